From an optimization exercise on the open Yosys and OpenROAD flow, aimed at small area, a short achievable clock period and few clock cycles per item; shortcuts taken in it are not production practice.
RTL that was checked went through simulation tests only; none was proved equivalent to the original.
Runs are listed by start time; runs that overlapped did not see each other's results, and the first one shown may already differ from the original design.
Not every run is shown, and edits may drop behaviour that the tests do not exercise.
For runs 2, 5 and 11 to 14, only the layout was checked, not whether the RTL still works.

==> design.v <==
`default_nettype none
module prefix_adder #(
    parameter int WIDTH = 32
) (
    input  logic [WIDTH-1:0] a_i,
    input  logic [WIDTH-1:0] b_i,
    input  logic             cin_i,
    output logic [WIDTH-1:0] sum_o,
    output logic             cout_o
);
    assign {cout_o, sum_o} = {1'b0, a_i} + {1'b0, b_i} + {{WIDTH{1'b0}}, cin_i};
endmodule
`default_nettype wire
`default_nettype none
module sm_adder (
    input  logic [32:0] a_i,
    input  logic [32:0] b_i,
    output logic [32:0] sum_o
);
    logic                  a_sign;
    logic [32-1:0] a_mag;
    logic                  b_sign;
    logic [32-1:0] b_mag;
    logic                  same_sign;
    logic [32-1:0] b_operand;
    logic [32-1:0] raw_sum;
    logic                  raw_cout;
    logic [32-1:0] neg_sum;
    logic [32-1:0] res_mag;
    logic                  res_sign;
    assign a_sign = a_i[32];
    assign a_mag  = a_i[32-1:0];
    assign b_sign = b_i[32];
    assign b_mag  = b_i[32-1:0];
    assign same_sign = (a_sign == b_sign);
    assign b_operand = same_sign ? b_mag : ~b_mag;
    prefix_adder #(
        .WIDTH (32)
    ) u_add (
        .a_i    (a_mag),
        .b_i    (b_operand),
        .cin_i  (~same_sign),
        .sum_o  (raw_sum),
        .cout_o (raw_cout)
    );
    prefix_adder #(
        .WIDTH (32)
    ) u_recomp (
        .a_i    (~raw_sum),
        .b_i    ({32{1'b0}}),
        .cin_i  (1'b1),
        .sum_o  (neg_sum),
        .cout_o ()
    );
    always_comb
    begin
        if (same_sign || raw_cout)
        begin
            res_mag  = raw_sum;
            res_sign = a_sign;
        end
        else
        begin
            res_mag  = neg_sum;
            res_sign = b_sign;
        end
    end
    assign sum_o = {res_sign & (res_mag != '0), res_mag};
endmodule
`default_nettype wire
`default_nettype none
module mcm_lane (
    input  logic                  clk,
    input  logic                  rst_n,
    input  logic                  capture_i,
    input  logic [16:0]    sample_i,
    input  logic [3:0]  code_i,
    output logic [32:0]   product_o
);
    logic [16:0]    sample_q;
    logic [3:0]  code_q;
    logic                  mul_en_q;
    logic [32-1:0] x;
    logic [32:0]   x3;
    logic [32:0]   x5;
    logic [32:0]   x9;
    logic [32:0]   x15;
    logic [32:0]   x49;
    logic [32:0]   x181;
    logic [32:0]   x251;
    logic [32-1:0] sel_mag;
    always_ff @(posedge clk)
    begin
        if (capture_i)
        begin
            sample_q <= sample_i;
            code_q   <= code_i;
        end
    end
    always_ff @(posedge clk or negedge rst_n)
    begin
        if (!rst_n)
            mul_en_q <= 1'b0;
        else
            mul_en_q <= capture_i;
    end
    assign x = {{(32 - 16){1'b0}}, sample_q[16-1:0]};
    sm_adder u_x3 (.a_i({1'b0, x << 1}), .b_i({1'b0, x}), .sum_o(x3));
    sm_adder u_x5 (.a_i({1'b0, x << 2}), .b_i({1'b0, x}), .sum_o(x5));
    sm_adder u_x9 (.a_i({1'b0, x << 3}), .b_i({1'b0, x}), .sum_o(x9));
    sm_adder u_x15 (.a_i({1'b0, x << 4}), .b_i({1'b1, x}), .sum_o(x15));
    sm_adder u_x49 (.a_i({1'b0, x << 6}), .b_i({1'b1, x15[32-1:0]}), .sum_o(x49));
    sm_adder u_x181 (
        .a_i   ({1'b0, x49[32-1:0] << 2}),
        .b_i   ({1'b1, x15[32-1:0]}),
        .sum_o (x181)
    );
    sm_adder u_x251 (.a_i({1'b0, x << 8}), .b_i({1'b1, x5[32-1:0]}), .sum_o(x251));
    always_comb
    begin
        case (code_q[3-1:0])
            3'd0:    sel_mag = x;
            3'd1:    sel_mag = x3[32-1:0];
            3'd2:    sel_mag = x5[32-1:0];
            3'd3:    sel_mag = x9[32-1:0];
            3'd4:    sel_mag = x15[32-1:0];
            3'd5:    sel_mag = x49[32-1:0];
            3'd6:    sel_mag = x181[32-1:0];
            default: sel_mag = x251[32-1:0];
        endcase
    end
    always_ff @(posedge clk)
    begin
        if (mul_en_q)
        begin
            product_o[32-1:0] <= sel_mag;
            product_o[32]     <= (sample_q[16] ^ code_q[3]) & (sel_mag != '0);
        end
    end
endmodule
`default_nettype wire
`default_nettype none
module adder_tree (
    input  logic                                 clk,
    input  logic                                 rst_n,
    input  logic                                 sum_en_i,
    input  logic [8*(32+1)-1:0] products_i,
    output logic [32:0]                  sum_o
);
    localparam int word_w = 32 + 1;
    logic [8/2*word_w-1:0] lvl1;
    logic [8/4*word_w-1:0] lvl2;
    logic [word_w-1:0]              total;
    for (genvar i = 0; i < 8/2; i++)
    begin : g_lvl1
        sm_adder u_add (
            .a_i   (products_i[(2*i)*word_w +: word_w]),
            .b_i   (products_i[(2*i+1)*word_w +: word_w]),
            .sum_o (lvl1[i*word_w +: word_w])
        );
    end
    for (genvar i = 0; i < 8/4; i++)
    begin : g_lvl2
        sm_adder u_add (
            .a_i   (lvl1[(2*i)*word_w +: word_w]),
            .b_i   (lvl1[(2*i+1)*word_w +: word_w]),
            .sum_o (lvl2[i*word_w +: word_w])
        );
    end
    sm_adder u_root (.a_i(lvl2[0 +: word_w]), .b_i(lvl2[word_w +: word_w]), .sum_o(total));
    always_ff @(posedge clk or negedge rst_n)
    begin
        if (!rst_n)
            sum_o <= '0;
        else if (sum_en_i)
            sum_o <= total;
    end
endmodule
`default_nettype wire
`default_nettype none
module req_ack_ctrl (
    input  logic clk,
    input  logic rst_n,
    input  logic req_i,
    output logic capture_o,
    output logic sum_en_o,
    output logic ack_o
);
    typedef enum logic [2:0] {
        st_idle,
        st_capture,
        st_multiply,
        st_sum,
        st_hold,
        st_release
    } state_t;
    state_t state_q;
    state_t state_d;
    always_comb
    begin
        state_d = state_q;
        case (state_q)
            st_idle:
                if (req_i)
                    state_d = st_capture;
            st_capture:  state_d = st_multiply;
            st_multiply: state_d = st_sum;
            st_sum:      state_d = st_hold;
            st_hold:
                if (!req_i)
                    state_d = st_release;
            st_release:  state_d = req_i ? st_capture : st_idle;
            default:     state_d = st_idle;
        endcase
    end
    always_ff @(posedge clk or negedge rst_n)
    begin
        if (!rst_n)
            state_q <= st_idle;
        else
            state_q <= state_d;
    end
    assign capture_o = (state_q == st_capture);
    assign sum_en_o  = (state_q == st_sum);
    assign ack_o     = (state_q == st_hold);
endmodule
`default_nettype wire
`default_nettype none
module mcm_dct_top (
    input  logic                                 clk,
    input  logic                                 rst_n,
    input  logic                                 req_i,
    input  logic [8*(16+1)-1:0]  samples_i,
    input  logic [8*(3+1)-1:0] codes_i,
    output logic                                 ack_o,
    output logic [32:0]                  result_o
);
    localparam int in_w   = 16 + 1;
    localparam int code_w = 3 + 1;
    localparam int word_w = 32 + 1;
    logic                            capture;
    logic                            sum_en;
    logic [8*word_w-1:0]    products;
    req_ack_ctrl u_ctrl (
        .clk       (clk),
        .rst_n     (rst_n),
        .req_i     (req_i),
        .capture_o (capture),
        .sum_en_o  (sum_en),
        .ack_o     (ack_o)
    );
    for (genvar i = 0; i < 8; i++)
    begin : g_lane
        mcm_lane u_lane (
            .clk       (clk),
            .rst_n     (rst_n),
            .capture_i (capture),
            .sample_i  (samples_i[i*in_w +: in_w]),
            .code_i    (codes_i[i*code_w +: code_w]),
            .product_o (products[i*word_w +: word_w])
        );
    end
    adder_tree u_tree (
        .clk        (clk),
        .rst_n      (rst_n),
        .sum_en_i   (sum_en),
        .products_i (products),
        .sum_o      (result_o)
    );
endmodule
`default_nettype wire
==> run.sh <==
#!/bin/bash
# synth_recipe.tcl (not shown) runs the flow's synth.tcl, then flattens the netlist and writes it again
# the make line also repeats each setting of config.mk as NAME=value (left out here)
make -C /OpenROAD-flow-scripts/flow DESIGN_CONFIG=/design/flow/config.mk WORK_HOME=/design/flow/orfs CLKGATE_MAP_FILE= SYNTH_SCRIPT=/design/flow/synth_recipe.tcl finish
==> config.mk <==
export PLATFORM = sky130hd
export DESIGN_NAME = mcm_dct_top
export DESIGN_NICKNAME = mcm_dct_top
export VERILOG_FILES = /design/flow/design.v
export SDC_FILE = /design/flow/constraint.sdc
export NUM_CORES = 4
export LEC_CHECK = 0
export CAP_MARGIN = 20
export CORE_MARGIN = 2
export CORE_UTILIZATION = 40
export SLEW_MARGIN = 20
==> constraint.sdc <==
create_clock -name core_clock -period 26.0 [get_ports {clk}]
set_input_delay 5.2000 -clock core_clock [delete_from_list [all_inputs] [get_ports {clk}]]
set_output_delay 5.2000 -clock core_clock [all_outputs]
set_load 0.01 [all_outputs]
==> flow_metrics.py, run 1 <==
metrics = {
    "outcome": {
        "status": "finished clean",
    },
    "layout": {
        "layout_common_cells": "xnor2_1 (1651), a21oi_1 (1396), nor2_1 (1267)",
        "layout.nets": 16500,
        "area_delta_synth_final_pct": 7.72,
        "fin_area_um2": 121000,
        "final_core_util_pct": 43.3,
        "final_common_cell": "xnor2_1",
        "drive_gt1_share_pct": 4.27,
    },
    "sta": {
        "fin_crit_ps": 21000,
        "fmax_ghz": 0.0476,
        "setup_violations": 0,
        "clock_skew_ps": 88.2,
        "final-hold-violation-count": 0,
        "rsz0062_at_grt": "no",
        "finalCritPeriodShare_pct": 80.8,
        "worst_pin_slew_ps": 1150,
        "tns_ps": 0,
        "finalMaxSlewViolations": 0,
        "slew_headroom_pct": 23.1,
    },
    "cts": {
        "htree_num_levels": 3,
        "cts_inserted_buffers": 72,
        "post_cts_resize_count": 0,
        "clk_path_buf_depth": 4,
        "ctsHoldBuffers": 0,
        "clk_latency_ps": 840,
        "cts_num_sinks": 469,
        "post_cts_buffers": 0,
        "clkTransAtPathRegs_ps": 80,
        "root_buffer": "clkbuf_16",
        "cts_tree": "built",
    },
    "yosys": {
        "synth_area_leaders": "ha_1 (14%), xnor2_1 (13%), edfxtp_1 (12%), a21oi_1 (6.2%), xor2_1 (4.7%)",
        "async_flop_share_pct": 7.89,
        "synth.yosys.warnings": 4,
        "synth_top_flop_cell": "edfxtp_1",
        "synthDominantCellAreaShare_pct": 13.5,
        "synth_edf_count": 432,
        "postSynthAreaPerCell_um2": 7.43,
        "yosysSeqAreaShare_pct": 12.4,
        "yosysTopAreaCell": "ha_1",
        "ys_ff_latch": 469,
        "synth_cells": 15100,
        "synthDistinctLibCells": 131,
        "syn_area_um2": 112000,
    },
    "detailed_routing": {
        "vias_per_cell": 5.96,
        "wl_per_cell_um": 20.6,
        "wl_mm": 388,
        "drc": 0,
        "drtIter0Drc": 10400,
        "drtPass1Iterations": 8,
        "vias": 112000,
        "ant_nets": 0,
    },
    "place": {
        "placed_area_um2": 118000,
        "gp_congestion": 0.979,
        "dp_hpwl_mm": 309,
        "portBuffers": 204,
    },
    "job": {
        "maxCapViolCount": 0,
    },
    "floorplan": {
        "fp.dieW_um": 533,
        "ios": 205,
        "initial_core_util_pct": 40.2,
        "std_cell_rows": 194,
        "core_um2": 279000,
        "die_y_um": 533,
        "dieArea_um2": 284000,
    },
    "setup_path": {
        "crit_fanout": 32,
        "worstPathArrival_ps": 21680,
        "max_stage_delay_ps": 790,
        "crit_required_ps": 26680,
        "path_buf_inv": 3,
        "endpoint_kind": "register",
        "worst_path_most_repeated_cell": "o21ai_0",
        "startpoint_type": "register",
        "rrSetupSlack_ps": 5000,
        "crit_path_top_delay_cell": "a2111oi_0",
        "critPathKind": "register to register",
        "cp_top_family": "compound AO/OA/AOI/OAI gates",
    },
    "global_route": {
        "track_usage_pct": 26.0,
        "grt_overflow_total": 0,
        "grt_pass1_wl_mm": 598,
        "antenna_found_initial": 3,
        "grt_max_degree": 75,
        "grt_pass1_vias": 103000,
    },
    "worst_hold_path": {
        "hp-class": "register to register",
    },
}
kinds of logic (layout without fill, tap and decap cells):
kind of cell             Yosys count  after routing  synth area share (%)
flip-flops                       469            469                  12.4
adder cells (fa/ha/maj)         1243           1243                  14.1
XOR/XNOR                        2262           2262                  17.8
buffers and inverters           1341           1315                  4.53
multiplexers                     150            150                  1.94
AND/OR/NAND/NOR                 4833           4833                  21.4
AO/OA/AOI/OAI                   4785           4785                  27.9
other                              1             43               0.00335
final timing paths:
check	from	end	cells after the start
max	g_lane[1].u_lane.product_o[32]$_DFFE_PP_	u_tree.sum_o[32]$_DFFE_PN0N_	76
max reg2reg	g_lane[1].u_lane.product_o[32]$_DFFE_PP_	u_tree.sum_o[32]$_DFFE_PN0N_	76
max in group asynchronous	rst_n	g_lane[2].u_lane.mul_en_q$_DFF_PN0_	1
min in group asynchronous	rst_n	u_tree.sum_o[32]$_DFFE_PN0N_	1
min reg2reg	u_tree.sum_o[14]$_DFFE_PN0N_	u_tree.sum_o[14]$_DFFE_PN0N_	1
min	u_tree.sum_o[14]$_DFFE_PN0N_	u_tree.sum_o[14]$_DFFE_PN0N_	1
cell type report:
| type | instances | area [µm²] |
|---|---|---|
| multi-input cells | 13300 | 93400 |
| inverters | 808 | 3030 |
| fillers | 28500 | 158000 |
| clock inverters | 44 | 489 |
| flip-flops and latches | 469 | 13900 |
| well taps | 3724 | 4660 |
| repair buffers | 383 | 3380 |
| clock buffers | 80 | 1840 |
| diodes | 3 | 7.51 |
cells in the mapped netlist, types with 33 or more instances:
cell,count
o31ai_1,96
nand4_1,169
buf_1,55
xor2_1,600
o41ai_1,33
o22ai_1,129
and2_1,103
a21boi_0,54
or3_1,171
a211o_1,48
clkbuf_1,457
ha_1,1212
a2111oi_0,60
a21o_1,333
nor3b_1,59
a221o_1,59
a22oi_1,48
nor3_1,435
nor2b_1,211
a221oi_1,83
or2_2,99
nor4_1,142
o21a_1,256
a31oi_1,176
nand2_1,1175
or4_1,62
inv_1,789
mux2i_1,76
o211ai_1,123
o21ai_0,899
edfxtp_1,432
nor2_1,1268
mux4_2,51
nand3b_1,53
and3_1,168
nand3_1,341
nand2b_1,181
a31o_2,35
xnor2_1,1654
dfrtp_1,37
a21oi_1,1397
a211oi_1,128
o21bai_1,367
o2111ai_1,43
o221ai_1,55
per-layer routing:
metal | GRT usage [%] | wire [µm]
met1 | 37.6 | 184000
met2 | 40.9 | 168000
met3 | 2.60 | 25900
met4 | 6.62 | 10000
met5 | 0 | 0
per-stage QoR:
stage / std cells / hold WS (ps) / setup slack (ps)
finish: 18800 / 476 / 5000
global route: 18800 / 521 / 3320
CTS: 18800 / 480 / 5140
detailed placement: 18700 / 468 / 5160
global placement: 18700 / 461 / 5530
floorplan: 15100 / 457 / 7820
flip-flops by register name, summed over array words and instances, names as in the netlist:
| signal | cells |
|---|---|
| g_lane.u_lane.product_o | 264 |
| u_tree.sum_o | 33 |
| u_ctrl.state_q | 3 |
| g_lane.u_lane.code_q | 32 |
| g_lane.u_lane.mul_en_q | 1 |
| g_lane.u_lane.sample_q | 136 |
worst reg2reg max path: cells and delay by family (launching register included):
kind,cells,cell delay [ps]
flops,1,460
simple gates,18,5260
compound gates,46,11570
buf+inv,3,1010
fa+ha+maj,3,1230
xor+xnor,6,1420
Testbench counts, summed over its fixed seeds: cycles 10,240, items 2,048.
Power of run 1 is not shown: default switching activity piles up to over one toggle a cycle in this logic, so the estimate is an artifact.
==> run 2: too many edits to list; what changed since run 1 <==
design.v: 271 -> 1428 lines; modules unchanged: 0
  prefix_adder: edited, 11 -> 119 lines
  sm_adder: edited, 55 -> 15 lines
  mcm_lane: edited, 69 -> 53 lines
  mcm_lane_ctrl: new, 56 lines
  mcm_lane_rows: new, 114 lines
  adder_tree: edited, 36 -> 992 lines, shown in part
  csa_fa: new, 10 lines
  csa_ha: new, 9 lines
  req_ack_ctrl: edited, 46 -> 14 lines
  mcm_dct_top: edited, 42 -> 32 lines
  code outside the modules changed too, not shown
==> module prefix_adder as of run 2 <==
module prefix_adder #(
    parameter int WIDTH = 28
) (
    input  logic [WIDTH-1:0] a_i,
    input  logic [WIDTH-1:0] b_i,
    output logic [WIDTH-1:0] p_o,
    output logic [WIDTH-1:0] c0_o,
    output logic [WIDTH-1:0] c1_o
);
    logic [WIDTH-1:0] p;
    logic [WIDTH-1:0] g;
    assign p = a_i ^ b_i;
    assign g = a_i & b_i;
    assign p_o = p;
    logic gg1, pg1, gg2, pg2, gg3, pg3, gg4, pg4, gg5, pg5, gg6, pg6, gg7, pg7, gg8, pg8;
    logic gg9, pg9, gg10, pg10, gg11, pg11, gg12, pg12, gg13, pg13, gg14, pg14, gg15, pg15, gg16, pg16;
    logic gg17, pg17, gg18, pg18, gg19, pg19, gg20, pg20, gg21, pg21, gg22, pg22, gg23, pg23, gg24, pg24;
    logic gg25, pg25, gg26, pg26, gg27, pg27, gg28, pg28, gg29, pg29, gg30, pg30, gg31, pg31, gg32, pg32;
    logic gg33, pg33, gg34, pg34, gg35, pg35, gg36, pg36, gg37, pg37, gg38, pg38, gg39, pg39, gg40, pg40;
    logic gg41, pg41, gg42, pg42, gg43, pg43, gg44, pg44, gg45, pg45, gg46, pg46, gg47, pg47, gg48, pg48;
    assign gg1 = g[1] | (p[1] & g[0]);
    assign pg1 = p[1] & p[0];
    assign gg2 = g[3] | (p[3] & g[2]);
    assign pg2 = p[3] & p[2];
    assign gg3 = g[5] | (p[5] & g[4]);
    assign pg3 = p[5] & p[4];
    assign gg4 = g[7] | (p[7] & g[6]);
    assign pg4 = p[7] & p[6];
    assign gg5 = g[9] | (p[9] & g[8]);
    assign pg5 = p[9] & p[8];
    assign gg6 = g[11] | (p[11] & g[10]);
    assign pg6 = p[11] & p[10];
    assign gg7 = g[13] | (p[13] & g[12]);
    assign pg7 = p[13] & p[12];
    assign gg8 = g[15] | (p[15] & g[14]);
    assign pg8 = p[15] & p[14];
    assign gg9 = g[17] | (p[17] & g[16]);
    assign pg9 = p[17] & p[16];
    assign gg10 = g[19] | (p[19] & g[18]);
    assign pg10 = p[19] & p[18];
    assign gg11 = g[21] | (p[21] & g[20]);
    assign pg11 = p[21] & p[20];
    assign gg12 = g[23] | (p[23] & g[22]);
    assign pg12 = p[23] & p[22];
    assign gg13 = g[25] | (p[25] & g[24]);
    assign pg13 = p[25] & p[24];
    assign gg14 = g[27] | (p[27] & g[26]);
    assign pg14 = p[27] & p[26];
    assign gg15 = gg2 | (pg2 & gg1);
    assign pg15 = pg2 & pg1;
    assign gg16 = gg4 | (pg4 & gg3);
    assign pg16 = pg4 & pg3;
    assign gg17 = gg6 | (pg6 & gg5);
    assign pg17 = pg6 & pg5;
    assign gg18 = gg8 | (pg8 & gg7);
    assign pg18 = pg8 & pg7;
    assign gg19 = gg10 | (pg10 & gg9);
    assign pg19 = pg10 & pg9;
    assign gg20 = gg12 | (pg12 & gg11);
    assign pg20 = pg12 & pg11;
    assign gg21 = gg14 | (pg14 & gg13);
    assign pg21 = pg14 & pg13;
    assign gg22 = gg16 | (pg16 & gg15);
    assign pg22 = pg16 & pg15;
    assign gg23 = gg18 | (pg18 & gg17);
    assign pg23 = pg18 & pg17;
    assign gg24 = gg20 | (pg20 & gg19);
    assign pg24 = pg20 & pg19;
    assign gg25 = gg23 | (pg23 & gg22);
    assign pg25 = pg23 & pg22;
    assign gg26 = gg24 | (pg24 & gg25);
    assign pg26 = pg24 & pg25;
    assign gg27 = gg17 | (pg17 & gg22);
    assign pg27 = pg17 & pg22;
    assign gg28 = gg19 | (pg19 & gg25);
    assign pg28 = pg19 & pg25;
    assign gg29 = gg21 | (pg21 & gg26);
    assign pg29 = pg21 & pg26;
    assign gg30 = gg3 | (pg3 & gg15);
    assign pg30 = pg3 & pg15;
    assign gg31 = gg5 | (pg5 & gg22);
    assign pg31 = pg5 & pg22;
    assign gg32 = gg7 | (pg7 & gg27);
    assign pg32 = pg7 & pg27;
    assign gg33 = gg9 | (pg9 & gg25);
    assign pg33 = pg9 & pg25;
    assign gg34 = gg11 | (pg11 & gg28);
    assign pg34 = pg11 & pg28;
    assign gg35 = gg13 | (pg13 & gg26);
    assign pg35 = pg13 & pg26;
    assign gg36 = g[2] | (p[2] & gg1);
    assign pg36 = p[2] & pg1;
    assign gg37 = g[4] | (p[4] & gg15);
    assign pg37 = p[4] & pg15;
    assign gg38 = g[6] | (p[6] & gg30);
    assign pg38 = p[6] & pg30;
    assign gg39 = g[8] | (p[8] & gg22);
    assign pg39 = p[8] & pg22;
    assign gg40 = g[10] | (p[10] & gg31);
    assign pg40 = p[10] & pg31;
    assign gg41 = g[12] | (p[12] & gg27);
    assign pg41 = p[12] & pg27;
    assign gg42 = g[14] | (p[14] & gg32);
    assign pg42 = p[14] & pg32;
    assign gg43 = g[16] | (p[16] & gg25);
    assign pg43 = p[16] & pg25;
    assign gg44 = g[18] | (p[18] & gg33);
    assign pg44 = p[18] & pg33;
    assign gg45 = g[20] | (p[20] & gg28);
    assign pg45 = p[20] & pg28;
    assign gg46 = g[22] | (p[22] & gg34);
    assign pg46 = p[22] & pg34;
    assign gg47 = g[24] | (p[24] & gg26);
    assign pg47 = p[24] & pg26;
    assign gg48 = g[26] | (p[26] & gg35);
    assign pg48 = p[26] & pg35;
    assign c0_o = {gg48, gg35, gg47, gg26, gg46, gg34, gg45, gg28, gg44, gg33, gg43, gg25, gg42, gg32, gg41, gg27, gg40, gg31, gg39, gg22, gg38, gg30, gg37, gg15, gg36, gg1, g[0], 1'b0};
    assign c1_o = {gg48 | pg48, gg35 | pg35, gg47 | pg47, gg26 | pg26, gg46 | pg46, gg34 | pg34, gg45 | pg45, gg28 | pg28, gg44 | pg44, gg33 | pg33, gg43 | pg43, gg25 | pg25, gg42 | pg42, gg32 | pg32, gg41 | pg41, gg27 | pg27, gg40 | pg40, gg31 | pg31, gg39 | pg39, gg22 | pg22, gg38 | pg38, gg30 | pg30, gg37 | pg37, gg15 | pg15, gg36 | pg36, gg1 | pg1, g[0] | p[0], 1'b1};
endmodule
==> module sm_adder as of run 2 <==
module sm_adder (
    input  logic [27:0]         a_i,
    input  logic [27:0]         b_i,
    output logic [32:0] sum_o
);
    logic [27:0] p;
    logic [27:0] c0;
    logic [27:0] c1;
    logic        neg;
    logic [26:0] mag;
    prefix_adder #(.WIDTH(28)) u_add (.a_i(a_i), .b_i(b_i), .p_o(p), .c0_o(c0), .c1_o(c1));
    assign neg   = p[27] ^ c1[27];
    assign mag   = p[26:0] ^ (neg ? ~c0[26:0] : c1[26:0]);
    assign sum_o = {neg, {(32 - 27){1'b0}}, mag};
endmodule
==> module mcm_lane as of run 2 <==
module mcm_lane (
    input  logic [16:0]   sample_i,
    input  logic [3:0] code_i,
    output logic [91-1:0] pp_o
);
    logic s0, ga3, npa, nqa, np4, nq4, np6, nq6, np8, nq8, qa, q4, q6, q8, nq4c, nq6c, nq8c, ns0;
    mcm_lane_ctrl u_ctrl (
        .sign_i (sample_i[16]),
        .code_i (code_i),
        .s0_o (s0),
        .ga3_o (ga3),
        .npa_o (npa),
        .nqa_o (nqa),
        .np4_o (np4),
        .nq4_o (nq4),
        .np6_o (np6),
        .nq6_o (nq6),
        .np8_o (np8),
        .nq8_o (nq8),
        .qa_o (qa),
        .q4_o (q4),
        .q6_o (q6),
        .q8_o (q8),
        .nq4c_o (nq4c),
        .nq6c_o (nq6c),
        .nq8c_o (nq8c),
        .ns0_o (ns0)
    );
    mcm_lane_rows u_rows (
        .x_i   (sample_i[16-1:0]),
        .s0_i  (s0),
        .ga3_i (ga3),
        .npa_i (npa),
        .nqa_i (nqa),
        .np4_i (np4),
        .nq4_i (nq4),
        .np6_i (np6),
        .nq6_i (nq6),
        .np8_i (np8),
        .nq8_i (nq8),
        .row_o (pp_o[80:0])
    );
    assign pp_o[81] = s0;   
    assign pp_o[82] = qa;   
    assign pp_o[83] = q4;   
    assign pp_o[84] = q6;   
    assign pp_o[85] = q8;   
    assign pp_o[86] = ns0;   
    assign pp_o[87] = nqa;   
    assign pp_o[88] = nq4c;   
    assign pp_o[89] = nq6c;   
    assign pp_o[90] = nq8c;   
endmodule
==> module mcm_lane_ctrl as of run 2 <==
module mcm_lane_ctrl (
    input  logic       sign_i,
    input  logic [3:0] code_i,
    output logic       s0_o,
    output logic       ga3_o,
    output logic       npa_o,
    output logic       nqa_o,
    output logic       np4_o,
    output logic       nq4_o,
    output logic       np6_o,
    output logic       nq6_o,
    output logic       np8_o,
    output logic       nq8_o,
    output logic       qa_o,
    output logic       q4_o,
    output logic       q6_o,
    output logic       q8_o,
    output logic       nq4c_o,
    output logic       nq6c_o,
    output logic       nq8c_o,
    output logic       ns0_o
);
    logic [2:0] idx;
    logic       t;
    logic       ga2, ga, g4, g6, g8, sa, s4, s6, s8, s0;
    assign idx = code_i[2:0];
    assign t   = sign_i ^ code_i[3];
    assign ga2 = ((idx == 3'd1) | (idx == 3'd2) | (idx == 3'd6) | (idx == 3'd7));
    assign ga3_o = ((idx == 3'd3));
    assign ga  = ga2 | ga3_o;
    assign g4  = ((idx == 3'd4) | (idx == 3'd5) | (idx == 3'd6));
    assign g6  = ((idx == 3'd5) | (idx == 3'd6));
    assign g8  = ((idx == 3'd6) | (idx == 3'd7));
    assign s0  = t ^ ((idx == 3'd1) | (idx == 3'd4) | (idx == 3'd7));
    assign sa  = t ^ ((idx == 3'd7));
    assign s4  = t ^ ((idx == 3'd5) | (idx == 3'd6));
    assign s6  = t ^ ((idx == 3'd6));
    assign s8  = t ^ 1'b0;
    assign s0_o  = s0;
    assign ns0_o = ~s0;
    assign npa_o = ~(ga & ~sa);
    assign nqa_o = ~(ga & sa);
    assign np4_o = ~(g4 & ~s4);
    assign nq4_o = ~(g4 & s4);
    assign np6_o = ~(g6 & ~s6);
    assign nq6_o = ~(g6 & s6);
    assign np8_o = ~(g8 & ~s8);
    assign nq8_o = ~(g8 & s8);
    assign qa_o   = ga & sa;
    assign q4_o   = g4 & s4;
    assign q6_o   = g6 & s6;
    assign q8_o   = g8 & s8;
    assign nq4c_o = ~q4_o;
    assign nq6c_o = ~q6_o;
    assign nq8c_o = ~q8_o;
endmodule
==> module mcm_lane_rows as of run 2 <==
module mcm_lane_rows (
    input  logic [15:0] x_i,
    input  logic        s0_i,
    input  logic        ga3_i,
    input  logic        npa_i,
    input  logic        nqa_i,
    input  logic        np4_i,
    input  logic        nq4_i,
    input  logic        np6_i,
    input  logic        nq6_i,
    input  logic        np8_i,
    input  logic        nq8_i,
    output logic [80:0] row_o
);
    logic [16:0] xs;
    assign xs[0] = ~(ga3_i ? 1'b0 : x_i[0]);
    assign xs[1] = ~(ga3_i ? x_i[0] : x_i[1]);
    assign xs[2] = ~(ga3_i ? x_i[1] : x_i[2]);
    assign xs[3] = ~(ga3_i ? x_i[2] : x_i[3]);
    assign xs[4] = ~(ga3_i ? x_i[3] : x_i[4]);
    assign xs[5] = ~(ga3_i ? x_i[4] : x_i[5]);
    assign xs[6] = ~(ga3_i ? x_i[5] : x_i[6]);
    assign xs[7] = ~(ga3_i ? x_i[6] : x_i[7]);
    assign xs[8] = ~(ga3_i ? x_i[7] : x_i[8]);
    assign xs[9] = ~(ga3_i ? x_i[8] : x_i[9]);
    assign xs[10] = ~(ga3_i ? x_i[9] : x_i[10]);
    assign xs[11] = ~(ga3_i ? x_i[10] : x_i[11]);
    assign xs[12] = ~(ga3_i ? x_i[11] : x_i[12]);
    assign xs[13] = ~(ga3_i ? x_i[12] : x_i[13]);
    assign xs[14] = ~(ga3_i ? x_i[13] : x_i[14]);
    assign xs[15] = ~(ga3_i ? x_i[14] : x_i[15]);
    assign xs[16] = ~(ga3_i ? x_i[15] : 1'b0);
    assign row_o[0] = x_i[0] ^ s0_i;   
    assign row_o[1] = x_i[1] ^ s0_i;   
    assign row_o[2] = x_i[2] ^ s0_i;   
    assign row_o[3] = x_i[3] ^ s0_i;   
    assign row_o[4] = x_i[4] ^ s0_i;   
    assign row_o[5] = x_i[5] ^ s0_i;   
    assign row_o[6] = x_i[6] ^ s0_i;   
    assign row_o[7] = x_i[7] ^ s0_i;   
    assign row_o[8] = x_i[8] ^ s0_i;   
    assign row_o[9] = x_i[9] ^ s0_i;   
    assign row_o[10] = x_i[10] ^ s0_i;   
    assign row_o[11] = x_i[11] ^ s0_i;   
    assign row_o[12] = x_i[12] ^ s0_i;   
    assign row_o[13] = x_i[13] ^ s0_i;   
    assign row_o[14] = x_i[14] ^ s0_i;   
    assign row_o[15] = x_i[15] ^ s0_i;   
    assign row_o[16] = ~(xs[0] ? nqa_i : npa_i);   
    assign row_o[17] = ~(xs[1] ? nqa_i : npa_i);   
    assign row_o[18] = ~(xs[2] ? nqa_i : npa_i);   
    assign row_o[19] = ~(xs[3] ? nqa_i : npa_i);   
    assign row_o[20] = ~(xs[4] ? nqa_i : npa_i);   
    assign row_o[21] = ~(xs[5] ? nqa_i : npa_i);   
    assign row_o[22] = ~(xs[6] ? nqa_i : npa_i);   
    assign row_o[23] = ~(xs[7] ? nqa_i : npa_i);   
    assign row_o[24] = ~(xs[8] ? nqa_i : npa_i);   
    assign row_o[25] = ~(xs[9] ? nqa_i : npa_i);   
    assign row_o[26] = ~(xs[10] ? nqa_i : npa_i);   
    assign row_o[27] = ~(xs[11] ? nqa_i : npa_i);   
    assign row_o[28] = ~(xs[12] ? nqa_i : npa_i);   
    assign row_o[29] = ~(xs[13] ? nqa_i : npa_i);   
    assign row_o[30] = ~(xs[14] ? nqa_i : npa_i);   
    assign row_o[31] = ~(xs[15] ? nqa_i : npa_i);   
    assign row_o[32] = ~(xs[16] ? nqa_i : npa_i);   
    assign row_o[33] = ~(x_i[0] ? np4_i : nq4_i);   
    assign row_o[34] = ~(x_i[1] ? np4_i : nq4_i);   
    assign row_o[35] = ~(x_i[2] ? np4_i : nq4_i);   
    assign row_o[36] = ~(x_i[3] ? np4_i : nq4_i);   
    assign row_o[37] = ~(x_i[4] ? np4_i : nq4_i);   
    assign row_o[38] = ~(x_i[5] ? np4_i : nq4_i);   
    assign row_o[39] = ~(x_i[6] ? np4_i : nq4_i);   
    assign row_o[40] = ~(x_i[7] ? np4_i : nq4_i);   
    assign row_o[41] = ~(x_i[8] ? np4_i : nq4_i);   
    assign row_o[42] = ~(x_i[9] ? np4_i : nq4_i);   
    assign row_o[43] = ~(x_i[10] ? np4_i : nq4_i);   
    assign row_o[44] = ~(x_i[11] ? np4_i : nq4_i);   
    assign row_o[45] = ~(x_i[12] ? np4_i : nq4_i);   
    assign row_o[46] = ~(x_i[13] ? np4_i : nq4_i);   
    assign row_o[47] = ~(x_i[14] ? np4_i : nq4_i);   
    assign row_o[48] = ~(x_i[15] ? np4_i : nq4_i);   
    assign row_o[49] = ~(x_i[0] ? np6_i : nq6_i);   
    assign row_o[50] = ~(x_i[1] ? np6_i : nq6_i);   
    assign row_o[51] = ~(x_i[2] ? np6_i : nq6_i);   
    assign row_o[52] = ~(x_i[3] ? np6_i : nq6_i);   
    assign row_o[53] = ~(x_i[4] ? np6_i : nq6_i);   
    assign row_o[54] = ~(x_i[5] ? np6_i : nq6_i);   
    assign row_o[55] = ~(x_i[6] ? np6_i : nq6_i);   
    assign row_o[56] = ~(x_i[7] ? np6_i : nq6_i);   
    assign row_o[57] = ~(x_i[8] ? np6_i : nq6_i);   
    assign row_o[58] = ~(x_i[9] ? np6_i : nq6_i);   
    assign row_o[59] = ~(x_i[10] ? np6_i : nq6_i);   
    assign row_o[60] = ~(x_i[11] ? np6_i : nq6_i);   
    assign row_o[61] = ~(x_i[12] ? np6_i : nq6_i);   
    assign row_o[62] = ~(x_i[13] ? np6_i : nq6_i);   
    assign row_o[63] = ~(x_i[14] ? np6_i : nq6_i);   
    assign row_o[64] = ~(x_i[15] ? np6_i : nq6_i);   
    assign row_o[65] = ~(x_i[0] ? np8_i : nq8_i);   
    assign row_o[66] = ~(x_i[1] ? np8_i : nq8_i);   
    assign row_o[67] = ~(x_i[2] ? np8_i : nq8_i);   
    assign row_o[68] = ~(x_i[3] ? np8_i : nq8_i);   
    assign row_o[69] = ~(x_i[4] ? np8_i : nq8_i);   
    assign row_o[70] = ~(x_i[5] ? np8_i : nq8_i);   
    assign row_o[71] = ~(x_i[6] ? np8_i : nq8_i);   
    assign row_o[72] = ~(x_i[7] ? np8_i : nq8_i);   
    assign row_o[73] = ~(x_i[8] ? np8_i : nq8_i);   
    assign row_o[74] = ~(x_i[9] ? np8_i : nq8_i);   
    assign row_o[75] = ~(x_i[10] ? np8_i : nq8_i);   
    assign row_o[76] = ~(x_i[11] ? np8_i : nq8_i);   
    assign row_o[77] = ~(x_i[12] ? np8_i : nq8_i);   
    assign row_o[78] = ~(x_i[13] ? np8_i : nq8_i);   
    assign row_o[79] = ~(x_i[14] ? np8_i : nq8_i);   
    assign row_o[80] = ~(x_i[15] ? np8_i : nq8_i);   
endmodule
==> module adder_tree, changes in run 2, first 39 of 1024 lines <==
@@ -1,36 +1,992 @@
 module adder_tree (
-    input  logic                                 clk,
-    input  logic                                 rst_n,
-    input  logic                                 sum_en_i,
-    input  logic [8*(32+1)-1:0] products_i,
-    output logic [32:0]                  sum_o
+    input  logic                clk,
+    input  logic [727:0]        pp,
+    output logic [32:0] sum_o
 );
-    localparam int word_w = 32 + 1;
-    logic [8/2*word_w-1:0] lvl1;
-    logic [8/4*word_w-1:0] lvl2;
-    logic [word_w-1:0]              total;
-    for (genvar i = 0; i < 8/2; i++)
-    begin : g_lvl1
-        sm_adder u_add (
-            .a_i   (products_i[(2*i)*word_w +: word_w]),
-            .b_i   (products_i[(2*i+1)*word_w +: word_w]),
-            .sum_o (lvl1[i*word_w +: word_w])
-        );
-    end
-    for (genvar i = 0; i < 8/4; i++)
-    begin : g_lvl2
-        sm_adder u_add (
-            .a_i   (lvl1[(2*i)*word_w +: word_w]),
-            .b_i   (lvl1[(2*i+1)*word_w +: word_w]),
-            .sum_o (lvl2[i*word_w +: word_w])
-        );
-    end
-    sm_adder u_root (.a_i(lvl2[0 +: word_w]), .b_i(lvl2[word_w +: word_w]), .sum_o(total));
-    always_ff @(posedge clk or negedge rst_n)
+    logic s752, c752, s755, c755, s758, c758, s761, c761, s764, c764, s767, c767;
+    logic s770, c770, s773, c773, s776, c776, s779, c779, s782, c782, s785, c785;
+    logic s788, c788, s791, c791, s794, c794, s797, c797, s800, c800, s803, c803;
+    logic s806, c806, s809, c809, s812, c812, s815, c815, s818, c818, s821, c821;
+    logic s824, c824, s827, c827, s830, c830, s833, c833, s836, c836, s839, c839;
+    logic s842, c842, s845, c845, s848, c848, s851, c851, s854, c854, s857, c857;
==> module csa_fa as of run 2 <==
module csa_fa (
    input  logic a_i,
    input  logic b_i,
    input  logic c_i,
    output logic s_o,
    output logic c_o
);
    assign s_o = a_i ^ b_i ^ c_i;
    assign c_o = (a_i & b_i) | (a_i & c_i) | (b_i & c_i);
endmodule
==> module csa_ha as of run 2 <==
module csa_ha (
    input  logic a_i,
    input  logic b_i,
    output logic s_o,
    output logic c_o
);
    assign s_o = a_i ^ b_i;
    assign c_o = a_i & b_i;
endmodule
==> module req_ack_ctrl as of run 2 <==
module req_ack_ctrl (
    input  logic clk,
    input  logic rst_n,
    input  logic req_i,
    output logic ack_o
);
    always_ff @(posedge clk or negedge rst_n)
    begin
        if (!rst_n)
            ack_o <= 1'b0;
        else
            ack_o <= req_i;
    end
endmodule
==> module mcm_dct_top as of run 2 <==
module mcm_dct_top (
    input  logic                                  clk,
    input  logic                                  rst_n,
    input  logic                                  req_i,
    input  logic [8*(16+1)-1:0]   samples_i,
    input  logic [8*(3+1)-1:0] codes_i,
    output logic                                  ack_o,
    output logic [32:0]                   result_o
);
    localparam int in_w   = 16 + 1;
    localparam int code_w = 3 + 1;
    logic [8*91-1:0] pp;
    req_ack_ctrl u_ctrl (
        .clk   (clk),
        .rst_n (rst_n),
        .req_i (req_i),
        .ack_o (ack_o)
    );
    for (genvar i = 0; i < 8; i++)
    begin : g_lane
        mcm_lane u_lane (
            .sample_i (samples_i[i*in_w +: in_w]),
            .code_i   (codes_i[i*code_w +: code_w]),
            .pp_o     (pp[i*91 +: 91])
        );
    end
    adder_tree u_tree (
        .clk   (clk),
        .pp    (pp),
        .sum_o (result_o)
    );
endmodule
--- a/config.mk
+++ b/config.mk
@@ -11 +11,2 @@
 export SLEW_MARGIN = 20
+export SYNTH_HIERARCHICAL = 1
==> flow_metrics.py, run 2 <==
metrics = {
    "outcome": {
        "status": "finished clean",
    },
    "cts": {
        "post_cts_buffers": 0,
        "post_cts_resize_count": 0,
        "cts_inserted_buffers": 9,
        "root_buffer": "clkbuf_16",
        "clk_path_buf_depth": 2,
        "ctsHoldBuffers": 0,
        "cts_tree": "built",
        "cts_num_sinks": 57,
        "htree_num_levels": 3,
        "clkTransAtPathRegs_ps": 70,
    },
    "floorplan": {
        "std_cell_rows": 99,
        "initial_core_util_pct": 40.3,
        "dieArea_um2": 75600,
        "ios": 205,
        "fp.dieW_um": 275,
        "core_um2": 72800,
        "die_y_um": 275,
    },
    "setup_path": {
        "crit_required_ps": 26260,
        "critPathKind": "input port to register",
        "endpoint_kind": "register",
        "startpoint_type": "input port",
        "cp_top_family": "adder cells",
        "crit_path_top_delay_cell": "a211oi_4",
        "worst_path_most_repeated_cell": "fa_1",
        "path_buf_inv": 1,
        "max_stage_delay_ps": 970,
        "crit_path_start": "codes_i[11]",
        "critical_path.cell_chain": "clkdlybuf4s50_1 > xnor2_2 > nor2_1 > a211oi_4 > mux2i_1 > fa_1 > fa_1 > fa_1 > fa_1 > fa_1 > fa_1 > fa_1 > fa_1 > ha_1",
        "crit_fanout": 18,
        "endpoint": "u_tree.cut_q[29]$_DFF_P_",
        "worstPathArrival_ps": 12160,
        "cp.depth": 14,
    },
    "layout": {
        "largestRegisters": "u_tree.cut_q: 56 flops, u_ctrl.ack_o: 1 flops",
        "top_register": "u_tree.cut_q",
        "layout_common_cells": "mux2i_1 (675), fa_1 (672), clkdlybuf4s50_1 (199)",
        "area_delta_synth_final_pct": 5.84,
        "fillerInstances": 6831,
        "layout.nets": 3375,
        "final_common_cell": "mux2i_1",
        "final-seq-area_um2": 1150,
        "drive_gt1_share_pct": 5.68,
        "multi_input_area_um2": 25500,
        "largest_reg_flops": 56,
    },
    "place": {
        "gp_congestion": 0.988,
        "portBuffers": 199,
        "dp_hpwl_mm": 91.5,
    },
    "global_route": {
        "grt_pass1_wl_mm": 152,
        "grt_pass1_vias": 21400,
        "track_usage_pct": 28.6,
        "grt_overflow_total": 0,
        "grt_max_degree": 19,
        "antenna_found_initial": 3,
    },
    "sta": {
        "rsz0062_at_grt": "no",
        "fin_crit_ps": 11900,
        "tns_ps": 0,
        "fmax_ghz": 0.0840,
        "finalMaxSlewViolations": 0,
        "finalCritPeriodShare_pct": 45.8,
        "setup_violations": 0,
        "final-hold-violation-count": 0,
        "worst_pin_slew_ps": 1190,
        "slew_headroom_pct": 20.7,
    },
    "detailed_routing": {
        "vias": 19600,
        "wl_per_cell_um": 31.1,
        "ant_nets": 0,
        "drc": 0,
        "drtIter0Drc": 1418,
        "drtPass1Iterations": 5,
        "vias_per_cell": 5.71,
        "wl_mm": 107,
    },
    "yosys": {
        "syn_area_um2": 29400,
        "synth_cells": 2595,
        "synth.yosys.warnings": 8,
        "postSynthAreaPerCell_um2": 11.3,
    },
    "worst_hold_path": {
        "hp-class": "input port to asynchronous set/reset pin",
    },
    "job": {
        "maxCapViolCount": 0,
    },
}
==> run 2: per-layer routing <==
metal	GRT usage, %	part of all wire [%]
met1	34.1	37
met4	22.4	9.6
met3	2.78	4.8
met5	0	0.012
met2	47.6	49
==> run 2: cell type report <==
class | instances | area share [%]
clock inverters | 4 | 0.237
repair buffers | 253 | 7.72
well taps | 959 | 3.86
flip-flops and latches | 57 | 3.69
multi-input cells | 1990 | 81.8
clock buffers | 12 | 0.857
inverters | 147 | 1.77
diodes | 3 | 0.0241
==> run 2: worst min-delay path by stage <==
stage,depth (start not counted),from,slack (ps),end
floorplan,0,rst_n,4900,u_ctrl.ack_o$_DFF_PN0_
global placement,1,rst_n,5350,u_ctrl.ack_o$_DFF_PN0_
detailed placement,1,rst_n,5350,u_ctrl.ack_o$_DFF_PN0_
CTS,1,rst_n,4960,u_ctrl.ack_o$_DFF_PN0_
global route,1,rst_n,4960,u_ctrl.ack_o$_DFF_PN0_
finish,1,rst_n,4960,u_ctrl.ack_o$_DFF_PN0_
==> run 2: per-stage QoR <==
stage               hold WS [ps]  std cells  setup slack, ps  cell area (µm²)  util (%)
global route                4960       3423            13940            31100      42.7
finish                      4960       3425            14100            31100      42.7
detailed placement          5350       3406            13850            30700      42.2
CTS                         4960       3422            14210            31100      42.7
floorplan                   4900       2599            15350            29400         -
global placement            5350       3405            13950            30700      42.2
Power of run 2 is left out for the same reason.
==> inputs of run 3 (changes only) <==
--- a/design.v
+++ b/design.v
@@ -495,4 +495,4 @@
     logic [27:0] op_b;
-    assign s752 = ~(pp[81] ^ pp[172]);
-    assign c752 = pp[81] | pp[172];
+    csa_xnor u_s752 (.a_i(pp[81]), .b_i(pp[172]), .y_o(s752));
+    csa_or u_c752 (.a_i(pp[81]), .b_i(pp[172]), .y_o(c752));
     csa_fa u_s755 (.a_i(pp[263]), .b_i(pp[354]), .c_i(pp[445]), .s_o(s755), .c_o(c755));
@@ -504,4 +504,4 @@
     csa_ha u_s773 (.a_i(s764), .b_i(s767), .s_o(s773), .c_o(c773));
-    assign s776 = ~(pp[1] ^ pp[92]);
-    assign c776 = pp[1] | pp[92];
+    csa_xnor u_s776 (.a_i(pp[1]), .b_i(pp[92]), .y_o(s776));
+    csa_or u_c776 (.a_i(pp[1]), .b_i(pp[92]), .y_o(c776));
     csa_fa u_s779 (.a_i(pp[183]), .b_i(pp[274]), .c_i(pp[365]), .s_o(s779), .c_o(c779));
@@ -513,4 +513,4 @@
     csa_ha u_s797 (.a_i(c773), .b_i(s791), .s_o(s797), .c_o(c797));
-    assign s800 = ~(pp[82] ^ pp[173]);
-    assign c800 = pp[82] | pp[173];
+    csa_xnor u_s800 (.a_i(pp[82]), .b_i(pp[173]), .y_o(s800));
+    csa_or u_c800 (.a_i(pp[82]), .b_i(pp[173]), .y_o(c800));
     csa_fa u_s803 (.a_i(pp[264]), .b_i(pp[355]), .c_i(pp[446]), .s_o(s803), .c_o(c803));
@@ -530,4 +530,4 @@
     csa_ha u_s845 (.a_i(c797), .b_i(s839), .s_o(s845), .c_o(c845));
-    assign s848 = ~(pp[3] ^ pp[17]);
-    assign c848 = pp[3] | pp[17];
+    csa_xnor u_s848 (.a_i(pp[3]), .b_i(pp[17]), .y_o(s848));
+    csa_or u_c848 (.a_i(pp[3]), .b_i(pp[17]), .y_o(c848));
     csa_fa u_s851 (.a_i(pp[94]), .b_i(pp[108]), .c_i(pp[185]), .s_o(s851), .c_o(c851));
@@ -547,4 +547,4 @@
     csa_ha u_s893 (.a_i(c842), .b_i(s887), .s_o(s893), .c_o(c893));
-    assign s896 = ~(pp[83] ^ pp[174]);
-    assign c896 = pp[83] | pp[174];
+    csa_xnor u_s896 (.a_i(pp[83]), .b_i(pp[174]), .y_o(s896));
+    csa_or u_c896 (.a_i(pp[83]), .b_i(pp[174]), .y_o(c896));
     csa_fa u_s899 (.a_i(pp[265]), .b_i(pp[356]), .c_i(pp[447]), .s_o(s899), .c_o(c899));
@@ -572,4 +572,4 @@
     csa_ha u_s965 (.a_i(c893), .b_i(s959), .s_o(s965), .c_o(c965));
-    assign s968 = ~(pp[5] ^ pp[19]);
-    assign c968 = pp[5] | pp[19];
+    csa_xnor u_s968 (.a_i(pp[5]), .b_i(pp[19]), .y_o(s968));
+    csa_or u_c968 (.a_i(pp[5]), .b_i(pp[19]), .y_o(c968));
     csa_fa u_s971 (.a_i(pp[34]), .b_i(pp[96]), .c_i(pp[110]), .s_o(s971), .c_o(c971));
@@ -597,4 +597,4 @@
     csa_ha u_s1037 (.a_i(c965), .b_i(c962), .s_o(s1037), .c_o(c1037));
-    assign s1040 = ~(pp[84] ^ pp[175]);
-    assign c1040 = pp[84] | pp[175];
+    csa_xnor u_s1040 (.a_i(pp[84]), .b_i(pp[175]), .y_o(s1040));
+    csa_or u_c1040 (.a_i(pp[84]), .b_i(pp[175]), .y_o(c1040));
     csa_fa u_s1043 (.a_i(pp[266]), .b_i(pp[357]), .c_i(pp[448]), .s_o(s1043), .c_o(c1043));
@@ -630,4 +630,4 @@
     csa_ha u_s1133 (.a_i(c1034), .b_i(c1037), .s_o(s1133), .c_o(c1133));
-    assign s1136 = ~(pp[7] ^ pp[21]);
-    assign c1136 = pp[7] | pp[21];
+    csa_xnor u_s1136 (.a_i(pp[7]), .b_i(pp[21]), .y_o(s1136));
+    csa_or u_c1136 (.a_i(pp[7]), .b_i(pp[21]), .y_o(c1136));
     csa_fa u_s1139 (.a_i(pp[36]), .b_i(pp[50]), .c_i(pp[98]), .s_o(s1139), .c_o(c1139));
@@ -663,4 +663,4 @@
     csa_ha u_s1229 (.a_i(c1130), .b_i(c1133), .s_o(s1229), .c_o(c1229));
-    assign s1232 = ~(pp[85] ^ pp[176]);
-    assign c1232 = pp[85] | pp[176];
+    csa_xnor u_s1232 (.a_i(pp[85]), .b_i(pp[176]), .y_o(s1232));
+    csa_or u_c1232 (.a_i(pp[85]), .b_i(pp[176]), .y_o(c1232));
     csa_fa u_s1235 (.a_i(pp[267]), .b_i(pp[358]), .c_i(pp[449]), .s_o(s1235), .c_o(c1235));
@@ -704,4 +704,4 @@
     csa_ha u_s1349 (.a_i(c1226), .b_i(c1229), .s_o(s1349), .c_o(c1349));
-    assign s1352 = ~(pp[9] ^ pp[23]);
-    assign c1352 = pp[9] | pp[23];
+    csa_xnor u_s1352 (.a_i(pp[9]), .b_i(pp[23]), .y_o(s1352));
+    csa_or u_c1352 (.a_i(pp[9]), .b_i(pp[23]), .y_o(c1352));
     csa_fa u_s1355 (.a_i(pp[38]), .b_i(pp[52]), .c_i(pp[66]), .s_o(s1355), .c_o(c1355));
@@ -745,4 +745,4 @@
     csa_ha u_s1469 (.a_i(c1346), .b_i(c1349), .s_o(s1469), .c_o(c1469));
-    assign s1472 = ~(pp[10] ^ pp[24]);
-    assign c1472 = pp[10] | pp[24];
+    csa_xnor u_s1472 (.a_i(pp[10]), .b_i(pp[24]), .y_o(s1472));
+    csa_or u_c1472 (.a_i(pp[10]), .b_i(pp[24]), .y_o(c1472));
     csa_fa u_s1475 (.a_i(pp[39]), .b_i(pp[53]), .c_i(pp[67]), .s_o(s1475), .c_o(c1475));
@@ -786,4 +786,4 @@
     csa_ha u_s1589 (.a_i(c1466), .b_i(s1586), .s_o(s1589), .c_o(c1589));
-    assign s1592 = ~(pp[11] ^ pp[25]);
-    assign c1592 = pp[11] | pp[25];
+    csa_xnor u_s1592 (.a_i(pp[11]), .b_i(pp[25]), .y_o(s1592));
+    csa_or u_c1592 (.a_i(pp[11]), .b_i(pp[25]), .y_o(c1592));
     csa_fa u_s1595 (.a_i(pp[40]), .b_i(pp[54]), .c_i(pp[68]), .s_o(s1595), .c_o(c1595));
@@ -827,4 +827,4 @@
     csa_ha u_s1709 (.a_i(c1586), .b_i(s1706), .s_o(s1709), .c_o(c1709));
-    assign s1712 = ~(pp[12] ^ pp[26]);
-    assign c1712 = pp[12] | pp[26];
+    csa_xnor u_s1712 (.a_i(pp[12]), .b_i(pp[26]), .y_o(s1712));
+    csa_or u_c1712 (.a_i(pp[12]), .b_i(pp[26]), .y_o(c1712));
     csa_fa u_s1715 (.a_i(pp[41]), .b_i(pp[55]), .c_i(pp[69]), .s_o(s1715), .c_o(c1715));
@@ -868,4 +868,4 @@
     csa_ha u_s1829 (.a_i(c1706), .b_i(s1826), .s_o(s1829), .c_o(c1829));
-    assign s1832 = ~(pp[13] ^ pp[27]);
-    assign c1832 = pp[13] | pp[27];
+    csa_xnor u_s1832 (.a_i(pp[13]), .b_i(pp[27]), .y_o(s1832));
+    csa_or u_c1832 (.a_i(pp[13]), .b_i(pp[27]), .y_o(c1832));
     csa_fa u_s1835 (.a_i(pp[42]), .b_i(pp[56]), .c_i(pp[70]), .s_o(s1835), .c_o(c1835));
@@ -909,4 +909,4 @@
     csa_ha u_s1949 (.a_i(c1826), .b_i(s1946), .s_o(s1949), .c_o(c1949));
-    assign s1952 = ~(pp[14] ^ pp[28]);
-    assign c1952 = pp[14] | pp[28];
+    csa_xnor u_s1952 (.a_i(pp[14]), .b_i(pp[28]), .y_o(s1952));
+    csa_or u_c1952 (.a_i(pp[14]), .b_i(pp[28]), .y_o(c1952));
     csa_fa u_s1955 (.a_i(pp[43]), .b_i(pp[57]), .c_i(pp[71]), .s_o(s1955), .c_o(c1955));
@@ -950,4 +950,4 @@
     csa_ha u_s2069 (.a_i(c1946), .b_i(s2066), .s_o(s2069), .c_o(c2069));
-    assign s2072 = ~(pp[15] ^ pp[29]);
-    assign c2072 = pp[15] | pp[29];
+    csa_xnor u_s2072 (.a_i(pp[15]), .b_i(pp[29]), .y_o(s2072));
+    csa_or u_c2072 (.a_i(pp[15]), .b_i(pp[29]), .y_o(c2072));
     csa_fa u_s2075 (.a_i(pp[44]), .b_i(pp[58]), .c_i(pp[72]), .s_o(s2075), .c_o(c2075));
@@ -991,4 +991,4 @@
     csa_ha u_s2189 (.a_i(c2066), .b_i(s2186), .s_o(s2189), .c_o(c2189));
-    assign s2192 = ~(pp[86] ^ pp[177]);
-    assign c2192 = pp[86] | pp[177];
+    csa_xnor u_s2192 (.a_i(pp[86]), .b_i(pp[177]), .y_o(s2192));
+    csa_or u_c2192 (.a_i(pp[86]), .b_i(pp[177]), .y_o(c2192));
     csa_fa u_s2195 (.a_i(pp[268]), .b_i(pp[359]), .c_i(pp[450]), .s_o(s2195), .c_o(c2195));
@@ -1032,4 +1032,4 @@
     csa_ha u_s2309 (.a_i(c2186), .b_i(s2306), .s_o(s2309), .c_o(c2309));
-    assign s2312 = ~(pp[31] ^ pp[46]);
-    assign c2312 = pp[31] | pp[46];
+    csa_xnor u_s2312 (.a_i(pp[31]), .b_i(pp[46]), .y_o(s2312));
+    csa_or u_c2312 (.a_i(pp[31]), .b_i(pp[46]), .y_o(c2312));
     csa_fa u_s2315 (.a_i(pp[60]), .b_i(pp[74]), .c_i(pp[122]), .s_o(s2315), .c_o(c2315));
@@ -1069,4 +1069,4 @@
     csa_ha u_s2417 (.a_i(c2306), .b_i(s2414), .s_o(s2417), .c_o(c2417));
-    assign s2420 = ~(pp[32] ^ pp[47]);
-    assign c2420 = pp[32] | pp[47];
+    csa_xnor u_s2420 (.a_i(pp[32]), .b_i(pp[47]), .y_o(s2420));
+    csa_or u_c2420 (.a_i(pp[32]), .b_i(pp[47]), .y_o(c2420));
     csa_fa u_s2423 (.a_i(pp[61]), .b_i(pp[75]), .c_i(pp[123]), .s_o(s2423), .c_o(c2423));
@@ -1136,4 +1136,4 @@
     csa_fa u_s2615 (.a_i(c2513), .b_i(s2612), .c_i(c2516), .s_o(s2615), .c_o(c2615));
-    assign s2618 = ~(pp[88] ^ pp[179]);
-    assign c2618 = pp[88] | pp[179];
+    csa_xnor u_s2618 (.a_i(pp[88]), .b_i(pp[179]), .y_o(s2618));
+    csa_or u_c2618 (.a_i(pp[88]), .b_i(pp[179]), .y_o(c2618));
     csa_fa u_s2621 (.a_i(pp[270]), .b_i(pp[361]), .c_i(pp[452]), .s_o(s2621), .c_o(c2621));
@@ -1165,4 +1165,4 @@
     csa_ha u_s2699 (.a_i(c2612), .b_i(s2696), .s_o(s2699), .c_o(c2699));
-    assign s2702 = ~(pp[64] ^ pp[78]);
-    assign c2702 = pp[64] | pp[78];
+    csa_xnor u_s2702 (.a_i(pp[64]), .b_i(pp[78]), .y_o(s2702));
+    csa_or u_c2702 (.a_i(pp[64]), .b_i(pp[78]), .y_o(c2702));
     csa_fa u_s2705 (.a_i(pp[155]), .b_i(pp[169]), .c_i(pp[246]), .s_o(s2705), .c_o(c2705));
@@ -1218,4 +1218,4 @@
     csa_fa u_s2855 (.a_i(c2813), .b_i(s2852), .c_i(c2816), .s_o(s2855), .c_o(c2855));
-    assign s2858 = ~(pp[90] ^ pp[181]);
-    assign c2858 = pp[90] | pp[181];
+    csa_xnor u_s2858 (.a_i(pp[90]), .b_i(pp[181]), .y_o(s2858));
+    csa_or u_c2858 (.a_i(pp[90]), .b_i(pp[181]), .y_o(c2858));
     csa_fa u_s2861 (.a_i(pp[272]), .b_i(pp[363]), .c_i(pp[454]), .s_o(s2861), .c_o(c2861));
@@ -1233,4 +1233,4 @@
     csa_fa u_s2897 (.a_i(c2879), .b_i(s2894), .c_i(c2882), .s_o(s2897), .c_o(c2897));
-    assign s2900 = ~(c2888 ^ c2891);
-    assign c2900 = c2888 | c2891;
+    csa_xnor u_s2900 (.a_i(c2888), .b_i(c2891), .y_o(s2900));
+    csa_or u_c2900 (.a_i(c2888), .b_i(c2891), .y_o(c2900));
     csa_ha u_s2903 (.a_i(s2900), .b_i(c2894), .s_o(s2903), .c_o(c2903));
@@ -1368,2 +1368,16 @@
 endmodule
+module csa_xnor (
+    input  logic a_i,
+    input  logic b_i,
+    output logic y_o
+);
+    assign y_o = ~(a_i ^ b_i);
+endmodule
+module csa_or (
+    input  logic a_i,
+    input  logic b_i,
+    output logic y_o
+);
+    assign y_o = a_i | b_i;
+endmodule
 module csa_ha (
==> flow/run.sh (new file) <==
#!/bin/bash
# Own layout flow: the standard ORFS flow (standard.sh, unchanged synthesis), with the
# ports buffered by a plain buffer cell instead of the default choice, and setup repair
# aimed at a larger slack than the clock period needs, so that repair works on this design's
# real critical paths. Each run's full output goes to a log file in the work folder.
set -euo pipefail
export BUFFER_PORTS_ARGS="-buffer_cell sky130_fd_sc_hd__buf_2"
export SETUP_SLACK_MARGIN="${FLOW_SETUP_MARGIN:-15}"
bash standard.sh synth > run_synth.log 2>&1
bash standard.sh > run_layout.log 2>&1
==> standard.sh (new file) <==
#!/bin/bash
# synth_recipe.tcl (not shown) runs the flow's synth.tcl, then flattens the netlist and writes it again
# the make line also repeats each setting of config.mk as NAME=value (left out here)
make -C /OpenROAD-flow-scripts/flow DESIGN_CONFIG=/design/flow/config.mk WORK_HOME=/design/flow/orfs CLKGATE_MAP_FILE= SYNTH_SCRIPT=/design/flow/synth_recipe.tcl "${@:-finish}"
removed: run.sh
==> flow_metrics.py, run 3 <==
metrics = {
    "detailed_routing": {
        "wl_per_cell_um": 31.8,
        "vias": 19500,
        "ant_nets": 0,
        "drc": 0,
        "wl_mm": 107,
        "drtIter0Drc": 1838,
        "vias_per_cell": 5.81,
        "drtPass1Iterations": 5,
    },
    "outcome": {
        "status": "finished clean",
    },
    "sta": {
        "tns_ps": 0,
        "setup_violations": 0,
        "fin_crit_ps": 10890,
        "finalCritPeriodShare_pct": 41.9,
        "rsz0062_at_grt": "no",
        "final-hold-violation-count": 0,
        "finalMaxSlewViolations": 0,
        "worst_pin_slew_ps": 1090,
        "slew_headroom_pct": 26.9,
        "fmax_ghz": 0.0918,
    },
    "place": {
        "dp_hpwl_mm": 91.5,
        "portBuffers": 199,
        "gp_congestion": 1.03,
        "placed_area_um2": 29400,
    },
    "cts": {
        "ctsHoldBuffers": 0,
        "clkTransAtPathRegs_ps": 70,
        "htree_num_levels": 3,
        "cts_inserted_buffers": 9,
        "root_buffer": "clkbuf_16",
        "cts_tree": "built",
        "cts_num_sinks": 57,
        "clk_path_buf_depth": 2,
    },
    "layout": {
        "final_core_util_pct": 41.8,
        "largest_reg_flops": 56,
        "layout.nets": 3293,
        "drive_gt1_share_pct": 14.9,
        "layout_common_cells": "mux2i_1 (675), fa_1 (672), buf_2 (199)",
        "fin_area_um2": 30000,
        "top_register": "u_tree.cut_q",
        "area_delta_synth_final_pct": 3.01,
        "final_common_cell": "mux2i_1",
        "largestRegisters": "u_tree.cut_q: 56 flops, u_ctrl.ack_o: 1 flops",
    },
    "setup_path": {
        "worst_path_most_repeated_cell": "fa_1",
        "critPathKind": "input port to register",
        "critical_path.cell_chain": "buf_2 > xor2_2 > nand3_1 > mux2i_1 > fa_1 > fa_1 > fa_1 > fa_1 > fa_1 > fa_1 > fa_1 > fa_1 > ha_1",
        "startpoint_type": "input port",
        "cp_top_family": "adder cells",
        "worstPathArrival_ps": 11130,
        "endpoint_kind": "register",
        "path_buf_inv": 1,
        "crit_required_ps": 26250,
        "max_stage_delay_ps": 730,
        "crit_path_top_delay_cell": "nand3_1",
        "crit_fanout": 18,
    },
    "global_route": {
        "grt_overflow_total": 0,
        "track_usage_pct": 28.8,
        "grt_pass1_vias": 21700,
        "antenna_found_initial": 6,
        "grt_max_degree": 20,
        "grt_pass1_wl_mm": 153,
    },
    "yosys": {
        "synth_cells": 2526,
        "postSynthAreaPerCell_um2": 11.5,
        "syn_area_um2": 29100,
        "synth.yosys.warnings": 8,
    },
    "floorplan": {
        "dieArea_um2": 74900,
        "std_cell_rows": 98,
        "core_um2": 71700,
        "die_y_um": 274,
        "ios": 205,
        "fp.dieW_um": 274,
        "initial_core_util_pct": 40.6,
    },
    "job": {
        "maxCapViolCount": 0,
    },
    "worst_hold_path": {
        "hp-class": "input port to asynchronous set/reset pin",
    },
}
run 3: changes by cell type in the layout (fill, tap and decap cells not counted), moves of 23 or more:
cell,before,now
ha_1,74,51
inv_1,147,55
or2_1,1,24
xnor2_1,43,66
clkdlybuf4s50_1,199,0
buf_2,0,199
run 3: area by class of cell:
cell class              count  area [µm²]
fillers                  6831       41800
multi-input cells        2013       25600
repair buffers            263        1500
well taps                 950        1190
flip-flops and latches     57        1150
clock buffers               9         225
inverters                  55         206
clock inverters             7         128
diodes                      5        12.5
run 3: through the flow:
stage	cells	worst slack (ps)	hold slack, ps
4_1_cts	3349	14970	4580
3_3_place_gp	3331	14650	4980
5_1_grt	3359	14990	4590
6_report	3359	15110	4590
2_1_floorplan	2530	15350	4900
3_5_place_dp	3331	14560	4980
run 3: worst max path at each step:
stage                           start                        to  slack [ps]  cells after the start
after floorplan            codes_i[0]  u_tree.cut_q[39]$_DFF_P_       15350                     15
after global placement    codes_i[11]  u_tree.cut_q[29]$_DFF_P_       14650                     13
after detailed placement  codes_i[11]  u_tree.cut_q[31]$_DFF_P_       14560                     13
after CTS                 codes_i[23]  u_tree.cut_q[23]$_DFF_P_       14970                     14
after global routing      codes_i[23]  u_tree.cut_q[23]$_DFF_P_       14990                     14
final                     codes_i[27]  u_tree.cut_q[31]$_DFF_P_       15110                     13
run 3: timing repair:
| action | in CTS | in global routing |
|---|---|---|
| pin swaps | 1 | 2 |
| gates resized for setup | 6 | 14 |
| setup endpoints to repair | 6 | 22 |
| setup buffers | 2 | 5 |
run 3: routing by layer:
metal,up-vias,part of all wire [%],global-route usage [%]
met2,933,49,48.7
met4,2,9.4,21.9
met1,10400,37,33.7
li1,7915,-,-
met5,-,0.012,0
met3,296,4.6,2.99
Testbench counts for the RTL of run 3, summed over its fixed seeds: cycles 4,096, items 2,048.
Power of run 3 is left out for the same reason.
==> inputs of run 4 (changes only) <==
==> run.sh (new file) <==
#!/bin/bash
# synth_recipe.tcl (not shown) runs the flow's synth.tcl, then flattens the netlist and writes it again
# the make line also repeats each setting of config.mk as NAME=value (left out here)
make -C /OpenROAD-flow-scripts/flow DESIGN_CONFIG=/design/flow/config.mk WORK_HOME=/design/flow/orfs CLKGATE_MAP_FILE= SYNTH_SCRIPT=/design/flow/synth_recipe.tcl finish
removed: flow/run.sh
removed: standard.sh
==> flow_metrics.py, run 4 <==
metrics = {
    "outcome": {
        "status": "finished clean",
    },
    "yosys": {
        "synth_cells": 2526,
        "syn_area_um2": 29100,
        "synth.yosys.warnings": 8,
        "postSynthAreaPerCell_um2": 11.5,
    },
    "cts": {
        "post_cts_buffers": 0,
        "cts_num_sinks": 57,
        "clkTransAtPathRegs_ps": 70,
        "root_buffer": "clkbuf_16",
        "cts_tree": "built",
        "htree_num_levels": 3,
        "ctsHoldBuffers": 0,
        "cts_inserted_buffers": 9,
        "post_cts_resize_count": 0,
        "clk_path_buf_depth": 2,
    },
    "global_route": {
        "globalRouteMet2Util_pct": 49.0,
        "grt_overflow_total": 0,
        "grtUsageMet3_pct": 3.61,
        "grtUsageMet1_pct": 32.8,
        "track_usage_pct": 28.3,
        "top_usage_layer": "met2",
        "grt_max_degree": 20,
        "grt_pass1_wl_mm": 150,
        "antenna_found_initial": 1,
        "grt_pass1_vias": 21500,
    },
    "sta": {
        "fmax_ghz": 0.0860,
        "slew_headroom_pct": 20.2,
        "rsz0062_at_grt": "no",
        "setup_violations": 0,
        "finalCritPeriodShare_pct": 44.7,
        "fin_crit_ps": 11630,
        "tns_ps": 0,
        "worst_pin_slew_ps": 1200,
        "finalMaxSlewViolations": 0,
        "final-hold-violation-count": 0,
    },
    "place": {
        "portBuffers": 199,
        "dp_hpwl_mm": 90.4,
        "gp_congestion": 1.00,
    },
    "layout": {
        "largest_reg_flops": 56,
        "top_register": "u_tree.cut_q",
        "layout_common_cells": "mux2i_1 (675), fa_1 (672), clkdlybuf4s50_1 (199)",
        "layout.nets": 3287,
        "fillerInstances": 6659,
        "area_delta_synth_final_pct": 5.80,
        "drive_gt1_share_pct": 5.80,
        "final_common_cell": "mux2i_1",
        "largestRegisters": "u_tree.cut_q: 56 flops, u_ctrl.ack_o: 1 flops",
    },
    "setup_path": {
        "crit_path_top_delay_cell": "a211oi_4",
        "endpoint_kind": "register",
        "max_stage_delay_ps": 940,
        "worstPathArrival_ps": 11880,
        "startpoint_type": "input port",
        "endpoint": "u_tree.cut_q[39]$_DFF_P_",
        "crit_fanout": 17,
        "crit_path_start": "codes_i[15]",
        "crit_required_ps": 26250,
        "critPathKind": "input port to register",
        "worst_path_most_repeated_cell": "fa_1",
        "critical_path.cell_chain": "clkdlybuf4s50_1 > xor2_2 > nor2_2 > a211oi_4 > mux2i_1 > fa_1 > fa_1 > fa_1 > fa_1 > fa_1 > fa_1 > fa_1 > fa_1 > fa_1",
    },
    "floorplan": {
        "initial_core_util_pct": 40.6,
        "std_cell_rows": 98,
        "core_um2": 71700,
        "dieArea_um2": 74900,
        "fp.dieW_um": 274,
        "die_y_um": 274,
        "ios": 205,
    },
    "detailed_routing": {
        "drc": 0,
        "wl_per_cell_um": 31.1,
        "drtIter0Drc": 1769,
        "wl_mm": 104,
        "vias_per_cell": 5.77,
        "drtPass1Iterations": 5,
        "vias": 19300,
        "ant_nets": 0,
    },
    "worst_hold_path": {
        "hp-class": "input port to asynchronous set/reset pin",
    },
    "job": {
        "maxCapViolCount": 0,
    },
}
run 4: worst min path at each step:
stage	endpoint	depth (start not counted)	slack (ps)
floorplan	u_ctrl.ack_o$_DFF_PN0_	0	4900
global placement	u_ctrl.ack_o$_DFF_PN0_	1	5350
detailed placement	u_ctrl.ack_o$_DFF_PN0_	1	5350
CTS	u_ctrl.ack_o$_DFF_PN0_	1	4950
global route	u_ctrl.ack_o$_DFF_PN0_	1	4960
finish	u_ctrl.ack_o$_DFF_PN0_	1	4960
run 4: critical path, delay by kind of cell:
kind,cells,cell delay [ps]
XOR/XNOR,1,370
buffers and inverters,1,610
AO/OA/AOI/OAI,1,940
adder cells (fa/ha/maj),9,4330
AND/OR/NAND/NOR,1,160
multiplexers,1,220
run 4: metrics by stage:
step	cells	utilization [%]	worst slack (ps)	area (µm²)	hold WS, ps
finish	3350	42.9	14370	30800	4960
floorplan	2530	-	15350	29100	4900
global placement	3332	42.4	14070	30400	5350
global route	3349	42.9	14200	30800	4960
CTS	3348	42.9	14410	30800	4950
detailed placement	3332	42.4	14030	30400	5350
run 4: layer usage:
| metal | vias up | part of all wire [%] |
|---|---|---|
| met3 | 261 | 5.2 |
| met2 | 936 | 50 |
| li1 | 7900 | - |
| met1 | 10200 | 36 |
| met4 | 0 | 8.2 |
| met5 | - | 0 |
run 4: area by class of cell:
cell class              instances  area, µm²  area share (%)
diodes                          2       5.00          0.0163
clock buffers                   9        225           0.732
clock inverters                 7        128           0.415
inverters                      55        206           0.671
multi-input cells            2013      25500            82.7
flip-flops and latches         57       1150            3.72
well taps                     950       1190            3.86
repair buffers                257       2430            7.88
Power of run 4 is left out for the same reason.
## Run 5: large edit since run 4, in outline
design.v: 1442 -> 1471 lines; modules unchanged: 11
  adder_tree: edited, 992 -> 1021 lines, shown in part
==> module adder_tree, changes in run 5, first 21 of 1749 lines <==
@@ -115,14 +115,14 @@
     logic s2714, c2714, s2717, c2717, s2720, c2720, s2723, c2723, s2726, c2726, s2729, c2729;
-    logic s2732, c2732, s2735, c2735, s2738, c2738, s2741, c2741, s2744, c2744, s2747, c2747;
-    logic s2750, c2750, s2753, c2753, s2756, c2756, s2759, c2759, s2762, c2762, s2765, c2765;
-    logic s2768, c2768, s2771, c2771, s2774, c2774, s2777, c2777, s2780, c2780, s2783, c2783;
-    logic s2786, c2786, s2789, c2789, s2792, c2792, s2795, c2795, s2798, c2798, s2801, c2801;
-    logic s2804, c2804, s2807, c2807, s2810, c2810, s2813, c2813, s2816, c2816, s2819, c2819;
-    logic s2822, c2822, s2825, c2825, s2828, c2828, s2831, c2831, s2834, c2834, s2837, c2837;
-    logic s2840, c2840, s2843, c2843, s2846, c2846, s2849, c2849, s2852, c2852, s2855, c2855;
-    logic s2858, c2858, s2861, c2861, s2864, c2864, s2867, c2867, s2870, c2870, s2873, c2873;
-    logic s2876, c2876, s2879, c2879, s2882, c2882, s2885, c2885, s2888, c2888, s2891, c2891;
-    logic s2894, c2894, s2897, c2897, s2900, c2900, s2903, c2903;
-    logic [55:0] cut_d;
-    logic [55:0] cut_q;
+    logic s2732, c2732, s2735, c2735, s2738, c2738, s2741, c2741, s2744, c2744, s2833, c2833;
+    logic s2836, c2836, s2839, c2839, s2842, c2842, s2845, c2845, s2848, c2848, s2851, c2851;
+    logic s2854, c2854, s2857, c2857, s2860, c2860, s2863, c2863, s2866, c2866, s2869, c2869;
+    logic s2872, c2872, s2875, c2875, s2878, c2878, s2881, c2881, s2884, c2884, s2887, c2887;
+    logic s2890, c2890, s2893, c2893, s2896, c2896, s2899, c2899, s2902, c2902, s2905, c2905;
+    logic s2908, c2908, s2911, c2911, s2914, c2914, s2917, c2917, s2920, c2920, s2923, c2923;
+    logic s2926, c2926, s2929, c2929, s2932, c2932, s2935, c2935, s2938, c2938, s2941, c2941;
removed: run.sh
==> flow/run.sh (new file) <==
#!/bin/bash
# Own layout flow: the standard ORFS flow (standard.sh, unchanged synthesis), with the
# ports buffered by a plain buffer cell instead of the default choice, and setup repair
# aimed at a larger slack than the clock period needs, so that repair works on this design's
# real critical paths. Each run's full output goes to a log file in the work folder.
set -euo pipefail
export BUFFER_PORTS_ARGS="-buffer_cell sky130_fd_sc_hd__buf_2"
export SETUP_SLACK_MARGIN="${FLOW_SETUP_MARGIN:-17}"
bash standard.sh synth > run_synth.log 2>&1
bash standard.sh > run_layout.log 2>&1
==> standard.sh (new file) <==
#!/bin/bash
# synth_recipe.tcl (not shown) runs the flow's synth.tcl, then flattens the netlist and writes it again
# the make line also repeats each setting of config.mk as NAME=value (left out here)
make -C /OpenROAD-flow-scripts/flow DESIGN_CONFIG=/design/flow/config.mk WORK_HOME=/design/flow/orfs CLKGATE_MAP_FILE= SYNTH_SCRIPT=/design/flow/synth_recipe.tcl "${@:-finish}"
==> flow_metrics.py, run 5 <==
metrics = {
    "setup_path": {
        "critPathKind": "input port to register",
        "crit_required_ps": 26320,
        "endpoint_kind": "register",
        "startpoint_type": "input port",
        "crit_fanout": 6,
        "worstPathArrival_ps": 9820,
    },
    "layout": {
        "layout_common_cells": "mux2i_1 (497), fa_2 (361), fa_1 (311)",
        "drive_gt1_share_pct": 50.7,
        "layout.nets": 3660,
        "area_delta_synth_final_pct": 30.3,
        "fillerInstances": 6089,
        "final_common_cell": "mux2i_1",
        "final-seq-area_um2": 1730,
        "largestRegisters": "u_tree.cut_q: 85 flops, u_ctrl.ack_o: 1 flops",
        "top_register": "u_tree.cut_q",
        "multi_input_area_um2": 29400,
        "largest_reg_flops": 85,
    },
    "global_route": {
        "grt_pass1_vias": 23500,
        "grt_max_degree": 20,
        "grt_overflow_total": 0,
        "antenna_found_initial": 6,
        "grt_pass1_wl_mm": 165,
        "track_usage_pct": 30.3,
    },
    "place": {
        "portBuffers": 199,
        "gp_congestion": 0.991,
        "dp_hpwl_mm": 92.7,
        "dpl_worst_slack_ps": 15360,
    },
    "cts": {
        "ctsHoldBuffers": 0,
        "cts_num_sinks": 86,
        "cts_inserted_buffers": 9,
        "cts_tree": "built",
        "clkTransAtPathRegs_ps": 70,
        "clk_path_buf_depth": 2,
        "root_buffer": "clkbuf_16",
        "htree_num_levels": 3,
    },
    "floorplan": {
        "die_y_um": 276,
        "dieArea_um2": 76400,
        "fp.dieW_um": 276,
        "initial_core_util_pct": 40.5,
        "core_um2": 73200,
        "ios": 205,
        "std_cell_rows": 99,
    },
    "detailed_routing": {
        "vias": 22100,
        "drtPass1Iterations": 5,
        "wl_mm": 121,
        "drc": 0,
        "vias_per_cell": 5.91,
        "drtIter0Drc": 2080,
        "ant_nets": 0,
        "wl_per_cell_um": 32.3,
    },
    "sta": {
        "slew_headroom_pct": 43.3,
        "finalCritPeriodShare_pct": 36.5,
        "setup_violations": 0,
        "finalMaxSlewViolations": 0,
        "rsz0062_at_grt": "yes",
        "final-hold-violation-count": 0,
        "fin_crit_ps": 9500,
        "fin_hold_ws_ps": 4580,
        "worst_pin_slew_ps": 851,
        "tns_ps": 0,
        "fin_ws_ps": 16500,
        "fmax_ghz": 0.105,
    },
    "outcome": {
        "status": "finished clean",
    },
    "worst_hold_path": {
        "hp-class": "input port to asynchronous set/reset pin",
    },
    "yosys": {
        "synth.yosys.warnings": 8,
        "syn_area_um2": 29700,
        "synth_cells": 2555,
        "postSynthAreaPerCell_um2": 11.6,
    },
    "job": {
        "maxCapViolCount": 0,
    },
}
## run 5: worst paths after layout
path                             start                       end  cells after the start
worst max-delay path       codes_i[19]  u_tree.cut_q[54]$_DFF_P_                     16
worst min-delay path             rst_n    u_ctrl.ack_o$_DFF_PN0_                      1
max in group asynchronous        rst_n    u_ctrl.ack_o$_DFF_PN0_                      1
min in group core_clock          req_i    u_ctrl.ack_o$_DFF_PN0_                      1
## run 5: cell type report
class,count,area share (%)
antenna,6,0.0388
clock buffer,9,0.583
clock inverter,7,0.265
inverter,55,0.589
multi-input combinational,2020,76.1
sequential,86,4.47
tap,959,3.10
timing repair buffer,594,14.8
## run 5: repair_timing
item | in CTS | in global routing
setup buffers | 261 | 81
pin swaps | 169 | 169
endpoints found under the setup margin | 89 | 75
cloned | 12 | 12
gates resized for setup | 409 | 417
## run 5: critical path, stage by stage
cell and delay (ps):
buf_12 120, xnor2_4 280, buf_12 160, nor2_4 40
a211oi_4 200, buf_6 140, buf_12 110, buf_12 140
mux2i_2 90, fa_2 360, fa_2 640, fa_1 450
fa_2 550, fa_2 450, fa_2 350, fa_2 520
## run 5: through the flow
step | cell area (µm²) | cells | util [%]
global route | 38700 | 3734 | 52.8
detailed placement | 31100 | 3348 | 42.5
CTS | 36100 | 3637 | 49.3
floorplan | 31600 | 2559 | -
global placement | 31100 | 3348 | 42.5
finish | 38700 | 3736 | 52.8
## run 5: routing by layer
metal,GRT usage [%],part of all wire (%)
met4,20.8,8.8
met5,0,0
met3,3.32,7.5
met2,50.2,48
met1,37.5,36
Power of run 5 is not shown: the default activity estimate is doubtful for this run.
==> inputs of run 6 (changes only) <==
--- a/design.v
+++ b/design.v
@@ -144,3 +144,3 @@
 );
-    logic s0, ga3, npa, nqa, np4, nq4, np6, nq6, np8, nq8, qa, q4, q6, q8, nq4c, nq6c, nq8c, ns0;
+    logic s0, ns0, pa2, qa2, pa3, qa3, nqa, np4, nq4, np6, nq6, np8, nq8, qa, q4, q6, q8, nq4c, nq6c, nq8c;
     mcm_lane_ctrl u_ctrl (
@@ -149,4 +149,7 @@
         .s0_o (s0),
-        .ga3_o (ga3),
-        .npa_o (npa),
+        .ns0_o (ns0),
+        .pa2_o (pa2),
+        .qa2_o (qa2),
+        .pa3_o (pa3),
+        .qa3_o (qa3),
         .nqa_o (nqa),
@@ -164,11 +167,15 @@
         .nq6c_o (nq6c),
-        .nq8c_o (nq8c),
-        .ns0_o (ns0)
+        .nq8c_o (nq8c)
     );
+    logic [15:0] xn;
+    assign xn = ~sample_i[16-1:0];
     mcm_lane_rows u_rows (
         .x_i   (sample_i[16-1:0]),
-        .s0_i  (s0),
-        .ga3_i (ga3),
-        .npa_i (npa),
-        .nqa_i (nqa),
+        .xn_i  (xn),
+        .s0_i (s0),
+        .ns0_i (ns0),
+        .pa2_i (pa2),
+        .qa2_i (qa2),
+        .pa3_i (pa3),
+        .qa3_i (qa3),
         .np4_i (np4),
@@ -197,4 +204,7 @@
     output logic       s0_o,
-    output logic       ga3_o,
-    output logic       npa_o,
+    output logic       ns0_o,
+    output logic       pa2_o,
+    output logic       qa2_o,
+    output logic       pa3_o,
+    output logic       qa3_o,
     output logic       nqa_o,
@@ -212,4 +222,3 @@
     output logic       nq6c_o,
-    output logic       nq8c_o,
-    output logic       ns0_o
+    output logic       nq8c_o
 );
@@ -217,3 +226,3 @@
     logic       t;
-    logic       ga2, ga, g4, g6, g8, sa, s4, s6, s8, s0;
+    logic       ga2, ga3, ga, g4, g6, g8, sa, s4, s6, s8, s0;
     assign idx = code_i[2:0];
@@ -221,4 +230,4 @@
     assign ga2 = ((idx == 3'd1) | (idx == 3'd2) | (idx == 3'd6) | (idx == 3'd7));
-    assign ga3_o = ((idx == 3'd3));
-    assign ga  = ga2 | ga3_o;
+    assign ga3 = ((idx == 3'd3));
+    assign ga  = ga2 | ga3;
     assign g4  = ((idx == 3'd4) | (idx == 3'd5) | (idx == 3'd6));
@@ -233,3 +242,6 @@
     assign ns0_o = ~s0;
-    assign npa_o = ~(ga & ~sa);
+    assign pa2_o = ga2 & ~sa;
+    assign qa2_o = ga2 & sa;
+    assign pa3_o = ga3 & ~sa;
+    assign qa3_o = ga3 & sa;
     assign nqa_o = ~(ga & sa);
@@ -252,6 +264,9 @@
     input  logic [15:0] x_i,
+    input  logic [15:0] xn_i,
     input  logic        s0_i,
-    input  logic        ga3_i,
-    input  logic        npa_i,
-    input  logic        nqa_i,
+    input  logic        ns0_i,
+    input  logic        pa2_i,
+    input  logic        qa2_i,
+    input  logic        pa3_i,
+    input  logic        qa3_i,
     input  logic        np4_i,
@@ -264,101 +279,83 @@
 );
-    logic [16:0] xs;
-    assign xs[0] = ~(ga3_i ? 1'b0 : x_i[0]);
-    assign xs[1] = ~(ga3_i ? x_i[0] : x_i[1]);
-    assign xs[2] = ~(ga3_i ? x_i[1] : x_i[2]);
-    assign xs[3] = ~(ga3_i ? x_i[2] : x_i[3]);
-    assign xs[4] = ~(ga3_i ? x_i[3] : x_i[4]);
-    assign xs[5] = ~(ga3_i ? x_i[4] : x_i[5]);
-    assign xs[6] = ~(ga3_i ? x_i[5] : x_i[6]);
-    assign xs[7] = ~(ga3_i ? x_i[6] : x_i[7]);
-    assign xs[8] = ~(ga3_i ? x_i[7] : x_i[8]);
-    assign xs[9] = ~(ga3_i ? x_i[8] : x_i[9]);
-    assign xs[10] = ~(ga3_i ? x_i[9] : x_i[10]);
-    assign xs[11] = ~(ga3_i ? x_i[10] : x_i[11]);
-    assign xs[12] = ~(ga3_i ? x_i[11] : x_i[12]);
-    assign xs[13] = ~(ga3_i ? x_i[12] : x_i[13]);
-    assign xs[14] = ~(ga3_i ? x_i[13] : x_i[14]);
-    assign xs[15] = ~(ga3_i ? x_i[14] : x_i[15]);
-    assign xs[16] = ~(ga3_i ? x_i[15] : 1'b0);
-    assign row_o[0] = x_i[0] ^ s0_i;   
-    assign row_o[1] = x_i[1] ^ s0_i;   
-    assign row_o[2] = x_i[2] ^ s0_i;   
-    assign row_o[3] = x_i[3] ^ s0_i;   
-    assign row_o[4] = x_i[4] ^ s0_i;   
-    assign row_o[5] = x_i[5] ^ s0_i;   
-    assign row_o[6] = x_i[6] ^ s0_i;   
-    assign row_o[7] = x_i[7] ^ s0_i;   
-    assign row_o[8] = x_i[8] ^ s0_i;   
-    assign row_o[9] = x_i[9] ^ s0_i;   
-    assign row_o[10] = x_i[10] ^ s0_i;   
-    assign row_o[11] = x_i[11] ^ s0_i;   
-    assign row_o[12] = x_i[12] ^ s0_i;   
-    assign row_o[13] = x_i[13] ^ s0_i;   
-    assign row_o[14] = x_i[14] ^ s0_i;   
-    assign row_o[15] = x_i[15] ^ s0_i;   
-    assign row_o[16] = ~(xs[0] ? nqa_i : npa_i);   
-    assign row_o[17] = ~(xs[1] ? nqa_i : npa_i);   
-    assign row_o[18] = ~(xs[2] ? nqa_i : npa_i);   
-    assign row_o[19] = ~(xs[3] ? nqa_i : npa_i);   
-    assign row_o[20] = ~(xs[4] ? nqa_i : npa_i);   
-    assign row_o[21] = ~(xs[5] ? nqa_i : npa_i);   
-    assign row_o[22] = ~(xs[6] ? nqa_i : npa_i);   
-    assign row_o[23] = ~(xs[7] ? nqa_i : npa_i);   
-    assign row_o[24] = ~(xs[8] ? nqa_i : npa_i);   
-    assign row_o[25] = ~(xs[9] ? nqa_i : npa_i);   
-    assign row_o[26] = ~(xs[10] ? nqa_i : npa_i);   
-    assign row_o[27] = ~(xs[11] ? nqa_i : npa_i);   
-    assign row_o[28] = ~(xs[12] ? nqa_i : npa_i);   
-    assign row_o[29] = ~(xs[13] ? nqa_i : npa_i);   
-    assign row_o[30] = ~(xs[14] ? nqa_i : npa_i);   
-    assign row_o[31] = ~(xs[15] ? nqa_i : npa_i);   
-    assign row_o[32] = ~(xs[16] ? nqa_i : npa_i);   
-    assign row_o[33] = ~(x_i[0] ? np4_i : nq4_i);   
-    assign row_o[34] = ~(x_i[1] ? np4_i : nq4_i);   
-    assign row_o[35] = ~(x_i[2] ? np4_i : nq4_i);   
-    assign row_o[36] = ~(x_i[3] ? np4_i : nq4_i);   
-    assign row_o[37] = ~(x_i[4] ? np4_i : nq4_i);   
-    assign row_o[38] = ~(x_i[5] ? np4_i : nq4_i);   
-    assign row_o[39] = ~(x_i[6] ? np4_i : nq4_i);   
-    assign row_o[40] = ~(x_i[7] ? np4_i : nq4_i);   
-    assign row_o[41] = ~(x_i[8] ? np4_i : nq4_i);   
-    assign row_o[42] = ~(x_i[9] ? np4_i : nq4_i);   
-    assign row_o[43] = ~(x_i[10] ? np4_i : nq4_i);   
-    assign row_o[44] = ~(x_i[11] ? np4_i : nq4_i);   
-    assign row_o[45] = ~(x_i[12] ? np4_i : nq4_i);   
-    assign row_o[46] = ~(x_i[13] ? np4_i : nq4_i);   
-    assign row_o[47] = ~(x_i[14] ? np4_i : nq4_i);   
-    assign row_o[48] = ~(x_i[15] ? np4_i : nq4_i);   
-    assign row_o[49] = ~(x_i[0] ? np6_i : nq6_i);   
-    assign row_o[50] = ~(x_i[1] ? np6_i : nq6_i);   
-    assign row_o[51] = ~(x_i[2] ? np6_i : nq6_i);   
-    assign row_o[52] = ~(x_i[3] ? np6_i : nq6_i);   
-    assign row_o[53] = ~(x_i[4] ? np6_i : nq6_i);   
-    assign row_o[54] = ~(x_i[5] ? np6_i : nq6_i);   
-    assign row_o[55] = ~(x_i[6] ? np6_i : nq6_i);   
-    assign row_o[56] = ~(x_i[7] ? np6_i : nq6_i);   
-    assign row_o[57] = ~(x_i[8] ? np6_i : nq6_i);   
-    assign row_o[58] = ~(x_i[9] ? np6_i : nq6_i);   
-    assign row_o[59] = ~(x_i[10] ? np6_i : nq6_i);   
-    assign row_o[60] = ~(x_i[11] ? np6_i : nq6_i);   
-    assign row_o[61] = ~(x_i[12] ? np6_i : nq6_i);   
-    assign row_o[62] = ~(x_i[13] ? np6_i : nq6_i);   
-    assign row_o[63] = ~(x_i[14] ? np6_i : nq6_i);   
-    assign row_o[64] = ~(x_i[15] ? np6_i : nq6_i);   
-    assign row_o[65] = ~(x_i[0] ? np8_i : nq8_i);   
-    assign row_o[66] = ~(x_i[1] ? np8_i : nq8_i);   
-    assign row_o[67] = ~(x_i[2] ? np8_i : nq8_i);   
-    assign row_o[68] = ~(x_i[3] ? np8_i : nq8_i);   
-    assign row_o[69] = ~(x_i[4] ? np8_i : nq8_i);   
-    assign row_o[70] = ~(x_i[5] ? np8_i : nq8_i);   
-    assign row_o[71] = ~(x_i[6] ? np8_i : nq8_i);   
-    assign row_o[72] = ~(x_i[7] ? np8_i : nq8_i);   
-    assign row_o[73] = ~(x_i[8] ? np8_i : nq8_i);   
-    assign row_o[74] = ~(x_i[9] ? np8_i : nq8_i);   
-    assign row_o[75] = ~(x_i[10] ? np8_i : nq8_i);   
-    assign row_o[76] = ~(x_i[11] ? np8_i : nq8_i);   
-    assign row_o[77] = ~(x_i[12] ? np8_i : nq8_i);   
-    assign row_o[78] = ~(x_i[13] ? np8_i : nq8_i);   
-    assign row_o[79] = ~(x_i[14] ? np8_i : nq8_i);   
-    assign row_o[80] = ~(x_i[15] ? np8_i : nq8_i);   
+    assign row_o[0] = ~((x_i[0] & s0_i) | (xn_i[0] & ns0_i));   
+    assign row_o[1] = ~((x_i[1] & s0_i) | (xn_i[1] & ns0_i));   
+    assign row_o[2] = ~((x_i[2] & s0_i) | (xn_i[2] & ns0_i));   
+    assign row_o[3] = ~((x_i[3] & s0_i) | (xn_i[3] & ns0_i));   
+    assign row_o[4] = ~((x_i[4] & s0_i) | (xn_i[4] & ns0_i));   
+    assign row_o[5] = ~((x_i[5] & s0_i) | (xn_i[5] & ns0_i));   
+    assign row_o[6] = ~((x_i[6] & s0_i) | (xn_i[6] & ns0_i));   
+    assign row_o[7] = ~((x_i[7] & s0_i) | (xn_i[7] & ns0_i));   
+    assign row_o[8] = ~((x_i[8] & s0_i) | (xn_i[8] & ns0_i));   
+    assign row_o[9] = ~((x_i[9] & s0_i) | (xn_i[9] & ns0_i));   
+    assign row_o[10] = ~((x_i[10] & s0_i) | (xn_i[10] & ns0_i));   
+    assign row_o[11] = ~((x_i[11] & s0_i) | (xn_i[11] & ns0_i));   
+    assign row_o[12] = ~((x_i[12] & s0_i) | (xn_i[12] & ns0_i));   
+    assign row_o[13] = ~((x_i[13] & s0_i) | (xn_i[13] & ns0_i));   
+    assign row_o[14] = ~((x_i[14] & s0_i) | (xn_i[14] & ns0_i));   
+    assign row_o[15] = ~((x_i[15] & s0_i) | (xn_i[15] & ns0_i));   
+    assign row_o[16] = ~(~((x_i[0] & pa2_i) | (xn_i[0] & qa2_i)) & ~qa3_i);   
+    assign row_o[17] = ~(~((x_i[1] & pa2_i) | (xn_i[1] & qa2_i)) & ~((x_i[0] & pa3_i) | (xn_i[0] & qa3_i)));   
+    assign row_o[18] = ~(~((x_i[2] & pa2_i) | (xn_i[2] & qa2_i)) & ~((x_i[1] & pa3_i) | (xn_i[1] & qa3_i)));   
+    assign row_o[19] = ~(~((x_i[3] & pa2_i) | (xn_i[3] & qa2_i)) & ~((x_i[2] & pa3_i) | (xn_i[2] & qa3_i)));   
+    assign row_o[20] = ~(~((x_i[4] & pa2_i) | (xn_i[4] & qa2_i)) & ~((x_i[3] & pa3_i) | (xn_i[3] & qa3_i)));   
+    assign row_o[21] = ~(~((x_i[5] & pa2_i) | (xn_i[5] & qa2_i)) & ~((x_i[4] & pa3_i) | (xn_i[4] & qa3_i)));   
+    assign row_o[22] = ~(~((x_i[6] & pa2_i) | (xn_i[6] & qa2_i)) & ~((x_i[5] & pa3_i) | (xn_i[5] & qa3_i)));   
+    assign row_o[23] = ~(~((x_i[7] & pa2_i) | (xn_i[7] & qa2_i)) & ~((x_i[6] & pa3_i) | (xn_i[6] & qa3_i)));   
+    assign row_o[24] = ~(~((x_i[8] & pa2_i) | (xn_i[8] & qa2_i)) & ~((x_i[7] & pa3_i) | (xn_i[7] & qa3_i)));   
+    assign row_o[25] = ~(~((x_i[9] & pa2_i) | (xn_i[9] & qa2_i)) & ~((x_i[8] & pa3_i) | (xn_i[8] & qa3_i)));   
+    assign row_o[26] = ~(~((x_i[10] & pa2_i) | (xn_i[10] & qa2_i)) & ~((x_i[9] & pa3_i) | (xn_i[9] & qa3_i)));   
+    assign row_o[27] = ~(~((x_i[11] & pa2_i) | (xn_i[11] & qa2_i)) & ~((x_i[10] & pa3_i) | (xn_i[10] & qa3_i)));   
+    assign row_o[28] = ~(~((x_i[12] & pa2_i) | (xn_i[12] & qa2_i)) & ~((x_i[11] & pa3_i) | (xn_i[11] & qa3_i)));   
+    assign row_o[29] = ~(~((x_i[13] & pa2_i) | (xn_i[13] & qa2_i)) & ~((x_i[12] & pa3_i) | (xn_i[12] & qa3_i)));   
+    assign row_o[30] = ~(~((x_i[14] & pa2_i) | (xn_i[14] & qa2_i)) & ~((x_i[13] & pa3_i) | (xn_i[13] & qa3_i)));   
+    assign row_o[31] = ~(~((x_i[15] & pa2_i) | (xn_i[15] & qa2_i)) & ~((x_i[14] & pa3_i) | (xn_i[14] & qa3_i)));   
+    assign row_o[32] = ~(~qa2_i & ~((x_i[15] & pa3_i) | (xn_i[15] & qa3_i)));   
+    assign row_o[33] = ~((x_i[0] & np4_i) | (xn_i[0] & nq4_i));   
+    assign row_o[34] = ~((x_i[1] & np4_i) | (xn_i[1] & nq4_i));   
+    assign row_o[35] = ~((x_i[2] & np4_i) | (xn_i[2] & nq4_i));   
+    assign row_o[36] = ~((x_i[3] & np4_i) | (xn_i[3] & nq4_i));   
+    assign row_o[37] = ~((x_i[4] & np4_i) | (xn_i[4] & nq4_i));   
+    assign row_o[38] = ~((x_i[5] & np4_i) | (xn_i[5] & nq4_i));   
+    assign row_o[39] = ~((x_i[6] & np4_i) | (xn_i[6] & nq4_i));   
+    assign row_o[40] = ~((x_i[7] & np4_i) | (xn_i[7] & nq4_i));   
+    assign row_o[41] = ~((x_i[8] & np4_i) | (xn_i[8] & nq4_i));   
+    assign row_o[42] = ~((x_i[9] & np4_i) | (xn_i[9] & nq4_i));   
+    assign row_o[43] = ~((x_i[10] & np4_i) | (xn_i[10] & nq4_i));   
+    assign row_o[44] = ~((x_i[11] & np4_i) | (xn_i[11] & nq4_i));   
+    assign row_o[45] = ~((x_i[12] & np4_i) | (xn_i[12] & nq4_i));   
+    assign row_o[46] = ~((x_i[13] & np4_i) | (xn_i[13] & nq4_i));   
+    assign row_o[47] = ~((x_i[14] & np4_i) | (xn_i[14] & nq4_i));   
+    assign row_o[48] = ~((x_i[15] & np4_i) | (xn_i[15] & nq4_i));   
+    assign row_o[49] = ~((x_i[0] & np6_i) | (xn_i[0] & nq6_i));   
+    assign row_o[50] = ~((x_i[1] & np6_i) | (xn_i[1] & nq6_i));   
+    assign row_o[51] = ~((x_i[2] & np6_i) | (xn_i[2] & nq6_i));   
+    assign row_o[52] = ~((x_i[3] & np6_i) | (xn_i[3] & nq6_i));   
+    assign row_o[53] = ~((x_i[4] & np6_i) | (xn_i[4] & nq6_i));   
+    assign row_o[54] = ~((x_i[5] & np6_i) | (xn_i[5] & nq6_i));   
+    assign row_o[55] = ~((x_i[6] & np6_i) | (xn_i[6] & nq6_i));   
+    assign row_o[56] = ~((x_i[7] & np6_i) | (xn_i[7] & nq6_i));   
+    assign row_o[57] = ~((x_i[8] & np6_i) | (xn_i[8] & nq6_i));   
+    assign row_o[58] = ~((x_i[9] & np6_i) | (xn_i[9] & nq6_i));   
+    assign row_o[59] = ~((x_i[10] & np6_i) | (xn_i[10] & nq6_i));   
+    assign row_o[60] = ~((x_i[11] & np6_i) | (xn_i[11] & nq6_i));   
+    assign row_o[61] = ~((x_i[12] & np6_i) | (xn_i[12] & nq6_i));   
+    assign row_o[62] = ~((x_i[13] & np6_i) | (xn_i[13] & nq6_i));   
+    assign row_o[63] = ~((x_i[14] & np6_i) | (xn_i[14] & nq6_i));   
+    assign row_o[64] = ~((x_i[15] & np6_i) | (xn_i[15] & nq6_i));   
+    assign row_o[65] = ~((x_i[0] & np8_i) | (xn_i[0] & nq8_i));   
+    assign row_o[66] = ~((x_i[1] & np8_i) | (xn_i[1] & nq8_i));   
+    assign row_o[67] = ~((x_i[2] & np8_i) | (xn_i[2] & nq8_i));   
+    assign row_o[68] = ~((x_i[3] & np8_i) | (xn_i[3] & nq8_i));   
+    assign row_o[69] = ~((x_i[4] & np8_i) | (xn_i[4] & nq8_i));   
+    assign row_o[70] = ~((x_i[5] & np8_i) | (xn_i[5] & nq8_i));   
+    assign row_o[71] = ~((x_i[6] & np8_i) | (xn_i[6] & nq8_i));   
+    assign row_o[72] = ~((x_i[7] & np8_i) | (xn_i[7] & nq8_i));   
+    assign row_o[73] = ~((x_i[8] & np8_i) | (xn_i[8] & nq8_i));   
+    assign row_o[74] = ~((x_i[9] & np8_i) | (xn_i[9] & nq8_i));   
+    assign row_o[75] = ~((x_i[10] & np8_i) | (xn_i[10] & nq8_i));   
+    assign row_o[76] = ~((x_i[11] & np8_i) | (xn_i[11] & nq8_i));   
+    assign row_o[77] = ~((x_i[12] & np8_i) | (xn_i[12] & nq8_i));   
+    assign row_o[78] = ~((x_i[13] & np8_i) | (xn_i[13] & nq8_i));   
+    assign row_o[79] = ~((x_i[14] & np8_i) | (xn_i[14] & nq8_i));   
+    assign row_o[80] = ~((x_i[15] & np8_i) | (xn_i[15] & nq8_i));   
 endmodule
@@ -368,2 +365,3 @@
     input  logic                clk,
+    input  logic                load_i,
     input  logic [727:0]        pp,
@@ -1269,3 +1267,4 @@
     begin
-        cut_q <= cut_d;
+        if (load_i)
+            cut_q <= cut_d;
     end
@@ -1465,5 +1464,6 @@
     adder_tree u_tree (
-        .clk   (clk),
-        .pp    (pp),
-        .sum_o (result_o)
+        .clk    (clk),
+        .load_i (~ack_o),
+        .pp     (pp),
+        .sum_o  (result_o)
     );
--- a/flow/run.sh
+++ b/flow/run.sh
@@ -7,3 +7,3 @@
 export BUFFER_PORTS_ARGS="-buffer_cell sky130_fd_sc_hd__buf_2"
-export SETUP_SLACK_MARGIN="${FLOW_SETUP_MARGIN:-17}"
+export SETUP_SLACK_MARGIN="${FLOW_SETUP_MARGIN:-15}"
 bash standard.sh synth > run_synth.log 2>&1
==> flow_metrics.py, run 6 <==
metrics = {
    "outcome": {
        "status": "finished clean",
    },
    "sta": {
        "clock_skew_ps": 20.4,
        "final-hold-violation-count": 0,
        "rsz0062_at_grt": "no",
        "tns_ps": 0,
        "finalCritPeriodShare_pct": 41.6,
        "fmax_ghz": 0.0924,
        "finalMaxSlewViolations": 0,
        "worst_pin_slew_ps": 1140,
        "fin_crit_ps": 10820,
        "setup_violations": 0,
        "slew_headroom_pct": 23.8,
    },
    "layout": {
        "drive_gt1_share_pct": 12.3,
        "fin_area_um2": 30500,
        "layout_common_cells": "a22oi_1 (752), fa_1 (672), buf_2 (199)",
        "layout.nets": 3591,
        "largestRegisters": "u_tree.cut_q: 85 flops, u_ctrl.ack_o: 1 flops",
        "largest_reg_flops": 85,
        "top_register": "u_tree.cut_q",
        "final_common_cell": "a22oi_1",
        "area_delta_synth_final_pct": 1.73,
    },
    "cts": {
        "root_buffer": "clkbuf_16",
        "cts_inserted_buffers": 9,
        "cts_tree": "built",
        "cts_num_sinks": 86,
        "post_cts_buffers": 0,
        "clkTransAtPathRegs_ps": 80,
        "clk_path_buf_depth": 2,
        "ctsHoldBuffers": 0,
        "clk_latency_ps": 390,
        "htree_num_levels": 3,
    },
    "global_route": {
        "grt_pass1_wl_mm": 184,
        "track_usage_pct": 33.6,
        "grt_overflow_total": 0,
        "antenna_found_initial": 5,
        "grt_max_degree": 72,
        "grt_pass1_vias": 25100,
    },
    "setup_path": {
        "critPathKind": "input port to register",
        "worstPathArrival_ps": 10960,
        "path_buf_inv": 1,
        "crit_required_ps": 26130,
        "crit_path_top_delay_cell": "nand3_1",
        "endpoint_kind": "register",
        "worst_path_most_repeated_cell": "fa_1",
        "cp_top_family": "adder cells",
        "critical_path.cell_chain": "buf_2 > xnor2_1 > nand3_1 > a22oi_1 > fa_1 > fa_1 > fa_1 > fa_1 > fa_1 > fa_1 > fa_1",
        "crit_fanout": 16,
        "startpoint_type": "input port",
        "max_stage_delay_ps": 850,
    },
    "place": {
        "portBuffers": 199,
        "placed_area_um2": 30100,
        "dp_hpwl_mm": 112,
        "gp_congestion": 1.04,
    },
    "floorplan": {
        "dieArea_um2": 77200,
        "fp.dieW_um": 278,
        "std_cell_rows": 100,
        "core_um2": 74300,
        "ios": 205,
        "initial_core_util_pct": 40.3,
        "die_y_um": 278,
    },
    "detailed_routing": {
        "m1WireLength_mm": 48.0,
        "wl_mm": 130,
        "wl_met3_mm": 11.8,
        "drc": 0,
        "drtPass1Iterations": 7,
        "drtIter0Drc": 3640,
        "wl_per_cell_um": 35.4,
        "vias_per_cell": 6.72,
        "ant_nets": 0,
        "dr_wl_met2_mm": 59.4,
        "vias": 24700,
        "highest_layer": "met5",
    },
    "yosys": {
        "synth.yosys.warnings": 8,
        "synth_cells": 2780,
        "postSynthAreaPerCell_um2": 10.8,
        "syn_area_um2": 30000,
    },
    "worst_hold_path": {
        "hp-class": "register to register",
    },
    "job": {
        "maxCapViolCount": 0,
    },
}
## run 6: final cells by class
cell class,count,area [µm²]
Antenna cell,6,15.0
Clock buffer,9,225
Clock inverter,7,96.3
Fill cell,7212,43800
Inverter,184,692
Multi-Input combinational cell,2149,24200
Sequential cell,86,2580
Tap cell,969,1210
Timing Repair Buffer,267,1530
## run 6: metrics by stage
stage | hold WS [ps] | cells | util [%] | setup slack (ps)
6_report | 790 | 3677 | 41.0 | 15180
5_1_grt | 840 | 3674 | 41.0 | 15030
4_1_cts | 813 | 3670 | 40.9 | 15250
3_5_place_dp | 791 | 3654 | 40.5 | 14840
3_3_place_gp | 764 | 3654 | 40.5 | 14620
2_1_floorplan | 1780 | 2784 | - | 16050
## run 6: timing repair
item / CTS / global route
endpoints found under the setup margin: 2 / 1
cloned: 0 / 0
resized for setup: 1 / 2
## run 6: layer usage
metal	GRT usage, %	vias to the layer above
li1	-	9647
met5	0	-
met3	5.74	367
met1	43.1	12800
met2	52.4	1854
met4	22.6	2
## run 6: path summary, 6_finish.rpt
| kind | start | to | slack (ps) | cells after the start |
|---|---|---|---|---|
| min in group asynchronous | rst_n | u_ctrl.ack_o$_DFF_PN0_ | 4570 | 1 |
| min reg2reg | u_ctrl.ack_o$_DFF_PN0_ | u_tree.cut_q[5]$_DFFE_PP_ | 790 | 1 |
| max in group asynchronous | rst_n | u_ctrl.ack_o$_DFF_PN0_ | 21350 | 1 |
| max reg2reg | u_ctrl.ack_o$_DFF_PN0_ | u_tree.cut_q[76]$_DFFE_PP_ | 24250 | 3 |
| max | codes_i[15] | u_tree.cut_q[39]$_DFFE_PP_ | 15180 | 11 |
| min | u_ctrl.ack_o$_DFF_PN0_ | u_tree.cut_q[5]$_DFFE_PP_ | 790 | 1 |
Testbench counts for the RTL of run 6, summed over its fixed seeds: cycles 4,096, items 2,048.
Power of run 6 is left out: the tool's default activity adds up to more than one toggle a clock period on the data nets, which glitch-free logic cannot reach.
==> inputs of run 7 (changes only) <==
--- a/flow/run.sh
+++ b/flow/run.sh
@@ -7,3 +7,3 @@
 export BUFFER_PORTS_ARGS="-buffer_cell sky130_fd_sc_hd__buf_2"
-export SETUP_SLACK_MARGIN="${FLOW_SETUP_MARGIN:-15}"
+export SETUP_SLACK_MARGIN="${FLOW_SETUP_MARGIN:-16}"
 bash standard.sh synth > run_synth.log 2>&1
==> flow_metrics.py, run 7 <==
metrics = {
    "layout": {
        "largest_reg_flops": 85,
        "drive_gt1_share_pct": 18.8,
        "final_common_cell": "a22oi_1",
        "top_register": "u_tree.cut_q",
        "layout_common_cells": "a22oi_1 (739), fa_1 (629), buf_2 (186)",
        "area_delta_synth_final_pct": 7.18,
        "fillerInstances": 7056,
        "layout.nets": 3672,
        "largestRegisters": "u_tree.cut_q: 85 flops, u_ctrl.ack_o: 1 flops",
    },
    "place": {
        "gp_congestion": 1.04,
        "dp_hpwl_mm": 112,
        "portBuffers": 199,
    },
    "worst_hold_path": {
        "min-delay-start": "u_ctrl.ack_o$_DFF_PN0_",
        "whs_path_depth": 1,
        "hp-class": "register to register",
        "min_to": "u_tree.cut_q[5]$_DFFE_PP_",
    },
    "setup_path": {
        "rr_endpoint": "u_tree.cut_q[52]$_DFFE_PP_",
        "critPathKind": "input port to register",
        "startpoint_type": "input port",
        "endpoint_kind": "register",
        "crit_required_ps": 26140,
        "r2r-start": "u_ctrl.ack_o$_DFF_PN0_",
        "crit_path_start": "codes_i[22]",
        "r2r_cells": 3,
        "worstPathArrival_ps": 10110,
        "rrSetupSlack_ps": 24260,
        "crit_fanout": 17,
    },
    "detailed_routing": {
        "drc": 0,
        "vias_per_cell": 6.71,
        "ant_nets": 0,
        "drtIter0Drc": 3782,
        "drtPass1Iterations": 9,
        "wl_mm": 135,
        "wl_per_cell_um": 36.0,
        "vias": 25200,
    },
    "cts": {
        "cts_inserted_buffers": 9,
        "root_buffer": "clkbuf_16",
        "cts_num_sinks": 86,
        "htree_num_levels": 3,
        "clk_latency_ps": 390,
        "clk_path_buf_depth": 2,
        "cts_tree": "built",
        "clkTransAtPathRegs_ps": 80,
        "ctsHoldBuffers": 0,
    },
    "global_route": {
        "track_usage_pct": 33.9,
        "grt_max_degree": 72,
        "antenna_found_initial": 7,
        "grt_overflow_total": 0,
        "grt_pass1_vias": 25300,
        "grt_pass1_wl_mm": 185,
    },
    "sta": {
        "finalMaxSlewViolations": 0,
        "slew_headroom_pct": 39.4,
        "clock_skew_ps": 20.3,
        "rsz0062_at_grt": "yes",
        "finalCritPeriodShare_pct": 38.3,
        "fmax_ghz": 0.100,
        "setup_violations": 0,
        "fin_crit_ps": 9970,
        "worst_pin_slew_ps": 909,
        "tns_ps": 0,
        "final-hold-violation-count": 0,
    },
    "floorplan": {
        "std_cell_rows": 100,
        "core_um2": 74300,
        "ios": 205,
        "die_y_um": 278,
        "initial_core_util_pct": 40.3,
        "dieArea_um2": 77200,
        "fp.dieW_um": 278,
    },
    "yosys": {
        "synth.yosys.warnings": 8,
        "postSynthAreaPerCell_um2": 10.8,
        "syn_area_um2": 30000,
        "synth_cells": 2780,
    },
    "job": {
        "maxCapViolCount": 0,
    },
    "outcome": {
        "status": "finished clean",
    },
}
-- run 7: through the flow --
stage	instance area, µm²	util (%)	instances	setup slack, ps	hold slack, ps
floorplan	30000	-	2784	16050	1780
global placement	30100	40.5	3654	14620	764
detailed placement	30100	40.5	3654	14840	791
CTS	31100	41.8	3687	16010	813
global route	32100	43.2	3757	15960	840
finish	32100	43.2	3757	16030	788
-- run 7: how the worst max path moves through the flow --
stage                     slack (ps)                    endpoint  depth (start not counted)
after floorplan                16050  u_tree.cut_q[39]$_DFFE_PP_                         14
after global placement         14620  u_tree.cut_q[45]$_DFFE_PP_                         12
after detailed placement       14840  u_tree.cut_q[42]$_DFFE_PP_                         11
after CTS                      16010  u_tree.cut_q[45]$_DFFE_PP_                         13
after global routing           15960                result_o[22]                         15
final                          16030  u_tree.cut_q[42]$_DFFE_PP_                         12
-- run 7: area by class of cell --
| class | count | area [µm²] | area share (%) |
|---|---|---|---|
| multi-input combinational | 2154 | 25000 | 77.8 |
| sequential | 86 | 2580 | 8.02 |
| timing repair buffer | 343 | 2330 | 7.26 |
| tap | 969 | 1210 | 3.77 |
| inverter | 184 | 692 | 2.15 |
| clock buffer | 9 | 225 | 0.701 |
| clock inverter | 7 | 96.3 | 0.300 |
| antenna | 5 | 12.5 | 0.0389 |
-- run 7: layer usage --
metal | wire, µm | vias to the layer above | track usage (%)
li1 | - | 9837 | -
met1 | 48900 | 13000 | 43.2
met2 | 60500 | 1985 | 52.5
met3 | 13700 | 434 | 6.01
met4 | 12000 | 6 | 23.5
met5 | 61 | - | 0
-- run 7: critical path: stages --
cell	delay, ps
buf_2	180
xnor2_1	270
mux2i_4	180
xnor2_4	560
a22oi_1	260
fa_1	450
fa_1	560
fa_1	630
fa_1	460
fa_1	500
fa_1	410
fa_1	430
-- run 7: what timing repair did --
| action | in CTS | in global routing |
|---|---|---|
| resized for setup | 66 | 123 |
| pin swaps | 10 | 43 |
| endpoints found under the setup margin | 77 | 29 |
| cloned | 0 | 10 |
| setup buffers | 17 | 54 |
Power of run 7 is left out for the same reason.
==> inputs of run 8 (changes only) <==
--- a/config.mk
+++ b/config.mk
@@ -9,3 +9,4 @@
 export CORE_MARGIN = 2
-export CORE_UTILIZATION = 40
+export CORE_UTILIZATION = 65
+export PLACE_DENSITY = 0.75
 export SLEW_MARGIN = 20
==> flow_metrics.py, run 8 <==
metrics = {
    "setup_path": {
        "crit_required_ps": 26120,
        "critPathKind": "input port to register",
        "startpoint_type": "input port",
        "worstPathArrival_ps": 10110,
        "endpoint_kind": "register",
        "crit_fanout": 5,
    },
    "detailed_routing": {
        "vias": 26400,
        "vias_per_cell": 7.83,
        "drtPass1Iterations": 22,
        "wl_per_cell_um": 37.5,
        "drtIter0Drc": 5364,
        "wl_mm": 127,
        "drc": 0,
        "ant_nets": 0,
    },
    "cts": {
        "clk_path_buf_depth": 2,
        "cts_num_sinks": 86,
        "clkTransAtPathRegs_ps": 60,
        "ctsHoldBuffers": 0,
        "cts_inserted_buffers": 9,
        "cts_tree": "built",
        "root_buffer": "clkbuf_16",
        "htree_num_levels": 3,
        "clk_latency_ps": 390,
    },
    "sta": {
        "slew_headroom_pct": 21.8,
        "worst_pin_slew_ps": 1170,
        "tns_ps": 0,
        "final-hold-violation-count": 0,
        "fin_crit_ps": 9980,
        "clock_skew_ps": 10.4,
        "finalMaxSlewViolations": 0,
        "fmax_ghz": 0.100,
        "setup_violations": 0,
        "rsz0062_at_grt": "yes",
        "finalCritPeriodShare_pct": 38.4,
    },
    "layout": {
        "final_common_cell": "a22oi_1",
        "area_delta_synth_final_pct": 4.52,
        "layout.nets": 3658,
        "largestRegisters": "u_tree.cut_q: 85 flops, u_ctrl.ack_o: 1 flops",
        "top_register": "u_tree.cut_q",
        "layout_common_cells": "a22oi_1 (741), fa_1 (617), buf_2 (186)",
        "largest_reg_flops": 85,
        "drive_gt1_share_pct": 18.3,
    },
    "global_route": {
        "grt_max_degree": 47,
        "track_usage_pct": 52.6,
        "grt_pass1_wl_mm": 175,
        "antenna_found_initial": 11,
        "grt_overflow_total": 0,
        "grt_pass1_vias": 25900,
    },
    "floorplan": {
        "dieArea_um2": 47900,
        "initial_core_util_pct": 65.9,
        "fp.dieW_um": 219,
        "die_y_um": 219,
        "core_um2": 45500,
        "std_cell_rows": 78,
        "ios": 205,
    },
    "outcome": {
        "status": "finished clean",
    },
    "place": {
        "portBuffers": 199,
        "dp_hpwl_mm": 102,
        "gp_congestion": 1.07,
    },
    "yosys": {
        "syn_area_um2": 30000,
        "synth.yosys.warnings": 8,
        "postSynthAreaPerCell_um2": 10.8,
        "synth_cells": 2780,
    },
    "worst_hold_path": {
        "hp-class": "register to register",
    },
    "job": {
        "maxCapViolCount": 0,
    },
}
[run 8: changes by cell type in the layout (fill, tap and decap cells not counted), sizes merged]
cell,before,now
buf,327,318
bufinv,2,0
clkbuf,25,22
diode,5,7
[run 8: path summary, 6_finish.rpt]
| path | from | to | slack [ps] | cells after the start |
|---|---|---|---|---|
| max | samples_i[50] | u_tree.cut_q[51]$_DFFE_PP_ | 16020 | 14 |
| min | u_ctrl.ack_o$_DFF_PN0_ | u_tree.cut_q[2]$_DFFE_PP_ | 1150 | 1 |
| max reg2reg | u_ctrl.ack_o$_DFF_PN0_ | u_tree.cut_q[69]$_DFFE_PP_ | 24030 | 2 |
| min reg2reg | u_ctrl.ack_o$_DFF_PN0_ | u_tree.cut_q[2]$_DFFE_PP_ | 1150 | 1 |
| max in group asynchronous | rst_n | u_ctrl.ack_o$_DFF_PN0_ | 21330 | 1 |
| min in group asynchronous | rst_n | u_ctrl.ack_o$_DFF_PN0_ | 4590 | 1 |
[run 8: cell type report]
cell class | count | area, µm²
fillers | 3342 | 14100
well taps | 600 | 751
diodes | 7 | 17.5
clock inverters | 5 | 43.8
repair buffers | 329 | 2150
inverters | 184 | 692
multi-input cells | 2154 | 24900
clock buffers | 11 | 233
flip-flops and latches | 86 | 2580
[run 8: timing repair]
| action | in CTS | in global routing |
|---|---|---|
| setup buffers | 7 | 58 |
| gates resized for setup | 51 | 133 |
| pin swaps | 3 | 38 |
| setup endpoints to repair | 49 | 50 |
| gates cloned | 0 | 5 |
[run 8: per-stage QoR]
stage | util [%] | cell area, µm² | hold slack (ps) | cells | setup WS (ps)
after CTS | 66.7 | 30300 | 1150 | 3306 | 15990
after global routing | 68.9 | 31300 | 1210 | 3370 | 15930
final | 68.9 | 31300 | 1150 | 3376 | 16020
after global placement | 65.0 | 29600 | 1120 | 3282 | 14920
after detailed placement | 65.1 | 29600 | 1130 | 3283 | 14900
after floorplan | - | 30000 | 1780 | 2784 | 16050
[run 8: routing by layer]
metal  wire length, µm  GRT usage [%]  vias to the layer above
met5                95              0                        -
met4             14700           41.7                       12
met3             20300           21.3                      889
met2             51900           75.7                     2868
met1             39500           62.5                    12800
li1                  -              -                     9826
[run 8: critical path, stage by stage]
cell     delay, ps
buf_6          120
xor2_4         260
buf_6          150
nor3_4          60
or3_2          570
a22oi_1        250
nand2_1        120
fa_2           430
fa_1           460
fa_1           640
fa_2           500
fa_1           450
fa_1           450
fa_1           430
Power of run 8 is left out for the same reason.
==> inputs of run 9 (changes only) <==
--- a/flow/run.sh
+++ b/flow/run.sh
@@ -7,3 +7,3 @@
 export BUFFER_PORTS_ARGS="-buffer_cell sky130_fd_sc_hd__buf_2"
-export SETUP_SLACK_MARGIN="${FLOW_SETUP_MARGIN:-16}"
+export SETUP_SLACK_MARGIN="${FLOW_SETUP_MARGIN:-16.5}"
 bash standard.sh synth > run_synth.log 2>&1
--- a/config.mk
+++ b/config.mk
@@ -9,4 +9,3 @@
 export CORE_MARGIN = 2
-export CORE_UTILIZATION = 65
-export PLACE_DENSITY = 0.75
+export CORE_UTILIZATION = 40
 export SLEW_MARGIN = 20
==> flow_metrics.py, run 9 <==
metrics = {
    "job": {
        "maxCapViolCount": 0,
    },
    "sta": {
        "rsz0062_at_grt": "yes",
        "worst_pin_slew_ps": 994,
        "finalCritPeriodShare_pct": 37.7,
        "finalMaxSlewViolations": 0,
        "tns_ps": 0,
        "slew_headroom_pct": 33.7,
        "final-hold-violation-count": 0,
        "clock_skew_ps": 15.5,
        "fin_crit_ps": 9790,
        "setup_violations": 0,
        "fmax_ghz": 0.102,
    },
    "global_route": {
        "grtUsageMet1_pct": 44.7,
        "grt_pass1_vias": 26400,
        "globalRouteMet2Util_pct": 55.6,
        "track_usage_pct": 35.4,
        "top_usage_layer": "met2",
        "grt_overflow_total": 0,
        "antenna_found_initial": 6,
        "grtUsageMet3_pct": 6.12,
        "grt_max_degree": 57,
        "grt_pass1_wl_mm": 194,
    },
    "layout": {
        "largest_reg_flops": 85,
        "layout.nets": 3775,
        "area_delta_synth_final_pct": 19.3,
        "largestRegisters": "u_tree.cut_q: 85 flops, u_ctrl.ack_o: 1 flops",
        "final_common_cell": "a22oi_1",
        "fillerInstances": 6746,
        "layout_common_cells": "a22oi_1 (603), fa_1 (341), fa_2 (331)",
        "drive_gt1_share_pct": 39.6,
        "top_register": "u_tree.cut_q",
    },
    "cts": {
        "clkTransAtPathRegs_ps": 80,
        "ctsHoldBuffers": 0,
        "cts_num_sinks": 86,
        "cts_inserted_buffers": 9,
        "clk_path_buf_depth": 2,
        "htree_num_levels": 3,
        "root_buffer": "clkbuf_16",
        "clk_latency_ps": 390,
        "cts_tree": "built",
    },
    "floorplan": {
        "fp.dieW_um": 278,
        "ios": 205,
        "die_y_um": 278,
        "std_cell_rows": 100,
        "dieArea_um2": 77200,
        "core_um2": 74300,
        "initial_core_util_pct": 40.3,
    },
    "place": {
        "gp_congestion": 1.02,
        "portBuffers": 199,
        "dp_hpwl_mm": 112,
    },
    "setup_path": {
        "startpoint_type": "register",
        "critPathKind": "register to output port",
        "crit_fanout": 7,
        "endpoint_kind": "output port",
        "crit_required_ps": 20800,
        "worstPathArrival_ps": 4590,
    },
    "detailed_routing": {
        "wl_mm": 138,
        "drtPass1Iterations": 6,
        "wl_per_cell_um": 35.8,
        "vias": 26000,
        "drtIter0Drc": 3664,
        "ant_nets": 0,
        "vias_per_cell": 6.73,
        "drc": 0,
    },
    "yosys": {
        "syn_area_um2": 30000,
        "synth.yosys.warnings": 8,
        "synth_cells": 2780,
        "postSynthAreaPerCell_um2": 10.8,
    },
    "outcome": {
        "status": "finished clean",
    },
    "worst_hold_path": {
        "hp-class": "register to register",
    },
}
-- run 9: timing repair --
action	in CTS	in global routing
cloned	11	3
gates resized for setup	430	164
setup buffers	139	40
pin swaps	195	154
setup endpoints to repair	89	64
-- run 9: layer usage --
layer | share of wire [%] | up-vias
met3 | 8.6 | 433
met1 | 37 | 13600
met4 | 9.1 | 2
met2 | 45 | 1897
met5 | 0.0094 | -
li1 | - | 10100
-- run 9: final cells by class --
type | instances | area [µm²] | share of cell area, %
Antenna cell | 9 | 22.5 | 0.0630
Clock buffer | 10 | 229 | 0.640
Clock inverter | 6 | 68.8 | 0.192
Inverter | 184 | 692 | 1.93
Multi-Input combinational cell | 2153 | 27100 | 75.8
Sequential cell | 86 | 2580 | 7.21
Tap cell | 969 | 1210 | 3.39
Timing Repair Buffer | 447 | 3840 | 10.7
-- run 9: critical path: stages (launching register included) --
cell and delay (ps):
edfxtp_1 410, fa_2 640, ha_4 220, ha_4 210, a211o_1 310, a2111oi_4 480, o211ai_4 190, a211oi_4 490
nor2_4 90, xnor2_4 170, buf_12 140, buf_12 130, buf_16 160, mux2i_2 250, xnor2_1 140, buf_2 150
-- run 9: metrics by stage --
stage	cells	hold slack, ps	worst slack (ps)	cell area (µm²)	util, %
2_1_floorplan	2784	1780	16280	31200	-
3_3_place_gp	3646	1150	14840	31000	41.8
3_5_place_dp	3646	1170	14790	31100	41.8
4_1_cts	3812	1200	16290	34700	46.7
5_1_grt	3860	1230	16180	35800	48.1
6_report	3864	1190	16210	35800	48.1
-- run 9: final timing paths --
kind | start | end | slack (ps) | depth (start not counted)
max | u_tree.cut_q[52]$_DFFE_PP_ | result_o[23] | 16210 | 15
max reg2reg | u_ctrl.ack_o$_DFF_PN0_ | u_tree.cut_q[61]$_DFFE_PP_ | 23920 | 2
min in group asynchronous | rst_n | u_ctrl.ack_o$_DFF_PN0_ | 4560 | 1
max in group asynchronous | rst_n | u_ctrl.ack_o$_DFF_PN0_ | 21350 | 1
min reg2reg | u_ctrl.ack_o$_DFF_PN0_ | u_tree.cut_q[50]$_DFFE_PP_ | 1190 | 1
min | u_ctrl.ack_o$_DFF_PN0_ | u_tree.cut_q[50]$_DFFE_PP_ | 1190 | 1
Power of run 9 is left out for the same reason.
==> inputs of run 10 (changes only) <==
--- a/flow/run.sh
+++ b/flow/run.sh
@@ -6,4 +6,4 @@
 set -euo pipefail
-export BUFFER_PORTS_ARGS="-buffer_cell sky130_fd_sc_hd__buf_2"
-export SETUP_SLACK_MARGIN="${FLOW_SETUP_MARGIN:-16.5}"
+export BUFFER_PORTS_ARGS="-buffer_cell sky130_fd_sc_hd__buf_1"
+export SETUP_SLACK_MARGIN="${FLOW_SETUP_MARGIN:-16}"
 bash standard.sh synth > run_synth.log 2>&1
==> flow_metrics.py, run 10 <==
metrics = {
    "global_route": {
        "track_usage_pct": 34.5,
        "antenna_found_initial": 9,
        "grtUsageMet3_pct": 6.30,
        "grt_overflow_total": 0,
        "grt_pass1_vias": 25100,
        "grtUsageMet1_pct": 43.7,
        "top_usage_layer": "met2",
        "grt_pass1_wl_mm": 188,
        "globalRouteMet2Util_pct": 54.1,
        "grt_max_degree": 62,
    },
    "detailed_routing": {
        "drtPass1Iterations": 9,
        "drc": 0,
        "wl_mm": 137,
        "wl_per_cell_um": 36.3,
        "ant_nets": 0,
        "drtIter0Drc": 3815,
        "vias": 25300,
        "vias_per_cell": 6.72,
    },
    "layout": {
        "instances_no_fill": 3762,
        "final_common_cell": "a22oi_1",
        "area_delta_synth_final_pct": 6.36,
        "fin_area_um2": 31900,
        "largestRegisters": "u_tree.cut_q: 85 flops, u_ctrl.ack_o: 1 flops",
        "layout_common_cells": "a22oi_1 (747), fa_1 (649), inv_1 (183)",
        "layout.nets": 3675,
        "drive_gt1_share_pct": 13.1,
        "top_register": "u_tree.cut_q",
        "final_core_util_pct": 42.9,
        "largest_reg_flops": 85,
    },
    "cts": {
        "clk_latency_ps": 390,
        "clkTransAtPathRegs_ps": 80,
        "cts_inserted_buffers": 9,
        "htree_num_levels": 3,
        "clk_path_buf_depth": 2,
        "cts_num_sinks": 86,
        "root_buffer": "clkbuf_16",
        "cts_tree": "built",
    },
    "setup_path": {
        "critPathKind": "input port to register",
        "endpoint_kind": "register",
        "startpoint_type": "input port",
        "worstPathArrival_ps": 10090,
        "crit_fanout": 16,
        "crit_required_ps": 26120,
        "rrSetupSlack_ps": 24090,
    },
    "sta": {
        "tns_ps": 0,
        "fmax_ghz": 0.100,
        "clock_skew_ps": 12.4,
        "fin_crit_ps": 9970,
        "finalCritPeriodShare_pct": 38.3,
        "rsz0062_at_grt": "yes",
        "worst_pin_slew_ps": 925,
        "slew_headroom_pct": 38.3,
        "setup_violations": 0,
        "final-hold-violation-count": 0,
        "finalMaxSlewViolations": 0,
    },
    "place": {
        "gp_congestion": 1.06,
        "placed_area_um2": 29900,
        "portBuffers": 199,
        "place_inst": 3661,
        "dp_hpwl_mm": 114,
    },
    "outcome": {
        "status": "finished clean",
    },
    "yosys": {
        "synth.yosys.warnings": 8,
        "postSynthAreaPerCell_um2": 10.8,
        "syn_area_um2": 30000,
        "synth_cells": 2780,
    },
    "floorplan": {
        "ios": 205,
        "core_um2": 74300,
        "initial_core_util_pct": 40.3,
        "dieArea_um2": 77200,
        "die_y_um": 278,
        "fp.dieW_um": 278,
        "std_cell_rows": 100,
    },
    "worst_hold_path": {
        "hp-class": "register to register",
    },
    "job": {
        "maxCapViolCount": 0,
    },
}
## run 10: routing by layer
layer	part of all wire [%]	up-vias	wire length [µm]
met1	36	13000	49600
met4	8.7	4	11900
met3	9.6	434	13100
met5	0.017	-	23
met2	45	1979	61900
li1	-	9856	-
## run 10: path summary, 6_finish.rpt
kind | startpoint | to | cells after the start
worst max register to register | u_ctrl.ack_o$_DFF_PN0_ | u_tree.cut_q[84]$_DFFE_PP_ | 2
worst min register to register | u_ctrl.ack_o$_DFF_PN0_ | u_tree.cut_q[16]$_DFFE_PP_ | 1
max in group asynchronous | rst_n | u_ctrl.ack_o$_DFF_PN0_ | 1
min in group asynchronous | rst_n | u_ctrl.ack_o$_DFF_PN0_ | 1
worst max-delay path | samples_i[67] | u_tree.cut_q[41]$_DFFE_PP_ | 14
worst min-delay path | u_ctrl.ack_o$_DFF_PN0_ | u_tree.cut_q[16]$_DFFE_PP_ | 1
## run 10: area by class of cell
type | count | area, µm²
Timing Repair Buffer | 348 | 2140
Fill cell | 7060 | 42400
Multi-Input combinational cell | 2152 | 24900
Inverter | 184 | 692
Antenna cell | 7 | 17.5
Tap cell | 969 | 1210
Sequential cell | 86 | 2580
Clock inverter | 7 | 103
Clock buffer | 9 | 225
## run 10: per-stage QoR
stage,hold slack (ps),worst slack (ps)
4_1_cts,932,16000
3_5_place_dp,916,14830
2_1_floorplan,1780,16050
5_1_grt,985,15920
3_3_place_gp,907,14910
6_report,895,16030
## run 10: critical path, cell delays in order
cell and delay [ps]:
clkbuf_4 170, xnor2_4 290, buf_4 210, a211oi_1 50, a31oi_1 230, buf_6 260
a22oi_1 150, fa_1 580, fa_1 530, fa_1 500, fa_1 610, fa_1 450
fa_1 410, fa_1 440
## run 10: repair_timing
action                                  4_1_cts  5_1_grt
endpoints found under the setup margin       75       52
resized for setup                           100      135
cloned                                        2        4
hold endpoints to repair                      0        0
hold buffers                                  0        0
pin swaps                                    15       38
setup buffers                                26       46
Power of run 10 is left out for the same reason.
==> inputs of run 11 (changes only) <==
--- a/design.v
+++ b/design.v
@@ -1270,111 +1270,111 @@
     end
-    csa_ha u_s2833 (.a_i(cut_q[0]), .b_i(cut_q[1]), .s_o(s2833), .c_o(c2833));
-    csa_fa u_s2836 (.a_i(cut_q[3]), .b_i(cut_q[4]), .c_i(cut_q[5]), .s_o(s2836), .c_o(c2836));
-    csa_ha u_s2839 (.a_i(cut_q[6]), .b_i(c2833), .s_o(s2839), .c_o(c2839));
-    csa_fa u_s2842 (.a_i(cut_q[7]), .b_i(cut_q[8]), .c_i(cut_q[9]), .s_o(s2842), .c_o(c2842));
-    csa_ha u_s2845 (.a_i(c2836), .b_i(c2839), .s_o(s2845), .c_o(c2845));
-    csa_fa u_s2848 (.a_i(cut_q[10]), .b_i(cut_q[11]), .c_i(cut_q[12]), .s_o(s2848), .c_o(c2848));
-    csa_ha u_s2851 (.a_i(c2842), .b_i(s2848), .s_o(s2851), .c_o(c2851));
-    csa_fa u_s2854 (.a_i(cut_q[13]), .b_i(cut_q[14]), .c_i(cut_q[15]), .s_o(s2854), .c_o(c2854));
-    csa_ha u_s2857 (.a_i(c2848), .b_i(s2854), .s_o(s2857), .c_o(c2857));
-    csa_fa u_s2860 (.a_i(cut_q[16]), .b_i(cut_q[17]), .c_i(cut_q[18]), .s_o(s2860), .c_o(c2860));
-    csa_ha u_s2863 (.a_i(c2854), .b_i(s2860), .s_o(s2863), .c_o(c2863));
-    csa_fa u_s2866 (.a_i(cut_q[19]), .b_i(cut_q[20]), .c_i(cut_q[21]), .s_o(s2866), .c_o(c2866));
-    csa_ha u_s2869 (.a_i(c2860), .b_i(s2866), .s_o(s2869), .c_o(c2869));
-    csa_fa u_s2872 (.a_i(cut_q[22]), .b_i(cut_q[23]), .c_i(cut_q[24]), .s_o(s2872), .c_o(c2872));
-    csa_ha u_s2875 (.a_i(c2866), .b_i(s2872), .s_o(s2875), .c_o(c2875));
-    csa_fa u_s2878 (.a_i(cut_q[25]), .b_i(cut_q[26]), .c_i(cut_q[27]), .s_o(s2878), .c_o(c2878));
-    csa_ha u_s2881 (.a_i(c2872), .b_i(s2878), .s_o(s2881), .c_o(c2881));
-    csa_fa u_s2884 (.a_i(cut_q[28]), .b_i(cut_q[29]), .c_i(cut_q[30]), .s_o(s2884), .c_o(c2884));
-    csa_ha u_s2887 (.a_i(c2878), .b_i(s2884), .s_o(s2887), .c_o(c2887));
-    csa_fa u_s2890 (.a_i(cut_q[31]), .b_i(cut_q[32]), .c_i(cut_q[33]), .s_o(s2890), .c_o(c2890));
-    csa_ha u_s2893 (.a_i(c2884), .b_i(s2890), .s_o(s2893), .c_o(c2893));
-    csa_fa u_s2896 (.a_i(cut_q[34]), .b_i(cut_q[35]), .c_i(cut_q[36]), .s_o(s2896), .c_o(c2896));
-    csa_ha u_s2899 (.a_i(c2890), .b_i(s2896), .s_o(s2899), .c_o(c2899));
-    csa_fa u_s2902 (.a_i(cut_q[37]), .b_i(cut_q[38]), .c_i(cut_q[39]), .s_o(s2902), .c_o(c2902));
-    csa_ha u_s2905 (.a_i(c2896), .b_i(s2902), .s_o(s2905), .c_o(c2905));
-    csa_fa u_s2908 (.a_i(cut_q[40]), .b_i(cut_q[41]), .c_i(cut_q[42]), .s_o(s2908), .c_o(c2908));
-    csa_ha u_s2911 (.a_i(c2902), .b_i(s2908), .s_o(s2911), .c_o(c2911));
-    csa_fa u_s2914 (.a_i(cut_q[43]), .b_i(cut_q[44]), .c_i(cut_q[45]), .s_o(s2914), .c_o(c2914));
-    csa_ha u_s2917 (.a_i(c2908), .b_i(s2914), .s_o(s2917), .c_o(c2917));
-    csa_fa u_s2920 (.a_i(cut_q[46]), .b_i(cut_q[47]), .c_i(cut_q[48]), .s_o(s2920), .c_o(c2920));
-    csa_ha u_s2923 (.a_i(c2914), .b_i(s2920), .s_o(s2923), .c_o(c2923));
-    csa_fa u_s2926 (.a_i(cut_q[49]), .b_i(cut_q[50]), .c_i(cut_q[51]), .s_o(s2926), .c_o(c2926));
-    csa_ha u_s2929 (.a_i(c2920), .b_i(s2926), .s_o(s2929), .c_o(c2929));
-    csa_fa u_s2932 (.a_i(cut_q[52]), .b_i(cut_q[53]), .c_i(cut_q[54]), .s_o(s2932), .c_o(c2932));
-    csa_ha u_s2935 (.a_i(c2926), .b_i(s2932), .s_o(s2935), .c_o(c2935));
-    csa_fa u_s2938 (.a_i(cut_q[55]), .b_i(cut_q[56]), .c_i(cut_q[57]), .s_o(s2938), .c_o(c2938));
-    csa_ha u_s2941 (.a_i(c2932), .b_i(s2938), .s_o(s2941), .c_o(c2941));
-    csa_fa u_s2944 (.a_i(cut_q[58]), .b_i(cut_q[59]), .c_i(cut_q[60]), .s_o(s2944), .c_o(c2944));
-    csa_fa u_s2947 (.a_i(cut_q[61]), .b_i(c2938), .c_i(s2944), .s_o(s2947), .c_o(c2947));
-    csa_fa u_s2950 (.a_i(cut_q[62]), .b_i(cut_q[63]), .c_i(cut_q[64]), .s_o(s2950), .c_o(c2950));
-    csa_ha u_s2953 (.a_i(c2944), .b_i(s2950), .s_o(s2953), .c_o(c2953));
-    csa_fa u_s2956 (.a_i(cut_q[65]), .b_i(cut_q[66]), .c_i(cut_q[67]), .s_o(s2956), .c_o(c2956));
-    csa_ha u_s2959 (.a_i(c2950), .b_i(s2956), .s_o(s2959), .c_o(c2959));
-    csa_fa u_s2962 (.a_i(cut_q[68]), .b_i(cut_q[69]), .c_i(cut_q[70]), .s_o(s2962), .c_o(c2962));
-    csa_fa u_s2965 (.a_i(cut_q[71]), .b_i(c2956), .c_i(s2962), .s_o(s2965), .c_o(c2965));
-    csa_fa u_s2968 (.a_i(cut_q[72]), .b_i(cut_q[73]), .c_i(cut_q[74]), .s_o(s2968), .c_o(c2968));
-    csa_fa u_s2971 (.a_i(cut_q[75]), .b_i(c2962), .c_i(s2968), .s_o(s2971), .c_o(c2971));
-    csa_fa u_s2974 (.a_i(cut_q[76]), .b_i(cut_q[77]), .c_i(cut_q[78]), .s_o(s2974), .c_o(c2974));
-    csa_ha u_s2977 (.a_i(c2968), .b_i(s2974), .s_o(s2977), .c_o(c2977));
-    csa_fa u_s2980 (.a_i(cut_q[79]), .b_i(cut_q[80]), .c_i(cut_q[81]), .s_o(s2980), .c_o(c2980));
-    csa_fa u_s2983 (.a_i(cut_q[82]), .b_i(c2974), .c_i(s2980), .s_o(s2983), .c_o(c2983));
-    csa_xnor u_s2986 (.a_i(cut_q[83]), .b_i(cut_q[84]), .y_o(s2986));
-    csa_or u_c2986 (.a_i(cut_q[83]), .b_i(cut_q[84]), .y_o(c2986));
-    csa_ha u_s2989 (.a_i(c2980), .b_i(s2986), .s_o(s2989), .c_o(c2989));
-    assign op_a[0] = cut_q[2];
-    assign op_b[0] = s2833;
-    assign op_a[1] = s2836;
-    assign op_b[1] = s2839;
-    assign op_a[2] = s2842;
-    assign op_b[2] = s2845;
-    assign op_a[3] = c2845;
-    assign op_b[3] = s2851;
-    assign op_a[4] = c2851;
-    assign op_b[4] = s2857;
-    assign op_a[5] = c2857;
-    assign op_b[5] = s2863;
-    assign op_a[6] = c2863;
-    assign op_b[6] = s2869;
-    assign op_a[7] = c2869;
-    assign op_b[7] = s2875;
-    assign op_a[8] = c2875;
-    assign op_b[8] = s2881;
-    assign op_a[9] = c2881;
-    assign op_b[9] = s2887;
-    assign op_a[10] = c2887;
-    assign op_b[10] = s2893;
-    assign op_a[11] = c2893;
-    assign op_b[11] = s2899;
-    assign op_a[12] = c2899;
-    assign op_b[12] = s2905;
-    assign op_a[13] = c2905;
-    assign op_b[13] = s2911;
-    assign op_a[14] = c2911;
-    assign op_b[14] = s2917;
-    assign op_a[15] = c2917;
-    assign op_b[15] = s2923;
-    assign op_a[16] = c2923;
-    assign op_b[16] = s2929;
-    assign op_a[17] = c2929;
-    assign op_b[17] = s2935;
-    assign op_a[18] = c2935;
-    assign op_b[18] = s2941;
-    assign op_a[19] = c2941;
-    assign op_b[19] = s2947;
-    assign op_a[20] = s2953;
-    assign op_b[20] = c2947;
-    assign op_a[21] = c2953;
-    assign op_b[21] = s2959;
-    assign op_a[22] = c2959;
-    assign op_b[22] = s2965;
-    assign op_a[23] = c2965;
-    assign op_b[23] = s2971;
-    assign op_a[24] = s2977;
-    assign op_b[24] = c2971;
-    assign op_a[25] = c2977;
-    assign op_b[25] = s2983;
+    csa_fa u_s2833 (.a_i(cut_q[3]), .b_i(cut_q[4]), .c_i(cut_q[5]), .s_o(s2833), .c_o(c2833));
+    csa_fa u_s2836 (.a_i(cut_q[7]), .b_i(cut_q[8]), .c_i(cut_q[9]), .s_o(s2836), .c_o(c2836));
+    csa_fa u_s2839 (.a_i(cut_q[10]), .b_i(cut_q[11]), .c_i(cut_q[12]), .s_o(s2839), .c_o(c2839));
+    csa_fa u_s2842 (.a_i(cut_q[13]), .b_i(cut_q[14]), .c_i(cut_q[15]), .s_o(s2842), .c_o(c2842));
+    csa_fa u_s2845 (.a_i(cut_q[16]), .b_i(cut_q[17]), .c_i(cut_q[18]), .s_o(s2845), .c_o(c2845));
+    csa_fa u_s2848 (.a_i(cut_q[19]), .b_i(cut_q[20]), .c_i(cut_q[21]), .s_o(s2848), .c_o(c2848));
+    csa_fa u_s2851 (.a_i(cut_q[22]), .b_i(cut_q[23]), .c_i(cut_q[24]), .s_o(s2851), .c_o(c2851));
+    csa_fa u_s2854 (.a_i(cut_q[25]), .b_i(cut_q[26]), .c_i(cut_q[27]), .s_o(s2854), .c_o(c2854));
+    csa_fa u_s2857 (.a_i(cut_q[28]), .b_i(cut_q[29]), .c_i(cut_q[30]), .s_o(s2857), .c_o(c2857));
+    csa_fa u_s2860 (.a_i(cut_q[31]), .b_i(cut_q[32]), .c_i(cut_q[33]), .s_o(s2860), .c_o(c2860));
+    csa_fa u_s2863 (.a_i(cut_q[34]), .b_i(cut_q[35]), .c_i(cut_q[36]), .s_o(s2863), .c_o(c2863));
+    csa_fa u_s2866 (.a_i(cut_q[37]), .b_i(cut_q[38]), .c_i(cut_q[39]), .s_o(s2866), .c_o(c2866));
+    csa_fa u_s2869 (.a_i(cut_q[40]), .b_i(cut_q[41]), .c_i(cut_q[42]), .s_o(s2869), .c_o(c2869));
+    csa_fa u_s2872 (.a_i(cut_q[43]), .b_i(cut_q[44]), .c_i(cut_q[45]), .s_o(s2872), .c_o(c2872));
+    csa_fa u_s2875 (.a_i(cut_q[46]), .b_i(cut_q[47]), .c_i(cut_q[48]), .s_o(s2875), .c_o(c2875));
+    csa_fa u_s2878 (.a_i(cut_q[49]), .b_i(cut_q[50]), .c_i(cut_q[51]), .s_o(s2878), .c_o(c2878));
+    csa_fa u_s2881 (.a_i(cut_q[52]), .b_i(cut_q[53]), .c_i(cut_q[54]), .s_o(s2881), .c_o(c2881));
+    csa_fa u_s2884 (.a_i(cut_q[55]), .b_i(cut_q[56]), .c_i(cut_q[57]), .s_o(s2884), .c_o(c2884));
+    csa_fa u_s2887 (.a_i(cut_q[58]), .b_i(cut_q[59]), .c_i(cut_q[60]), .s_o(s2887), .c_o(c2887));
+    csa_fa u_s2890 (.a_i(cut_q[62]), .b_i(cut_q[63]), .c_i(cut_q[64]), .s_o(s2890), .c_o(c2890));
+    csa_fa u_s2893 (.a_i(cut_q[65]), .b_i(cut_q[66]), .c_i(cut_q[67]), .s_o(s2893), .c_o(c2893));
+    csa_fa u_s2896 (.a_i(cut_q[68]), .b_i(cut_q[69]), .c_i(cut_q[70]), .s_o(s2896), .c_o(c2896));
+    csa_fa u_s2899 (.a_i(cut_q[72]), .b_i(cut_q[73]), .c_i(cut_q[74]), .s_o(s2899), .c_o(c2899));
+    csa_fa u_s2902 (.a_i(cut_q[76]), .b_i(cut_q[77]), .c_i(cut_q[78]), .s_o(s2902), .c_o(c2902));
+    csa_fa u_s2905 (.a_i(cut_q[79]), .b_i(cut_q[80]), .c_i(cut_q[81]), .s_o(s2905), .c_o(c2905));
+    csa_xnor u_s2908 (.a_i(cut_q[83]), .b_i(cut_q[84]), .y_o(s2908));
+    csa_or u_c2908 (.a_i(cut_q[83]), .b_i(cut_q[84]), .y_o(c2908));
+    csa_fa u_s2911 (.a_i(cut_q[0]), .b_i(cut_q[1]), .c_i(cut_q[2]), .s_o(s2911), .c_o(c2911));
+    csa_ha u_s2914 (.a_i(cut_q[6]), .b_i(s2833), .s_o(s2914), .c_o(c2914));
+    csa_ha u_s2917 (.a_i(c2833), .b_i(s2836), .s_o(s2917), .c_o(c2917));
+    csa_ha u_s2920 (.a_i(c2836), .b_i(s2839), .s_o(s2920), .c_o(c2920));
+    csa_ha u_s2923 (.a_i(c2839), .b_i(s2842), .s_o(s2923), .c_o(c2923));
+    csa_ha u_s2926 (.a_i(c2842), .b_i(s2845), .s_o(s2926), .c_o(c2926));
+    csa_ha u_s2929 (.a_i(c2845), .b_i(s2848), .s_o(s2929), .c_o(c2929));
+    csa_ha u_s2932 (.a_i(c2848), .b_i(s2851), .s_o(s2932), .c_o(c2932));
+    csa_ha u_s2935 (.a_i(c2851), .b_i(s2854), .s_o(s2935), .c_o(c2935));
+    csa_ha u_s2938 (.a_i(c2854), .b_i(s2857), .s_o(s2938), .c_o(c2938));
+    csa_ha u_s2941 (.a_i(c2857), .b_i(s2860), .s_o(s2941), .c_o(c2941));
+    csa_ha u_s2944 (.a_i(c2860), .b_i(s2863), .s_o(s2944), .c_o(c2944));
+    csa_ha u_s2947 (.a_i(c2863), .b_i(s2866), .s_o(s2947), .c_o(c2947));
+    csa_ha u_s2950 (.a_i(c2866), .b_i(s2869), .s_o(s2950), .c_o(c2950));
+    csa_ha u_s2953 (.a_i(c2869), .b_i(s2872), .s_o(s2953), .c_o(c2953));
+    csa_ha u_s2956 (.a_i(c2872), .b_i(s2875), .s_o(s2956), .c_o(c2956));
+    csa_ha u_s2959 (.a_i(c2875), .b_i(s2878), .s_o(s2959), .c_o(c2959));
+    csa_ha u_s2962 (.a_i(c2878), .b_i(s2881), .s_o(s2962), .c_o(c2962));
+    csa_ha u_s2965 (.a_i(c2881), .b_i(s2884), .s_o(s2965), .c_o(c2965));
+    csa_fa u_s2968 (.a_i(cut_q[61]), .b_i(c2884), .c_i(s2887), .s_o(s2968), .c_o(c2968));
+    csa_ha u_s2971 (.a_i(c2887), .b_i(s2890), .s_o(s2971), .c_o(c2971));
+    csa_ha u_s2974 (.a_i(c2890), .b_i(s2893), .s_o(s2974), .c_o(c2974));
+    csa_fa u_s2977 (.a_i(cut_q[71]), .b_i(c2893), .c_i(s2896), .s_o(s2977), .c_o(c2977));
+    csa_fa u_s2980 (.a_i(cut_q[75]), .b_i(c2896), .c_i(s2899), .s_o(s2980), .c_o(c2980));
+    csa_ha u_s2983 (.a_i(c2899), .b_i(s2902), .s_o(s2983), .c_o(c2983));
+    csa_fa u_s2986 (.a_i(cut_q[82]), .b_i(c2902), .c_i(s2905), .s_o(s2986), .c_o(c2986));
+    csa_ha u_s2989 (.a_i(c2905), .b_i(s2908), .s_o(s2989), .c_o(c2989));
+    assign op_a[0] = s2911;
+    assign op_b[0] = 1'b0;
+    assign op_a[1] = s2914;
+    assign op_b[1] = c2911;
+    assign op_a[2] = s2917;
+    assign op_b[2] = c2914;
+    assign op_a[3] = s2920;
+    assign op_b[3] = c2917;
+    assign op_a[4] = s2923;
+    assign op_b[4] = c2920;
+    assign op_a[5] = s2926;
+    assign op_b[5] = c2923;
+    assign op_a[6] = s2929;
+    assign op_b[6] = c2926;
+    assign op_a[7] = s2932;
+    assign op_b[7] = c2929;
+    assign op_a[8] = s2935;
+    assign op_b[8] = c2932;
+    assign op_a[9] = s2938;
+    assign op_b[9] = c2935;
+    assign op_a[10] = s2941;
+    assign op_b[10] = c2938;
+    assign op_a[11] = s2944;
+    assign op_b[11] = c2941;
+    assign op_a[12] = s2947;
+    assign op_b[12] = c2944;
+    assign op_a[13] = s2950;
+    assign op_b[13] = c2947;
+    assign op_a[14] = s2953;
+    assign op_b[14] = c2950;
+    assign op_a[15] = s2956;
+    assign op_b[15] = c2953;
+    assign op_a[16] = s2959;
+    assign op_b[16] = c2956;
+    assign op_a[17] = s2962;
+    assign op_b[17] = c2959;
+    assign op_a[18] = s2965;
+    assign op_b[18] = c2962;
+    assign op_a[19] = s2968;
+    assign op_b[19] = c2965;
+    assign op_a[20] = s2971;
+    assign op_b[20] = c2968;
+    assign op_a[21] = s2974;
+    assign op_b[21] = c2971;
+    assign op_a[22] = s2977;
+    assign op_b[22] = c2974;
+    assign op_a[23] = s2980;
+    assign op_b[23] = c2977;
+    assign op_a[24] = s2983;
+    assign op_b[24] = c2980;
+    assign op_a[25] = s2986;
+    assign op_b[25] = c2983;
     assign op_a[26] = s2989;
-    assign op_b[26] = c2983;
-    assign op_a[27] = c2986;
+    assign op_b[26] = c2986;
+    assign op_a[27] = c2908;
     assign op_b[27] = c2989;
--- a/flow/run.sh
+++ b/flow/run.sh
@@ -6,3 +6,3 @@
 set -euo pipefail
-export BUFFER_PORTS_ARGS="-buffer_cell sky130_fd_sc_hd__buf_1"
+export BUFFER_PORTS_ARGS="-buffer_cell sky130_fd_sc_hd__buf_2"
 export SETUP_SLACK_MARGIN="${FLOW_SETUP_MARGIN:-16}"
==> flow_metrics.py, run 11 <==
metrics = {
    "layout": {
        "largestRegisters": "u_tree.cut_q: 85 flops, u_ctrl.ack_o: 1 flops",
        "multi_input_area_um2": 25000,
        "largest_reg_flops": 85,
        "fillerInstances": 7134,
        "final-seq-area_um2": 2580,
        "drive_gt1_share_pct": 18.6,
        "area_delta_synth_final_pct": 7.13,
        "final_common_cell": "a22oi_1",
        "top_register": "u_tree.cut_q",
        "layout.nets": 3683,
        "layout_common_cells": "a22oi_1 (749), fa_1 (636), buf_2 (185)",
    },
    "floorplan": {
        "die_y_um": 278,
        "dieArea_um2": 77200,
        "core_um2": 74300,
        "initial_core_util_pct": 40.4,
        "std_cell_rows": 100,
        "fp.dieW_um": 278,
        "ios": 205,
    },
    "global_route": {
        "grtUsageMet1_pct": 43.3,
        "grtUsageMet3_pct": 5.89,
        "globalRouteMet2Util_pct": 56.4,
        "grt_overflow_total": 0,
        "top_usage_layer": "met2",
        "antenna_found_initial": 8,
        "grt_pass1_vias": 25000,
        "track_usage_pct": 34.5,
        "grt_max_degree": 44,
        "grt_pass1_wl_mm": 187,
    },
    "sta": {
        "fin_hold_ws_ps": 1260,
        "fin_ws_ps": 16010,
        "tns_ps": 0,
        "rsz0062_at_grt": "yes",
        "worst_pin_slew_ps": 942,
        "finalMaxSlewViolations": 0,
        "slew_headroom_pct": 37.2,
        "clock_skew_ps": 20.2,
        "finalCritPeriodShare_pct": 38.4,
        "fin_crit_ps": 9990,
        "final-hold-violation-count": 0,
        "fmax_ghz": 0.100,
        "setup_violations": 0,
    },
    "setup_path": {
        "rrSetupSlack_ps": 23960,
        "endpoint": "u_tree.cut_q[42]$_DFFE_PP_",
        "r2r_cells": 2,
        "critPathKind": "input port to register",
        "crit_path_start": "codes_i[14]",
        "crit_fanout": 17,
        "worstPathArrival_ps": 10120,
        "crit_required_ps": 26130,
        "r2r-start": "u_ctrl.ack_o$_DFF_PN0_",
        "endpoint_kind": "register",
        "rr_endpoint": "u_tree.cut_q[79]$_DFFE_PP_",
        "startpoint_type": "input port",
    },
    "place": {
        "dpl_worst_slack_ps": 14870,
        "portBuffers": 199,
        "dp_hpwl_mm": 115,
        "gp_congestion": 1.03,
    },
    "detailed_routing": {
        "drc": 0,
        "vias_per_cell": 6.64,
        "drtPass1Iterations": 8,
        "ant_nets": 0,
        "wl_mm": 138,
        "drtIter0Drc": 3723,
        "vias": 25000,
        "wl_per_cell_um": 36.5,
    },
    "cts": {
        "cts_inserted_buffers": 9,
        "root_buffer": "clkbuf_16",
        "htree_num_levels": 3,
        "cts_tree": "built",
        "clkTransAtPathRegs_ps": 90,
        "clk_latency_ps": 380,
        "clk_path_buf_depth": 2,
        "cts_num_sinks": 86,
    },
    "worst_hold_path": {
        "hp-class": "register to register",
    },
    "yosys": {
        "syn_area_um2": 30000,
        "synth.yosys.warnings": 8,
        "postSynthAreaPerCell_um2": 10.8,
        "synth_cells": 2781,
    },
    "job": {
        "maxCapViolCount": 0,
    },
    "outcome": {
        "status": "finished clean",
    },
}
run 11: changes by cell type in the layout (fill, tap and decap cells not counted), moves of 4 or more:
cell	delta
nor2_1	-6
buf_2	+150
buf_1	-139
fa_2	+14
nor2_4	+5
mux2i_2	-4
mux2i_4	-5
clkbuf_4	+5
mux2i_1	+9
clkbuf_2	-15
fa_1	-13
run 11: metrics by stage:
stage / util [%] / std cells / cell area [µm²]
after floorplan: - / 2786 / 30000
after global placement: 40.5 / 3658 / 30100
after detailed placement: 40.5 / 3658 / 30100
after CTS: 41.7 / 3689 / 31000
after global routing: 43.2 / 3765 / 32100
final: 43.2 / 3768 / 32100
run 11: routing by layer:
metal	routed length, µm	vias up
met4	10100	6
li1	-	9865
met1	50200	13000
met2	64100	1867
met3	12900	339
met5	120	-
run 11: how the worst min path moves through the flow:
stage	cells past startpoint	start	slack, ps	end
3_5_place_dp	1	u_ctrl.ack_o$_DFF_PN0_	1300	u_tree.cut_q[1]$_DFFE_PP_
5_1_grt	1	u_ctrl.ack_o$_DFF_PN0_	1380	u_tree.cut_q[1]$_DFFE_PP_
6_report	1	u_ctrl.ack_o$_DFF_PN0_	1260	u_tree.cut_q[1]$_DFFE_PP_
3_3_place_gp	1	u_ctrl.ack_o$_DFF_PN0_	1280	u_tree.cut_q[1]$_DFFE_PP_
4_1_cts	1	u_ctrl.ack_o$_DFF_PN0_	1330	u_tree.cut_q[1]$_DFFE_PP_
2_1_floorplan	1	u_ctrl.ack_o$_DFF_PN0_	1780	u_tree.cut_q[0]$_DFFE_PP_
run 11: final cells by class:
class                      instances  area share, %
antenna                            5         0.0389
sequential                        86           8.02
tap                              969           3.77
clock inverter                     7          0.222
clock buffer                       9          0.701
inverter                         184           2.15
timing repair buffer             352           7.25
multi-input combinational       2156           77.8
run 11: critical path, stage by stage:
cell and delay, ps:
clkbuf_4 200, xnor2_1 160, mux2i_1 260, xnor2_1 100, buf_4 230, a22oi_1 520, fa_1 580, fa_1 420
fa_1 530, fa_1 590, fa_1 450, fa_1 400, fa_1 450
run 11: what timing repair did:
action	CTS	global route
setup buffers	14	68
endpoints found under the hold margin	0	0
cloned	1	6
hold buffers	0	0
setup endpoints to repair	77	50
pin swaps	10	46
resized for setup	66	114
Power of run 11 is left out for the same reason.
==> inputs of run 12 (changes only) <==
--- a/design.v
+++ b/design.v
@@ -144,3 +144,3 @@
 );
-    logic s0, ns0, pa2, qa2, pa3, qa3, nqa, np4, nq4, np6, nq6, np8, nq8, qa, q4, q6, q8, nq4c, nq6c, nq8c;
+    logic s0, ns0, pa2, qa2, ga3, ea, nea, np4, nq4, np6, nq6, np8, nq8, q4, q6, q8;
     mcm_lane_ctrl u_ctrl (
@@ -152,5 +152,5 @@
         .qa2_o (qa2),
-        .pa3_o (pa3),
-        .qa3_o (qa3),
-        .nqa_o (nqa),
+        .ga3_o (ga3),
+        .ea_o (ea),
+        .nea_o (nea),
         .np4_o (np4),
@@ -161,9 +161,5 @@
         .nq8_o (nq8),
-        .qa_o (qa),
         .q4_o (q4),
         .q6_o (q6),
-        .q8_o (q8),
-        .nq4c_o (nq4c),
-        .nq6c_o (nq6c),
-        .nq8c_o (nq8c)
+        .q8_o (q8)
     );
@@ -178,4 +174,3 @@
         .qa2_i (qa2),
-        .pa3_i (pa3),
-        .qa3_i (qa3),
+        .ga3_i (ga3),
         .np4_i (np4),
@@ -189,3 +184,3 @@
     assign pp_o[81] = s0;   
-    assign pp_o[82] = qa;   
+    assign pp_o[82] = ea;   
     assign pp_o[83] = q4;   
@@ -194,6 +189,6 @@
     assign pp_o[86] = ns0;   
-    assign pp_o[87] = nqa;   
-    assign pp_o[88] = nq4c;   
-    assign pp_o[89] = nq6c;   
-    assign pp_o[90] = nq8c;   
+    assign pp_o[87] = nea;   
+    assign pp_o[88] = nq4;   
+    assign pp_o[89] = nq6;   
+    assign pp_o[90] = nq8;   
 endmodule
@@ -207,5 +202,5 @@
     output logic       qa2_o,
-    output logic       pa3_o,
-    output logic       qa3_o,
-    output logic       nqa_o,
+    output logic       ga3_o,
+    output logic       ea_o,
+    output logic       nea_o,
     output logic       np4_o,
@@ -216,46 +211,24 @@
     output logic       nq8_o,
-    output logic       qa_o,
     output logic       q4_o,
     output logic       q6_o,
-    output logic       q8_o,
-    output logic       nq4c_o,
-    output logic       nq6c_o,
-    output logic       nq8c_o
+    output logic       q8_o
 );
-    logic [2:0] idx;
-    logic       t;
-    logic       ga2, ga3, ga, g4, g6, g8, sa, s4, s6, s8, s0;
-    assign idx = code_i[2:0];
-    assign t   = sign_i ^ code_i[3];
-    assign ga2 = ((idx == 3'd1) | (idx == 3'd2) | (idx == 3'd6) | (idx == 3'd7));
-    assign ga3 = ((idx == 3'd3));
-    assign ga  = ga2 | ga3;
-    assign g4  = ((idx == 3'd4) | (idx == 3'd5) | (idx == 3'd6));
-    assign g6  = ((idx == 3'd5) | (idx == 3'd6));
-    assign g8  = ((idx == 3'd6) | (idx == 3'd7));
-    assign s0  = t ^ ((idx == 3'd1) | (idx == 3'd4) | (idx == 3'd7));
-    assign sa  = t ^ ((idx == 3'd7));
-    assign s4  = t ^ ((idx == 3'd5) | (idx == 3'd6));
-    assign s6  = t ^ ((idx == 3'd6));
-    assign s8  = t ^ 1'b0;
-    assign s0_o  = s0;
-    assign ns0_o = ~s0;
-    assign pa2_o = ga2 & ~sa;
-    assign qa2_o = ga2 & sa;
-    assign pa3_o = ga3 & ~sa;
-    assign qa3_o = ga3 & sa;
-    assign nqa_o = ~(ga & sa);
-    assign np4_o = ~(g4 & ~s4);
-    assign nq4_o = ~(g4 & s4);
-    assign np6_o = ~(g6 & ~s6);
-    assign nq6_o = ~(g6 & s6);
-    assign np8_o = ~(g8 & ~s8);
-    assign nq8_o = ~(g8 & s8);
-    assign qa_o   = ga & sa;
-    assign q4_o   = g4 & s4;
-    assign q6_o   = g6 & s6;
-    assign q8_o   = g8 & s8;
-    assign nq4c_o = ~q4_o;
-    assign nq6c_o = ~q6_o;
-    assign nq8c_o = ~q8_o;
+    logic [3:0] key;
+    assign key = {sign_i ^ code_i[3], code_i[2:0]};
+    assign s0_o = 16'b0110110110010010 >> key;
+    assign ns0_o = 16'b1001001001101101 >> key;
+    assign pa2_o = 16'b0100011010000000 >> key;
+    assign qa2_o = 16'b1000000001000110 >> key;
+    assign ga3_o = 16'b0000100000001000 >> key;
+    assign ea_o = 16'b0111011110110001 >> key;
+    assign nea_o = 16'b1000100001001110 >> key;
+    assign np4_o = 16'b1001111111101111 >> key;
+    assign nq4_o = 16'b1110011110011111 >> key;
+    assign np6_o = 16'b1011111111011111 >> key;
+    assign nq6_o = 16'b1101111110111111 >> key;
+    assign np8_o = 16'b1111111100111111 >> key;
+    assign nq8_o = 16'b0011111111111111 >> key;
+    assign q4_o = 16'b0001100001100000 >> key;
+    assign q6_o = 16'b0010000001000000 >> key;
+    assign q8_o = 16'b1100000000000000 >> key;
 endmodule
@@ -269,4 +242,3 @@
     input  logic        qa2_i,
-    input  logic        pa3_i,
-    input  logic        qa3_i,
+    input  logic        ga3_i,
     input  logic        np4_i,
@@ -295,19 +267,19 @@
     assign row_o[15] = ~((x_i[15] & s0_i) | (xn_i[15] & ns0_i));   
-    assign row_o[16] = ~(~((x_i[0] & pa2_i) | (xn_i[0] & qa2_i)) & ~qa3_i);   
-    assign row_o[17] = ~(~((x_i[1] & pa2_i) | (xn_i[1] & qa2_i)) & ~((x_i[0] & pa3_i) | (xn_i[0] & qa3_i)));   
-    assign row_o[18] = ~(~((x_i[2] & pa2_i) | (xn_i[2] & qa2_i)) & ~((x_i[1] & pa3_i) | (xn_i[1] & qa3_i)));   
-    assign row_o[19] = ~(~((x_i[3] & pa2_i) | (xn_i[3] & qa2_i)) & ~((x_i[2] & pa3_i) | (xn_i[2] & qa3_i)));   
-    assign row_o[20] = ~(~((x_i[4] & pa2_i) | (xn_i[4] & qa2_i)) & ~((x_i[3] & pa3_i) | (xn_i[3] & qa3_i)));   
-    assign row_o[21] = ~(~((x_i[5] & pa2_i) | (xn_i[5] & qa2_i)) & ~((x_i[4] & pa3_i) | (xn_i[4] & qa3_i)));   
-    assign row_o[22] = ~(~((x_i[6] & pa2_i) | (xn_i[6] & qa2_i)) & ~((x_i[5] & pa3_i) | (xn_i[5] & qa3_i)));   
-    assign row_o[23] = ~(~((x_i[7] & pa2_i) | (xn_i[7] & qa2_i)) & ~((x_i[6] & pa3_i) | (xn_i[6] & qa3_i)));   
-    assign row_o[24] = ~(~((x_i[8] & pa2_i) | (xn_i[8] & qa2_i)) & ~((x_i[7] & pa3_i) | (xn_i[7] & qa3_i)));   
-    assign row_o[25] = ~(~((x_i[9] & pa2_i) | (xn_i[9] & qa2_i)) & ~((x_i[8] & pa3_i) | (xn_i[8] & qa3_i)));   
-    assign row_o[26] = ~(~((x_i[10] & pa2_i) | (xn_i[10] & qa2_i)) & ~((x_i[9] & pa3_i) | (xn_i[9] & qa3_i)));   
-    assign row_o[27] = ~(~((x_i[11] & pa2_i) | (xn_i[11] & qa2_i)) & ~((x_i[10] & pa3_i) | (xn_i[10] & qa3_i)));   
-    assign row_o[28] = ~(~((x_i[12] & pa2_i) | (xn_i[12] & qa2_i)) & ~((x_i[11] & pa3_i) | (xn_i[11] & qa3_i)));   
-    assign row_o[29] = ~(~((x_i[13] & pa2_i) | (xn_i[13] & qa2_i)) & ~((x_i[12] & pa3_i) | (xn_i[12] & qa3_i)));   
-    assign row_o[30] = ~(~((x_i[14] & pa2_i) | (xn_i[14] & qa2_i)) & ~((x_i[13] & pa3_i) | (xn_i[13] & qa3_i)));   
-    assign row_o[31] = ~(~((x_i[15] & pa2_i) | (xn_i[15] & qa2_i)) & ~((x_i[14] & pa3_i) | (xn_i[14] & qa3_i)));   
-    assign row_o[32] = ~(~qa2_i & ~((x_i[15] & pa3_i) | (xn_i[15] & qa3_i)));   
+    assign row_o[16] = ~((x_i[0] & pa2_i) | (xn_i[0] & qa2_i) | ga3_i);   
+    assign row_o[17] = ~((x_i[1] & pa2_i) | (xn_i[1] & qa2_i) | (xn_i[0] & ga3_i));   
+    assign row_o[18] = ~((x_i[2] & pa2_i) | (xn_i[2] & qa2_i) | (xn_i[1] & ga3_i));   
+    assign row_o[19] = ~((x_i[3] & pa2_i) | (xn_i[3] & qa2_i) | (xn_i[2] & ga3_i));   
+    assign row_o[20] = ~((x_i[4] & pa2_i) | (xn_i[4] & qa2_i) | (xn_i[3] & ga3_i));   
+    assign row_o[21] = ~((x_i[5] & pa2_i) | (xn_i[5] & qa2_i) | (xn_i[4] & ga3_i));   
+    assign row_o[22] = ~((x_i[6] & pa2_i) | (xn_i[6] & qa2_i) | (xn_i[5] & ga3_i));   
+    assign row_o[23] = ~((x_i[7] & pa2_i) | (xn_i[7] & qa2_i) | (xn_i[6] & ga3_i));   
+    assign row_o[24] = ~((x_i[8] & pa2_i) | (xn_i[8] & qa2_i) | (xn_i[7] & ga3_i));   
+    assign row_o[25] = ~((x_i[9] & pa2_i) | (xn_i[9] & qa2_i) | (xn_i[8] & ga3_i));   
+    assign row_o[26] = ~((x_i[10] & pa2_i) | (xn_i[10] & qa2_i) | (xn_i[9] & ga3_i));   
+    assign row_o[27] = ~((x_i[11] & pa2_i) | (xn_i[11] & qa2_i) | (xn_i[10] & ga3_i));   
+    assign row_o[28] = ~((x_i[12] & pa2_i) | (xn_i[12] & qa2_i) | (xn_i[11] & ga3_i));   
+    assign row_o[29] = ~((x_i[13] & pa2_i) | (xn_i[13] & qa2_i) | (xn_i[12] & ga3_i));   
+    assign row_o[30] = ~((x_i[14] & pa2_i) | (xn_i[14] & qa2_i) | (xn_i[13] & ga3_i));   
+    assign row_o[31] = ~((x_i[15] & pa2_i) | (xn_i[15] & qa2_i) | (xn_i[14] & ga3_i));   
+    assign row_o[32] = ~(qa2_i | (xn_i[15] & ga3_i));   
     assign row_o[33] = ~((x_i[0] & np4_i) | (xn_i[0] & nq4_i));   
--- a/flow/run.sh
+++ b/flow/run.sh
@@ -6,3 +6,3 @@
 set -euo pipefail
-export BUFFER_PORTS_ARGS="-buffer_cell sky130_fd_sc_hd__buf_2"
+export BUFFER_PORTS_ARGS="-buffer_cell sky130_fd_sc_hd__buf_1"
 export SETUP_SLACK_MARGIN="${FLOW_SETUP_MARGIN:-16}"
==> flow_metrics.py, run 12 <==
metrics = {
    "outcome": {
        "status": "finished clean",
    },
    "place": {
        "dp_hpwl_mm": 109,
        "gp_congestion": 1.05,
        "dpl_worst_slack_ps": 14670,
        "portBuffers": 199,
    },
    "global_route": {
        "grt_max_degree": 44,
        "antenna_found_initial": 7,
        "grt_pass1_vias": 25000,
        "grt_overflow_total": 0,
        "track_usage_pct": 35.2,
        "grt_pass1_wl_mm": 185,
    },
    "setup_path": {
        "startpoint_type": "input port",
        "endpoint_kind": "register",
        "path_buf_inv": 4,
        "crit_required_ps": 26140,
        "critical_path.cell_chain": "buf_2 > xor2_4 > buf_8 > buf_4 > nand3_1 > o211ai_1 > buf_6 > a222oi_1 > fa_1 > fa_2 > fa_1 > fa_1 > fa_2 > fa_2 > fa_1",
        "worst_path_most_repeated_cell": "fa_1",
        "cp_top_family": "adder cells",
        "crit_path_top_delay_cell": "fa_1",
        "crit_fanout": 13,
        "worstPathArrival_ps": 10150,
        "critPathKind": "input port to register",
        "max_stage_delay_ps": 600,
    },
    "job": {
        "maxCapViolCount": 0,
    },
    "yosys": {
        "synth_cells": 2597,
        "postSynthAreaPerCell_um2": 11.2,
        "syn_area_um2": 29000,
        "synth.yosys.warnings": 8,
    },
    "floorplan": {
        "fp.dieW_um": 273,
        "std_cell_rows": 98,
        "die_y_um": 273,
        "initial_core_util_pct": 40.5,
        "dieArea_um2": 74600,
        "ios": 205,
        "core_um2": 71600,
    },
    "cts": {
        "clk_latency_ps": 400,
        "htree_num_levels": 3,
        "cts_inserted_buffers": 9,
        "cts_tree": "built",
        "cts_num_sinks": 86,
        "clkTransAtPathRegs_ps": 90,
        "clk_path_buf_depth": 2,
        "root_buffer": "clkbuf_16",
    },
    "sta": {
        "rsz0062_at_grt": "yes",
        "clock_skew_ps": 25.2,
        "setup_violations": 0,
        "fmax_ghz": 0.0999,
        "final-hold-violation-count": 0,
        "finalCritPeriodShare_pct": 38.5,
        "worst_pin_slew_ps": 931,
        "slew_headroom_pct": 37.3,
        "finalMaxSlewViolations": 0,
        "tns_ps": 0,
        "fin_crit_ps": 10010,
        "fin_ws_ps": 15990,
    },
    "layout": {
        "layout_common_cells": "fa_1 (587), a22oi_1 (452), inv_1 (171)",
        "layout.nets": 3626,
        "largest_reg_flops": 85,
        "area_delta_synth_final_pct": 11.8,
        "final_common_cell": "fa_1",
        "largestRegisters": "u_tree.cut_q: 85 flops, u_ctrl.ack_o: 1 flops",
        "drive_gt1_share_pct": 19.9,
        "top_register": "u_tree.cut_q",
    },
    "detailed_routing": {
        "drc": 0,
        "drtIter0Drc": 4357,
        "wl_per_cell_um": 36.7,
        "drtPass1Iterations": 13,
        "ant_nets": 0,
        "wl_mm": 133,
        "vias": 24800,
        "vias_per_cell": 6.83,
    },
    "worst_hold_path": {
        "hp-class": "register to register",
    },
}
[run 12: routing by layer]
| layer | routed length (µm) | GRT usage, % |
|---|---|---|
| met4 | 12100 | 25.8 |
| met3 | 13600 | 8.07 |
| met5 | 46 | 0 |
| met2 | 58100 | 52.6 |
| met1 | 49200 | 44.9 |
[run 12: stage by stage]
step	instances	util, %	hold slack (ps)	area (µm²)
2_1_floorplan	2602	-	1780	29200
3_3_place_gp	3481	41.3	1190	29500
3_5_place_dp	3481	41.3	1230	29500
4_1_cts	3569	43.8	1260	31400
5_1_grt	3626	45.2	1320	32400
6_report	3633	45.2	1220	32400
[run 12: cell type report]
type | count | area (µm²)
flip-flops and latches | 86 | 2580
clock inverters | 6 | 71.3
inverters | 200 | 769
well taps | 950 | 1190
multi-input cells | 2015 | 25300
diodes | 10 | 25.0
repair buffers | 356 | 2260
clock buffers | 10 | 229
fillers | 6742 | 39200
[run 12: worst paths after layout]
check	cells after the start	slack, ps	start	to
max in group asynchronous	1	21360	rst_n	u_ctrl.ack_o$_DFF_PN0_
min in group asynchronous	1	4540	rst_n	u_ctrl.ack_o$_DFF_PN0_
worst min register to register	1	1220	u_ctrl.ack_o$_DFF_PN0_	u_tree.cut_q[1]$_DFFE_PP_
worst max-delay path	15	15990	codes_i[11]	u_tree.cut_q[54]$_DFFE_PP_
worst min-delay path	1	1220	u_ctrl.ack_o$_DFF_PN0_	u_tree.cut_q[1]$_DFFE_PP_
worst max register to register	2	24020	u_ctrl.ack_o$_DFF_PN0_	u_tree.cut_q[79]$_DFFE_PP_
[run 12: timing repair]
action,4_1_cts,5_1_grt
gates resized for setup,247,150
setup buffers,66,49
hold endpoints to repair,0,0
cloned,6,5
hold buffers,0,0
setup endpoints to repair,78,51
pin swaps,55,125
Power of run 12 is left out for the same reason.
--- run 13: outline of the changes from run 12 ---
design.v: 1443 -> 1458 lines; modules unchanged: 10
  sm_adder: edited, 15 -> 23 lines
  sm_sign: new, 7 lines
  adder_tree: edited, 1023 -> 1023 lines, shown in part
==> module sm_adder as of run 13 <==
module sm_adder (
    input  logic [27:0]         a_i,
    input  logic [27:0]         b_i,
    output logic [32:0] sum_o
);
    logic [27:0] p;
    logic [27:0] c0;
    logic [27:0] c1;
    logic        neg;
    logic [26:0] mag;
    prefix_adder #(.WIDTH(28)) u_add (.a_i(a_i), .b_i(b_i), .p_o(p), .c0_o(c0), .c1_o(c1));
    logic [2:0]  negc;
    for (genvar k = 0; k < 3; k++)
    begin : g_neg
        sm_sign u_sign (.p_i(p[27]), .c_i(c1[27]), .neg_o(negc[k]));
    end
    assign neg = negc[0];
    for (genvar i = 0; i < 27; i++)
    begin : g_mag
        assign mag[i] = p[i] ^ (negc[i % 3] ? ~c0[i] : c1[i]);
    end
    assign sum_o = {neg, {(32 - 27){1'b0}}, mag};
endmodule
==> module sm_sign as of run 13 <==
module sm_sign (
    input  logic p_i,
    input  logic c_i,
    output logic neg_o
);
    assign neg_o = p_i ^ c_i;
endmodule
==> module adder_tree, changes in run 13, first 22 of 1402 lines <==
@@ -132,687 +132,687 @@
     csa_or u_c752 (.a_i(pp[81]), .b_i(pp[172]), .y_o(c752));
-    csa_fa u_s755 (.a_i(pp[263]), .b_i(pp[354]), .c_i(pp[445]), .s_o(s755), .c_o(c755));
-    csa_fa u_s758 (.a_i(pp[536]), .b_i(pp[627]), .c_i(pp[718]), .s_o(s758), .c_o(c758));
-    csa_fa u_s761 (.a_i(pp[0]), .b_i(pp[91]), .c_i(pp[182]), .s_o(s761), .c_o(c761));
-    csa_fa u_s764 (.a_i(pp[273]), .b_i(pp[364]), .c_i(pp[455]), .s_o(s764), .c_o(c764));
-    csa_fa u_s767 (.a_i(pp[546]), .b_i(pp[637]), .c_i(s752), .s_o(s767), .c_o(c767));
-    csa_fa u_s770 (.a_i(s755), .b_i(s758), .c_i(s761), .s_o(s770), .c_o(c770));
+    csa_fa u_s755 (.a_i(pp[354]), .b_i(pp[263]), .c_i(pp[445]), .s_o(s755), .c_o(c755));
+    csa_fa u_s758 (.a_i(pp[627]), .b_i(pp[536]), .c_i(pp[718]), .s_o(s758), .c_o(c758));
+    csa_fa u_s761 (.a_i(pp[91]), .b_i(pp[0]), .c_i(pp[182]), .s_o(s761), .c_o(c761));
+    csa_fa u_s764 (.a_i(pp[364]), .b_i(pp[273]), .c_i(pp[455]), .s_o(s764), .c_o(c764));
+    csa_fa u_s767 (.a_i(pp[637]), .b_i(pp[546]), .c_i(s752), .s_o(s767), .c_o(c767));
+    csa_fa u_s770 (.a_i(s758), .b_i(s755), .c_i(s761), .s_o(s770), .c_o(c770));
     csa_xnor u_s773 (.a_i(pp[1]), .b_i(pp[92]), .y_o(s773));
     csa_or u_c773 (.a_i(pp[1]), .b_i(pp[92]), .y_o(c773));
-    csa_fa u_s776 (.a_i(pp[183]), .b_i(pp[274]), .c_i(pp[365]), .s_o(s776), .c_o(c776));
-    csa_fa u_s779 (.a_i(pp[456]), .b_i(pp[547]), .c_i(pp[638]), .s_o(s779), .c_o(c779));
-    csa_fa u_s782 (.a_i(c752), .b_i(c755), .c_i(c758), .s_o(s782), .c_o(c782));
-    csa_fa u_s785 (.a_i(c761), .b_i(c764), .c_i(s773), .s_o(s785), .c_o(c785));
-    csa_fa u_s788 (.a_i(s776), .b_i(s779), .c_i(s782), .s_o(s788), .c_o(c788));
+    csa_fa u_s776 (.a_i(pp[274]), .b_i(pp[183]), .c_i(pp[365]), .s_o(s776), .c_o(c776));
==> flow_metrics.py, run 13 <==
metrics = {
    "setup_path": {
        "crit_required_ps": 26130,
        "startpoint_type": "input port",
        "cp_top_family": "adder cells",
        "crit_fanout": 7,
        "crit_path_top_delay_cell": "a222oi_1",
        "worst_path_most_repeated_cell": "fa_2",
        "max_stage_delay_ps": 700,
        "critical_path.cell_chain": "buf_2 > xor2_4 > buf_6 > nand3_1 > o211ai_1 > buf_6 > a222oi_1 > fa_2 > fa_2 > fa_1 > fa_2 > fa_1 > fa_2 > fa_1",
        "path_buf_inv": 3,
        "endpoint_kind": "register",
        "critPathKind": "input port to register",
        "worstPathArrival_ps": 10180,
    },
    "job": {
        "maxCapViolCount": 0,
    },
    "layout": {
        "area_delta_synth_final_pct": 14.4,
        "largestRegisters": "u_tree.cut_q: 85 flops, u_ctrl.ack_o: 1 flops",
        "instances_no_fill": 3672,
        "layout_common_cells": "fa_1 (523), a22oi_1 (444), buf_4 (169)",
        "fillerInstances": 6709,
        "largest_reg_flops": 85,
        "drive_gt1_share_pct": 24.2,
        "layout.nets": 3669,
        "final_common_cell": "fa_1",
        "top_register": "u_tree.cut_q",
        "fin_area_um2": 33100,
    },
    "cts": {
        "clkTransAtPathRegs_ps": 80,
        "cts_num_sinks": 86,
        "htree_num_levels": 3,
        "ctsHoldBuffers": 0,
        "root_buffer": "clkbuf_16",
        "cts_inserted_buffers": 9,
        "clk_latency_ps": 390,
        "cts_tree": "built",
        "clk_path_buf_depth": 2,
    },
    "sta": {
        "setup_violations": 0,
        "fin_ws_ps": 15940,
        "worst_pin_slew_ps": 1120,
        "finalMaxSlewViolations": 0,
        "rsz0062_at_grt": "yes",
        "final-hold-violation-count": 0,
        "slew_headroom_pct": 24.2,
        "tns_ps": 0,
        "fin_crit_ps": 10060,
        "finalCritPeriodShare_pct": 38.7,
        "clock_skew_ps": 9.07,
        "fmax_ghz": 0.0994,
    },
    "place": {
        "place_inst": 3477,
        "gp_congestion": 1.07,
        "portBuffers": 199,
        "dp_hpwl_mm": 109,
        "placed_area_um2": 29600,
        "dpl_worst_slack_ps": 14560,
    },
    "yosys": {
        "syn_area_um2": 29000,
        "synth.yosys.warnings": 8,
        "postSynthAreaPerCell_um2": 11.1,
        "synth_cells": 2599,
    },
    "detailed_routing": {
        "vias_per_cell": 6.89,
        "drtPass1Iterations": 14,
        "vias": 25300,
        "wl_mm": 134,
        "ant_nets": 0,
        "drtIter0Drc": 5181,
        "drc": 0,
        "wl_per_cell_um": 36.4,
    },
    "floorplan": {
        "die_y_um": 273,
        "core_um2": 71600,
        "dieArea_um2": 74600,
        "ios": 205,
        "fp.dieW_um": 273,
        "std_cell_rows": 98,
        "initial_core_util_pct": 40.5,
    },
    "global_route": {
        "grt_max_degree": 60,
        "track_usage_pct": 35.1,
        "grt_overflow_total": 0,
        "antenna_found_initial": 6,
        "grt_pass1_wl_mm": 184,
        "grt_pass1_vias": 25000,
    },
    "outcome": {
        "status": "finished clean",
    },
    "worst_hold_path": {
        "hp-class": "register to register",
    },
}
run 13: final timing paths:
kind                                        startpoint                    endpoint  slack (ps)  cells past startpoint
worst min-delay path            u_ctrl.ack_o$_DFF_PN0_  u_tree.cut_q[59]$_DFFE_PP_        1070                      1
worst max register to register  u_ctrl.ack_o$_DFF_PN0_  u_tree.cut_q[52]$_DFFE_PP_       24020                      2
max in group asynchronous                        rst_n      u_ctrl.ack_o$_DFF_PN0_       21340                      1
worst min register to register  u_ctrl.ack_o$_DFF_PN0_  u_tree.cut_q[59]$_DFFE_PP_        1070                      1
min in group asynchronous                        rst_n      u_ctrl.ack_o$_DFF_PN0_        4570                      1
worst max-delay path                        codes_i[7]  u_tree.cut_q[39]$_DFFE_PP_       15940                     14
run 13: worst reg2reg max path, stage by stage (launching register included):
cell and delay, ps:
dfrtp_1 390, clkinv_2 410, buf_4 710
run 13: cell type report:
| type | count | area (µm²) | area share (%) |
|---|---|---|---|
| Multi-Input combinational cell | 2019 | 25700 | 77.5 |
| Timing Repair Buffer | 396 | 2610 | 7.88 |
| Sequential cell | 86 | 2580 | 7.78 |
| Tap cell | 950 | 1190 | 3.59 |
| Inverter | 199 | 778 | 2.35 |
| Clock buffer | 9 | 225 | 0.680 |
| Clock inverter | 7 | 75.1 | 0.227 |
| Antenna cell | 6 | 15.0 | 0.0453 |
run 13: per-stage QoR:
step | utilization [%] | hold WS [ps]
finish | 46.3 | 1070
global route | 46.3 | 1120
CTS | 44.2 | 1080
detailed placement | 41.4 | 1070
global placement | 41.4 | 1030
floorplan | - | 1780
run 13: repair_timing:
item	4_1_cts	5_1_grt
setup buffers	85	73
gates cloned	9	5
endpoints found under the setup margin	73	45
pin swaps	68	142
resized for setup	262	238
run 13: per-layer routing:
metal	routed length (µm)	share of wire [%]	GRT usage [%]
met1	48000	36	44.9
met2	58300	44	52.9
met5	35	0.026	0
met4	11400	8.5	22.3
met3	16100	12	9.29
Power of run 13 is not shown: the default activity estimate is doubtful for this run.
## Run 14: large edit since run 13, in outline
design.v: 1458 -> 1498 lines; modules unchanged: 10
  mcm_lane: edited, 55 -> 67 lines
  mcm_lane_ctrl: edited, 39 -> 48 lines
  mcm_lane_dec: new, 12 lines
  mcm_lane_xor: new, 7 lines
  adder_tree: edited, 1023 -> 1023 lines, shown in part
==> module mcm_lane, changes in run 14 <==
@@ -6,5 +6,17 @@
     logic s0, ns0, pa2, qa2, ga3, ea, nea, np4, nq4, np6, nq6, np8, nq8, q4, q6, q8;
+    logic t, d0, da, d4, d6, s0x, sa, s4, s6;
+    mcm_lane_xor u_t  (.a_i(sample_i[16]), .b_i(code_i[3]), .y_o(t));
+    mcm_lane_dec u_dec (.idx_i(code_i[3-1:0]), .d0_o(d0), .da_o(da), .d4_o(d4), .d6_o(d6));
+    mcm_lane_xor u_s0 (.a_i(t), .b_i(d0), .y_o(s0x));
+    mcm_lane_xor u_sa (.a_i(t), .b_i(da), .y_o(sa));
+    mcm_lane_xor u_s4 (.a_i(t), .b_i(d4), .y_o(s4));
+    mcm_lane_xor u_s6 (.a_i(t), .b_i(d6), .y_o(s6));
     mcm_lane_ctrl u_ctrl (
-        .sign_i (sample_i[16]),
-        .code_i (code_i),
+        .t_i   (t),
+        .idx_i (code_i[3-1:0]),
+        .s0_i  (s0x),
+        .sa_i  (sa),
+        .s4_i  (s4),
+        .s6_i  (s6),
+        .s8_i  (t),
         .s0_o (s0),
==> module mcm_lane_ctrl as of run 14 <==
module mcm_lane_ctrl (
    input  logic       t_i,
    input  logic [2:0] idx_i,
    input  logic       s0_i,
    input  logic       sa_i,
    input  logic       s4_i,
    input  logic       s6_i,
    input  logic       s8_i,
    output logic       s0_o,
    output logic       ns0_o,
    output logic       pa2_o,
    output logic       qa2_o,
    output logic       ga3_o,
    output logic       ea_o,
    output logic       nea_o,
    output logic       np4_o,
    output logic       nq4_o,
    output logic       np6_o,
    output logic       nq6_o,
    output logic       np8_o,
    output logic       nq8_o,
    output logic       q4_o,
    output logic       q6_o,
    output logic       q8_o
);
    logic ga2, ga3, g4, g6, g8;
    assign ga2 = (idx_i == 3'd1) | (idx_i == 3'd2) | (idx_i == 3'd6) | (idx_i == 3'd7);
    assign ga3 = (idx_i == 3'd3);
    assign g4  = (idx_i == 3'd4) | (idx_i == 3'd5) | (idx_i == 3'd6) | (ga3 & t_i);
    assign g6  = (idx_i == 3'd5) | (idx_i == 3'd6);
    assign g8  = (idx_i == 3'd6) | (idx_i == 3'd7);
    assign s0_o  = s0_i;
    assign ns0_o = ~s0_i;
    assign pa2_o = ga2 & sa_i;
    assign qa2_o = ga2 & ~sa_i;
    assign ga3_o = ga3;
    assign ea_o  = ~(ga2 | ga3) | (ga2 & sa_i);
    assign nea_o = ~ea_o;
    assign np4_o = ~(g4 & ~s4_i);
    assign nq4_o = ~(g4 & s4_i);
    assign q4_o  = g4 & s4_i;
    assign np6_o = ~(g6 & ~s6_i);
    assign nq6_o = ~(g6 & s6_i);
    assign q6_o  = g6 & s6_i;
    assign np8_o = ~(g8 & ~s8_i);
    assign nq8_o = ~(g8 & s8_i);
    assign q8_o  = g8 & s8_i;
endmodule
==> module mcm_lane_dec as of run 14 <==
module mcm_lane_dec (
    input  logic [2:0] idx_i,
    output logic       d0_o,
    output logic       da_o,
    output logic       d4_o,
    output logic       d6_o
);
    assign d0_o = (idx_i == 3'd1) | (idx_i == 3'd4) | (idx_i == 3'd7);
    assign da_o = (idx_i == 3'd7);
    assign d4_o = (idx_i == 3'd5) | (idx_i == 3'd6);
    assign d6_o = (idx_i == 3'd6);
endmodule
==> module mcm_lane_xor as of run 14 <==
module mcm_lane_xor (
    input  logic a_i,
    input  logic b_i,
    output logic y_o
);
    assign y_o = a_i ^ b_i;
endmodule
==> module adder_tree, changes in run 14, first 22 of 1093 lines <==
@@ -149,7 +149,7 @@
     csa_fa u_s797 (.a_i(pp[628]), .b_i(pp[537]), .c_i(pp[719]), .s_o(s797), .c_o(c797));
-    csa_fa u_s800 (.a_i(pp[16]), .b_i(pp[2]), .c_i(pp[93]), .s_o(s800), .c_o(c800));
-    csa_fa u_s803 (.a_i(pp[184]), .b_i(pp[107]), .c_i(pp[198]), .s_o(s803), .c_o(c803));
-    csa_fa u_s806 (.a_i(pp[289]), .b_i(pp[275]), .c_i(pp[366]), .s_o(s806), .c_o(c806));
-    csa_fa u_s809 (.a_i(pp[457]), .b_i(pp[380]), .c_i(pp[471]), .s_o(s809), .c_o(c809));
-    csa_fa u_s812 (.a_i(pp[562]), .b_i(pp[548]), .c_i(pp[639]), .s_o(s812), .c_o(c812));
+    csa_fa u_s800 (.a_i(pp[93]), .b_i(pp[2]), .c_i(pp[184]), .s_o(s800), .c_o(c800));
+    csa_fa u_s803 (.a_i(pp[366]), .b_i(pp[275]), .c_i(pp[457]), .s_o(s803), .c_o(c803));
+    csa_fa u_s806 (.a_i(pp[639]), .b_i(pp[548]), .c_i(pp[16]), .s_o(s806), .c_o(c806));
+    csa_fa u_s809 (.a_i(pp[198]), .b_i(pp[107]), .c_i(pp[289]), .s_o(s809), .c_o(c809));
+    csa_fa u_s812 (.a_i(pp[471]), .b_i(pp[380]), .c_i(pp[562]), .s_o(s812), .c_o(c812));
     csa_fa u_s815 (.a_i(s791), .b_i(pp[653]), .c_i(s794), .s_o(s815), .c_o(c815));
@@ -157,19 +157,19 @@
     csa_fa u_s821 (.a_i(s800), .b_i(c779), .c_i(s803), .s_o(s821), .c_o(c821));
-    csa_fa u_s824 (.a_i(s809), .b_i(s806), .c_i(s812), .s_o(s824), .c_o(c824));
-    csa_fa u_s827 (.a_i(s815), .b_i(c782), .c_i(c785), .s_o(s827), .c_o(c827));
-    csa_fa u_s830 (.a_i(s821), .b_i(s818), .c_i(s824), .s_o(s830), .c_o(c830));
-    csa_xnor u_s833 (.a_i(pp[3]), .b_i(pp[17]), .y_o(s833));
-    csa_or u_c833 (.a_i(pp[3]), .b_i(pp[17]), .y_o(c833));
-    csa_fa u_s836 (.a_i(pp[108]), .b_i(pp[94]), .c_i(pp[185]), .s_o(s836), .c_o(c836));
-    csa_fa u_s839 (.a_i(pp[276]), .b_i(pp[199]), .c_i(pp[290]), .s_o(s839), .c_o(c839));
==> flow_metrics.py, run 14 <==
metrics = {
    "outcome": {
        "status": "finished clean",
    },
    "layout": {
        "drive_gt1_share_pct": 25.3,
        "layout.nets": 3483,
        "top_register": "u_tree.cut_q",
        "area_delta_synth_final_pct": 15.6,
        "final_common_cell": "fa_1",
        "final_core_util_pct": 46.9,
        "layout_common_cells": "fa_1 (517), a22oi_1 (401), inv_1 (190)",
        "fin_area_um2": 32200,
        "largest_reg_flops": 85,
        "largestRegisters": "u_tree.cut_q: 85 flops, u_ctrl.ack_o: 1 flops",
    },
    "sta": {
        "clock_skew_ps": 9.66,
        "slew_headroom_pct": 19.9,
        "final-hold-violation-count": 0,
        "worst_pin_slew_ps": 1200,
        "setup_violations": 0,
        "finalCritPeriodShare_pct": 38.6,
        "fmax_ghz": 0.0996,
        "fin_ws_ps": 15960,
        "rsz0062_at_grt": "yes",
        "tns_ps": 0,
        "fin_crit_ps": 10040,
        "finalMaxSlewViolations": 0,
    },
    "setup_path": {
        "endpoint_kind": "register",
        "critical_path.cell_chain": "buf_1 > xor2_4 > buf_12 > xor2_4 > nor2_4 > a222oi_1 > fa_1 > fa_2 > fa_1 > fa_2 > fa_2 > fa_2 > fa_1",
        "worstPathArrival_ps": 10160,
        "worst_path_most_repeated_cell": "fa_2",
        "startpoint_type": "input port",
        "cp.depth": 13,
        "crit_fanout": 17,
        "critPathKind": "input port to register",
        "crit_required_ps": 26120,
        "max_stage_delay_ps": 890,
        "path_buf_inv": 2,
        "crit_path_top_delay_cell": "a222oi_1",
        "cp_top_family": "adder cells",
        "r2r_cells": 2,
    },
    "detailed_routing": {
        "ant_nets": 0,
        "vias_per_cell": 6.75,
        "wl_per_cell_um": 39.8,
        "vias": 23800,
        "wl_mm": 140,
        "drtPass1Iterations": 11,
        "drtIter0Drc": 4321,
        "drc": 0,
    },
    "cts": {
        "clk_latency_ps": 390,
        "clkTransAtPathRegs_ps": 80,
        "clk_path_buf_depth": 2,
        "cts_tree": "built",
        "cts_num_sinks": 86,
        "root_buffer": "clkbuf_16",
        "ctsHoldBuffers": 0,
        "htree_num_levels": 3,
        "cts_inserted_buffers": 9,
    },
    "worst_hold_path": {
        "whs_path_depth": 1,
        "hp-class": "register to register",
    },
    "floorplan": {
        "ios": 205,
        "fp.dieW_um": 268,
        "initial_core_util_pct": 40.5,
        "core_um2": 68700,
        "dieArea_um2": 71700,
        "std_cell_rows": 96,
        "die_y_um": 268,
    },
    "global_route": {
        "grt_pass1_vias": 24200,
        "track_usage_pct": 39.0,
        "grt_max_degree": 59,
        "grt_pass1_wl_mm": 190,
        "antenna_found_initial": 3,
        "grt_overflow_total": 0,
    },
    "yosys": {
        "synth.yosys.warnings": 8,
        "postSynthAreaPerCell_um2": 11.4,
        "synth_cells": 2447,
        "syn_area_um2": 27800,
    },
    "place": {
        "placed_area_um2": 28700,
        "dp_hpwl_mm": 117,
        "dpl_worst_slack_ps": 14580,
        "portBuffers": 199,
        "gp_congestion": 1.08,
    },
    "job": {
        "maxCapViolCount": 0,
    },
}
-- run 14: what timing repair did --
action	in CTS	in global routing
gates cloned	3	2
setup endpoints to repair	73	33
pin swaps	75	114
setup buffers	126	49
resized for setup	267	173
-- run 14: routing by layer --
metal  track usage [%]  wire [µm]
met1              49.2      50600
met5                 0          7
met2              59.6      61700
met3              8.53      14700
met4              28.2      13300
-- run 14: final timing paths --
| kind | from | endpoint | slack [ps] |
|---|---|---|---|
| setup / recovery | samples_i[118] | u_tree.cut_q[45]$_DFFE_PP_ | 15960 |
| hold / removal | u_ctrl.ack_o$_DFF_PN0_ | u_tree.cut_q[62]$_DFFE_PP_ | 1080 |
| setup reg to reg | u_ctrl.ack_o$_DFF_PN0_ | u_tree.cut_q[29]$_DFFE_PP_ | 24050 |
| hold reg to reg | u_ctrl.ack_o$_DFF_PN0_ | u_tree.cut_q[62]$_DFFE_PP_ | 1080 |
| max in group asynchronous | rst_n | u_ctrl.ack_o$_DFF_PN0_ | 21340 |
| min in group asynchronous | rst_n | u_ctrl.ack_o$_DFF_PN0_ | 4560 |
-- run 14: cell type report --
type                       count  area (µm²)
clock inverter                 7        65.1
antenna                        1        2.50
fill                        6378       36500
inverter                     199         778
timing repair inverter         2        15.0
multi-input combinational   1866       24300
tap                          931        1160
timing repair buffer         425        3030
sequential                    86        2580
clock buffer                   9         225
-- run 14: through the flow --
stage | cells | hold slack [ps]
6_report | 3526 | 1080
5_1_grt | 3526 | 1110
4_1_cts | 3472 | 1060
3_5_place_dp | 3327 | 1030
3_3_place_gp | 3327 | 1000
2_1_floorplan | 2452 | 1780
Power of run 14 is not shown: default switching activity piles up to over one toggle a cycle in this logic, so the estimate is an artifact.
## Run 15: large edit since run 14, in outline
design.v: 1498 -> 1498 lines; modules unchanged: 14
  adder_tree: edited, 1023 -> 1023 lines, shown in part
==> module adder_tree, changes in run 15, first 22 of 1093 lines <==
@@ -149,7 +149,7 @@
     csa_fa u_s797 (.a_i(pp[628]), .b_i(pp[537]), .c_i(pp[719]), .s_o(s797), .c_o(c797));
-    csa_fa u_s800 (.a_i(pp[93]), .b_i(pp[2]), .c_i(pp[184]), .s_o(s800), .c_o(c800));
-    csa_fa u_s803 (.a_i(pp[366]), .b_i(pp[275]), .c_i(pp[457]), .s_o(s803), .c_o(c803));
-    csa_fa u_s806 (.a_i(pp[639]), .b_i(pp[548]), .c_i(pp[16]), .s_o(s806), .c_o(c806));
-    csa_fa u_s809 (.a_i(pp[198]), .b_i(pp[107]), .c_i(pp[289]), .s_o(s809), .c_o(c809));
-    csa_fa u_s812 (.a_i(pp[471]), .b_i(pp[380]), .c_i(pp[562]), .s_o(s812), .c_o(c812));
+    csa_fa u_s800 (.a_i(pp[16]), .b_i(pp[2]), .c_i(pp[93]), .s_o(s800), .c_o(c800));
+    csa_fa u_s803 (.a_i(pp[184]), .b_i(pp[107]), .c_i(pp[198]), .s_o(s803), .c_o(c803));
+    csa_fa u_s806 (.a_i(pp[289]), .b_i(pp[275]), .c_i(pp[366]), .s_o(s806), .c_o(c806));
+    csa_fa u_s809 (.a_i(pp[457]), .b_i(pp[380]), .c_i(pp[471]), .s_o(s809), .c_o(c809));
+    csa_fa u_s812 (.a_i(pp[562]), .b_i(pp[548]), .c_i(pp[639]), .s_o(s812), .c_o(c812));
     csa_fa u_s815 (.a_i(s791), .b_i(pp[653]), .c_i(s794), .s_o(s815), .c_o(c815));
@@ -157,19 +157,19 @@
     csa_fa u_s821 (.a_i(s800), .b_i(c779), .c_i(s803), .s_o(s821), .c_o(c821));
-    csa_fa u_s824 (.a_i(s806), .b_i(c782), .c_i(s809), .s_o(s824), .c_o(c824));
-    csa_fa u_s827 (.a_i(s815), .b_i(s812), .c_i(c785), .s_o(s827), .c_o(c827));
-    csa_fa u_s830 (.a_i(s821), .b_i(s818), .c_i(c788), .s_o(s830), .c_o(c830));
-    csa_xnor u_s833 (.a_i(pp[3]), .b_i(pp[94]), .y_o(s833));
-    csa_or u_c833 (.a_i(pp[3]), .b_i(pp[94]), .y_o(c833));
-    csa_fa u_s836 (.a_i(pp[276]), .b_i(pp[185]), .c_i(pp[367]), .s_o(s836), .c_o(c836));
-    csa_fa u_s839 (.a_i(pp[549]), .b_i(pp[458]), .c_i(pp[640]), .s_o(s839), .c_o(c839));
==> flow_metrics.py, run 15 <==
metrics = {
    "place": {
        "portBuffers": 199,
        "gp_congestion": 1.06,
        "dp_hpwl_mm": 104,
    },
    "global_route": {
        "track_usage_pct": 34.6,
        "grt_pass1_wl_mm": 173,
        "grt_overflow_total": 0,
        "antenna_found_initial": 2,
        "grt_pass1_vias": 23600,
        "grt_max_degree": 62,
    },
    "cts": {
        "root_buffer": "clkbuf_16",
        "cts_num_sinks": 86,
        "cts_tree": "built",
        "clk_path_buf_depth": 2,
        "htree_num_levels": 3,
        "cts_inserted_buffers": 9,
        "ctsHoldBuffers": 0,
        "clk_latency_ps": 390,
        "clkTransAtPathRegs_ps": 80,
    },
    "worst_hold_path": {
        "whs_path_depth": 1,
        "hp-class": "register to register",
    },
    "sta": {
        "setup_violations": 0,
        "fin_crit_ps": 10010,
        "slew_headroom_pct": 32.2,
        "finalMaxSlewViolations": 0,
        "tns_ps": 0,
        "worst_pin_slew_ps": 1020,
        "fmax_ghz": 0.0999,
        "clock_skew_ps": 13.6,
        "rsz0062_at_grt": "yes",
        "finalCritPeriodShare_pct": 38.5,
        "final-hold-violation-count": 0,
    },
    "layout": {
        "final_common_cell": "fa_1",
        "layout_common_cells": "fa_1 (612), a22oi_1 (452), inv_1 (190)",
        "largest_reg_flops": 85,
        "area_delta_synth_final_pct": 11.2,
        "layout.nets": 3436,
        "largestRegisters": "u_tree.cut_q: 85 flops, u_ctrl.ack_o: 1 flops",
        "top_register": "u_tree.cut_q",
        "fillerInstances": 6471,
        "multi_input_area_um2": 23700,
        "final-seq-area_um2": 2580,
        "drive_gt1_share_pct": 17.3,
    },
    "yosys": {
        "syn_area_um2": 27800,
        "synth.yosys.warnings": 8,
        "synth_cells": 2447,
        "postSynthAreaPerCell_um2": 11.4,
    },
    "detailed_routing": {
        "ant_nets": 0,
        "vias_per_cell": 6.71,
        "drc": 0,
        "drtPass1Iterations": 14,
        "wl_mm": 125,
        "wl_per_cell_um": 35.9,
        "drtIter0Drc": 4290,
        "vias": 23400,
    },
    "job": {
        "maxCapViolCount": 0,
    },
    "setup_path": {
        "startpoint_type": "input port",
        "critPathKind": "input port to register",
        "endpoint_kind": "register",
        "r2r_cells": 2,
        "crit_fanout": 12,
        "crit_required_ps": 26130,
        "worstPathArrival_ps": 10130,
    },
    "floorplan": {
        "fp.dieW_um": 268,
        "std_cell_rows": 96,
        "initial_core_util_pct": 40.5,
        "ios": 205,
        "dieArea_um2": 71700,
        "die_y_um": 268,
        "core_um2": 68700,
    },
    "outcome": {
        "status": "finished clean",
    },
}
run 15: timing repair:
item	CTS	global route
pin swaps	26	83
setup buffers	75	58
cloned	1	3
gates resized for setup	130	140
setup endpoints to repair	73	51
run 15: worst max-delay path, stage by stage:
cell,delay (ps)
clkbuf_4,190
and2b_2,260
xnor2_1,170
nor2b_1,90
buf_6,140
a222oi_1,820
fa_2,700
fa_2,390
fa_2,580
fa_2,440
fa_2,360
fa_2,360
fa_1,430
run 15: final cells by class:
| cell class | instances | share of cell area [%] |
|---|---|---|
| diodes | 2 | 0.0162 |
| flip-flops and latches | 86 | 8.32 |
| inverters | 199 | 2.51 |
| well taps | 931 | 3.76 |
| repair buffers | 377 | 7.94 |
| clock buffers | 9 | 0.727 |
| clock inverters | 7 | 0.258 |
| repair inverters | 1 | 0.0242 |
| multi-input cells | 1868 | 76.4 |
run 15: final timing paths:
kind / to / slack (ps) / startpoint
min reg2reg: u_tree.cut_q[52]$_DFFE_PP_ / 1010 / u_ctrl.ack_o$_DFF_PN0_
min: u_tree.cut_q[52]$_DFFE_PP_ / 1010 / u_ctrl.ack_o$_DFF_PN0_
min in group asynchronous: u_ctrl.ack_o$_DFF_PN0_ / 4570 / rst_n
max reg2reg: u_tree.cut_q[26]$_DFFE_PP_ / 24010 / u_ctrl.ack_o$_DFF_PN0_
max: u_tree.cut_q[64]$_DFFE_PP_ / 15990 / codes_i[18]
max in group asynchronous: u_ctrl.ack_o$_DFF_PN0_ / 21330 / rst_n
run 15: routing by layer:
metal,wire length (µm),global-route usage [%],up-vias,part of all wire (%)
met5,0,0,-,0
met4,11500,24.5,0,9.2
met3,13000,6.46,438,10
met2,55900,53.6,1918,45
met1,44700,43.9,12100,36
li1,-,-,8927,-
run 15: through the flow:
| stage | instances | area, µm² | hold slack, ps | util (%) | setup slack [ps] |
|---|---|---|---|---|---|
| floorplan | 2452 | 28000 | 1780 | - | 16010 |
| global placement | 3323 | 28300 | 981 | 41.2 | 14470 |
| detailed placement | 3325 | 28300 | 1010 | 41.3 | 14890 |
| CTS | 3417 | 29800 | 1020 | 43.4 | 15990 |
| global route | 3479 | 31000 | 1070 | 45.1 | 15920 |
| finish | 3480 | 31000 | 1010 | 45.1 | 15990 |
Testbench counts for the RTL of run 15, summed over its fixed seeds: cycles 4,096, items 2,048.
Power of run 15 is left out for the same reason.
==> inputs of run 16 (changes only) <==
--- a/flow/run.sh
+++ b/flow/run.sh
@@ -7,3 +7,3 @@
 export BUFFER_PORTS_ARGS="-buffer_cell sky130_fd_sc_hd__buf_1"
-export SETUP_SLACK_MARGIN="${FLOW_SETUP_MARGIN:-16}"
+export SETUP_SLACK_MARGIN="${FLOW_SETUP_MARGIN:-15}"
 bash standard.sh synth > run_synth.log 2>&1
==> flow_metrics.py, run 16 <==
metrics = {
    "sta": {
        "fin_crit_ps": 10790,
        "fmax_ghz": 0.0927,
        "finalCritPeriodShare_pct": 41.5,
        "clock_skew_ps": 9.60,
        "final-hold-violation-count": 0,
        "setup_violations": 0,
        "finalMaxSlewViolations": 0,
        "slew_headroom_pct": 21.5,
        "rsz0062_at_grt": "no",
        "tns_ps": 0,
        "worst_pin_slew_ps": 1170,
        "fin_ws_ps": 15210,
    },
    "setup_path": {
        "max_stage_delay_ps": 590,
        "crit_fanout": 18,
        "crit_path_top_delay_cell": "fa_1",
        "startpoint_type": "input port",
        "endpoint_kind": "register",
        "crit_required_ps": 26140,
        "critical_path.cell_chain": "buf_1 > and3_2 > o21bai_1 > xor2_1 > buf_4 > inv_1 > a22oi_1 > fa_1 > fa_1 > fa_1 > fa_1 > fa_1 > fa_1 > fa_1",
        "critPathKind": "input port to register",
        "worstPathArrival_ps": 10930,
        "worst_path_most_repeated_cell": "fa_1",
    },
    "floorplan": {
        "initial_core_util_pct": 40.5,
        "die_y_um": 268,
        "ios": 205,
        "std_cell_rows": 96,
        "dieArea_um2": 71700,
        "fp.dieW_um": 268,
        "core_um2": 68700,
    },
    "yosys": {
        "syn_area_um2": 27800,
        "postSynthAreaPerCell_um2": 11.4,
        "synth_cells": 2447,
        "synth.yosys.warnings": 8,
    },
    "layout": {
        "largest_reg_flops": 85,
        "area_delta_synth_final_pct": 2.73,
        "layout.nets": 3297,
        "final-seq-area_um2": 2580,
        "top_register": "u_tree.cut_q",
        "layout_common_cells": "fa_1 (673), a22oi_1 (512), buf_1 (199)",
        "largestRegisters": "u_tree.cut_q: 85 flops, u_ctrl.ack_o: 1 flops",
        "drive_gt1_share_pct": 3.86,
        "final_common_cell": "fa_1",
        "fillerInstances": 6652,
        "multi_input_area_um2": 22700,
    },
    "cts": {
        "root_buffer": "clkbuf_16",
        "clk_path_buf_depth": 2,
        "cts_num_sinks": 86,
        "htree_num_levels": 3,
        "ctsHoldBuffers": 0,
        "clk_latency_ps": 390,
        "cts_tree": "built",
        "cts_inserted_buffers": 9,
        "clkTransAtPathRegs_ps": 80,
    },
    "global_route": {
        "antenna_found_initial": 5,
        "grt_overflow_total": 0,
        "grt_max_degree": 57,
        "grt_pass1_wl_mm": 166,
        "track_usage_pct": 33.1,
        "grt_pass1_vias": 23100,
    },
    "detailed_routing": {
        "vias": 22500,
        "drc": 0,
        "drtIter0Drc": 4211,
        "wl_per_cell_um": 35.1,
        "wl_mm": 117,
        "ant_nets": 0,
        "vias_per_cell": 6.74,
        "drtPass1Iterations": 13,
    },
    "place": {
        "portBuffers": 199,
        "dp_hpwl_mm": 101,
        "dpl_worst_slack_ps": 14460,
        "gp_congestion": 1.04,
    },
    "worst_hold_path": {
        "hp-class": "register to register",
    },
    "outcome": {
        "status": "finished clean",
    },
    "job": {
        "maxCapViolCount": 0,
    },
}
## run 16: critical path: cells and delay by family
family	cells	cell delay, ps
compound gates	2	690
xor+xnor	1	180
fa+ha+maj	7	3440
buf+inv	3	1080
simple gates	1	300
## run 16: final timing paths
check	slack, ps	from	end	cells past startpoint
hold / removal	1080	u_ctrl.ack_o$_DFF_PN0_	u_tree.cut_q[2]$_DFFE_PP_	1
hold reg to reg	1080	u_ctrl.ack_o$_DFF_PN0_	u_tree.cut_q[2]$_DFFE_PP_	1
max in group asynchronous	21330	rst_n	u_ctrl.ack_o$_DFF_PN0_	1
setup reg to reg	24020	u_ctrl.ack_o$_DFF_PN0_	u_tree.cut_q[61]$_DFFE_PP_	2
setup / recovery	15210	codes_i[17]	u_tree.cut_q[36]$_DFFE_PP_	14
min in group asynchronous	4570	rst_n	u_ctrl.ack_o$_DFF_PN0_	1
## run 16: metal layers
metal  track usage, %  part of all wire [%]  vias to the layer above
met5                0                 0.011                        -
met4             23.6                   8.8                        2
met3             8.07                    10                      405
met2             51.2                    45                     1847
met1             40.6                    36                    11600
li1                 -                     -                     8667
## run 16: area by class of cell
| type | count | area share [%] |
|---|---|---|
| Antenna cell | 8 | 0.0700 |
| Clock buffer | 9 | 0.787 |
| Clock inverter | 7 | 0.311 |
| Inverter | 199 | 2.62 |
| Multi-Input combinational cell | 1865 | 79.4 |
| Sequential cell | 86 | 9.01 |
| Tap cell | 931 | 4.07 |
| Timing Repair Buffer | 242 | 3.78 |
## run 16: per-stage QoR
| stage | cells | area [µm²] | hold WS [ps] | util [%] |
|---|---|---|---|---|
| 2_1_floorplan | 2452 | 27900 | 1780 | - |
| 3_3_place_gp | 3319 | 28200 | 1060 | 41.0 |
| 3_5_place_dp | 3320 | 28200 | 1080 | 41.0 |
| 4_1_cts | 3336 | 28500 | 1100 | 41.5 |
| 5_1_grt | 3343 | 28600 | 1130 | 41.6 |
| 6_report | 3347 | 28600 | 1080 | 41.6 |
## run 16: what timing repair did
action,in CTS,in global routing
gates resized for setup,2,2
setup buffers,0,1
endpoints found under the setup margin,17,13
Power of run 16 is left out for the same reason.
==> inputs of run 17 (changes only) <==
--- a/flow/run.sh
+++ b/flow/run.sh
@@ -7,3 +7,3 @@
 export BUFFER_PORTS_ARGS="-buffer_cell sky130_fd_sc_hd__buf_1"
-export SETUP_SLACK_MARGIN="${FLOW_SETUP_MARGIN:-15}"
+export SETUP_SLACK_MARGIN="${FLOW_SETUP_MARGIN:-15.5}"
 bash standard.sh synth > run_synth.log 2>&1
==> flow_metrics.py, run 17 <==
metrics = {
    "setup_path": {
        "cp_top_family": "adder cells",
        "startpoint_type": "input port",
        "endpoint_kind": "register",
        "worstPathArrival_ps": 10560,
        "crit_path_top_delay_cell": "a222oi_1",
        "path_buf_inv": 2,
        "max_stage_delay_ps": 820,
        "crit_fanout": 16,
        "rr_endpoint": "u_tree.cut_q[61]$_DFFE_PP_",
        "rrSetupSlack_ps": 24050,
        "crit_required_ps": 26120,
        "r2r_cells": 2,
        "critical_path.cell_chain": "clkbuf_2 > and3_2 > xor2_2 > nor2b_1 > buf_4 > a222oi_1 > fa_2 > fa_1 > fa_1 > fa_1 > fa_1 > fa_1 > fa_1",
        "worst_path_most_repeated_cell": "fa_1",
        "r2r-start": "u_ctrl.ack_o$_DFF_PN0_",
        "critPathKind": "input port to register",
    },
    "sta": {
        "tns_ps": 0,
        "setup_violations": 0,
        "fmax_ghz": 0.0958,
        "clock_skew_ps": 8.41,
        "finalCritPeriodShare_pct": 40.1,
        "fin_crit_ps": 10440,
        "rsz0062_at_grt": "yes",
        "slew_headroom_pct": 32.2,
        "finalMaxSlewViolations": 0,
        "final-hold-violation-count": 0,
        "worst_pin_slew_ps": 1010,
    },
    "floorplan": {
        "dieArea_um2": 71700,
        "std_cell_rows": 96,
        "die_y_um": 268,
        "ios": 205,
        "core_um2": 68700,
        "initial_core_util_pct": 40.5,
        "fp.dieW_um": 268,
    },
    "detailed_routing": {
        "drtIter0Drc": 3958,
        "vias": 22600,
        "vias_per_cell": 6.70,
        "wl_per_cell_um": 35.0,
        "wl_mm": 118,
        "drtPass1Iterations": 11,
        "drc": 0,
        "ant_nets": 0,
    },
    "cts": {
        "root_buffer": "clkbuf_16",
        "cts_num_sinks": 86,
        "clk_latency_ps": 390,
        "clk_path_buf_depth": 2,
        "htree_num_levels": 3,
        "cts_inserted_buffers": 9,
        "cts_tree": "built",
        "ctsHoldBuffers": 0,
        "clkTransAtPathRegs_ps": 70,
    },
    "worst_hold_path": {
        "hp-class": "register to register",
        "min_to": "u_tree.cut_q[2]$_DFFE_PP_",
        "min-delay-start": "u_ctrl.ack_o$_DFF_PN0_",
        "whs_path_depth": 1,
    },
    "layout": {
        "area_delta_synth_final_pct": 4.88,
        "top_register": "u_tree.cut_q",
        "largest_reg_flops": 85,
        "fillerInstances": 6600,
        "final_common_cell": "fa_1",
        "layout.nets": 3330,
        "layout_common_cells": "fa_1 (672), a22oi_1 (504), inv_1 (190)",
        "drive_gt1_share_pct": 7.70,
        "largestRegisters": "u_tree.cut_q: 85 flops, u_ctrl.ack_o: 1 flops",
    },
    "yosys": {
        "synth.yosys.warnings": 8,
        "postSynthAreaPerCell_um2": 11.4,
        "syn_area_um2": 27800,
        "synth_cells": 2447,
    },
    "global_route": {
        "track_usage_pct": 33.1,
        "grt_max_degree": 57,
        "grt_overflow_total": 0,
        "antenna_found_initial": 5,
        "grt_pass1_vias": 23200,
        "grt_pass1_wl_mm": 167,
    },
    "place": {
        "dp_hpwl_mm": 101,
        "gp_congestion": 1.04,
        "portBuffers": 199,
    },
    "job": {
        "maxCapViolCount": 0,
    },
    "outcome": {
        "status": "finished clean",
    },
}
-- run 17: layout make-up --
cell class,count,area (µm²),area share (%)
sequential,86,2580,8.82
inverter,199,778,2.66
clock inverter,7,88.8,0.304
clock buffer,9,225,0.771
antenna,4,10.0,0.0343
multi-input combinational,1865,22900,78.4
timing repair buffer,275,1460,4.99
tap,931,1160,3.99
-- run 17: how the worst max path moves through the flow --
stage                   startpoint                    endpoint  slack [ps]  depth (start not counted)
floorplan               codes_i[3]  u_tree.cut_q[42]$_DFFE_PP_       15820                         14
global placement        codes_i[5]  u_tree.cut_q[54]$_DFFE_PP_       14620                         13
detailed placement      codes_i[5]  u_tree.cut_q[36]$_DFFE_PP_       14460                         13
CTS                 samples_i[118]  u_tree.cut_q[36]$_DFFE_PP_       15480                         12
global route           codes_i[24]  u_tree.cut_q[48]$_DFFE_PP_       15490                         14
finish                 codes_i[18]  u_tree.cut_q[67]$_DFFE_PP_       15560                         13
-- run 17: stage by stage --
stage                     setup WS, ps  cells  instance area, µm²  utilization [%]  hold WS (ps)
final                            15560   3376               29200             42.5          1070
after global routing             15490   3376               29200             42.5          1130
after CTS                        15480   3358               28900             42.0          1100
after detailed placement         14460   3320               28200             41.0          1080
after global placement           14620   3319               28200             41.0          1060
after floorplan                  15820   2452               27900                -          1780
-- run 17: routing by layer --
layer / up-vias / wire length, µm / global-route usage [%]
met3: 445 / 12300 / 7.80
met5: - / 13 / 0
li1: 8726 / - / -
met1: 11700 / 42000 / 40.7
met4: 2 / 10600 / 23.1
met2: 1777 / 53200 / 51.8
-- run 17: timing repair --
| action | 4_1_cts | 5_1_grt |
|---|---|---|
| endpoints found under the setup margin | 60 | 38 |
| setup buffers | 22 | 14 |
| pin swaps | 2 | 2 |
| hold endpoints to repair | 0 | 0 |
| resized for setup | 33 | 46 |
Power of run 17 is left out for the same reason.
==> inputs of run 18 (changes only) <==
--- a/config.mk
+++ b/config.mk
@@ -9,3 +9,4 @@
 export CORE_MARGIN = 2
-export CORE_UTILIZATION = 40
+export CORE_UTILIZATION = 50
+export PLACE_DENSITY = 0.65
 export SLEW_MARGIN = 20
==> flow_metrics.py, run 18 <==
metrics = {
    "outcome": {
        "status": "finished clean",
    },
    "sta": {
        "clock_skew_ps": 18.0,
        "tns_ps": 0,
        "fin_crit_ps": 10450,
        "rsz0062_at_grt": "yes",
        "finalCritPeriodShare_pct": 40.2,
        "fmax_ghz": 0.0957,
        "final-hold-violation-count": 0,
        "worst_pin_slew_ps": 1150,
        "finalMaxSlewViolations": 0,
        "slew_headroom_pct": 23.3,
        "setup_violations": 0,
    },
    "cts": {
        "root_buffer": "clkbuf_16",
        "cts_num_sinks": 86,
        "clk_path_buf_depth": 2,
        "clk_latency_ps": 400,
        "cts_inserted_buffers": 9,
        "htree_num_levels": 3,
        "ctsHoldBuffers": 0,
        "clkTransAtPathRegs_ps": 90,
        "cts_tree": "built",
    },
    "setup_path": {
        "critPathKind": "input port to register",
        "crit_required_ps": 26120,
        "worstPathArrival_ps": 10570,
        "max_stage_delay_ps": 700,
        "startpoint_type": "input port",
        "r2r_cells": 2,
        "worst_path_most_repeated_cell": "fa_1",
        "crit_path_top_delay_cell": "a222oi_1",
        "crit_fanout": 17,
        "critical_path.cell_chain": "buf_1 > and3_2 > xor2_1 > nor2_1 > buf_4 > a222oi_1 > fa_1 > fa_1 > fa_1 > fa_1 > fa_1 > fa_1 > fa_1",
        "rrSetupSlack_ps": 23900,
        "rr_endpoint": "u_tree.cut_q[56]$_DFFE_PP_",
        "r2r-start": "u_ctrl.ack_o$_DFF_PN0_",
        "endpoint_kind": "register",
    },
    "place": {
        "gp_congestion": 1.05,
        "portBuffers": 199,
        "dp_hpwl_mm": 105,
    },
    "layout": {
        "largestRegisters": "u_tree.cut_q: 85 flops, u_ctrl.ack_o: 1 flops",
        "area_delta_synth_final_pct": 3.91,
        "top_register": "u_tree.cut_q",
        "layout_common_cells": "fa_1 (673), a22oi_1 (507), inv_1 (190)",
        "largest_reg_flops": 85,
        "final_common_cell": "fa_1",
        "layout.nets": 3329,
        "final-seq-area_um2": 2580,
        "final_core_util_pct": 52.5,
        "multi_input_area_um2": 22900,
        "fillerInstances": 4920,
        "drive_gt1_share_pct": 7.66,
    },
    "worst_hold_path": {
        "whs_path_depth": 1,
        "hp-class": "register to register",
        "min-delay-start": "u_ctrl.ack_o$_DFF_PN0_",
        "min_to": "u_tree.cut_q[0]$_DFFE_PP_",
    },
    "detailed_routing": {
        "drc": 0,
        "drtPass1Iterations": 12,
        "wl_mm": 123,
        "wl_per_cell_um": 38.7,
        "drtIter0Drc": 4313,
        "vias": 23100,
        "vias_per_cell": 7.24,
        "ant_nets": 0,
    },
    "global_route": {
        "grt_pass1_wl_mm": 172,
        "grt_pass1_vias": 23400,
        "track_usage_pct": 43.5,
        "grt_max_degree": 47,
        "antenna_found_initial": 6,
        "grt_overflow_total": 0,
    },
    "yosys": {
        "synth_cells": 2447,
        "synth.yosys.warnings": 8,
        "postSynthAreaPerCell_um2": 11.4,
        "syn_area_um2": 27800,
    },
    "floorplan": {
        "ios": 205,
        "dieArea_um2": 57600,
        "die_y_um": 240,
        "fp.dieW_um": 240,
        "initial_core_util_pct": 50.5,
        "std_cell_rows": 86,
        "core_um2": 55100,
    },
    "job": {
        "maxCapViolCount": 0,
    },
}
run 18: how the worst max path moves through the flow:
stage,end,cells past startpoint,startpoint
after floorplan,u_tree.cut_q[42]$_DFFE_PP_,14,codes_i[3]
after global placement,u_tree.cut_q[36]$_DFFE_PP_,12,samples_i[101]
after detailed placement,u_tree.cut_q[54]$_DFFE_PP_,12,codes_i[5]
after CTS,u_tree.cut_q[51]$_DFFE_PP_,14,codes_i[13]
after global routing,u_tree.cut_q[36]$_DFFE_PP_,15,codes_i[4]
final,u_tree.cut_q[64]$_DFFE_PP_,13,codes_i[18]
run 18: stage by stage:
step	hold slack [ps]	std cells	cell area, µm²	worst slack (ps)
2_1_floorplan	1780	2452	27900	15820
3_3_place_gp	1160	3131	27900	14390
3_5_place_dp	1210	3134	28000	14720
4_1_cts	1230	3174	28600	15510
5_1_grt	1270	3192	28900	15450
6_report	1220	3192	28900	15550
run 18: layout make-up:
cell class / instances / share of cell area (%)
sequential: 86 / 8.91
clock inverter: 7 / 0.311
multi-input combinational: 1865 / 79.1
tap: 748 / 3.23
antenna: 4 / 0.0346
clock buffer: 9 / 0.778
inverter: 199 / 2.69
timing repair buffer: 273 / 4.92
timing repair inverter: 1 / 0.0259
run 18: critical path, delay by kind of cell:
kind,cells,cell delay [ps]
and+or+nand+nor,2,370
adders and majority gates,7,3490
buffers and inverters,2,570
AOI/OAI and AO/OA,1,700
xor gates and xnor gates,1,250
run 18: repair_timing:
| action | CTS | global route |
|---|---|---|
| endpoints found under the setup margin | 31 | 44 |
| resized for setup | 27 | 49 |
| cloned | 0 | 1 |
| hold endpoints to repair | 0 | 0 |
| setup buffers | 24 | 13 |
| pin swaps | 0 | 1 |
run 18: layer usage:
layer | part of all wire, % | GRT usage (%)
met5 | 0.019 | 0
met4 | 9.4 | 31.6
met2 | 44 | 65.4
met1 | 35 | 55.6
met3 | 11 | 9.89
Power of run 18 is left out for the same reason.
==> inputs of run 19 (changes only) <==
--- a/flow/run.sh
+++ b/flow/run.sh
@@ -7,3 +7,3 @@
 export BUFFER_PORTS_ARGS="-buffer_cell sky130_fd_sc_hd__buf_1"
-export SETUP_SLACK_MARGIN="${FLOW_SETUP_MARGIN:-15.5}"
+export SETUP_SLACK_MARGIN="${FLOW_SETUP_MARGIN:-15.75}"
 bash standard.sh synth > run_synth.log 2>&1
--- a/config.mk
+++ b/config.mk
@@ -9,4 +9,3 @@
 export CORE_MARGIN = 2
-export CORE_UTILIZATION = 50
-export PLACE_DENSITY = 0.65
+export CORE_UTILIZATION = 40
 export SLEW_MARGIN = 20
==> flow_metrics.py, run 19 <==
metrics = {
    "cts": {
        "cts_num_sinks": 86,
        "clk_latency_ps": 390,
        "cts_inserted_buffers": 9,
        "root_buffer": "clkbuf_16",
        "clkTransAtPathRegs_ps": 70,
        "htree_num_levels": 3,
        "clk_path_buf_depth": 2,
        "cts_tree": "built",
    },
    "outcome": {
        "status": "finished clean",
    },
    "sta": {
        "rsz0062_at_grt": "yes",
        "tns_ps": 0,
        "finalCritPeriodShare_pct": 39.3,
        "final-hold-violation-count": 0,
        "slew_headroom_pct": 36.3,
        "clock_skew_ps": 9.48,
        "finalMaxSlewViolations": 0,
        "worst_pin_slew_ps": 955,
        "setup_violations": 0,
        "fmax_ghz": 0.0978,
        "fin_crit_ps": 10230,
    },
    "setup_path": {
        "worstPathArrival_ps": 10360,
        "crit_fanout": 16,
        "crit_path_top_delay_cell": "a222oi_1",
        "cp_top_family": "adder cells",
        "endpoint_kind": "register",
        "r2r_cells": 2,
        "max_stage_delay_ps": 850,
        "startpoint_type": "input port",
        "crit_required_ps": 26130,
        "cp.depth": 13,
        "critPathKind": "input port to register",
        "critical_path.cell_chain": "clkbuf_4 > and3_4 > xor2_2 > nor2b_1 > buf_6 > a222oi_1 > fa_2 > fa_2 > fa_1 > fa_1 > fa_1 > fa_1 > fa_1",
        "path_buf_inv": 2,
        "worst_path_most_repeated_cell": "fa_1",
    },
    "layout": {
        "drive_gt1_share_pct": 10.6,
        "final_common_cell": "fa_1",
        "fillerInstances": 6554,
        "layout_common_cells": "fa_1 (668), a22oi_1 (489), inv_1 (190)",
        "layout.nets": 3370,
        "area_delta_synth_final_pct": 7.09,
        "top_register": "u_tree.cut_q",
        "largestRegisters": "u_tree.cut_q: 85 flops, u_ctrl.ack_o: 1 flops",
        "largest_reg_flops": 85,
    },
    "detailed_routing": {
        "drtIter0Drc": 4076,
        "vias": 22800,
        "ant_nets": 0,
        "drc": 0,
        "vias_per_cell": 6.67,
        "wl_mm": 119,
        "wl_per_cell_um": 34.9,
        "drtPass1Iterations": 11,
    },
    "floorplan": {
        "die_y_um": 268,
        "fp.dieW_um": 268,
        "ios": 205,
        "std_cell_rows": 96,
        "core_um2": 68700,
        "initial_core_util_pct": 40.5,
        "dieArea_um2": 71700,
    },
    "yosys": {
        "syn_area_um2": 27800,
        "postSynthAreaPerCell_um2": 11.4,
        "synth.yosys.warnings": 8,
        "synth_cells": 2447,
    },
    "place": {
        "gp_congestion": 1.04,
        "dp_hpwl_mm": 101,
        "portBuffers": 199,
    },
    "job": {
        "maxCapViolCount": 0,
    },
    "global_route": {
        "grt_max_degree": 57,
        "track_usage_pct": 33.3,
        "antenna_found_initial": 5,
        "grt_overflow_total": 0,
        "grt_pass1_wl_mm": 167,
        "grt_pass1_vias": 23400,
    },
    "worst_hold_path": {
        "whs_path_depth": 1,
        "hp-class": "register to register",
    },
}
run 19: timing repair:
action / in CTS / in global routing
pin swaps: 5 / 9
endpoints found under the setup margin: 74 / 52
setup buffers: 40 / 33
hold buffers: 0 / 0
resized for setup: 78 / 63
cloned: 1 / 2
run 19: routing by layer:
metal  vias to the layer above  part of all wire (%)  global-route usage, %
met2                      1756                    45                   51.7
met5                         -                     0                      0
met1                     11800                    36                   41.1
met4                         0                   9.1                   23.7
li1                       8805                     -                      -
met3                       407                    11                   7.65
run 19: path summary, 6_finish.rpt:
kind	startpoint	endpoint	slack, ps
hold reg to reg	u_ctrl.ack_o$_DFF_PN0_	u_tree.cut_q[2]$_DFFE_PP_	1080
hold / removal	u_ctrl.ack_o$_DFF_PN0_	u_tree.cut_q[2]$_DFFE_PP_	1080
setup reg to reg	u_ctrl.ack_o$_DFF_PN0_	u_tree.cut_q[61]$_DFFE_PP_	24040
setup / recovery	codes_i[18]	u_tree.cut_q[64]$_DFFE_PP_	15770
min in group asynchronous	rst_n	u_ctrl.ack_o$_DFF_PN0_	4570
max in group asynchronous	rst_n	u_ctrl.ack_o$_DFF_PN0_	21330
run 19: worst reg2reg max path: cells and delay by family (launching register included):
kind | cells | cell delay [ps]
buffers and inverters | 2 | 1130
flip-flops | 1 | 390
run 19: cell type report:
class | count | area (µm²) | share of cell area [%]
diodes | 5 | 12.5 | 0.0420
clock buffers | 9 | 225 | 0.755
clock inverters | 7 | 88.8 | 0.298
inverters | 199 | 778 | 2.61
multi-input cells | 1865 | 23200 | 77.6
flip-flops and latches | 86 | 2580 | 8.64
well taps | 931 | 1160 | 3.91
repair buffers | 312 | 1800 | 6.03
repair inverters | 3 | 20.0 | 0.0671
run 19: per-stage QoR:
stage          setup slack (ps)  utilization, %  cell area [µm²]  hold slack [ps]  std cells
6_report                  15770            43.4            29800             1080       3417
5_1_grt                   15720            43.4            29800             1130       3416
4_1_cts                   15750            42.5            29200             1100       3377
3_5_place_dp              14460            41.0            28200             1080       3320
3_3_place_gp              14620            41.0            28200             1060       3319
2_1_floorplan             15820               -            27900             1780       2452
Power of run 19 is left out for the same reason.

==> separate check: timing with driven ports <==
In the flow no input, the clock included, has a driving cell. The finished layouts below were timed again as built, in two steps.
Step 1 sets driving cells, clkbuf_16 on the clock port and buf_2 on the other inputs (assumed; they add their load-dependent delay and slew).
Step 2 adds t to the input delays and takes it off the output delays; t is the mean of the earliest and latest rising clock arrival at the registers after step 1. Input paths then give back, and output paths get back, about the clock's delay inside the block.
Three values: ideal, step 1, step 2; two values: the first two.
| run | t (ns) | setup WS [ns] | hold slack, ns | worst setup path after step 2 | cell pins on the clock port's net |
|---|---|---|---|---|---|
| run 1 | 0.904 | 5.003 / 5.003 / 5.003 | 0.476 / 0.476 / 0.476 | register to register | 1 |
| run 2 | 0.419 | 14.097 / 14.129 / 13.710 | 4.964 / 4.931 / 5.350 | input to register | 1 |
| run 3 | 0.427 | 15.112 / 15.147 / 14.719 | 4.587 / 4.554 / 4.981 | input to register | 1 |
| run 4 | 0.425 | 14.366 / 14.401 / 13.975 | 4.960 / 4.927 / 5.353 | input to register | 1 |
| run 5 | 0.432 | 16.497 / 16.511 / 16.079 | 4.578 / 4.540 / 4.972 | input to register | 1 |
| run 6 | 0.447 | 15.177 / 15.224 / 14.777 | 0.790 / 0.790 / 0.790 | input to register | 1 |
| run 7 | 0.447 | 16.030 / 16.071 / 15.624 | 0.788 / 0.788 / 0.788 | input to register | 1 |
| run 8 | 0.443 | 16.018 / 16.020 / 15.597 | 1.151 / 1.151 / 1.151 | input to register | 1 |
| run 9 | 0.446 | 16.206 / 16.141 / 15.869 | 1.187 / 1.187 / 1.187 | input to register | 1 |
| run 10 | 0.453 | 16.029 / 15.997 / 15.621 | 0.895 / 0.895 / 0.895 | input to register | 1 |
| run 11 | 0.438 | 16.010 / 15.945 / 15.613 | 1.264 / 1.264 / 1.264 | input to register | 1 |
| run 12 | 0.454 | 15.992 / 16.027 / 15.574 | 1.223 / 1.223 / 1.223 | input to register | 1 |
| run 13 | 0.445 | 15.944 / 15.993 / 15.548 | 1.074 / 1.074 / 1.074 | input to register | 1 |
| run 14 | 0.452 | 15.960 / 15.995 / 15.543 | 1.081 / 1.081 / 1.081 | input to register | 1 |
| run 15 | 0.446 | 15.995 / 16.028 / 15.583 | 1.011 / 1.011 / 1.011 | input to register | 1 |
| run 16 | 0.443 | 15.209 / 15.234 / 14.792 | 1.084 / 1.084 / 1.084 | input to register | 1 |
| run 17 | 0.447 | 15.565 / 15.523 / 15.163 | 1.075 / 1.075 / 1.075 | input to register | 1 |
| run 18 | 0.450 | 15.554 / 15.595 / 15.145 | 1.223 / 1.223 / 1.223 | input to register | 1 |
| run 19 | 0.451 | 15.773 / 15.819 / 15.368 | 1.082 / 1.082 / 1.082 | input to register | 1 |
After both steps every run listed still meets setup and hold. The setup slack of run 8, which loses most, moves by +0.002 ns with the drivers and by -0.421 ns with both steps.
